This design comes from an exercise in tuning for small area, a short achievable clock period and few clock cycles on the open sky130 flow, not from production work. Where RTL was checked, it was by simulation tests only, not by an equivalence proof against the original. Runs are listed by start time; runs that overlapped did not see each other's results, and the first one shown may already differ from the original design. Some runs may be left out. An edit can pass the tests and still lose a function that they never use. Only the layout flow was run in runs 2, 3 and 10; the RTL was not checked for function there.

## config.mk

```make
export PLATFORM = sky130hd
export DESIGN_NAME = conv2d_stream
export DESIGN_NICKNAME = conv2d_stream
export VERILOG_FILES = /design/flow/design.v
export SDC_FILE = /design/flow/constraint.sdc
export NUM_CORES = 4
export LEC_CHECK = 0
export CAP_MARGIN = 20
export CORE_MARGIN = 2
export CORE_UTILIZATION = 40
export SLEW_MARGIN = 20
```

## constraint.sdc

```tcl
create_clock -name core_clock -period 9.0 [get_ports {clk}]
set_input_delay 1.8000 -clock core_clock [delete_from_list [all_inputs] [get_ports {clk}]]
set_output_delay 1.8000 -clock core_clock [all_outputs]
set_load 0.01 [all_outputs]
```

## design.v

```verilog
package cnn_pkg;
  localparam int CNN_PIX_W = 8;
  typedef enum logic [1:0] {S_IDLE, S_RUN, S_DRAIN} conv_state_t;
  function automatic integer acc_width(input integer pix_w, input integer wt_w, input integer k);
    acc_width = pix_w + wt_w + $clog2(k * k) + 1;
  endfunction
  function automatic logic signed [63:0] sat_shift(input logic signed [63:0] acc,
                                                   input integer shift, input integer out_w);
    logic signed [63:0] s, hi, lo;
    s  = acc >>> shift;
    hi = (64'sd1 <<< (out_w - 1)) - 64'sd1;
    lo = -(64'sd1 <<< (out_w - 1));
    if (s > hi)      sat_shift = hi;
    else if (s < lo) sat_shift = lo;
    else             sat_shift = s;
  endfunction
endpackage
module conv_line_buffer
#(
  parameter int IMG_W = 28,
  parameter int K     = 3,
  parameter int PIX_W = 8,
  parameter int CW    = 5
) (
  input  logic                             clk,
  input  logic                             shift_en,
  input  logic [CW-1:0]                    col,
  input  logic [PIX_W-1:0]                 pix_in,
  output logic [K-1:0][K-1:0][PIX_W-1:0]   window_out
);
  logic [K-1:0][K-1:0][PIX_W-1:0] win;
  logic [K-1:0][PIX_W-1:0]        col_new;
  generate
    if (K > 1) begin : g_rows
      logic [PIX_W-1:0] ram [K-1][IMG_W];
      always_comb begin
        col_new = '0;
        col_new[K-1] = pix_in;
        for (int r = 0; r < K - 1; r++) col_new[r] = ram[K-2-r][col];
      end
      always_ff @(posedge clk) begin
        if (shift_en) begin
          ram[0][col] <= pix_in;
          for (int i = 1; i < K - 1; i++) ram[i][col] <= ram[i-1][col];
        end
      end
    end else begin : g_k1
      assign col_new = pix_in;
    end
  endgenerate
  always_comb begin
    window_out = win;
    for (int r = 0; r < K; r++) begin
      for (int c = 0; c < K - 1; c++) window_out[r][c] = win[r][c+1];
      window_out[r][K-1] = col_new[r];
    end
  end
  always_ff @(posedge clk) begin
    if (shift_en) win <= window_out;
  end
endmodule
import cnn_pkg::*;
module conv2d_stream
#(
  parameter int IMG_W  = 28,
  parameter int IMG_H  = 28,
  parameter int K      = 3,
  parameter int N_FILT = 4,
  parameter int PIX_W  = cnn_pkg::CNN_PIX_W,
  parameter int WT_W   = 8,
  parameter int OUT_W  = 16,
  parameter int SHIFT  = 4
) (
  input  logic                         clk,
  input  logic                         reset,
  input  logic                         in_valid,
  output logic                         in_ready,
  input  logic [PIX_W-1:0]             in_pix,
  input  logic                         wt_we,
  input  logic [((N_FILT*K*K > 1) ? $clog2(N_FILT*K*K) : 1)-1:0] wt_addr,
  input  logic [WT_W-1:0]              wt_data,
  output logic                         out_valid,
  input  logic                         out_ready,
  output logic [N_FILT*OUT_W-1:0]      out_data,
  output logic                         busy,
  output logic                         frame_done
);
  localparam int NT     = K * K;
  localparam int NW     = N_FILT * NT;
  localparam int CW     = (IMG_W > 1) ? $clog2(IMG_W) : 1;
  localparam int RW     = (IMG_H > 1) ? $clog2(IMG_H) : 1;
  localparam int ACC_W  = PIX_W + WT_W + $clog2(K * K) + 1;
  localparam int PROD_W = PIX_W + WT_W + 1;
  localparam int STAGES = 2;
  localparam logic signed [63:0] SAT_HI = (64'sd1 <<< (OUT_W - 1)) - 64'sd1;
  localparam logic signed [63:0] SAT_LO = -(64'sd1 <<< (OUT_W - 1));
  cnn_pkg::conv_state_t                 state;
  logic [CW-1:0]                        col;
  logic [RW-1:0]                        row;
  logic [STAGES:1]                      vld_pipe;
  logic [NW-1:0][WT_W-1:0]              wt, wt_next;
  logic [K-1:0][K-1:0][PIX_W-1:0]       win;
  logic [N_FILT-1:0][NT-1:0][PROD_W-1:0] prod_nxt, prod;
  logic [N_FILT-1:0][OUT_W-1:0]         res;
  logic adv, take, last_pix, win_hit, wt_ok;
  assign adv       = !out_valid || out_ready;
  assign in_ready  = adv && (state != S_DRAIN);
  assign take      = in_valid && in_ready;
  assign last_pix  = (col == CW'(IMG_W - 1)) && (row == RW'(IMG_H - 1));
  assign win_hit   = take && (row >= RW'(K - 1)) && (col >= CW'(K - 1));
  assign out_valid = vld_pipe[STAGES];
  assign wt_ok     = wt_we && (state == S_IDLE) && (32'(wt_addr) < NW);
  always_comb begin
    wt_next = wt;
    if (wt_ok) wt_next[wt_addr] = wt_data;
  end
  always_ff @(posedge clk) begin
    if (reset) wt <= '0;
    else       wt <= wt_next;
  end
  conv_line_buffer #(.IMG_W(IMG_W), .K(K), .PIX_W(PIX_W), .CW(CW)) u_lb (
    .clk        (clk),
    .shift_en   (take),
    .col        (col),
    .pix_in     (in_pix),
    .window_out (win)
  );
  generate
    for (genvar f = 0; f < N_FILT; f++) begin : g_filt
      logic signed [ACC_W-1:0] acc;
      logic signed [OUT_W-1:0] sat;
      for (genvar t = 0; t < NT; t++) begin : g_tap
        logic signed [PROD_W-1:0] px_s, wt_s;
        assign px_s = PROD_W'({1'b0, win[t/K][t%K]});
        assign wt_s = PROD_W'($signed(wt_next[f*NT+t]));
        assign prod_nxt[f][t] = px_s * wt_s;
      end
      always_comb begin
        acc = '0;
        for (int t = 0; t < NT; t++) acc = acc + ACC_W'($signed(prod[f][t]));
      end
      logic signed [63:0] sh;
      assign sh = 64'(acc) >>> SHIFT;
      assign sat = (sh > SAT_HI) ? OUT_W'(SAT_HI) :
                   (sh < SAT_LO) ? OUT_W'(SAT_LO) : OUT_W'(sh);
      assign res[f] = sat;
    end
  endgenerate
  always_ff @(posedge clk) begin
    if (adv) prod <= prod_nxt;
  end
  always_ff @(posedge clk) begin
    if (reset) begin
      vld_pipe <= '0;
      out_data <= '0;
    end else if (adv) begin
      vld_pipe <= {vld_pipe[STAGES-1:1], win_hit};
      if (vld_pipe[STAGES-1]) out_data <= res;
    end
  end
  always_ff @(posedge clk) begin
    if (reset) begin
      state      <= S_IDLE;
      busy       <= 1'b0;
      frame_done <= 1'b0;
      col        <= '0;
      row        <= '0;
    end else begin
      frame_done <= 1'b0;
      if (take) begin
        if (col == CW'(IMG_W - 1)) begin
          col <= '0;
          row <= (row == RW'(IMG_H - 1)) ? '0 : row + 1'b1;
        end else begin
          col <= col + 1'b1;
        end
      end
      case (state)
        S_IDLE: if (take) begin
          state <= last_pix ? S_DRAIN : S_RUN;
          busy  <= 1'b1;
        end
        S_RUN: if (take && last_pix) state <= S_DRAIN;
        S_DRAIN: if (out_valid && out_ready && !vld_pipe[STAGES-1]) begin
          state      <= S_IDLE;
          busy       <= 1'b0;
          frame_done <= 1'b1;
        end
        default: state <= S_IDLE;
      endcase
    end
  end
endmodule
```

## run.sh

```bash
#!/bin/bash
# synth_recipe.tcl (not shown) runs the flow's synth.tcl, then flattens the netlist and writes it again
# the make line also repeats each setting of config.mk as NAME=value (left out here)
make -C /OpenROAD-flow-scripts/flow DESIGN_CONFIG=/design/flow/config.mk WORK_HOME=/design/flow/orfs CLKGATE_MAP_FILE= SYNTH_SCRIPT=/design/flow/synth_recipe.tcl finish
```

==> flow_summary.yaml, run 1 <==
clocking:
  clock_path_buffers: 4
  post_cts_buffers: 0
  cts_buffers: 184
  cts.repair.resized: 0
  cts_tree: "built"
  cts_hold_buf: 0
  cts_sinks: 1481
  clk_pin_slew_ns: 0.06
  cts_root_buf: "clkbuf_16"
  htree_levels: 4
  clock_latency_ns: 0.92
critical_path:
  critPathMaxFanout: 8
  endpoint_kind: "flop"
  required_ns: 9.57
  critPathLaunchType: "input port"
  critical_path_arrival_ns: 9.02
  crit_type: "input port to flop"
timing:
  worst_slew_pin_slew_ns: 1.24
  rsz0062_at_grt: "false"
  finClkSkew_ns: 0.0980
  slew_headroom_pct: 17.2
  finalMaxSlewViolations: 0
  period_share_pct: 93.8
  period_needed_ns: 8.44
  hold_violations: 0
  setup_viol: 0
  clock.fmax_ghz: 0.118
  setup_tns_ns: 0
synth:
  ys_warn_count: 2
  synth_nets: 17700
  ys_types: 101
  synth_edf_count: 1108
  ys.flop_type: "edfxtp_1"
  synthArstFlopShare_pct: 0
  ys_seq_area_share_pct: 27.5
  ys_seq_elements: 1481
  netlist_area_mm2: 0.148
  post_synth.cell_area_avg_um2: 10.4
  netlist_instances: 14200
cells_and_area:
  syn_to_final_growth_pct: 12.1
  drive_above_1_share_pct: 10.7
  final_common_cell: "inv_1"
  final_area_mm2: 0.166
  seqCellArea_mm2: 0.0407
  multi_input_area_mm2: 0.0955
  layout_common_cells: "2509 x inv_1, 1816 x fa_1, 1630 x ha_1"
  nFillCells: 34800
  fin_cells: 19900
  nets: 18200
die:
  die_w_um: 613
  die_h_um: 613
  initial_core_util_pct: 40.2
  io_pins: 95
  core_area_mm2: 0.369
  rows: 223
  die-area_mm2: 0.375
drt:
  vias: 101000
  wl_mm: 423
  drc: 0
  drtPass1Iterations: 6
  drt-initial-drc-count: 7625
  vias_per_cell: 5.07
  ant_nets: 0
  post_drt_wl_per_cell_um: 21.3
hold_path:
  hold_class: "flop to flop"
grt:
  grt_pass1_vias: 103000
  grt_usage_pct: 22.8
  antenna_found_initial: 24
  grt_max_degree: 147
  grt_overflow_total: 0
  grt_pass1_wl_mm: 643
placement:
  hpwl_mm: 328
  io_buffers: 94
  gp_congestion: 0.924
  dp.cells: 19500
  place_area_mm2: 0.160
job:
  cap_violations: 0
run_status:
  outcome: "no timing/DRC/antenna violations"
path summary, 6_finish.rpt:
kind                     start           end  slack, ns  depth (start not counted)
hold reg to reg   out_data[63]  out_data[63]       0.48                          2
setup / recovery    wt_addr[0]     prod[305]       0.56                         28
setup reg to reg        col[2]      prod[50]       0.67                         25
hold / removal    out_data[63]  out_data[63]       0.48                          2
per-stage QoR:
step	hold slack (ns)	util, %	worst slack (ns)
2_1_floorplan	0.477	-	-3.24
3_3_place_gp	0.454	43.3	-0.205
3_5_place_dp	0.480	43.3	-0.260
4_1_cts	0.488	45.0	0.634
5_1_grt	0.506	45.0	0.0439
6_report	0.477	45.0	0.556
kinds of logic (layout without fill, tap and decap cells):
family,after synthesis,after routing,share of synthesized area (%)
simple gates,4076,4076,14.2
fa+ha+maj,3447,3447,38.3
buf+inv,3138,3827,8.14
flops,1481,1481,27.5
compound gates,1212,1212,5.48
xor+xnor,462,462,2.73
mux,421,421,3.64
other cells,0,5,0
synthesized netlist by cell type, drive strengths merged (290+ instances only):
master | n | area, um^2
fa | 1816 | 36400
ha | 1630 | 20400
nand2b | 351 | 2200
a21oi | 338 | 1710
inv | 2517 | 9450
mux2i | 290 | 2970
dfxtp | 373 | 7470
clkbuf | 475 | 1780
edfxtp | 1108 | 33300
nor2b | 1249 | 7810
xnor2 | 416 | 3640
nor2 | 1341 | 5150
nand2 | 443 | 1680
final cells by class:
class	count	area share, %
inverter	2520	5.70
clock buffer	221	2.98
antenna	5	0.00754
multi-input combinational	9618	57.5
clock inverter	116	0.709
sequential	1481	24.5
tap	4950	3.73
timing repair buffer	970	4.78
routing by layer:
| metal | share of wire, % | track usage, % |
|---|---|---|
| met5 | 0.013 | 0 |
| met1 | 43 | 30.9 |
| met2 | 47 | 37.7 |
| met4 | 3.4 | 6.57 |
| met3 | 6.5 | 3.48 |
worst max-delay path: stages:
cell and delay [ns]:
clkdlybuf4s50_1 0.58, buf_4 0.19, inv_1 0.07, ha_1 0.26, inv_2 0.12, nor2_1 0.08, a211oi_2 0.26, and2_1 0.87
nand2_1 0.23, buf_12 0.23, mux2i_1 0.15, buf_4 0.22, nand2b_1 0.15, fa_1 0.49, fa_1 0.52, inv_1 0.06
fa_1 0.54, inv_1 0.05, fa_1 0.47, inv_1 0.04, ha_1 0.28, o21ai_0 0.11, a21boi_0 0.15, o21ai_0 0.21
a21oi_1 0.12, a41o_1 0.27, o41a_1 0.33, xnor2_1 0.14
state kept, by name, indices dropped and copies added (netlist names), named ones only:
name	count
prod	612
u_lb.g_rows.ram	448
wt	288
out_data	64
u_lb.win	48
col	5
row	5
state	2
vld_pipe	2
busy	1
frame_done	1
Testbench counts, summed over its fixed seeds: cycles 18,872.
Power of run 1 is not shown: the default activity estimate is doubtful for this run.
## Run 2: large edit since run 1, in outline
design.v: 193 -> 6696 lines; modules unchanged: 0
  conv_line_buffer: edited, 44 -> 23 lines
  conv2d_stream: edited, 131 -> 6650 lines, shown in part
  csa_fa: new, 10 lines
  csa_ha: new, 9 lines
  code outside the modules changed too, not shown
==> module conv_line_buffer as of run 2 <==
module conv_line_buffer
#(
  parameter int IMG_W = 28,
  parameter int PIX_W = 8
) (
  input  logic                   clk,
  input  logic                   shift_en,
  input  logic [PIX_W-1:0]       pix_in,
  output logic [7:0][PIX_W-1:0]  taps
);
  logic [2*IMG_W+1:0][PIX_W-1:0] sr;
  always_ff @(posedge clk) begin
    if (shift_en) sr <= {sr[2*IMG_W:0], pix_in};
  end
  assign taps[7] = sr[1];
  assign taps[6] = sr[0];
  assign taps[5] = sr[2*IMG_W+1];
  assign taps[4] = sr[2*IMG_W];
  assign taps[3] = sr[2*IMG_W-1];
  assign taps[2] = sr[IMG_W+1];
  assign taps[1] = sr[IMG_W];
  assign taps[0] = sr[IMG_W-1];
endmodule
==> module conv2d_stream, changes in run 2, first 41 of 6708 lines <==
@@ -25,73 +25,6603 @@
 );
-  localparam int NT     = K * K;
-  localparam int NW     = N_FILT * NT;
-  localparam int CW     = (IMG_W > 1) ? $clog2(IMG_W) : 1;
-  localparam int RW     = (IMG_H > 1) ? $clog2(IMG_H) : 1;
-  localparam int ACC_W  = PIX_W + WT_W + $clog2(K * K) + 1;
-  localparam int PROD_W = PIX_W + WT_W + 1;
-  localparam int STAGES = 2;
-  localparam logic signed [63:0] SAT_HI = (64'sd1 <<< (OUT_W - 1)) - 64'sd1;
-  localparam logic signed [63:0] SAT_LO = -(64'sd1 <<< (OUT_W - 1));
-  cnn_pkg::conv_state_t                 state;
-  logic [CW-1:0]                        col;
-  logic [RW-1:0]                        row;
-  logic [STAGES:1]                      vld_pipe;
-  logic [NW-1:0][WT_W-1:0]              wt, wt_next;
-  logic [K-1:0][K-1:0][PIX_W-1:0]       win;
-  logic [N_FILT-1:0][NT-1:0][PROD_W-1:0] prod_nxt, prod;
-  logic [N_FILT-1:0][OUT_W-1:0]         res;
-  logic adv, take, last_pix, win_hit, wt_ok;
-  assign adv       = !out_valid || out_ready;
-  assign in_ready  = adv && (state != S_DRAIN);
-  assign take      = in_valid && in_ready;
-  assign last_pix  = (col == CW'(IMG_W - 1)) && (row == RW'(IMG_H - 1));
-  assign win_hit   = take && (row >= RW'(K - 1)) && (col >= CW'(K - 1));
-  assign out_valid = vld_pipe[STAGES];
-  assign wt_ok     = wt_we && (state == S_IDLE) && (32'(wt_addr) < NW);
+  localparam int NW = N_FILT * K * K;
+  logic [NW-1:0][WT_W-1:0] wt_n;
+  logic                    wq_v;
+  logic [5:0]              wq_a;
+  logic [WT_W-1:0]         wq_dn, wdat_n;
+  logic [NW-1:0]           wen;
+  always_ff @(posedge clk) begin
+    wq_v  <= !reset && wt_we && !busy && (wt_addr < 6'(NW));
+    wq_a  <= wt_addr;
+    wq_dn <= ~wt_data;
+  end
+  assign wdat_n = wq_dn | {WT_W{reset}};
   always_comb begin
-    wt_next = wt;
==> module csa_fa as of run 2 <==
module csa_fa (
  input  logic a,
  input  logic b,
  input  logic c,
  output logic s,
  output logic co
);
  assign s  = a ^ b ^ c;
  assign co = (a & b) | (a & c) | (b & c);
endmodule
==> module csa_ha as of run 2 <==
module csa_ha (
  input  logic a,
  input  logic b,
  output logic s,
  output logic co
);
  assign s  = a ^ b;
  assign co = a & b;
endmodule
--- a/config.mk
+++ b/config.mk
@@ -10,2 +10,4 @@
 export CORE_UTILIZATION = 40
+export SETUP_SLACK_MARGIN = 5
 export SLEW_MARGIN = 20
+export SYNTH_HIERARCHICAL = 1
==> run 2 against run 1 <==
Effect of this change:
- synthesized area decreased by 33%
- critical path type is now flop to flop
- count of clock-buffer cells in the layout decreased by 29
- routed wire length decreased by 9.7%
- non-clock buffer count decreased by 38
- register-to-register slack improved by 3.6 ns
- sequential share of layout area increased by 6.3 points
- maximum frequency increased by 77%
- flip-flop and latch count decreased by 188
- hold slack got worse by 0.076 ns
- synthesized cell count decreased by 44%
- still clean
==> flow_summary.yaml, run 2 <==
clocking:
  cts_root_buf: "clkbuf_16"
  cts_tree: "built"
  clk_pin_slew_ns: 0.07
  cts_buffers: 153
  clock_path_buffers: 3
  clock_latency_ns: 0.87
  htree_levels: 4
  cts_sinks: 1293
  cts_hold_buf: 0
synth:
  ys_warn_count: 8
  synth.area.top_cells: "edfxtp_1 35%, fa_1 26%, xor2_1 5.2%"
  yosysTopAreaCell: "edfxtp_1"
  synth_top_area_share_pct: 35.4
  synth_nets: 9697
  netlist_area_mm2: 0.0996
  ys.flop_type: "edfxtp_1"
  synth_edf_count: 1174
  netlist_instances: 8019
  ys_seq_area_share_pct: 37.8
  post_synth.cell_area_avg_um2: 12.4
  synth_commonest_cells: "1292 x fa_1, 1174 x edfxtp_1, 818 x o22ai_1"
  ys_seq_elements: 1293
  synthArstFlopShare_pct: 0
  ys_types: 81
  synth_most_common_cell: "fa_1"
drt:
  drc: 0
  wl_mm: 381
  vias: 69300
  post_drt_wl_per_cell_um: 31.6
  drtPass1Iterations: 6
  ant_nets: 0
  vias_per_cell: 5.74
  drt-initial-drc-count: 8099
die:
  die-area_mm2: 0.253
  die_h_um: 503
  die_w_um: 503
  io_pins: 95
  rows: 183
  initial_core_util_pct: 40.1
  core_area_mm2: 0.248
critical_path:
  path_common_cell: "fa_2"
  critical_path_arrival_ns: 5.34
  crit_type: "flop to flop"
  critPathLaunchType: "flop"
  reg2reg_depth: 11
  cp_slowest_cell: "fa_2"
  endpoint_kind: "flop"
  max_stage_delay_ns: 0.58
  required_ns: 9.58
  crit_path_cell_trace: "clkinvlp_4 > ha_4 > inv_6 > o22ai_4 > xor2_1 > fa_2 > fa_2 > fa_2 > fa_2 > fa_2 > fa_2"
  critPathMaxFanout: 5
cells_and_area:
  syn_to_final_growth_pct: 22.7
  drive_above_1_share_pct: 29.2
  fin_cells: 12100
  nets: 10300
  final_common_cell: "edfxtp_1"
  reg_top3: "u_lb.sr x464, wt_n x288"
  layout_common_cells: "1174 x edfxtp_1, 821 x fa_1, 651 x buf_4"
  seqCellArea_mm2: 0.0376
  largest_reg_flops: 464
  multi_input_area_mm2: 0.0647
  final_area_mm2: 0.122
  regMostFlops: "u_lb.sr"
  nFillCells: 21600
timing:
  worst_slew_pin_slew_ns: 1.25
  clock.fmax_ghz: 0.210
  period_share_pct: 52.9
  rsz0062_at_grt: "true"
  finClkSkew_ns: 0.0587
  hold_violations: 0
  setup_viol: 0
  fin_ws_ns: 4.23
  hold_ws_ns: 0.401
  slew_headroom_pct: 16.7
  finalMaxSlewViolations: 0
  period_needed_ns: 4.77
grt:
  grt_pass1_wl_mm: 529
  grt_pass1_vias: 70300
  grt_overflow_total: 0
  grt_usage_pct: 29.9
  grt_max_degree: 172
  antenna_found_initial: 23
placement:
  place_area_mm2: 0.104
  io_buffers: 94
  dp.cells: 11100
  hpwl_mm: 283
  place_ws_ns: 3.50
  gp_congestion: 0.975
hold_path:
  min_path_cells: 0
  hold_class: "flop to flop"
run_status:
  outcome: "no timing/DRC/antenna violations"
job:
  cap_violations: 0
==> run 2: changes by cell type in the layout (fill, tap and decap cells not counted), moves of 620 or more <==
cell,previous run,this run
inv_1,2509,301
o22ai_1,20,640
ha_1,1630,289
nor2b_1,1248,12
fa_1,1816,821
nor2_1,1316,357
==> run 2: per-layer routing <==
layer	track usage, %	part of all wire (%)
met3	7.37	9.4
met5	0	0.014
met4	12.8	5.1
met2	46.1	45
met1	40.2	41
==> run 2: layout make-up <==
type                       count  area share (%)
multi-input combinational   5719            53.0
sequential                  1293            30.8
timing repair buffer         932            6.76
tap                         3330            3.41
clock buffer                 192            3.35
inverter                     511            1.82
clock inverter                88           0.869
antenna                       11          0.0225
==> run 2: worst paths after layout <==
| path | from | endpoint | slack [ns] |
|---|---|---|---|
| min reg2reg | zr_f2[8] | bb_f2[68] | 0.40 |
| min | zr_f2[8] | bb_f2[68] | 0.40 |
| max reg2reg | wt_n[217] | bb_f3[31] | 4.23 |
| max | wt_n[217] | bb_f3[31] | 4.23 |
==> run 2: cell families (layout without fill, tap and decap cells) <==
logic type	Yosys count	count (layout)	synth area share, %
other	0	11	0
adders and majority gates	1653	1653	30.5
AOI/OAI and AO/OA	1460	1460	8.99
and+or+nand+nor	1187	1187	5.85
buffers and inverters	1007	1723	4.06
xor gates and xnor gates	1165	1165	10.2
DFF	1293	1293	37.8
muxes	254	254	2.59
==> run 2: what timing repair did <==
item,4_1_cts,5_1_grt
resized for setup,1265,412
gates cloned,2,0
endpoints found under the setup margin,228,194
setup buffers,562,129
pin swaps,483,365
hold endpoints to repair,0,0
==> run 2: metrics by stage <==
| stage | setup TNS [ns] | utilization (%) |
|---|---|---|
| after floorplan | -2269.74 | - |
| after global placement | 0 | 42.0 |
| after detailed placement | 0 | 42.0 |
| after CTS | 0 | 47.9 |
| after global routing | 0 | 49.2 |
| final | 0 | 49.2 |
==> run 2: Yosys stat by module, one instance, submodules excluded, excerpt <==
module / cells inside / copies in the design / area (um^2) / flip-flops and latches
conv2d_stream: 6203 / 1 / 59900 / 829
csa_fa: 1 / 1224 / 20.0 / 0
csa_ha: 1 / 64 / 12.5 / 0
==> run 2: critical path: cells and delay by family (launching register included) <==
| kind | cells | cell delay [ns] |
|---|---|---|
| xor+xnor | 1 | 0.24 |
| buf+inv | 2 | 0.22 |
| fa+ha+maj | 7 | 3.42 |
| flops | 1 | 0.45 |
| compound gates | 1 | 0.17 |
Power of run 2 is not shown: the default activity estimate is doubtful for this run.
==> run 3, diff against run 2 <==
--- a/config.mk
+++ b/config.mk
@@ -9,3 +9,3 @@
 export CORE_MARGIN = 2
-export CORE_UTILIZATION = 40
+export CORE_UTILIZATION = 60
 export SETUP_SLACK_MARGIN = 5
==> run 3 against run 2 <==
Effect of this change:
- synthesized cell count did not move
- via count rose by 1.6%
- still clean
- utilization rose by 23 points
- register-to-register slack improved by 0.20 ns
- critical path type unchanged
- count of clock-buffer cells in the layout fell by 18
- flip-flop and latch count did not move
- maximum frequency rose by 4.4%
- cell area fell by 2.8%
- clock skew fell by 0.0061 ns
- highest routed layer unchanged
==> flow_summary.yaml, run 3 <==
run_status:
  outcome: "no timing/DRC/antenna violations"
die:
  rows: 149
  die-area_mm2: 0.169
  io_pins: 95
  initial_core_util_pct: 60.4
  die_h_um: 411
  core_area_mm2: 0.165
  die_w_um: 411
cells_and_area:
  final_common_cell: "edfxtp_1"
  nFillCells: 11000
  drive_above_1_share_pct: 26.7
  largest_reg_flops: 464
  nets: 10200
  fin_cells: 10800
  reg_top3: "u_lb.sr x464, wt_n x288"
  layout_common_cells: "1174 x edfxtp_1, 871 x fa_1, 655 x o22ai_1"
  syn_to_final_growth_pct: 19.2
  regMostFlops: "u_lb.sr"
synth:
  synth_most_common_cell: "fa_1"
  synth_top_area_share_pct: 35.4
  ys_warn_count: 8
  synth.area.top_cells: "edfxtp_1 35%, fa_1 26%, xor2_1 5.2%"
  netlist_instances: 8019
  netlist_area_mm2: 0.0996
  yosysTopAreaCell: "edfxtp_1"
  synth_commonest_cells: "1292 x fa_1, 1174 x edfxtp_1, 818 x o22ai_1"
  ys_seq_elements: 1293
  ys_types: 81
  synthArstFlopShare_pct: 0
  post_synth.cell_area_avg_um2: 12.4
  ys.flop_type: "edfxtp_1"
  ys_seq_area_share_pct: 37.8
  synth_edf_count: 1174
  synth_nets: 9697
drt:
  post_drt_wl_per_cell_um: 31.4
  drt-initial-drc-count: 9789
  vias_per_cell: 6.52
  wl_mm: 339
  drc: 0
  drtPass1Iterations: 23
  vias: 70400
  ant_nets: 0
clocking:
  clock_path_buffers: 3
  cts_buffers: 145
  cts_tree: "built"
  cts_sinks: 1293
  cts_root_buf: "clkbuf_16"
  clock_latency_ns: 0.83
  htree_levels: 4
  clk_pin_slew_ns: 0.07
critical_path:
  reg2reg_depth: 12
  critical_path_arrival_ns: 5.13
  r2r_slack_ns: 4.43
  critPathMaxFanout: 6
  r2r_end: "bb_f2[43]"
  endpoint_kind: "flop"
  regToRegStartpoint: "wt_n[153]"
  crit_type: "flop to flop"
  critPathLaunchType: "flop"
  required_ns: 9.57
  crit_start: "wt_n[153]"
timing:
  hold_violations: 0
  setup_viol: 0
  worst_slew_pin_slew_ns: 1.28
  clock.fmax_ghz: 0.219
  period_needed_ns: 4.57
  fin_ws_ns: 4.43
  slew_headroom_pct: 14.5
  finalMaxSlewViolations: 0
  hold_ws_ns: 0.395
  period_share_pct: 50.7
  rsz0062_at_grt: "true"
  finClkSkew_ns: 0.0526
placement:
  place_ws_ns: 3.64
  dp.cells: 9932
  gp_congestion: 1.06
  hpwl_mm: 244
  io_buffers: 94
grt:
  grt_overflow_total: 0
  grt_max_degree: 188
  grt_pass1_wl_mm: 479
  grt_pass1_vias: 70000
  antenna_found_initial: 13
  grt_usage_pct: 39.9
hold_path:
  min_path_cells: 0
  hold_end: "bb_f2[70]"
  worstHoldStart: "zr_f2[10]"
  hold_class: "flop to flop"
job:
  cap_violations: 0
[run 3: cell counts after synthesis]
No cell type changed its count.
[run 3: how the worst max path moves through the flow]
stage	cells after the start	slack (ns)	to
5_1_grt	12	4.35	bb_f3[39]
3_5_place_dp	10	3.64	bb_f3[39]
3_3_place_gp	10	3.72	bb_f1[35]
4_1_cts	12	4.54	bb_f3[31]
2_1_floorplan	3	-3.11	lb
6_report	12	4.43	bb_f2[43]
[run 3: layer usage]
layer  track usage [%]  up-vias  share of wire [%]
li1                  -    29000                  -
met1              54.8    35700                 38
met2              58.0     4656                 43
met3              10.0     1058                 12
met4              23.0        4                7.3
met5                 0        -             0.0080
[run 3: through the flow]
| step | cell area [um^2] | util, % | setup TNS, ns |
|---|---|---|---|
| 2_1_floorplan | 100000 | - | -2269.74 |
| 3_3_place_gp | 103000 | 62.3 | 0 |
| 3_5_place_dp | 103000 | 62.3 | 0 |
| 4_1_cts | 116000 | 70.2 | 0 |
| 5_1_grt | 119000 | 72.0 | 0 |
| 6_report | 119000 | 72.0 | 0 |
[run 3: critical path, stage by stage, from the launching register on]
cell and delay (ns):
edfxtp_1 0.43, buf_6 0.16, buf_4 0.14, a21oi_4 0.17, buf_4 0.17, o22ai_4 0.07
xor2_1 0.24, fa_2 0.54, fa_2 0.38, fa_2 0.54, fa_2 0.47, fa_2 0.56
fa_1 0.41
[run 3: cell families (layout without fill, tap and decap cells)]
kind of cell	count (synthesis)	in the layout	share of synthesized area, %
AOI/OAI and AO/OA	1460	1460	8.99
xor gates and xnor gates	1165	1165	10.2
adders and majority gates	1653	1653	30.5
buffers and inverters	1007	1589	4.06
DFF	1293	1293	37.8
muxes	254	254	2.59
other	0	14	0
and+or+nand+nor	1187	1187	5.85
[run 3: cell type report]
| type | count | area, um^2 | area share (%) |
|---|---|---|---|
| Multi-Input combinational cell | 5719 | 63900 | 53.8 |
| Sequential cell | 1293 | 37600 | 31.7 |
| Timing Repair Buffer | 809 | 7110 | 5.98 |
| Clock buffer | 174 | 3830 | 3.22 |
| Tap cell | 2189 | 2740 | 2.31 |
| Inverter | 511 | 2170 | 1.83 |
| Clock inverter | 95 | 1350 | 1.13 |
| Antenna cell | 14 | 35.0 | 0.0295 |
[run 3: modules after synthesis (local to each module, per instance), a selection]
module / area (um^2) / flops+latches / cells inside / copies in the design
csa_fa: 20.0 / 0 / 1 / 1224
csa_ha: 12.5 / 0 / 1 / 64
conv2d_stream: 59900 / 829 / 6203 / 1
[run 3: what timing repair did]
item | 4_1_cts | 5_1_grt
setup buffers | 482 | 105
hold endpoints to repair | 0 | 0
hold buffers | 0 | 0
pin swaps | 353 | 263
endpoints found under the setup margin | 226 | 196
gates cloned | 1 | 1
resized for setup | 1051 | 432
Power of run 3 is not shown: the default activity estimate is doubtful for this run.
## Run 4: large edit since run 3, in outline
design.v: 6696 -> 6692 lines; modules unchanged: 3
  conv2d_stream: edited, 6650 -> 6646 lines, shown in part
==> module conv2d_stream, changes in run 4, first 52 of 1245 lines <==
@@ -26,19 +26,28 @@
   localparam int NW = N_FILT * K * K;
-  logic [NW-1:0][WT_W-1:0] wt_n;
-  logic                    wq_v;
-  logic [5:0]              wq_a;
-  logic [WT_W-1:0]         wq_dn, wdat_n;
-  logic [NW-1:0]           wen;
+  logic [NW-1:0][11:0] wenc;
+  logic                wq_v;
+  logic [5:0]          wq_a;
+  logic [WT_W-1:0]     wq_d;
+  logic [11:0]         wdat;
+  logic [NW-1:0]       wen;
   always_ff @(posedge clk) begin
-    wq_v  <= !reset && wt_we && !busy && (wt_addr < 6'(NW));
-    wq_a  <= wt_addr;
-    wq_dn <= ~wt_data;
+    wq_v <= !reset && wt_we && !busy && (wt_addr < 6'(NW));
+    wq_a <= wt_addr;
+    wq_d <= wt_data;
   end
-  assign wdat_n = wq_dn | {WT_W{reset}};
   always_comb begin
-    for (int a = 0; a < NW; a++) wen[a] = reset || (wq_v && wq_a == 6'(a));
+    for (int i = 0; i < 4; i++) begin
+      logic a, b, c;
+      a = wq_d[2*i+1];
+      b = wq_d[2*i];
+      c = (i == 0) ? 1'b0 : wq_d[(i == 0) ? 0 : 2*i-1];
+      wdat[i]     = !reset && (b ^ c);
+      wdat[4 + i] = !reset && ((a && !b && !c) || (!a && b && c));
+      wdat[8 + i] = !reset && a && !(b && c);
+    end
+    for (int k = 0; k < NW; k++) wen[k] = reset || (wq_v && wq_a == 6'(k));
   end
   always_ff @(posedge clk) begin
-    for (int a = 0; a < NW; a++) begin
-      if (wen[a]) wt_n[a] <= wdat_n;
+    for (int k = 0; k < NW; k++) begin
+      if (wen[k]) wenc[k] <= wdat;
     end
@@ -46,12 +55,24 @@
   logic [4:0] col, row;
-  logic       v_in, h_in, l_in;
-  logic [7:0] pix_n;    
-  logic       hold, en, shift, take_in;
-  logic       sk_valid;
-  assign en       = !sk_valid;
-  assign in_ready = !hold && (!v_in || en);
+  logic       v_in, h_in, l_in;    
+  logic       v_2, h_2, l_2;       
+  logic [7:0] pix_n, pix2_n;       
--- a/config.mk
+++ b/config.mk
@@ -9,4 +9,3 @@
 export CORE_MARGIN = 2
-export CORE_UTILIZATION = 60
-export SETUP_SLACK_MARGIN = 5
+export CORE_UTILIZATION = 50
 export SLEW_MARGIN = 20
==> run 4 against run 3 <==
Effect of this change:
- maximum frequency decreased by 3.6%
- count of clock-buffer cells in the layout increased by 31
- die area increased by 20%
- critical path type unchanged
==> flow_summary.yaml, run 4 <==
run_status:
  outcome: "no timing/DRC/antenna violations"
synth:
  synth_top_area_share_pct: 41.7
  synthArstFlopShare_pct: 0
  post_synth.cell_area_avg_um2: 14.0
  ys_seq_area_share_pct: 44.0
  synth_edf_count: 1386
  synth.area.top_cells: "edfxtp_1 42%, fa_1 26%, xor2_1 6.8%"
  synthAdderAreaFrac_pct: 29.2
  synth_compound_area_share_pct: 7.81
  yosys.area_share.simple_pct: 3.19
  ys_warn_count: 8
  synth_comb_area_leader: "adder cells"
  synth_nets: 8717
  yosysTopAreaCell: "edfxtp_1"
  synth_commonest_cells: "1386 x edfxtp_1, 1304 x fa_1, 1009 x o22ai_1"
  netlist_area_mm2: 0.0999
  ys.flop_type: "edfxtp_1"
  ys_seq_elements: 1502
  synth_most_common_cell: "edfxtp_1"
  muxShareOfSynthArea_pct: 0.0514
  ys_types: 59
  synth_xor_area_share_pct: 12.4
  netlist_instances: 7141
timing:
  worst_slew_pin_slew_ns: 1.32
  fin_ws_ns: 4.26
  hold_violations: 0
  period_needed_ns: 4.74
  period_share_pct: 52.6
  setup_viol: 0
  slew_headroom_pct: 12.1
  finalMaxSlewViolations: 0
  rsz0062_at_grt: "false"
  finClkSkew_ns: 0.0503
  clock.fmax_ghz: 0.211
cells_and_area:
  layout_common_cells: "1386 x edfxtp_1, 1304 x fa_1, 1009 x o22ai_1"
  reg_top3: "u_lb.sr x464, wenc x432"
  final_common_cell: "edfxtp_1"
  nets: 8684
  seqCellArea_mm2: 0.0439
  largest_reg_flops: 464
  multi_input_area_mm2: 0.0527
  drive_above_1_share_pct: 6.44
  syn_to_final_growth_pct: 9.09
  regMostFlops: "u_lb.sr"
  nFillCells: 16300
clocking:
  cts_hold_buf: 0
  clock_latency_ns: 0.88
  htree_levels: 4
  cts_sinks: 1502
  cts.repair.resized: 0
  clk_pin_slew_ns: 0.06
  post_cts_buffers: 0
  clock_path_buffers: 3
  cts_buffers: 168
  cts_root_buf: "clkbuf_16"
  cts_tree: "built"
critical_path:
  crit_path_cell_trace: "buf_4 > o22ai_1 > xor2_1 > fa_1 > fa_1 > fa_1 > fa_1 > fa_1"
  cp_slowest_cell: "edfxtp_1"
  crit_type: "flop to flop"
  reg2reg_depth: 8
  crit_cells: 8
  regToRegStartpoint: "u_lb.sr[455]"
  cp_num_buf_inv: 1
  critPathLaunchType: "flop"
  critPathMaxFanout: 17
  r2r_end: "bb_f2[53]"
  max_stage_delay_ns: 0.96
  crit_end: "bb_f2[53]"
  crit_family: "adder cells"
  endpoint_kind: "flop"
  r2r_slack_ns: 4.26
  critical_path_arrival_ns: 5.34
  crit_start: "u_lb.sr[455]"
  required_ns: 9.60
  path_common_cell: "fa_1"
die:
  die_w_um: 451
  initial_core_util_pct: 50.1
  io_pins: 95
  die_h_um: 451
  rows: 164
  core_area_mm2: 0.199
  die-area_mm2: 0.203
hold_path:
  hold_class: "flop to flop"
  min_path_cells: 0
drt:
  vias_per_cell: 6.08
  ant_nets: 0
  wl_mm: 314
  drtPass1Iterations: 7
  post_drt_wl_per_cell_um: 31.6
  vias: 60300
  drc: 0
  drt-initial-drc-count: 8024
placement:
  hpwl_mm: 231
  place_ws_ns: 3.55
  gp_congestion: 0.960
  io_buffers: 94
grt:
  grt_pass1_vias: 61900
  grt_overflow_total: 0
  grt_pass1_wl_mm: 447
  grt_usage_pct: 31.1
  antenna_found_initial: 23
  grt_max_degree: 199
job:
  cap_violations: 0
-- run 4: per-stage QoR --
step / utilization, % / instance area [um^2] / std cells / hold WS (ns) / setup TNS, ns
detailed placement: 51.9 / 103000 / 9592 / 0.391 / 0
floorplan: - / 99900 / 7141 / 0.361 / -105.35
finish: 54.7 / 109000 / 9916 / 0.402 / 0
CTS: 54.7 / 109000 / 9906 / 0.402 / 0
global placement: 51.9 / 103000 / 9592 / 0.387 / 0
global route: 54.7 / 109000 / 9909 / 0.406 / 0
-- run 4: per-module statistics from Yosys (local to each module, per instance), excerpt --
module / area, um^2 / copies in the design / flops+latches / cells
conv2d_stream: 60200 / 1 / 1038 / 5325
csa_fa: 20.0 / 1224 / 0 / 1
csa_ha: 12.5 / 64 / 0 / 1
-- run 4: kinds of logic (layout without fill, tap and decap cells) --
group | Yosys count | in the layout
buf+inv | 837 | 948
flops | 1502 | 1502
fa+ha+maj | 1549 | 1549
xor+xnor | 1410 | 1410
compound gates | 1236 | 1236
mux | 5 | 5
other cells | 0 | 8
simple gates | 602 | 602
-- run 4: how the worst min path moves through the flow --
stage | start | endpoint | slack (ns)
final | zr_f1[9] | bb_f1[99] | 0.40
after global routing | zr_f1[7] | bb_f1[96] | 0.41
after CTS | zr_f3[8] | bb_f3[98] | 0.40
after detailed placement | zr_f3[7] | bb_f3[96] | 0.39
after global placement | zr_f2[8] | bb_f2[98] | 0.39
after floorplan | xr_f1[0] | zr_f1[0] | 0.36
-- run 4: cell type report --
cell class / instances / share of cell area (%)
antenna: 8 / 0.0184
clock buffer: 205 / 4.08
clock inverter: 109 / 1.03
inverter: 437 / 1.51
multi-input combinational: 4802 / 48.3
sequential: 1502 / 40.3
tap: 2656 / 3.05
timing repair buffer: 197 / 1.64
-- run 4: per-layer routing --
layer | wire, um | share of wire (%) | track usage, %
met2 | 140000 | 45 | 46.4
met3 | 31900 | 10 | 7.58
met5 | 50 | 0.016 | 0
met1 | 126000 | 40 | 43.5
met4 | 15600 | 5.0 | 13.7
Testbench counts for the RTL of run 4, summed over its fixed seeds: cycles 18,896.
Power of run 4 is not shown: the default activity estimate is doubtful for this run.
==> run 5, diff against run 4 <==
--- a/config.mk
+++ b/config.mk
@@ -9,3 +9,4 @@
 export CORE_MARGIN = 2
-export CORE_UTILIZATION = 50
+export CORE_UTILIZATION = 55
+export SETUP_SLACK_MARGIN = 4.6
 export SLEW_MARGIN = 20
==> run 5 against run 4 <==
Effect of this change:
- clock skew is 0.016 ns lower
- setup slack better by 0.32 ns
- non-clock buffer count is 98 higher
- first-iteration DRC count is 5.0% higher
- final cell count is 1.9% lower
- synthesized cell count stayed put
- die area is 9.0% lower
- critical path depth is 1 lower
- global-route usage is 3.9 points higher
- critical endpoint is now bb_f3[53]
- highest routed layer is now met4
==> flow_summary.yaml, run 5 <==
timing:
  hold_violations: 0
  period_share_pct: 49.1
  clock.fmax_ghz: 0.226
  setup_viol: 0
  fin_ws_ns: 4.58
  worst_slew_pin_slew_ns: 1.23
  slew_headroom_pct: 18.0
  period_needed_ns: 4.42
  finClkSkew_ns: 0.0346
  finalMaxSlewViolations: 0
  rsz0062_at_grt: "false"
clocking:
  cts_sinks: 1502
  cts_hold_buf: 0
  cts_buffers: 168
  clock_path_buffers: 3
  htree_levels: 4
  clock_latency_ns: 0.85
  clk_pin_slew_ns: 0.06
  cts_root_buf: "clkbuf_16"
  cts_tree: "built"
drt:
  wl_mm: 320
  drc: 0
  post_drt_wl_per_cell_um: 32.9
  wl_met1_mm: 129
  vias: 61300
  vias_per_cell: 6.30
  dr_wl_met3_mm: 32.9
  top_layer_used: "met4"
  ant_nets: 0
  drtPass1Iterations: 5
  drt-initial-drc-count: 8425
  wl_met2_mm: 143
cells_and_area:
  nets: 8784
  syn_to_final_growth_pct: 9.76
  largest_reg_flops: 464
  regMostFlops: "u_lb.sr"
  nFillCells: 14000
  reg_top3: "u_lb.sr x464, wenc x432"
  final_common_cell: "edfxtp_1"
  drive_above_1_share_pct: 7.85
  layout_common_cells: "1386 x edfxtp_1, 1304 x fa_1, 1009 x o22ai_1"
critical_path:
  critPathLaunchType: "flop"
  crit_type: "flop to flop"
  cp_slowest_cell: "edfxtp_1"
  endpoint_kind: "flop"
  crit_end: "bb_f3[53]"
  r2r_slack_ns: 4.58
  path_common_cell: "fa_1"
  required_ns: 9.56
  crit_start: "u_lb.sr[2]"
  critPathMaxFanout: 17
  regToRegStartpoint: "u_lb.sr[2]"
  critical_path_arrival_ns: 4.97
  crit_path_cell_trace: "buf_4 > o22ai_1 > xor2_1 > fa_1 > fa_1 > fa_1 > fa_1"
  max_stage_delay_ns: 1.16
  r2r_end: "bb_f3[53]"
  reg2reg_depth: 7
synth:
  synth_most_common_cell: "edfxtp_1"
  ys_seq_area_share_pct: 44.0
  netlist_instances: 7141
  ys_warn_count: 8
  ys_seq_elements: 1502
  netlist_area_mm2: 0.0999
  synth_nets: 8717
  synth_edf_count: 1386
  synth_top_area_share_pct: 41.7
  synth_commonest_cells: "1386 x edfxtp_1, 1304 x fa_1, 1009 x o22ai_1"
  ys.flop_type: "edfxtp_1"
  yosysTopAreaCell: "edfxtp_1"
  ys_types: 59
  post_synth.cell_area_avg_um2: 14.0
  synthArstFlopShare_pct: 0
  synth.area.top_cells: "edfxtp_1 42%, fa_1 26%, xor2_1 6.8%"
grt:
  grt_overflow_total: 0
  grt_pass1_vias: 62500
  grt_pass1_wl_mm: 454
  antenna_found_initial: 18
  grt_usage_pct: 35.0
  grt_max_degree: 157
die:
  die_h_um: 430
  io_pins: 95
  rows: 156
  initial_core_util_pct: 55.3
  core_area_mm2: 0.181
  die-area_mm2: 0.185
  die_w_um: 430
run_status:
  outcome: "no timing/DRC/antenna violations"
placement:
  place_ws_ns: 3.49
  gp_congestion: 0.973
  io_buffers: 94
  hpwl_mm: 236
job:
  cap_violations: 0
hold_path:
  hold_class: "flop to flop"
==> run 5: what timing repair did <==
action / CTS / global route
endpoints found under the hold margin: 0 / 0
endpoints found under the setup margin: 236 / 33
setup buffers: 26 / 64
gates resized for setup: 0 / 2
gates cloned: 2 / 0
pin swaps: 1 / 0
==> run 5: metal layers <==
layer,GRT usage [%],vias to the layer above
li1,-,25100
met3,7.62,644
met2,52.3,3625
met5,0,-
met1,50.2,31900
met4,14.5,0
==> run 5: worst max-delay path, delay by kind of cell, from the launching register on <==
kind                       cells  cell delay (ns)
DFF                            1             1.16
AOI/OAI and AO/OA              1             0.18
xor gates and xnor gates       1             0.19
buffers and inverters          1             0.55
adders and majority gates      4             2.02
==> run 5: cells by family after synthesis <==
group | share of synthesized area [%]
compound gates | 7.81
xor+xnor | 12.4
fa+ha+maj | 29.2
buf+inv | 3.39
flops | 44.0
mux | 0.0514
simple gates | 3.19
==> run 5: per-module statistics from Yosys, one instance, submodules excluded, excerpt <==
module	times used	cell area [um^2]	cells	flip-flops and latches
conv2d_stream	1	60200	5325	1038
csa_fa	1224	20.0	1	0
csa_ha	64	12.5	1	0
==> run 5: through the flow <==
stage / hold WS [ns] / setup TNS (ns) / cells / cell area [um^2] / util, %
finish: 0.403 / 0 / 9731 / 110000 / 60.7
global route: 0.405 / 0 / 9721 / 110000 / 60.7
CTS: 0.401 / 0 / 9657 / 109000 / 60.4
detailed placement: 0.390 / 0 / 9316 / 103000 / 57.1
global placement: 0.386 / 0 / 9313 / 103000 / 57.1
floorplan: 0.361 / -105.35 / 7141 / 99900 / -
==> run 5: how the worst min path moves through the flow <==
stage | startpoint | to | slack, ns | cells after the start
after floorplan | xr_f1[0] | zr_f1[0] | 0.36 | 0
after global placement | zr_f0[9] | bb_f0[99] | 0.39 | 0
after CTS | zr_f2[9] | bb_f2[99] | 0.40 | 0
after detailed placement | zr_f2[9] | bb_f2[99] | 0.39 | 0
final | zr_f3[8] | bb_f3[98] | 0.40 | 0
after global routing | zr_f2[9] | bb_f2[99] | 0.40 | 0
==> run 5: area by class of cell <==
cell class	instances	area, um^2	area share [%]
Clock inverter	105	1280	1.17
Inverter	437	1640	1.50
Timing Repair Buffer	295	2650	2.41
Multi-Input combinational cell	4803	52700	48.1
Antenna cell	10	25.0	0.0228
Tap cell	2370	2970	2.70
Clock buffer	208	4440	4.05
Timing Repair inverter	1	7.51	0.00685
Sequential cell	1502	43900	40.1
Power of run 5 is not shown: the default activity estimate is doubtful for this run.
==> run 6, diff against run 5 <==
--- a/config.mk
+++ b/config.mk
@@ -10,3 +10,3 @@
 export CORE_UTILIZATION = 55
-export SETUP_SLACK_MARGIN = 4.6
+export SETUP_SLACK_MARGIN = 5.0
 export SLEW_MARGIN = 20
==> run 6 against run 5 <==
Effect of this change:
- critical path type unchanged
- hold slack worse by 0.012 ns
- final cell count is 1.1% higher
- synthesized area unchanged
- synthesized cell count stayed put
- maximum frequency is 9.4% higher
- first-iteration DRC count shrank 6.7%
- routed wire length grew 0.94%
- critical path depth increased by 1
- register-to-register slack gained 0.38 ns
==> flow_summary.yaml, run 6 <==
synth:
  synthAdderAreaFrac_pct: 29.2
  ys.flop_type: "edfxtp_1"
  synth_comb_area_leader: "adder cells"
  synth_nets: 8717
  ys_seq_area_share_pct: 44.0
  ys_warn_count: 8
  netlist_area_mm2: 0.0999
  netlist_instances: 7141
  synth.area.top_cells: "edfxtp_1 42%, fa_1 26%, xor2_1 6.8%"
  post_synth.cell_area_avg_um2: 14.0
  synthArstFlopShare_pct: 0
  synth_xor_area_share_pct: 12.4
  yosysTopAreaCell: "edfxtp_1"
  synth_most_common_cell: "edfxtp_1"
  yosys.area_share.simple_pct: 3.19
  synth_top_area_share_pct: 41.7
  muxShareOfSynthArea_pct: 0.0514
  synth_compound_area_share_pct: 7.81
  ys_types: 59
  synth_edf_count: 1386
  ys_seq_elements: 1502
  synth_commonest_cells: "1386 x edfxtp_1, 1304 x fa_1, 1009 x o22ai_1"
timing:
  period_share_pct: 44.9
  hold_violations: 0
  rsz0062_at_grt: "true"
  period_needed_ns: 4.04
  setup_tns_ns: 0
  hold_ws_ns: 0.391
  setup_viol: 0
  slew_headroom_pct: 21.0
  finClkSkew_ns: 0.0697
  finalMaxSlewViolations: 0
  clock.fmax_ghz: 0.248
  worst_slew_pin_slew_ns: 1.18
cells_and_area:
  final_common_cell: "edfxtp_1"
  syn_to_final_growth_pct: 11.5
  largest_reg_flops: 464
  regMostFlops: "u_lb.sr"
  layout_common_cells: "1386 x edfxtp_1, 1277 x fa_1, 1003 x o22ai_1"
  drive_above_1_share_pct: 9.91
  reg_top3: "u_lb.sr x464, wenc x432"
  nets: 8890
drt:
  vias: 61500
  vias_per_cell: 6.26
  post_drt_wl_per_cell_um: 32.8
  drtPass1Iterations: 5
  wl_mm: 323
  ant_nets: 0
  drt-initial-drc-count: 7864
  drc: 0
die:
  core_area_mm2: 0.181
  die_h_um: 430
  die_w_um: 430
  initial_core_util_pct: 55.3
  die-area_mm2: 0.185
  io_pins: 95
  rows: 156
job:
  cap_violations: 0
critical_path:
  crit_type: "flop to flop"
  critical_path_arrival_ns: 4.61
  critPathLaunchType: "flop"
  critPathMaxFanout: 16
  crit_start: "u_lb.sr[459]"
  required_ns: 9.57
  regToRegStartpoint: "u_lb.sr[459]"
  endpoint_kind: "flop"
clocking:
  cts_buffers: 169
  clock_path_buffers: 3
  cts_sinks: 1502
  clk_pin_slew_ns: 0.06
  clock_latency_ns: 0.87
  cts_tree: "built"
  cts_root_buf: "clkbuf_16"
  htree_levels: 4
grt:
  antenna_found_initial: 38
  grt_usage_pct: 35.3
  grt_pass1_vias: 62500
  grt_max_degree: 153
  grt_overflow_total: 0
  grt_pass1_wl_mm: 455
hold_path:
  worstHoldStart: "u_lb.sr[240]"
  hold_class: "flop to flop"
placement:
  io_buffers: 94
  hpwl_mm: 236
  gp_congestion: 0.977
run_status:
  outcome: "no timing/DRC/antenna violations"
-- run 6: logic make-up after synthesis --
| family | after synthesis |
|---|---|
| AO/OA/AOI/OAI | 1236 |
| adder cells (fa/ha/maj) | 1549 |
| multiplexers | 5 |
| flip-flops | 1502 |
| AND/OR/NAND/NOR | 602 |
| buffers and inverters | 837 |
| XOR/XNOR | 1410 |
-- run 6: worst paths after layout --
kind                                     end  slack, ns  cells past startpoint
worst max-delay path               bb_f1[53]       4.96                      8
worst min-delay path            u_lb.sr[248]       0.39                      0
worst max register to register     bb_f1[53]       4.96                      8
worst min register to register  u_lb.sr[248]       0.39                      0
-- run 6: timing repair --
item,CTS,global route
pin swaps,1,17
setup buffers,95,88
hold buffers,0,0
setup endpoints to repair,820,67
resized for setup,46,101
gates cloned,2,0
-- run 6: through the flow --
| step | instances | worst slack [ns] | utilization (%) | area (um^2) |
|---|---|---|---|---|
| after global routing | 9831 | 4.96 | 61.7 | 111000 |
| after global placement | 9326 | 3.79 | 57.1 | 103000 |
| after detailed placement | 9328 | 3.69 | 57.1 | 103000 |
| after floorplan | 7141 | -0.121 | - | 99900 |
| after CTS | 9742 | 5.00 | 61.1 | 110000 |
| final | 9836 | 4.96 | 61.7 | 111000 |
-- run 6: critical path, stage by stage, from the launching register on --
cell and delay [ns]:
edfxtp_1 0.49, buf_6 0.22, o22ai_1 0.20, xor2_1 0.23
fa_2 0.53, fa_1 0.53, fa_1 0.46, fa_1 0.62
fa_1 0.46
-- run 6: area by class of cell --
cell class              count  area, um^2
diodes                      6        15.0
clock buffers             209        4490
clock inverters           108        1710
fillers                 13800       69200
inverters                 437        1690
multi-input cells        4803       53000
flip-flops and latches   1502       43900
well taps                2370        2970
repair buffers            400        3580
repair inverters            1        7.51
-- run 6: routing by layer --
| metal | up-vias | GRT usage [%] | routed length (um) |
|---|---|---|---|
| li1 | 25300 | - | - |
| met1 | 31800 | 50.6 | 129000 |
| met2 | 3711 | 52.5 | 143000 |
| met3 | 690 | 7.98 | 35000 |
| met4 | 10 | 14.2 | 15500 |
| met5 | - | 0 | 72 |
-- run 6: modules after synthesis (local to each module, per instance), a selection --
module	cell area, um^2	flip-flops and latches	cells inside	times used
conv2d_stream	60200	1038	5325	1
csa_ha	12.5	0	1	64
csa_fa	20.0	0	1	1224
Power of run 6 is not shown: the default activity estimate is doubtful for this run.
==> run 7, diff against run 6 <==
--- a/config.mk
+++ b/config.mk
@@ -9,4 +9,4 @@
 export CORE_MARGIN = 2
-export CORE_UTILIZATION = 55
-export SETUP_SLACK_MARGIN = 5.0
+export CORE_UTILIZATION = 65
+export SETUP_SLACK_MARGIN = 5
 export SLEW_MARGIN = 20
==> run 7 against run 6 <==
Effect of this change:
- first-iteration DRC count up 12%
- routed wire length down 4.1%
- clock skew up 0.0055 ns
- hold slack worse by 0.021 ns
- cell area down 0.62%
- largest cell class unchanged
- utilization up 11 points
- still clean on timing, DRC and antenna
- maximum frequency down 0.32%
- count of clock-buffer cells in the layout down 15
- critical endpoint is now bb_f3[53]
- die area down 15%
- critical path depth unchanged
- via count up 1.8%
==> flow_summary.yaml, run 7 <==
timing:
  setup_viol: 0
  slew_headroom_pct: 21.2
  finClkSkew_ns: 0.0752
  period_share_pct: 45.0
  period_needed_ns: 4.05
  finalMaxSlewViolations: 0
  hold_violations: 0
  clock.fmax_ghz: 0.247
  hold_ws_ns: 0.370
  rsz0062_at_grt: "true"
  worst_slew_pin_slew_ns: 1.18
cells_and_area:
  drive_above_1_share_pct: 10.3
  multi_input_area_mm2: 0.0531
  seqCellArea_mm2: 0.0439
  syn_to_final_growth_pct: 10.8
  post-route-util_pct: 72.7
  nFillCells: 9928
  fin_cells: 9514
  layout_common_cells: "1386 x edfxtp_1, 1286 x fa_1, 995 x o22ai_1"
  largest_reg_flops: 464
  nets: 8916
  reg_top3: "u_lb.sr x464, wenc x432"
  regMostFlops: "u_lb.sr"
  final_common_cell: "edfxtp_1"
clocking:
  cts_root_buf: "clkbuf_16"
  cts_buffers: 163
  cts_hold_buf: 0
  cts_sinks: 1502
  clock_latency_ns: 0.84
  htree_levels: 4
  clk_pin_slew_ns: 0.06
  cts_tree: "built"
  clock_path_buffers: 3
synth:
  ys_seq_area_share_pct: 44.0
  synth_most_common_cell: "edfxtp_1"
  ys.flop_type: "edfxtp_1"
  netlist_instances: 7141
  ys_types: 59
  synth_commonest_cells: "1386 x edfxtp_1, 1304 x fa_1, 1009 x o22ai_1"
  synth_nets: 8717
  synthArstFlopShare_pct: 0
  yosysTopAreaCell: "edfxtp_1"
  synth_top_area_share_pct: 41.7
  ys_seq_elements: 1502
  post_synth.cell_area_avg_um2: 14.0
  synth.area.top_cells: "edfxtp_1 42%, fa_1 26%, xor2_1 6.8%"
  synth_edf_count: 1386
  netlist_area_mm2: 0.0999
  ys_warn_count: 8
grt:
  grt_pass1_wl_mm: 439
  grt_overflow_total: 0
  grt_usage_pct: 39.8
  antenna_found_initial: 15
  grt_pass1_vias: 63100
  grt_max_degree: 155
drt:
  drtPass1Iterations: 8
  vias: 62600
  drt-initial-drc-count: 8841
  vias_per_cell: 6.58
  post_drt_wl_per_cell_um: 32.5
  wl_mm: 310
  drc: 0
  ant_nets: 0
critical_path:
  cp_slowest_cell: "fa_1"
  critPathMaxFanout: 33
  cp_num_buf_inv: 1
  critical_path_arrival_ns: 4.59
  crit_start: "u_lb.sr[446]"
  crit_type: "flop to flop"
  path_common_cell: "fa_1"
  required_ns: 9.54
  max_stage_delay_ns: 0.60
  crit_path_cell_trace: "clkbuf_8 > o22ai_2 > xor2_1 > fa_1 > fa_1 > fa_1 > fa_1 > fa_1"
  critPathLaunchType: "flop"
  crit_family: "adder cells"
  endpoint_kind: "flop"
  regToRegStartpoint: "u_lb.sr[446]"
die:
  die-area_mm2: 0.157
  rows: 143
  io_pins: 95
  initial_core_util_pct: 65.6
  die_w_um: 396
  die_h_um: 396
  core_area_mm2: 0.152
hold_path:
  worstHoldStart: "u_lb.sr[37]"
  hold_class: "flop to flop"
placement:
  gp_congestion: 1.02
  dp.cells: 8970
  io_buffers: 94
  hpwl_mm: 225
job:
  cap_violations: 0
run_status:
  outcome: "no timing/DRC/antenna violations"
## run 7: cells by family after synthesis
family                   Yosys count  synth area share, %
XOR/XNOR                        1410                 12.4
multiplexers                       5               0.0514
AND/OR/NAND/NOR                  602                 3.19
buffers and inverters            837                 3.39
adder cells (fa/ha/maj)         1549                 29.2
flip-flops                      1502                 44.0
AO/OA/AOI/OAI                   1236                 7.81
## run 7: area by class of cell
| type | count | share of cell area, % |
|---|---|---|
| repair buffers | 431 | 3.46 |
| well taps | 2030 | 2.30 |
| multi-input cells | 4804 | 48.0 |
| inverters | 437 | 1.52 |
| flip-flops and latches | 1502 | 39.7 |
| clock inverters | 107 | 1.18 |
| diodes | 8 | 0.0181 |
| clock buffers | 194 | 3.85 |
| repair inverters | 1 | 0.00678 |
## run 7: repair_timing
item                                    in CTS  in global routing
setup buffers                               75                156
pin swaps                                    1                 38
endpoints found under the setup margin     929                360
cloned                                       3                  1
resized for setup                           40                114
## run 7: layer usage
| layer | global-route usage, % | vias up | part of all wire, % |
|---|---|---|---|
| met3 | 12.3 | 874 | 13 |
| met4 | 18.8 | 12 | 6.0 |
| li1 | - | 25400 | - |
| met5 | 0 | - | 0.044 |
| met2 | 57.1 | 4503 | 43 |
| met1 | 55.9 | 31800 | 37 |
## run 7: stage by stage
step           area, um^2  TNS [ns]  setup WS (ns)
3_3_place_gp       103000         0           3.51
2_1_floorplan       99900   -105.35         -0.121
3_5_place_dp       103000         0           3.38
5_1_grt            111000         0           4.87
4_1_cts            109000         0           5.00
6_report           111000         0           4.95
## run 7: per-module statistics from Yosys (local to each module, per instance), excerpt
module / cells / times used / cell area (um^2) / flip-flops and latches
conv2d_stream: 5325 / 1 / 60200 / 1038
csa_fa: 1 / 1224 / 20.0 / 0
csa_ha: 1 / 64 / 12.5 / 0
## run 7: path summary, 6_finish.rpt
path,to,slack (ns),cells past startpoint
worst max-delay path,bb_f3[53],4.95,8
worst min-delay path,u_lb.sr[45],0.37,0
worst max register to register,bb_f3[53],4.95,8
worst min register to register,u_lb.sr[45],0.37,0
## run 7: worst reg2reg max path: cells and delay by family, from the launching register on
family / cells / cell delay (ns)
buffers and inverters: 1 / 0.28
AO/OA/AOI/OAI: 1 / 0.28
flip-flops: 1 / 0.38
adder cells (fa/ha/maj): 5 / 2.49
XOR/XNOR: 1 / 0.36
Power of run 7 is not shown: the default activity estimate is doubtful for this run.
==> run 8: too many edits to list; what changed since run 7 <==
design.v: 6692 -> 6608 lines; modules unchanged: 3
  conv2d_stream: edited, 6646 -> 6562 lines, shown in part
==> module conv2d_stream, changes in run 8, first 99 of 3068 lines <==
@@ -977,2 +977,52 @@
   logic f0_512;
+  logic f0_513;
+  logic f0_514;
+  logic f0_515;
+  logic f0_516;
+  logic f0_517;
+  logic f0_518;
+  logic f0_519;
+  logic f0_520;
+  logic f0_521;
+  logic f0_522;
+  logic f0_523;
+  logic f0_524;
+  logic f0_525;
+  logic f0_526;
+  logic f0_527;
+  logic f0_528;
+  logic f0_529;
+  logic f0_530;
+  logic f0_531;
+  logic f0_532;
+  logic f0_533;
+  logic f0_534;
+  logic f0_535;
+  logic f0_536;
+  logic f0_537;
+  logic f0_538;
+  logic f0_539;
+  logic f0_540;
+  logic f0_541;
+  logic f0_542;
+  logic f0_543;
+  logic f0_544;
+  logic f0_545;
+  logic f0_546;
+  logic f0_547;
+  logic f0_548;
+  logic f0_549;
+  logic f0_550;
+  logic f0_551;
+  logic f0_552;
+  logic f0_553;
+  logic f0_554;
+  logic f0_555;
+  logic f0_556;
+  logic f0_557;
+  logic f0_558;
+  logic f0_559;
+  logic f0_560;
+  logic f0_561;
+  logic f0_562;
   logic f0fin_1;
@@ -1045,66 +1095,2 @@
   logic f0fin_68;
-  logic f0fin_69;
-  logic f0fin_70;
-  logic f0fin_71;
-  logic f0fin_72;
-  logic f0fin_73;
-  logic f0fin_74;
-  logic f0fin_75;
-  logic f0fin_76;
-  logic f0fin_77;
-  logic f0fin_78;
-  logic f0fin_79;
-  logic f0fin_80;
-  logic f0fin_81;
-  logic f0fin_82;
-  logic f0fin_83;
-  logic f0fin_84;
-  logic f0fin_85;
-  logic f0fin_86;
-  logic f0fin_87;
-  logic f0fin_88;
-  logic f0fin_89;
-  logic f0fin_90;
-  logic f0fin_91;
-  logic f0fin_92;
-  logic f0fin_93;
-  logic f0fin_94;
-  logic f0fin_95;
-  logic f0fin_96;
-  logic f0fin_97;
-  logic f0fin_98;
-  logic f0fin_99;
-  logic f0fin_100;
-  logic f0fin_101;
-  logic f0fin_102;
-  logic f0fin_103;
-  logic f0fin_104;
-  logic f0fin_105;
-  logic f0fin_106;
-  logic f0fin_107;
-  logic f0fin_108;
-  logic f0fin_109;
-  logic f0fin_110;
-  logic f0fin_111;
-  logic f0fin_112;
--- a/config.mk
+++ b/config.mk
@@ -9,3 +9,3 @@
 export CORE_MARGIN = 2
-export CORE_UTILIZATION = 65
+export CORE_UTILIZATION = 55
 export SETUP_SLACK_MARGIN = 5
==> run 8 against run 7 <==
Effect of this change:
- still clean
- first-iteration DRC count decreased by 6.4%
- synthesized area fell by 5.1%
- setup slack worse by 0.019 ns
- cell area shrank 4.6%
- routed wire length is 0.64% lower
- utilization shrank 11 points
- flip-flop and latch count down 148
- die area increased by 12%
- synthesized cell count shrank 3.1%
- critical path type unchanged
- critical endpoint is now bb_f3[15]
- largest cell class unchanged
- highest routed layer unchanged
==> flow_summary.yaml, run 8 <==
run_status:
  outcome: "no timing/DRC/antenna violations"
synth:
  synth_xor_area_share_pct: 13.0
  synth_edf_count: 1238
  netlist_area_mm2: 0.0948
  synth.area.top_cells: "edfxtp_1 39%, fa_1 28%, xor2_1 6.7%"
  synth_nets: 8458
  synthAdderAreaFrac_pct: 30.4
  ys_seq_elements: 1354
  synth_most_common_cell: "fa_1"
  synth_top_area_share_pct: 39.2
  ys_types: 65
  ys.flop_type: "edfxtp_1"
  synth_comb_area_leader: "adder cells"
  post_synth.cell_area_avg_um2: 13.7
  synth_commonest_cells: "1312 x fa_1, 1238 x edfxtp_1, 1008 x o22ai_1"
  yosys.area_share.simple_pct: 3.06
  ys_seq_area_share_pct: 41.7
  muxShareOfSynthArea_pct: 0.0224
  yosysTopAreaCell: "edfxtp_1"
  synth_compound_area_share_pct: 8.31
  ys_warn_count: 8
  netlist_instances: 6918
  synthArstFlopShare_pct: 0
cells_and_area:
  drive_above_1_share_pct: 10.8
  largest_reg_flops: 464
  syn_to_final_growth_pct: 11.4
  final_common_cell: "fa_1"
  regMostFlops: "u_lb.sr"
  layout_common_cells: "1258 x fa_1, 1238 x edfxtp_1, 989 x o22ai_1"
  nets: 8624
  nFillCells: 13300
  reg_top3: "u_lb.sr x464, wenc x432"
critical_path:
  crit_path_cell_trace: "clkbuf_8 > o22ai_1 > xor2_1 > fa_1 > fa_1 > fa_1 > fa_2 > fa_1"
  crit_type: "flop to flop"
  max_stage_delay_ns: 0.61
  critPathMaxFanout: 33
  path_common_cell: "fa_1"
  endpoint_kind: "flop"
  cp_slowest_cell: "fa_2"
  required_ns: 9.59
  critical_path_arrival_ns: 4.66
  critPathLaunchType: "flop"
timing:
  setup_viol: 0
  setup_tns_ns: 0
  clock.fmax_ghz: 0.246
  worst_slew_pin_slew_ns: 1.16
  period_needed_ns: 4.07
  hold_violations: 0
  rsz0062_at_grt: "true"
  finClkSkew_ns: 0.0384
  finalMaxSlewViolations: 0
  slew_headroom_pct: 22.5
  period_share_pct: 45.2
clocking:
  cts_buffers: 152
  cts_hold_buf: 0
  cts_tree: "built"
  htree_levels: 4
  cts_sinks: 1354
  clock_path_buffers: 3
  clock_latency_ns: 0.85
  cts_root_buf: "clkbuf_16"
  clk_pin_slew_ns: 0.06
placement:
  hpwl_mm: 226
  gp_congestion: 0.980
  io_buffers: 94
drt:
  drt-initial-drc-count: 8278
  ant_nets: 0
  vias: 59400
  drtPass1Iterations: 6
  post_drt_wl_per_cell_um: 32.3
  wl_mm: 308
  drc: 0
  vias_per_cell: 6.23
die:
  die-area_mm2: 0.176
  io_pins: 95
  initial_core_util_pct: 55.3
  die_h_um: 419
  core_area_mm2: 0.171
  rows: 152
  die_w_um: 419
hold_path:
  hold_class: "flop to flop"
grt:
  grt_overflow_total: 0
  grt_pass1_vias: 59600
  grt_usage_pct: 35.4
  grt_max_degree: 163
  grt_pass1_wl_mm: 432
  antenna_found_initial: 12
job:
  cap_violations: 0
## run 8: cell count changes after synthesis, moves of 13 or more
cell and delta:
edfxtp_1 -148, xor2_1 -46, ha_1 -44, xnor2_1 +39, nand2b_1 -14, nor2_1 +13, nor2b_1 -13
## run 8: per-layer routing
metal	global-route usage [%]	vias to the layer above	wire length (um)
li1	-	24400	-
met1	50.5	30500	122000
met2	52.1	3747	134000
met3	7.95	703	34900
met4	16.2	2	16600
met5	0	-	7
## run 8: cells by family after synthesis
| family | count (synthesis) |
|---|---|
| AOI/OAI and AO/OA | 1245 |
| xor gates and xnor gates | 1403 |
| adders and majority gates | 1513 |
| buffers and inverters | 842 |
| DFF | 1354 |
| muxes | 2 |
| and+or+nand+nor | 559 |
## run 8: area by class of cell
class / count / area [um^2] / share of cell area (%)
timing repair buffer: 408 / 3880 / 3.68
clock buffer: 197 / 4200 / 3.98
sequential: 1354 / 39500 / 37.4
inverter: 445 / 1720 / 1.63
antenna: 3 / 7.51 / 0.00711
multi-input combinational: 4723 / 52600 / 49.8
tap: 2310 / 2890 / 2.74
clock inverter: 81 / 783 / 0.742
## run 8: path summary, 6_finish.rpt
kind	from	to	slack, ns	cells past startpoint
worst max-delay path	u_lb.sr[440]	bb_f3[15]	4.93	8
worst min-delay path	u_lb.sr[120]	u_lb.sr[128]	0.39	0
worst max register to register	u_lb.sr[440]	bb_f3[15]	4.93	8
worst min register to register	u_lb.sr[120]	u_lb.sr[128]	0.39	0
## run 8: critical path: cells and delay by family (launching register included)
kind	cells	cell delay [ns]
flip-flops	1	0.39
XOR/XNOR	1	0.32
adder cells (fa/ha/maj)	5	2.51
buffers and inverters	1	0.29
AO/OA/AOI/OAI	1	0.26
## run 8: metrics by stage
stage          area, um^2  util, %  hold WS, ns  setup WS, ns  instances
2_1_floorplan       94800        -        0.386         0.893       6918
3_3_place_gp        97800     57.1        0.390          4.23       9026
3_5_place_dp        97800     57.1        0.391          4.16       9026
4_1_cts            104000     60.6        0.393          4.97       9391
5_1_grt            106000     61.6        0.410          4.91       9519
6_report           106000     61.6        0.388          4.93       9521
## run 8: repair_timing
action / 4_1_cts / 5_1_grt
endpoints found under the setup margin: 223 / 186
gates cloned: 0 / 3
pin swaps: 0 / 55
hold endpoints to repair: 0 / 0
gates resized for setup: 75 / 186
setup buffers: 87 / 124
## run 8: per-module statistics from Yosys (local to each module, per instance), excerpt
module	cells inside	area (um^2)	flops+latches	copies in the design
csa_ha	1	12.5	0	28
conv2d_stream	5130	55300	890	1
csa_fa	1	20.0	0	1232
Testbench counts for the RTL of run 8, summed over its fixed seeds: cycles 18,896.
Power of run 8 is not shown: the default activity estimate is doubtful for this run.
==> run 9, diff against run 8 <==
--- a/config.mk
+++ b/config.mk
@@ -10,2 +10,3 @@
 export CORE_UTILIZATION = 55
+export CTS_BUF_LIST = sky130_fd_sc_hd__clkbuf_4 sky130_fd_sc_hd__clkbuf_8
 export SETUP_SLACK_MARGIN = 5
==> run 9 against run 8 <==
Effect of this change:
- routed wire length grew 0.41%
- global-route usage rose by 0.078 points
- still clean
- utilization rose by 0.18 points
- flip-flop and latch count unchanged
- critical endpoint is now bb_f3[20]
- count of clock-buffer cells in the layout is 141 higher
- final cell count rose by 1.7%
- hold slack improved by 0.016 ns
- sequential share of layout area down 0.11 points
- synthesized cell count did not move
- first-iteration DRC count down 2.0%
- critical path type unchanged
- register-to-register slack hardly changed
- critical path depth unchanged
==> flow_summary.yaml, run 9 <==
critical_path:
  crit_type: "flop to flop"
  max_stage_delay_ns: 0.55
  critPathMaxFanout: 11
  crit_end: "bb_f3[20]"
  regToRegStartpoint: "u_lb.sr[454]"
  crit_cells: 8
  path_common_cell: "fa_1"
  crit_family: "adder cells"
  endpoint_kind: "flop"
  required_ns: 9.69
  crit_path_cell_trace: "buf_4 > o22ai_1 > xor2_1 > fa_1 > fa_1 > fa_1 > fa_1 > fa_1"
  critical_path_arrival_ns: 4.74
  crit_start: "u_lb.sr[454]"
  reg2reg_depth: 8
  cp_slowest_cell: "fa_1"
  r2r_slack_ns: 4.94
  r2r_end: "bb_f3[20]"
  critPathLaunchType: "flop"
  cp_num_buf_inv: 1
placement:
  place_ws_ns: 4.16
  hpwl_mm: 226
  io_buffers: 94
  gp_congestion: 0.980
  place_area_mm2: 0.0978
timing:
  setup_viol: 0
  worst_slew_pin_slew_ns: 1.14
  slew_headroom_pct: 23.7
  clock.fmax_ghz: 0.247
  finClkSkew_ns: 0.0659
  period_needed_ns: 4.06
  rsz0062_at_grt: "true"
  setup_tns_ns: 0
  hold_violations: 0
  fin_ws_ns: 4.94
  hold_ws_ns: 0.403
  period_share_pct: 45.1
  finalMaxSlewViolations: 0
synth:
  synth_edf_count: 1238
  synth_nets: 8458
  synthArstFlopShare_pct: 0
  synth_top_area_share_pct: 39.2
  post_synth.cell_area_avg_um2: 13.7
  ys.flop_type: "edfxtp_1"
  synth.area.top_cells: "edfxtp_1 39%, fa_1 28%, xor2_1 6.7%"
  synth_commonest_cells: "1312 x fa_1, 1238 x edfxtp_1, 1008 x o22ai_1"
  ys_seq_area_share_pct: 41.7
  ys_types: 65
  ys_warn_count: 8
  netlist_area_mm2: 0.0948
  netlist_instances: 6918
  synth_most_common_cell: "fa_1"
  ys_seq_elements: 1354
  yosysTopAreaCell: "edfxtp_1"
die:
  die-area_mm2: 0.176
  die_w_um: 419
  initial_core_util_pct: 55.3
  die_h_um: 419
  core_area_mm2: 0.171
  io_pins: 95
  rows: 152
clocking:
  cts_sinks: 1354
  htree_levels: 4
  cts_tree: "built"
  clk_pin_slew_ns: 0.06
  clock_latency_ns: 1.03
  cts_buffers: 231
  cts_root_buf: "clkbuf_8"
  clock_path_buffers: 3
drt:
  vias: 59800
  wl_mm: 309
  post_drt_wl_per_cell_um: 31.9
  drc: 0
  vias_per_cell: 6.18
  drtPass1Iterations: 6
  ant_nets: 0
  drt-initial-drc-count: 8109
grt:
  grt_pass1_vias: 60300
  grt_overflow_total: 0
  antenna_found_initial: 16
  grt_pass1_wl_mm: 434
  grt_usage_pct: 35.5
  grt_max_degree: 163
cells_and_area:
  layout_common_cells: "1239 x fa_1, 1238 x edfxtp_1, 981 x o22ai_1"
  reg_top3: "u_lb.sr x464, wenc x432"
  final_area_mm2: 0.106
  drive_above_1_share_pct: 13.3
  nFillCells: 13300
  nets: 8698
  syn_to_final_growth_pct: 11.7
  largest_reg_flops: 464
  regMostFlops: "u_lb.sr"
  final_common_cell: "fa_1"
hold_path:
  hold_class: "flop to flop"
job:
  cap_violations: 0
run_status:
  outcome: "no timing/DRC/antenna violations"
==> run 9: cell counts after synthesis <==
No cell type changed its count.
==> run 9: how the worst min path moves through the flow <==
| stage | startpoint | cells after the start | slack [ns] | endpoint |
|---|---|---|---|---|
| after detailed placement | zr_f3[10] | 0 | 0.39 | bb_f3[63] |
| after CTS | u_lb.sr[136] | 0 | 0.40 | u_lb.sr[144] |
| after floorplan | zr_f0[8] | 0 | 0.39 | bb_f0[60] |
| after global routing | zr_f1[10] | 0 | 0.41 | bb_f1[63] |
| after global placement | zr_f0[9] | 0 | 0.39 | bb_f0[62] |
| final | zr_f3[10] | 0 | 0.40 | bb_f3[63] |
==> run 9: modules after synthesis, one instance, submodules excluded, excerpt <==
| module | times used | cell area (um^2) | flops+latches | cells inside |
|---|---|---|---|---|
| conv2d_stream | 1 | 55300 | 890 | 5130 |
| csa_ha | 28 | 12.5 | 0 | 1 |
| csa_fa | 1232 | 20.0 | 0 | 1 |
==> run 9: cell type report <==
cell class	instances	area, um^2	share of cell area (%)
antenna	9	22.5	0.0213
clock buffer	338	4180	3.95
tap	2310	2890	2.73
multi-input combinational	4722	52700	49.8
clock inverter	100	1060	1.00
timing repair buffer	404	3790	3.58
inverter	445	1720	1.63
sequential	1354	39500	37.3
==> run 9: cell families (layout without fill, tap and decap cells) <==
family	Yosys count	in the layout	share of synthesized area, %
DFF	1354	1354	41.7
adders and majority gates	1513	1513	30.4
buffers and inverters	842	1287	3.60
AOI/OAI and AO/OA	1245	1245	8.31
other	0	9	0
and+or+nand+nor	559	559	3.06
xor gates and xnor gates	1403	1403	13.0
muxes	2	2	0.0224
==> run 9: per-stage QoR <==
step	std cells	util [%]
3_5_place_dp	9026	57.1
4_1_cts	9540	60.7
2_1_floorplan	6918	-
3_3_place_gp	9026	57.1
6_report	9682	61.8
5_1_grt	9677	61.8
==> run 9: per-layer routing <==
metal | track usage [%] | wire [um] | up-vias
li1 | - | - | 24600
met1 | 50.3 | 123000 | 30800
met2 | 52.6 | 136000 | 3717
met3 | 8.59 | 34100 | 713
met4 | 15.2 | 15500 | 2
met5 | 0 | 41 | -
==> run 9: worst reg2reg max path, cell delays in order, from the launching register on <==
cell and delay (ns):
edfxtp_1 0.40, buf_4 0.23, o22ai_1 0.28, xor2_1 0.30
fa_1 0.51, fa_1 0.55, fa_1 0.45, fa_1 0.53
fa_1 0.49
==> run 9: timing repair <==
action | CTS | global route
cloned | 0 | 3
pin swaps | 0 | 80
endpoints found under the setup margin | 220 | 112
hold buffers | 0 | 0
setup buffers | 76 | 130
gates resized for setup | 73 | 215
Power of run 9 is not shown: the default activity estimate is doubtful for this run.
## Run 10: large edit since run 9, in outline
design.v: 6608 -> 7951 lines; modules unchanged: 2
  conv_line_buffer: edited, 23 -> 32 lines
  conv2d_stream: edited, 6562 -> 7860 lines, shown in part
  hold_mux: new, 12 lines
  hold_mux1: new, 8 lines
  booth_sel: new, 9 lines
  booth_xq: new, 7 lines
==> module conv_line_buffer, changes in run 10 <==
@@ -10,5 +10,14 @@
 );
-  logic [2*IMG_W+1:0][PIX_W-1:0] sr;
-  always_ff @(posedge clk) begin
-    if (shift_en) sr <= {sr[2*IMG_W:0], pix_in};
+  localparam int N = 2 * IMG_W + 2;
+  logic [N-1:0][PIX_W-1:0] sr, sr_in;
+  assign sr_in = {sr[N-2:0], pix_in};
+  for (genvar k = 0; k < N; k++) begin : g_sr
+    if (k == 0 || k == 1 || k == IMG_W - 1 || k == IMG_W || k == IMG_W + 1 ||
+        k == 2 * IMG_W - 1 || k == 2 * IMG_W || k == 2 * IMG_W + 1) begin : g_tap
+      logic [PIX_W-1:0] d;
+      hold_mux #(.W(PIX_W)) u_hm (.sel(shift_en), .a(sr_in[k]), .b(sr[k]), .y(d));
+      always_ff @(posedge clk) sr[k] <= d;
+    end else begin : g_plain
+      always_ff @(posedge clk) if (shift_en) sr[k] <= sr_in[k];
+    end
   end
==> module conv2d_stream, changes in run 10, first 50 of 3968 lines <==
@@ -26,3 +26,3 @@
   localparam int NW = N_FILT * K * K;
-  logic [NW-1:0][11:0] wenc;
+  logic [NW-1:0][11:0] wenc_n;
   logic                wq_v;
@@ -43,5 +43,5 @@
       c = (i == 0) ? 1'b0 : wq_d[(i == 0) ? 0 : 2*i-1];
-      wdat[i]     = !reset && (b ^ c);
-      wdat[4 + i] = !reset && ((a && !b && !c) || (!a && b && c));
-      wdat[8 + i] = !reset && a && !(b && c);
+      wdat[i]     = reset || !(b ^ c);
+      wdat[4 + i] = reset || !((a && !b && !c) || (!a && b && c));
+      wdat[8 + i] = reset || !(a && !(b && c));
     end
@@ -49,7 +49,7 @@
   end
-  always_ff @(posedge clk) begin
-    for (int k = 0; k < NW; k++) begin
-      if (wen[k]) wenc[k] <= wdat;
-    end
+  logic [NW-1:0][11:0] wenc_d;
+  for (genvar k = 0; k < NW; k++) begin : g_wenc
+    hold_mux #(.W(12)) u_hm (.sel(wen[k]), .a(wdat), .b(wenc_n[k]), .y(wenc_d[k]));
   end
+  always_ff @(posedge clk) wenc_n <= wenc_d;
   logic [4:0] col, row;
@@ -66,5 +66,7 @@
   assign l_new    = (row == 5'(IMG_H - 1)) && (col == 5'(IMG_W - 1));
+  logic [7:0] pix_d;
+  hold_mux #(.W(8)) u_hm_pix (.sel(ld_head), .a(v_2 ? pix2_n : ~in_pix), .b(pix_n), .y(pix_d));
+  always_ff @(posedge clk) pix_n <= pix_d;
   always_ff @(posedge clk) begin
     if (ld_head) begin
-      pix_n <= v_2 ? pix2_n : ~in_pix;
       h_in  <= v_2 ? h_2 : h_new;
@@ -109,8 +111,8 @@
   logic [N_FILT*OUT_W-1:0] res;
-  logic [NW-1:0][3:0] bo, bt, bn;
+  logic [NW-1:0][3:0] bon, btn, bnn;
   always_comb begin
     for (int k = 0; k < NW; k++) begin
-      bo[k] = wenc[k][3:0];
-      bt[k] = wenc[k][7:4];
-      bn[k] = wenc[k][11:8];
+      bon[k] = wenc_n[k][3:0];
+      btn[k] = wenc_n[k][7:4];
+      bnn[k] = wenc_n[k][11:8];
     end
@@ -120,3 +122,3 @@
   always_ff @(posedge clk) begin
==> module hold_mux as of run 10 <==
module hold_mux #(
  parameter int W = 1
) (
  input  logic         sel,
  input  logic [W-1:0] a,
  input  logic [W-1:0] b,
  output logic [W-1:0] y
);
  for (genvar i = 0; i < W; i++) begin : g_bit
    hold_mux1 u_m (.sel(sel), .a(a[i]), .b(b[i]), .y(y[i]));
  end
endmodule
==> module hold_mux1 as of run 10 <==
module hold_mux1 (
  input  logic sel,
  input  logic a,
  input  logic b,
  output logic y
);
  assign y = sel ? a : b;
endmodule
==> module booth_sel as of run 10 <==
module booth_sel (
  input  logic sa_n,
  input  logic a_n,
  input  logic sb_n,
  input  logic b_n,
  output logic y
);
  assign y = !((sa_n || a_n) && (sb_n || b_n));
endmodule
==> module booth_xq as of run 10 <==
module booth_xq (
  input  logic pn,
  input  logic neg_n,
  output logic qn
);
  assign qn = !(pn ^ neg_n);
endmodule
--- a/config.mk
+++ b/config.mk
@@ -10,3 +10,2 @@
 export CORE_UTILIZATION = 55
-export CTS_BUF_LIST = sky130_fd_sc_hd__clkbuf_4 sky130_fd_sc_hd__clkbuf_8
 export SETUP_SLACK_MARGIN = 5
==> run 10 against run 9 <==
Effect of this change:
- cell area fell by 0.23%
- utilization rose by 0.48 points
- critical endpoint is now bb_f0[25]
- critical path type unchanged
- clock skew fell by 0.013 ns
- register-to-register slack improved by 0.04 ns
- first-iteration DRC count rose by 3.7%
- sequential share of layout area fell by 4.3 points
- synthesized cell count fell by 2.8%
- hold slack got worse by 0.0045 ns
- non-clock buffer count fell by 141
- largest cell class unchanged
==> flow_summary.yaml, run 10 <==
cells_and_area:
  regMostFlops: "u_lb.sr"
  syn_to_final_growth_pct: 12.2
  reg_top3: "u_lb.sr x464, wenc_n x432"
  nets: 8606
  final_area_mm2: 0.106
  drive_above_1_share_pct: 16.5
  layout_common_cells: "1303 x fa_1, 1266 x o22ai_1, 1223 x xnor2_1"
  final_common_cell: "fa_1"
  largest_reg_flops: 464
run_status:
  outcome: "no timing/DRC/antenna violations"
synth:
  netlist_instances: 6726
  ys.flop_type: "edfxtp_1"
  yosysTopAreaCell: "fa_1"
  ys_seq_elements: 1354
  post_synth.cell_area_avg_um2: 14.0
  ys_seq_area_share_pct: 36.6
  ys_types: 61
  synth.area.top_cells: "fa_1 28%, edfxtp_1 23%, dfxtp_1 13%"
  netlist_area_mm2: 0.0942
  synth_commonest_cells: "1312 x fa_1, 1296 x o22ai_1, 1223 x xnor2_1"
  synth_nets: 8266
  synthArstFlopShare_pct: 0
  synth_most_common_cell: "fa_1"
  synth_top_area_share_pct: 27.9
  synth_edf_count: 734
  ys_warn_count: 8
drt:
  ant_nets: 0
  post_drt_wl_per_cell_um: 32.8
  wl_mm: 309
  drc: 0
  vias_per_cell: 6.48
  drt-initial-drc-count: 8407
  vias: 61100
  drtPass1Iterations: 8
critical_path:
  critical_path_arrival_ns: 4.59
  endpoint_kind: "flop"
  critPathMaxFanout: 18
  required_ns: 9.58
  crit_type: "flop to flop"
  critPathLaunchType: "flop"
clocking:
  cts_tree: "built"
  cts_root_buf: "clkbuf_16"
  cts_sinks: 1354
  clk_pin_slew_ns: 0.06
  clock_path_buffers: 3
  cts_hold_buf: 0
  clock_latency_ns: 0.86
  cts_buffers: 154
  htree_levels: 4
placement:
  hpwl_mm: 232
  gp_congestion: 1.03
  place_area_mm2: 0.0982
  io_buffers: 94
timing:
  hold_violations: 0
  setup_viol: 0
  finClkSkew_ns: 0.0525
  worst_slew_pin_slew_ns: 1.24
  finalMaxSlewViolations: 0
  clock.fmax_ghz: 0.249
  setup_tns_ns: 0
  period_needed_ns: 4.02
  rsz0062_at_grt: "true"
  slew_headroom_pct: 17.1
  period_share_pct: 44.6
grt:
  grt_usage_pct: 35.5
  grt_pass1_vias: 60800
  antenna_found_initial: 5
  grt_pass1_wl_mm: 435
  grt_overflow_total: 0
  grt_max_degree: 147
hold_path:
  hold_class: "flop to flop"
die:
  core_area_mm2: 0.170
  die_w_um: 418
  initial_core_util_pct: 55.5
  die_h_um: 418
  rows: 151
  die-area_mm2: 0.175
  io_pins: 95
job:
  cap_violations: 0
## run 10: cell count changes after synthesis, sizes merged, moves of 303 or more
cell    previous run  this run
xor2             725        37
dfxtp            116       620
mux2               1       505
clkbuf           317        14
xnor2            678      1223
edfxtp          1238       734
## run 10: worst paths after layout
check	endpoint	startpoint	cells after the start	slack [ns]
max	bb_f0[25]	u_lb.sr[447]	8	4.98
min	u_lb.sr[55]	u_lb.sr[47]	0	0.40
max reg2reg	bb_f0[25]	u_lb.sr[447]	8	4.98
min reg2reg	u_lb.sr[55]	u_lb.sr[47]	0	0.40
## run 10: cell families after synthesis
family	synth area share, %
adder cells (fa/ha/maj)	30.6
AO/OA/AOI/OAI	10.1
flip-flops	36.6
XOR/XNOR	11.7
multiplexers	8.06
buffers and inverters	1.54
AND/OR/NAND/NOR	1.41
## run 10: worst max-delay path, cell delays in order (launching register included)
cell     delay, ns
dfxtp_1       0.36
buf_12        0.29
xnor2_1       0.16
o22ai_1       0.31
fa_1          0.52
fa_1          0.55
fa_1          0.48
fa_1          0.58
fa_1          0.44
## run 10: cell type report
cell class	instances	area (um^2)
multi-input combinational	5056	58600
clock inverter	89	1140
timing repair buffer	263	3160
fill	13000	64000
sequential	1354	34800
tap	2218	2780
inverter	237	893
antenna	4	10.0
clock buffer	201	4190
## run 10: layer usage
metal	GRT usage, %	vias to the layer above	part of all wire [%]
li1	-	25400	-
met1	49.4	31100	40
met2	51.6	3692	43
met3	7.51	791	10
met4	20.8	2	7.3
met5	0	-	0.011
## run 10: repair_timing
action                                  4_1_cts  5_1_grt
gates cloned                                  2        1
pin swaps                                     1        6
setup buffers                                 2       68
resized for setup                           253      212
endpoints found under the setup margin      830      247
## run 10: modules after synthesis, one instance, submodules excluded, a selection
module / cell area (um^2) / copies in the design
csa_fa: 20.0 / 1232
booth_xq: 8.76 / 1152
csa_ha: 12.5 / 28
conv2d_stream: 29600 / 1
hold_mux1: 15.0 / 504
booth_sel: 6.26 / 1296
## run 10: metrics by stage
step | setup WS (ns) | instances | utilization, % | hold slack [ns]
after detailed placement | 3.58 | 9055 | 57.9 | 0.390
after global routing | 4.93 | 9419 | 62.3 | 0.420
after floorplan | 0.446 | 6726 | - | 0.386
final | 4.98 | 9422 | 62.3 | 0.399
after global placement | 3.66 | 9053 | 57.9 | 0.387
after CTS | 4.94 | 9349 | 61.5 | 0.404
Power of run 10 is not shown: the default activity estimate is doubtful for this run.
==> run 11, diff against run 10 <==
--- a/design.v
+++ b/design.v
@@ -13,14 +13,5 @@
 );
-  localparam int N = 2 * IMG_W + 2;
-  logic [N-1:0][PIX_W-1:0] sr, sr_in;
-  assign sr_in = {sr[N-2:0], pix_in};
-  for (genvar k = 0; k < N; k++) begin : g_sr
-    if (k == 0 || k == 1 || k == IMG_W - 1 || k == IMG_W || k == IMG_W + 1 ||
-        k == 2 * IMG_W - 1 || k == 2 * IMG_W || k == 2 * IMG_W + 1) begin : g_tap
-      logic [PIX_W-1:0] d;
-      hold_mux #(.W(PIX_W)) u_hm (.sel(shift_en), .a(sr_in[k]), .b(sr[k]), .y(d));
-      always_ff @(posedge clk) sr[k] <= d;
-    end else begin : g_plain
-      always_ff @(posedge clk) if (shift_en) sr[k] <= sr_in[k];
-    end
+  logic [2*IMG_W+1:0][PIX_W-1:0] sr;
+  always_ff @(posedge clk) begin
+    if (shift_en) sr <= {sr[2*IMG_W:0], pix_in};
   end
@@ -85,7 +76,7 @@
   end
-  logic [NW-1:0][11:0] wenc_d;
-  for (genvar k = 0; k < NW; k++) begin : g_wenc
-    hold_mux #(.W(12)) u_hm (.sel(wen[k]), .a(wdat), .b(wenc_n[k]), .y(wenc_d[k]));
+  always_ff @(posedge clk) begin
+    for (int k = 0; k < NW; k++) begin
+      if (wen[k]) wenc_n[k] <= wdat;
+    end
   end
-  always_ff @(posedge clk) wenc_n <= wenc_d;
   logic [4:0] col, row;
@@ -102,7 +93,5 @@
   assign l_new    = (row == 5'(IMG_H - 1)) && (col == 5'(IMG_W - 1));
-  logic [7:0] pix_d;
-  hold_mux #(.W(8)) u_hm_pix (.sel(ld_head), .a(v_2 ? pix2_n : ~in_pix), .b(pix_n), .y(pix_d));
-  always_ff @(posedge clk) pix_n <= pix_d;
   always_ff @(posedge clk) begin
     if (ld_head) begin
+      pix_n <= v_2 ? pix2_n : ~in_pix;
       h_in  <= v_2 ? h_2 : h_new;
@@ -7896,22 +7885,2 @@
 endmodule
-module hold_mux #(
-  parameter int W = 1
-) (
-  input  logic         sel,
-  input  logic [W-1:0] a,
-  input  logic [W-1:0] b,
-  output logic [W-1:0] y
-);
-  for (genvar i = 0; i < W; i++) begin : g_bit
-    hold_mux1 u_m (.sel(sel), .a(a[i]), .b(b[i]), .y(y[i]));
-  end
-endmodule
-module hold_mux1 (
-  input  logic sel,
-  input  logic a,
-  input  logic b,
-  output logic y
-);
-  assign y = sel ? a : b;
-endmodule
 module booth_sel (
==> run 11 against run 10 <==
Effect of this change:
- utilization grew 1.1 points
- routed wire length grew 2.7%
- final cell count shrank 2.0%
- hold slack lost 0.0057 ns
- count of clock-buffer cells in the layout shrank 19
- synthesized area shrank 2.3%
- critical path type unchanged
- critical endpoint is now bb_f3[46]
- highest routed layer unchanged
==> flow_summary.yaml, run 11 <==
synth:
  yosysTopAreaCell: "edfxtp_1"
  synth_xor_area_share_pct: 12.0
  yosys.area_share.simple_pct: 1.74
  synth_top_area_share_pct: 40.4
  ys.flop_type: "edfxtp_1"
  synthArstFlopShare_pct: 0
  ys_types: 72
  synth_nets: 7830
  synth_compound_area_share_pct: 10.4
  synth_comb_area_leader: "adder cells"
  post_synth.cell_area_avg_um2: 14.6
  muxShareOfSynthArea_pct: 0.0449
  synth_commonest_cells: "1312 x fa_1, 1297 x o22ai_1, 1238 x edfxtp_1"
  synth.area.top_cells: "edfxtp_1 40%, fa_1 29%, xnor2_1 12%"
  netlist_instances: 6290
  synth_most_common_cell: "fa_1"
  netlist_area_mm2: 0.0920
  synth_edf_count: 1238
  synthAdderAreaFrac_pct: 31.3
  ys_seq_area_share_pct: 42.9
  ys_seq_elements: 1354
  ys_warn_count: 8
critical_path:
  crit_start: "u_lb.sr[6]"
  r2r_end: "bb_f3[46]"
  required_ns: 9.56
  critPathLaunchType: "flop"
  crit_end: "bb_f3[46]"
  critPathMaxFanout: 8
  critical_path_arrival_ns: 4.59
  endpoint_kind: "flop"
  r2r_slack_ns: 4.97
  regToRegStartpoint: "u_lb.sr[6]"
  reg2reg_depth: 8
  crit_type: "flop to flop"
cells_and_area:
  layout_common_cells: "1274 x o22ai_1, 1274 x fa_1, 1238 x edfxtp_1"
  largest_reg_flops: 464
  nFillCells: 12500
  syn_to_final_growth_pct: 14.8
  multi_input_area_mm2: 0.0520
  seqCellArea_mm2: 0.0395
  regMostFlops: "u_lb.sr"
  drive_above_1_share_pct: 12.4
  reg_top3: "u_lb.sr x464, wenc_n x432"
  nets: 8443
timing:
  clock.fmax_ghz: 0.248
  rsz0062_at_grt: "true"
  worst_slew_pin_slew_ns: 1.21
  period_share_pct: 44.7
  hold_violations: 0
  setup_viol: 0
  finalMaxSlewViolations: 0
  setup_tns_ns: 0
  period_needed_ns: 4.03
  slew_headroom_pct: 19.6
  fin_ws_ns: 4.97
  finClkSkew_ns: 0.0474
drt:
  drtPass1Iterations: 8
  ant_nets: 0
  vias_per_cell: 6.58
  wl_mm: 317
  drt-initial-drc-count: 8796
  drc: 0
  post_drt_wl_per_cell_um: 34.4
  vias: 60700
clocking:
  clk_pin_slew_ns: 0.06
  cts_buffers: 152
  clock_latency_ns: 0.85
  htree_levels: 4
  clock_path_buffers: 3
  cts_hold_buf: 0
  cts_root_buf: "clkbuf_16"
  cts_sinks: 1354
  cts_tree: "built"
die:
  io_pins: 95
  die_w_um: 413
  rows: 150
  die-area_mm2: 0.171
  initial_core_util_pct: 55.2
  core_area_mm2: 0.167
  die_h_um: 413
grt:
  grt_usage_pct: 37.4
  grt_overflow_total: 0
  grt_pass1_vias: 60100
  antenna_found_initial: 14
  grt_max_degree: 190
  grt_pass1_wl_mm: 440
placement:
  hpwl_mm: 238
  place_ws_ns: 4.25
  io_buffers: 94
  gp_congestion: 1.07
hold_path:
  hold_class: "flop to flop"
job:
  cap_violations: 0
run_status:
  outcome: "no timing/DRC/antenna violations"
-- run 11: cell types whose count changed in the layout (fill, tap and decap cells not counted), moves of 84 or more --
cell / delta
mux2_4: -504
dfxtp_1: -324
edfxtp_1: +504
xnor2_1: -84
dfxtp_2: -114
buf_4: +276
-- run 11: cells by family after synthesis --
logic type	after synthesis
DFF	1354
xor gates and xnor gates	1256
buffers and inverters	331
muxes	4
and+or+nand+nor	318
adders and majority gates	1513
AOI/OAI and AO/OA	1514
-- run 11: through the flow --
step	utilization, %	hold slack [ns]	instance area, um^2	cells
after detailed placement	57.6	0.389	95900	8600
after CTS	61.7	0.391	103000	9054
after global routing	63.4	0.408	106000	9232
after floorplan	-	0.386	92000	6290
final	63.4	0.393	106000	9234
after global placement	57.6	0.387	95900	8600
-- run 11: repair_timing --
item | 4_1_cts | 5_1_grt
endpoints found under the setup margin | 220 | 247
gates resized for setup | 66 | 177
hold endpoints to repair | 0 | 0
setup buffers | 176 | 174
cloned | 0 | 1
pin swaps | 0 | 9
-- run 11: final cells by class --
type / count / area share [%]
diodes: 3 / 0.00711
flip-flops and latches: 1354 / 37.4
inverters: 252 / 0.899
clock buffers: 182 / 3.77
well taps: 2204 / 2.61
clock inverters: 96 / 0.999
multi-input cells: 4606 / 49.3
repair buffers: 537 / 5.03
-- run 11: worst max-delay path, cell delays in order, from the launching register on --
cell and delay, ns:
edfxtp_1 0.45, buf_4 0.26, xnor2_1 0.20, o22ai_2 0.33, fa_1 0.53, fa_1 0.57, fa_1 0.43, fa_1 0.54
fa_1 0.41
-- run 11: worst min path at each step --
stage / start / end / slack, ns / cells after the start
finish: u_lb.sr[82] / u_lb.sr[90] / 0.39 / 0
global route: zr_f3[10] / bb_f3[63] / 0.41 / 0
CTS: u_lb.sr[82] / u_lb.sr[90] / 0.39 / 0
detailed placement: zr_f2[8] / bb_f2[60] / 0.39 / 0
global placement: zr_f0[9] / bb_f0[62] / 0.39 / 0
floorplan: zr_f0[8] / bb_f0[60] / 0.39 / 0
-- run 11: metal layers --
| layer | up-vias | global-route usage, % | part of all wire (%) |
|---|---|---|---|
| met4 | 2 | 20.1 | 6.6 |
| met3 | 844 | 8.61 | 12 |
| met5 | - | 0 | 0.0041 |
| li1 | 24700 | - | - |
| met2 | 4117 | 55.5 | 44 |
| met1 | 31100 | 51.6 | 38 |
-- run 11: modules after synthesis (local to each module, per instance), excerpt --
| module | flops+latches | area (um^2) | times used | cells inside |
|---|---|---|---|---|
| booth_xq | 0 | 8.76 | 1152 | 1 |
| booth_sel | 0 | 6.26 | 1296 | 1 |
| csa_fa | 0 | 20.0 | 1232 | 1 |
| conv2d_stream | 890 | 34400 | 1 | 2054 |
| csa_ha | 0 | 12.5 | 28 | 1 |
Testbench counts for the RTL of run 11, summed over its fixed seeds: cycles 18,896.
Power of run 11 is not shown: the default activity estimate is doubtful for this run.
==> run 12, diff against run 11 <==
--- a/config.mk
+++ b/config.mk
@@ -9,3 +9,3 @@
 export CORE_MARGIN = 2
-export CORE_UTILIZATION = 55
+export CORE_UTILIZATION = 45
 export SETUP_SLACK_MARGIN = 5
==> run 12 against run 11 <==
Effect of this change:
- still clean
- register-to-register slack got worse by 0.02 ns
- setup slack got worse by 0.019 ns
- count of clock-buffer cells in the layout increased by 15
- synthesized area unchanged
==> flow_summary.yaml, run 12 <==
clocking:
  clk_pin_slew_ns: 0.06
  clock_path_buffers: 3
  cts_buffers: 157
  cts_sinks: 1354
  htree_levels: 4
  cts_tree: "built"
  clock_latency_ns: 0.86
  cts_root_buf: "clkbuf_16"
critical_path:
  r2r_end: "bb_f2[25]"
  crit_path_cell_trace: "buf_4 > xnor2_2 > o22ai_1 > fa_1 > fa_2 > fa_1 > fa_1 > fa_1"
  required_ns: 9.59
  path_common_cell: "fa_1"
  critPathLaunchType: "flop"
  endpoint_kind: "flop"
  reg2reg_depth: 8
  cp_num_buf_inv: 1
  cp_slowest_cell: "fa_1"
  regToRegStartpoint: "u_lb.sr[456]"
  crit_type: "flop to flop"
  r2r_slack_ns: 4.96
  critPathMaxFanout: 8
  crit_family: "adder cells"
  max_stage_delay_ns: 0.65
  critical_path_arrival_ns: 4.64
grt:
  antenna_found_initial: 20
  grt_overflow_total: 0
  grt_pass1_vias: 59000
  grt_max_degree: 121
  grt_pass1_wl_mm: 440
  grt_usage_pct: 30.4
drt:
  wl_mm: 320
  drtPass1Iterations: 6
  post_drt_wl_per_cell_um: 32.9
  drc: 0
  drt-initial-drc-count: 8875
  ant_nets: 0
  vias: 60000
  vias_per_cell: 6.16
synth:
  ys_types: 72
  netlist_instances: 6290
  post_synth.cell_area_avg_um2: 14.6
  ys.flop_type: "edfxtp_1"
  synth_most_common_cell: "fa_1"
  ys_seq_area_share_pct: 42.9
  synth_nets: 7830
  synthArstFlopShare_pct: 0
  synth_edf_count: 1238
  synth_commonest_cells: "1312 x fa_1, 1297 x o22ai_1, 1238 x edfxtp_1"
  ys_seq_elements: 1354
  ys_warn_count: 8
  synth_top_area_share_pct: 40.4
  synth.area.top_cells: "edfxtp_1 40%, fa_1 29%, xnor2_1 12%"
  netlist_area_mm2: 0.0920
  yosysTopAreaCell: "edfxtp_1"
timing:
  worst_slew_pin_slew_ns: 1.19
  finalMaxSlewViolations: 0
  period_share_pct: 44.9
  clock.fmax_ghz: 0.247
  hold_ws_ns: 0.397
  setup_viol: 0
  finClkSkew_ns: 0.0583
  period_needed_ns: 4.04
  slew_headroom_pct: 20.6
  setup_tns_ns: 0
  rsz0062_at_grt: "true"
  hold_violations: 0
cells_and_area:
  multi_input_area_mm2: 0.0525
  layout_common_cells: "1253 x fa_1, 1238 x edfxtp_1, 1225 x o22ai_1"
  regMostFlops: "u_lb.sr"
  drive_above_1_share_pct: 14.0
  final_common_cell: "fa_1"
  reg_top3: "u_lb.sr x464, wenc_n x432"
  nets: 8472
  largest_reg_flops: 464
  syn_to_final_growth_pct: 16.2
  nFillCells: 16800
  seqCellArea_mm2: 0.0395
hold_path:
  worstHoldStart: "u_lb.sr[255]"
  hold_end: "u_lb.sr[263]"
  hold_class: "flop to flop"
  min_path_cells: 0
die:
  die_h_um: 456
  initial_core_util_pct: 45.4
  die_w_um: 456
  core_area_mm2: 0.203
  io_pins: 95
  die-area_mm2: 0.208
  rows: 165
placement:
  io_buffers: 94
  gp_congestion: 1.02
  hpwl_mm: 240
run_status:
  outcome: "no timing/DRC/antenna violations"
job:
  cap_violations: 0
## run 12: cell counts after synthesis
No cell type changed its count.
## run 12: logic make-up (layout without fill, tap and decap cells)
logic type | Yosys count | count (layout) | share of synthesized area [%]
AO/OA/AOI/OAI | 1514 | 1514 | 10.4
adder cells (fa/ha/maj) | 1513 | 1513 | 31.3
flip-flops | 1354 | 1354 | 42.9
XOR/XNOR | 1256 | 1256 | 12.0
buffers and inverters | 331 | 1106 | 1.61
AND/OR/NAND/NOR | 318 | 319 | 1.74
multiplexers | 4 | 4 | 0.0449
other | 0 | 6 | 0
## run 12: cell type report
cell class              count  area share, %
clock buffers             197           3.94
multi-input cells        4606           49.1
inverters                 252          0.892
flip-flops and latches   1354           36.9
clock inverters            96           1.07
well taps                2672           3.13
diodes                      6         0.0140
repair buffers            561           4.89
## run 12: timing repair
action                                  CTS  global route
pin swaps                                 2             7
resized for setup                        77           264
gates cloned                              2             0
endpoints found under the setup margin  599           176
hold buffers                              0             0
setup buffers                           162           209
## run 12: metrics by stage
stage | setup slack (ns) | cells | utilization (%) | area [um^2]
finish | 4.96 | 9744 | 52.7 | 107000
CTS | 4.97 | 9529 | 51.2 | 104000
floorplan | 0.893 | 6290 | - | 92000
detailed placement | 3.72 | 9072 | 47.6 | 96600
global route | 4.92 | 9740 | 52.7 | 107000
global placement | 3.78 | 9072 | 47.6 | 96600
## run 12: how the worst max path moves through the flow
stage                      endpoint  depth (start not counted)    startpoint  slack, ns
after global placement    bb_f1[55]                          6     out_ready       3.78
after global routing      bb_f2[25]                          8   wenc_n[237]       4.92
final                     bb_f2[25]                          8  u_lb.sr[456]       4.96
after floorplan            bb_f0[0]                          3     out_ready       0.89
after detailed placement  bb_f1[59]                          6     out_ready       3.72
after CTS                 bb_f2[25]                          8  u_lb.sr[456]       4.97
## run 12: layer usage
layer	up-vias	track usage, %	wire [um]
li1	24700	-	-
met1	31100	42.9	129000
met2	3551	44.6	139000
met3	682	6.92	33500
met4	6	14.3	18200
met5	-	0	114
## run 12: per-module statistics from Yosys (local to each module, per instance), a selection
module	copies in the design	flops+latches
conv2d_stream	1	890
csa_fa	1232	0
csa_ha	28	0
booth_xq	1152	0
booth_sel	1296	0
Power of run 12 is not shown: the default activity estimate is doubtful for this run.
==> run 13, diff against run 12 <==
--- a/config.mk
+++ b/config.mk
@@ -9,3 +9,3 @@
 export CORE_MARGIN = 2
-export CORE_UTILIZATION = 45
+export CORE_UTILIZATION = 65
 export SETUP_SLACK_MARGIN = 5
==> run 13 against run 12 <==
Effect of this change:
- still clean on timing, DRC and antenna
- first-iteration DRC count is 17% higher
- global-route usage increased by 12 points
- register-to-register slack is essentially flat
- flip-flop and latch count unchanged
- critical endpoint is now bb_f0[36]
==> flow_summary.yaml, run 13 <==
timing:
  finalMaxSlewViolations: 0
  setup_viol: 0
  worst_slew_pin_slew_ns: 1.17
  period_share_pct: 45.1
  hold_ws_ns: 0.402
  period_needed_ns: 4.06
  hold_violations: 0
  setup_tns_ns: 0
  fin_ws_ns: 4.94
  slew_headroom_pct: 22.0
  clock.fmax_ghz: 0.246
  finClkSkew_ns: 0.0403
  rsz0062_at_grt: "true"
drt:
  drc: 0
  top_layer_used: "met5"
  vias: 62000
  wl_mm: 309
  wl_met1_mm: 107
  ant_nets: 0
  drtPass1Iterations: 8
  wl_met2_mm: 133
  post_drt_wl_per_cell_um: 34.8
  drt-initial-drc-count: 10300
  vias_per_cell: 6.97
  dr_wl_met3_mm: 46.0
cells_and_area:
  layout_common_cells: "1238 x edfxtp_1, 1223 x fa_1, 1220 x o22ai_1"
  nFillCells: 8625
  largest_reg_flops: 464
  nets: 8424
  syn_to_final_growth_pct: 14.6
  drive_above_1_share_pct: 13.9
  final_common_cell: "edfxtp_1"
  reg_top3: "u_lb.sr x464, wenc_n x432"
  final_area_mm2: 0.105
  regMostFlops: "u_lb.sr"
clocking:
  cts_buffers: 145
  cts_hold_buf: 0
  clock_latency_ns: 0.81
  cts_root_buf: "clkbuf_16"
  clk_pin_slew_ns: 0.06
  cts_sinks: 1354
  cts_tree: "built"
  clock_path_buffers: 3
  htree_levels: 4
critical_path:
  crit_path_cell_trace: "buf_6 > xnor2_1 > o22ai_1 > fa_1 > fa_1 > fa_1 > fa_1 > fa_1"
  r2r_slack_ns: 4.94
  max_stage_delay_ns: 0.57
  cp_slowest_cell: "fa_1"
  cp_num_buf_inv: 1
  reg2reg_depth: 8
  critPathMaxFanout: 17
  regToRegStartpoint: "u_lb.sr[230]"
  crit_type: "flop to flop"
  crit_family: "adder cells"
  critPathLaunchType: "flop"
  required_ns: 9.52
  path_common_cell: "fa_1"
  endpoint_kind: "flop"
  r2r_end: "bb_f0[36]"
  critical_path_arrival_ns: 4.58
die:
  die-area_mm2: 0.145
  initial_core_util_pct: 65.2
  die_h_um: 380
  core_area_mm2: 0.141
  io_pins: 95
  die_w_um: 380
  rows: 138
synth:
  synth_edf_count: 1238
  synth_top_area_share_pct: 40.4
  ys_warn_count: 8
  synthArstFlopShare_pct: 0
  synth.area.top_cells: "edfxtp_1 40%, fa_1 29%, xnor2_1 12%"
  synth_commonest_cells: "1312 x fa_1, 1297 x o22ai_1, 1238 x edfxtp_1"
  netlist_area_mm2: 0.0920
  synth_most_common_cell: "fa_1"
  yosysTopAreaCell: "edfxtp_1"
  post_synth.cell_area_avg_um2: 14.6
  netlist_instances: 6290
  ys_seq_elements: 1354
  ys_types: 72
  ys.flop_type: "edfxtp_1"
  ys_seq_area_share_pct: 42.9
  synth_nets: 7830
run_status:
  outcome: "no timing/DRC/antenna violations"
placement:
  gp_congestion: 1.05
  hpwl_mm: 226
  io_buffers: 94
  place_area_mm2: 0.0955
  place_ws_ns: 4.01
grt:
  grt_pass1_wl_mm: 429
  grt_pass1_vias: 61100
  grt_usage_pct: 42.5
  antenna_found_initial: 10
  grt_max_degree: 159
  grt_overflow_total: 0
job:
  cap_violations: 0
hold_path:
  min_path_cells: 0
  hold_end: "u_lb.sr[83]"
  worstHoldStart: "u_lb.sr[75]"
  hold_class: "flop to flop"
[run 13: changes by cell type in the layout (fill, tap and decap cells not counted), moves of 6 or more]
| cell | before | now |
|---|---|---|
| buf_12 | 44 | 61 |
| fa_1 | 1253 | 1223 |
| fa_2 | 59 | 89 |
| buf_4 | 380 | 320 |
| clkbuf_16 | 159 | 148 |
| clkinv_8 | 1 | 7 |
| clkinv_1 | 25 | 11 |
| clkinv_16 | 14 | 2 |
[run 13: how the worst max path moves through the flow]
stage / startpoint / to / slack, ns / cells past startpoint
detailed placement: out_ready / u_lb.sr[216] / 4.01 / 6
global route: wenc_n[430] / xr_f3[9] / 4.87 / 13
CTS: u_lb.sr[443] / bb_f1[31] / 4.98 / 8
finish: u_lb.sr[230] / bb_f0[36] / 4.94 / 8
floorplan: out_ready / bb_f0[0] / 0.89 / 3
global placement: out_ready / u_lb.sr[136] / 4.08 / 6
[run 13: cells by family (layout without fill, tap and decap cells)]
kind of cell	Yosys count	in the layout	synth area share (%)
DFF	1354	1354	42.9
buffers and inverters	331	1041	1.61
AOI/OAI and AO/OA	1514	1514	10.4
other	0	4	0
muxes	4	4	0.0449
and+or+nand+nor	318	320	1.74
xor gates and xnor gates	1256	1256	12.0
adders and majority gates	1513	1513	31.3
[run 13: Yosys stat by module (local to each module, per instance), excerpt]
module / copies in the design / cells inside
conv2d_stream: 1 / 2054
booth_xq: 1152 / 1
csa_fa: 1232 / 1
booth_sel: 1296 / 1
csa_ha: 28 / 1
[run 13: layout make-up]
cell class	count	area [um^2]	share of cell area, %
clock buffer	186	3950	3.74
clock inverter	79	823	0.781
timing repair buffer	523	5180	4.91
sequential	1354	39500	37.5
tap	1890	2360	2.24
timing repair inverter	1	5.00	0.00475
antenna	4	10.0	0.00950
multi-input combinational	4607	52600	49.9
inverter	252	950	0.901
[run 13: metal layers]
layer	vias to the layer above	GRT usage (%)
li1	24600	-
met1	31100	58.1
met2	5207	61.4
met3	1155	12.5
met4	4	24.2
met5	-	0
[run 13: timing repair]
item | CTS | global route
resized for setup | 90 | 285
endpoints found under the setup margin | 514 | 428
pin swaps | 3 | 22
cloned | 1 | 2
setup buffers | 185 | 157
[run 13: through the flow]
step	std cells	util, %
3_3_place_gp	8281	67.7
3_5_place_dp	8282	67.7
5_1_grt	8892	74.7
2_1_floorplan	6290	-
4_1_cts	8733	72.6
6_report	8896	74.7
Power of run 13 is not shown: the default activity estimate is doubtful for this run.
==> run 14, diff against run 13 <==
--- a/config.mk
+++ b/config.mk
@@ -7,5 +7,6 @@
 export LEC_CHECK = 0
+export ABC_AREA = 1
 export CAP_MARGIN = 20
 export CORE_MARGIN = 2
-export CORE_UTILIZATION = 65
+export CORE_UTILIZATION = 55
 export SETUP_SLACK_MARGIN = 5
==> run 14 against run 13 <==
Effect of this change:
- highest routed layer is now met4
- sequential share of layout area fell by 11 points
- global-route usage fell by 7.5 points
- synthesized cell count rose to 3.1 times the previous value
- largest cell class unchanged
- flip-flop and latch count did not move
- clock skew barely moved
- cell area rose by 41%
==> flow_summary.yaml, run 14 <==
run_status:
  outcome: "no timing/DRC/antenna violations"
clocking:
  clk_pin_slew_ns: 0.06
  cts_sinks: 1354
  clock_path_buffers: 3
  cts_tree: "built"
  htree_levels: 4
  cts_buffers: 161
  cts_hold_buf: 0
  clock_latency_ns: 0.86
  cts_root_buf: "clkbuf_16"
placement:
  io_buffers: 94
  dp.cells: 22500
  gp_congestion: 0.995
  hpwl_mm: 322
synth:
  yosysTopAreaCell: "edfxtp_1"
  synth_commonest_cells: "7913 x inv_1, 7786 x nand2_1, 1312 x fa_1"
  synth_most_common_cell: "inv_1"
  synth_top_area_share_pct: 28.4
  ys_seq_area_share_pct: 30.1
  synth_edf_count: 1238
  synth_nets: 20800
  synthArstFlopShare_pct: 0
  ys_types: 40
  ys.flop_type: "edfxtp_1"
  netlist_area_mm2: 0.131
  synth.area.top_cells: "edfxtp_1 28%, inv_1 23%, nand2_1 22%"
  ys_warn_count: 8
  netlist_instances: 19200
  ys_seq_elements: 1354
  post_synth.cell_area_avg_um2: 6.82
die:
  die_h_um: 492
  die-area_mm2: 0.242
  initial_core_util_pct: 55.2
  die_w_um: 492
  io_pins: 95
  core_area_mm2: 0.237
  rows: 179
cells_and_area:
  largest_reg_flops: 464
  nets: 21400
  final_common_cell: "inv_1"
  layout_common_cells: "7906 x inv_1, 7745 x nand2_1, 1238 x edfxtp_1"
  post-route-util_pct: 62.4
  fin_cells: 23200
  drive_above_1_share_pct: 5.36
  syn_to_final_growth_pct: 13.0
  reg_top3: "u_lb.sr x464, wenc_n x432"
  regMostFlops: "u_lb.sr"
drt:
  wl_mm: 433
  drc: 0
  vias: 103000
  ant_nets: 0
  vias_per_cell: 4.46
  drt-initial-drc-count: 11500
  post_drt_wl_per_cell_um: 18.7
  drtPass1Iterations: 6
grt:
  grt_usage_pct: 35.0
  grt_pass1_wl_mm: 610
  grt_overflow_total: 0
  antenna_found_initial: 36
  grt_pass1_vias: 92200
  grt_max_degree: 169
timing:
  rsz0062_at_grt: "true"
  setup_viol: 0
  period_needed_ns: 4.11
  finalMaxSlewViolations: 0
  worst_slew_pin_slew_ns: 1.14
  slew_headroom_pct: 24.2
  finClkSkew_ns: 0.0407
  period_share_pct: 45.7
  hold_violations: 0
  clock.fmax_ghz: 0.243
critical_path:
  endpoint_kind: "flop"
  required_ns: 9.57
  critPathMaxFanout: 8
  critPathLaunchType: "flop"
  crit_type: "flop to flop"
  critical_path_arrival_ns: 4.68
job:
  cap_violations: 0
hold_path:
  hold_class: "flop to flop"
[run 14: cell count changes in the layout (fill, tap and decap cells not counted), moves of 113 or more]
cell,change
buf_12,+113
fa_1,-148
fa_2,+148
inv_1,+7655
nand2_1,+7681
o22ai_1,-1220
xnor2_1,-1104
[run 14: cell type report]
| type | count | area (um^2) |
|---|---|---|
| Multi-Input combinational cell | 9874 | 62200 |
| Clock buffer | 199 | 4280 |
| Clock inverter | 99 | 1340 |
| Tap cell | 3167 | 3960 |
| Sequential cell | 1354 | 39500 |
| Fill cell | 21600 | 89300 |
| Inverter | 7915 | 29700 |
| Timing Repair Buffer | 562 | 7120 |
| Antenna cell | 11 | 27.5 |
[run 14: cells by family (layout without fill, tap and decap cells)]
family / count (synthesis) / after routing / share of synthesized area [%]
and+or+nand+nor: 8107 / 8108 / 23.6
buffers and inverters: 7989 / 8775 / 23.1
adders and majority gates: 1513 / 1513 / 22.0
DFF: 1354 / 1354 / 30.1
AOI/OAI and AO/OA: 172 / 172 / 0.727
xor gates and xnor gates: 81 / 81 / 0.541
other: 0 / 11 / 0
[run 14: repair_timing]
action,CTS,global route
pin swaps,1,115
endpoints found under the setup margin,364,315
setup buffers,186,148
cloned,1,14
resized for setup,80,379
[run 14: modules after synthesis, one instance, submodules excluded, a selection]
module,flops+latches,times used,cells inside
conv2d_stream,890,1,2596
booth_sel,0,1296,7
csa_fa,0,1232,1
booth_xq,0,1152,5
csa_ha,0,28,1
[run 14: per-stage QoR]
step / TNS (ns) / hold slack, ns / setup WS (ns) / instance area, um^2
floorplan: -2799.78 / 0.386 / -3.88 / 131000
global placement: 0 / 0.386 / 4.08 / 136000
detailed placement: 0 / 0.389 / 4.01 / 137000
CTS: 0 / 0.399 / 4.93 / 145000
global route: 0 / 0.406 / 4.85 / 148000
finish: 0 / 0.397 / 4.89 / 148000
[run 14: per-layer routing]
metal | vias up | wire (um) | global-route usage (%) | share of wire, %
li1 | 53100 | - | - | -
met1 | 46200 | 182000 | 49.0 | 42
met2 | 3493 | 192000 | 55.1 | 44
met3 | 674 | 38500 | 4.91 | 8.9
met4 | 0 | 21300 | 14.0 | 4.9
met5 | - | 0 | 0 | 0
[run 14: critical path: stages (launching register included)]
cell,delay (ns)
edfxtp_1,0.43
buf_12,0.17
buf_12,0.13
clkbuf_16,0.19
inv_1,0.07
nand2_1,0.05
nand2_1,0.07
inv_1,0.04
nand2_1,0.07
nand2_2,0.08
fa_2,0.66
fa_2,0.48
fa_2,0.38
fa_2,0.55
fa_2,0.42
[run 14: path summary, 6_finish.rpt]
| kind | endpoint | from | cells past startpoint | slack, ns |
|---|---|---|---|---|
| max | bb_f2[15] | u_lb.sr[1] | 14 | 4.89 |
| min | u_lb.sr[90] | u_lb.sr[82] | 0 | 0.40 |
| max reg2reg | bb_f2[15] | u_lb.sr[1] | 14 | 4.89 |
| min reg2reg | u_lb.sr[90] | u_lb.sr[82] | 0 | 0.40 |
Power of run 14 is not shown: the default activity estimate is doubtful for this run.
==> run 15: too many edits to list; what changed since run 14 <==
design.v: 7920 -> 7912 lines; modules unchanged: 5
  conv2d_stream: edited, 7858 -> 7850 lines, shown in part
==> module conv2d_stream, changes in run 15, first 11 of 1239 lines <==
@@ -117,26 +117,18 @@
   end
-  logic [9:0] xr_f0;
-  logic [10:0] zr_f0;
-  always_ff @(posedge clk) begin
-    xr_f0 <= (10'(!bnn[0][0]) << 0) + (10'(!bnn[0][1]) << 2) + (10'(!bnn[0][2]) << 4) + (10'(!bnn[0][3]) << 6) + (10'(!bnn[1][0]) << 0) + (10'(!bnn[1][1]) << 2) + (10'(!bnn[1][2]) << 4) + (10'(!bnn[1][3]) << 6) + (10'(!bnn[2][0]) << 0) + (10'(!bnn[2][1]) << 2) + (10'(!bnn[2][2]) << 4) + (10'(!bnn[2][3]) << 6) + (10'(!bnn[3][0]) << 0) + (10'(!bnn[3][1]) << 2) + (10'(!bnn[3][2]) << 4) + (10'(!bnn[3][3]) << 6) + (10'(!bnn[4][0]) << 0) + (10'(!bnn[4][1]) << 2) + (10'(!bnn[4][2]) << 4) + (10'(!bnn[4][3]) << 6) + (10'(!bnn[5][0]) << 0) + (10'(!bnn[5][1]) << 2) + (10'(!bnn[5][2]) << 4) + (10'(!bnn[5][3]) << 6) + (10'(!bnn[6][0]) << 0) + (10'(!bnn[6][1]) << 2) + (10'(!bnn[6][2]) << 4) + (10'(!bnn[6][3]) << 6) + (10'(!bnn[7][0]) << 0) + (10'(!bnn[7][1]) << 2) + (10'(!bnn[7][2]) << 4) + (10'(!bnn[7][3]) << 6) + (10'(!bnn[8][0]) << 0) + (10'(!bnn[8][1]) << 2) + (10'(!bnn[8][2]) << 4) + (10'(!bnn[8][3]) << 6);
-    zr_f0 <= 11'd0 - 11'(xr_f0);
-  end
-  logic [9:0] xr_f1;
-  logic [10:0] zr_f1;
-  always_ff @(posedge clk) begin
--- a/config.mk
+++ b/config.mk
@@ -7,3 +7,2 @@
 export LEC_CHECK = 0
-export ABC_AREA = 1
 export CAP_MARGIN = 20
==> run 15 against run 14 <==
Effect of this change:
- non-clock buffer count decreased by 87
- clock skew is 0.0050 ns lower
- utilization grew 1.2 points
- final cell count decreased by 61%
- via count shrank 43%
- register-to-register slack better by 0.06 ns
- flip-flop and latch count shrank 44
- synthesized area down 31%
- critical path depth down 7
==> flow_summary.yaml, run 15 <==
clocking:
  cts_tree: "built"
  cts_hold_buf: 0
  cts_sinks: 1310
  clock_latency_ns: 0.82
  clock_path_buffers: 3
  htree_levels: 4
  cts_buffers: 145
  clk_pin_slew_ns: 0.06
  cts_root_buf: "clkbuf_16"
synth:
  ys_types: 67
  synth_top_area_share_pct: 41.0
  synth_edf_count: 1234
  synth.area.top_cells: "edfxtp_1 41%, fa_1 29%, xnor2_1 12%"
  post_synth.cell_area_avg_um2: 14.7
  netlist_area_mm2: 0.0903
  netlist_instances: 6149
  ys.flop_type: "edfxtp_1"
  ys_seq_elements: 1310
  synth_nets: 7689
  synth_commonest_cells: "1320 x fa_1, 1297 x o22ai_1, 1234 x edfxtp_1"
  ys_warn_count: 8
  yosysTopAreaCell: "edfxtp_1"
  synthArstFlopShare_pct: 0
  ys_seq_area_share_pct: 42.7
  synth_most_common_cell: "fa_1"
hold_path:
  hold_class: "flop to flop"
grt:
  antenna_found_initial: 8
  grt_pass1_wl_mm: 419
  grt_overflow_total: 0
  grt_pass1_vias: 58600
  grt_usage_pct: 35.7
  grt_max_degree: 184
timing:
  worst_slew_pin_slew_ns: 1.16
  period_share_pct: 45.0
  hold_violations: 0
  fin_ws_ns: 4.95
  period_needed_ns: 4.05
  setup_viol: 0
  finClkSkew_ns: 0.0357
  finalMaxSlewViolations: 0
  clock.fmax_ghz: 0.247
  slew_headroom_pct: 22.8
  setup_tns_ns: 0
  rsz0062_at_grt: "true"
cells_and_area:
  regMostFlops: "u_lb.sr"
  final_area_mm2: 0.104
  reg_top3: "u_lb.sr x464, wenc_n x432, out_data x64"
  layout_common_cells: "1259 x fa_1, 1234 x edfxtp_1, 1213 x o22ai_1"
  final_common_cell: "fa_1"
  nFillCells: 12100
  nets: 8231
  syn_to_final_growth_pct: 14.8
  largest_reg_flops: 464
  drive_above_1_share_pct: 13.1
drt:
  drc: 0
  ant_nets: 0
  vias: 58700
  vias_per_cell: 6.54
  drt-initial-drc-count: 8349
  post_drt_wl_per_cell_um: 33.2
  drtPass1Iterations: 6
  wl_mm: 299
critical_path:
  required_ns: 9.52
  critPathMaxFanout: 11
  critPathLaunchType: "flop"
  endpoint_kind: "flop"
  critical_path_arrival_ns: 4.57
  crit_type: "flop to flop"
placement:
  io_buffers: 94
  hpwl_mm: 223
  gp_congestion: 1.01
  place_ws_ns: 3.53
  place_area_mm2: 0.0943
die:
  die_w_um: 409
  die_h_um: 409
  initial_core_util_pct: 55.4
  io_pins: 95
  rows: 148
  core_area_mm2: 0.163
  die-area_mm2: 0.168
job:
  cap_violations: 0
run_status:
  outcome: "no timing/DRC/antenna violations"
-- run 15: cell types whose count changed in the layout (fill, tap and decap cells not counted), sizes merged, moves of 26 or more --
cell and delta:
inv -7682, nand2 -7686, buf -82, o22ai +1297
nand3 -87, xnor2 +1171, a21oi -26, nor2 -56
dfxtp -40, o21ai -26
-- run 15: what timing repair did --
| action | in CTS | in global routing |
|---|---|---|
| gates resized for setup | 87 | 287 |
| setup endpoints to repair | 603 | 459 |
| cloned | 2 | 0 |
| setup buffers | 193 | 92 |
| pin swaps | 1 | 26 |
-- run 15: cell type report --
cell class | instances | area, um^2 | share of cell area (%)
Inverter | 236 | 890 | 0.858
Tap cell | 2175 | 2720 | 2.62
Sequential cell | 1310 | 38600 | 37.2
Timing Repair Buffer | 475 | 4830 | 4.66
Clock inverter | 80 | 732 | 0.706
Clock buffer | 180 | 3950 | 3.81
Antenna cell | 2 | 5.00 | 0.00483
Multi-Input combinational cell | 4523 | 52000 | 50.1
-- run 15: metal layers --
| metal | vias to the layer above | share of wire, % | track usage [%] | wire length [um] |
|---|---|---|---|---|
| met3 | 710 | 11 | 8.02 | 32800 |
| met5 | - | 0.0023 | 0 | 7 |
| met1 | 30300 | 39 | 50.3 | 116000 |
| met2 | 3712 | 44 | 52.8 | 132000 |
| li1 | 24000 | - | - | - |
| met4 | 2 | 6.1 | 17.8 | 18100 |
-- run 15: worst paths after layout --
path,depth (start not counted),startpoint,slack [ns],end
min,0,u_lb.sr[353],0.41,u_lb.sr[361]
min reg2reg,0,u_lb.sr[353],0.41,u_lb.sr[361]
max reg2reg,7,wenc_n[395],4.95,bb_f3[41]
max,7,wenc_n[395],4.95,bb_f3[41]
-- run 15: cells by family after synthesis --
logic type	share of synthesized area [%]
muxes	0.0235
AOI/OAI and AO/OA	10.3
xor gates and xnor gates	11.9
DFF	42.7
adders and majority gates	31.9
buffers and inverters	1.59
and+or+nand+nor	1.56
-- run 15: stage by stage --
step           hold WS [ns]  std cells  utilization [%]
2_1_floorplan         0.400       6149                -
3_3_place_gp          0.401       8431             57.9
3_5_place_dp          0.405       8432             57.9
4_1_cts               0.408       8887             62.1
5_1_grt               0.415       8979             63.6
6_report              0.410       8981             63.6
-- run 15: Yosys stat by module, one instance, submodules excluded, excerpt --
module | times used | cells inside | flip-flops and latches | area (um^2)
booth_sel | 1296 | 1 | 0 | 6.26
booth_xq | 1152 | 1 | 0 | 8.76
conv2d_stream | 1 | 1913 | 846 | 32700
csa_fa | 1236 | 1 | 0 | 20.0
csa_ha | 24 | 1 | 0 | 12.5
-- run 15: critical path: stages, from the launching register on --
cell and delay [ns]:
edfxtp_1 0.62, xnor2_1 0.26, o22ai_1 0.27, fa_1 0.52
fa_1 0.59, fa_1 0.47, fa_1 0.52, fa_1 0.52
Testbench counts for the RTL of run 15, summed over its fixed seeds: cycles 18,896.
Power of run 15 is not shown: the default activity estimate is doubtful for this run.
==> run 16, diff against run 15 <==
--- a/design.v
+++ b/design.v
@@ -146,3 +146,159 @@
   logic [8:0] xpn_f0;
-  always_ff @(posedge clk) xp_f0 <= 11'd512 + 11'((10'(!bnn[0][0]) << 0) + (10'(!bnn[0][1]) << 2) + (10'(!bnn[0][2]) << 4) + (10'(!bnn[0][3]) << 6) + (10'(!bnn[1][0]) << 0) + (10'(!bnn[1][1]) << 2) + (10'(!bnn[1][2]) << 4) + (10'(!bnn[1][3]) << 6) + (10'(!bnn[2][0]) << 0) + (10'(!bnn[2][1]) << 2) + (10'(!bnn[2][2]) << 4) + (10'(!bnn[2][3]) << 6) + (10'(!bnn[3][0]) << 0) + (10'(!bnn[3][1]) << 2) + (10'(!bnn[3][2]) << 4) + (10'(!bnn[3][3]) << 6) + (10'(!bnn[4][0]) << 0) + (10'(!bnn[4][1]) << 2) + (10'(!bnn[4][2]) << 4) + (10'(!bnn[4][3]) << 6) + (10'(!bnn[5][0]) << 0) + (10'(!bnn[5][1]) << 2) + (10'(!bnn[5][2]) << 4) + (10'(!bnn[5][3]) << 6) + (10'(!bnn[6][0]) << 0) + (10'(!bnn[6][1]) << 2) + (10'(!bnn[6][2]) << 4) + (10'(!bnn[6][3]) << 6) + (10'(!bnn[7][0]) << 0) + (10'(!bnn[7][1]) << 2) + (10'(!bnn[7][2]) << 4) + (10'(!bnn[7][3]) << 6) + (10'(!bnn[8][0]) << 0) + (10'(!bnn[8][1]) << 2) + (10'(!bnn[8][2]) << 4) + (10'(!bnn[8][3]) << 6));
+  logic xneg_f0_0_0;
+  assign xneg_f0_0_0 = !bnn[0][0];
+  logic xneg_f0_0_1;
+  assign xneg_f0_0_1 = !bnn[0][1];
+  logic xneg_f0_0_2;
+  assign xneg_f0_0_2 = !bnn[0][2];
+  logic xneg_f0_0_3;
+  assign xneg_f0_0_3 = !bnn[0][3];
+  logic xneg_f0_1_0;
+  assign xneg_f0_1_0 = !bnn[1][0];
+  logic xneg_f0_1_1;
+  assign xneg_f0_1_1 = !bnn[1][1];
+  logic xneg_f0_1_2;
+  assign xneg_f0_1_2 = !bnn[1][2];
+  logic xneg_f0_1_3;
+  assign xneg_f0_1_3 = !bnn[1][3];
+  logic xneg_f0_2_0;
+  assign xneg_f0_2_0 = !bnn[2][0];
+  logic xneg_f0_2_1;
+  assign xneg_f0_2_1 = !bnn[2][1];
+  logic xneg_f0_2_2;
+  assign xneg_f0_2_2 = !bnn[2][2];
+  logic xneg_f0_2_3;
+  assign xneg_f0_2_3 = !bnn[2][3];
+  logic xneg_f0_3_0;
+  assign xneg_f0_3_0 = !bnn[3][0];
+  logic xneg_f0_3_1;
+  assign xneg_f0_3_1 = !bnn[3][1];
+  logic xneg_f0_3_2;
+  assign xneg_f0_3_2 = !bnn[3][2];
+  logic xneg_f0_3_3;
+  assign xneg_f0_3_3 = !bnn[3][3];
+  logic xneg_f0_4_0;
+  assign xneg_f0_4_0 = !bnn[4][0];
+  logic xneg_f0_4_1;
+  assign xneg_f0_4_1 = !bnn[4][1];
+  logic xneg_f0_4_2;
+  assign xneg_f0_4_2 = !bnn[4][2];
+  logic xneg_f0_4_3;
+  assign xneg_f0_4_3 = !bnn[4][3];
+  logic xneg_f0_5_0;
+  assign xneg_f0_5_0 = !bnn[5][0];
+  logic xneg_f0_5_1;
+  assign xneg_f0_5_1 = !bnn[5][1];
+  logic xneg_f0_5_2;
+  assign xneg_f0_5_2 = !bnn[5][2];
+  logic xneg_f0_5_3;
+  assign xneg_f0_5_3 = !bnn[5][3];
+  logic xneg_f0_6_0;
+  assign xneg_f0_6_0 = !bnn[6][0];
+  logic xneg_f0_6_1;
+  assign xneg_f0_6_1 = !bnn[6][1];
+  logic xneg_f0_6_2;
+  assign xneg_f0_6_2 = !bnn[6][2];
+  logic xneg_f0_6_3;
+  assign xneg_f0_6_3 = !bnn[6][3];
+  logic xneg_f0_7_0;
+  assign xneg_f0_7_0 = !bnn[7][0];
+  logic xneg_f0_7_1;
+  assign xneg_f0_7_1 = !bnn[7][1];
+  logic xneg_f0_7_2;
+  assign xneg_f0_7_2 = !bnn[7][2];
+  logic xneg_f0_7_3;
+  assign xneg_f0_7_3 = !bnn[7][3];
+  logic xneg_f0_8_0;
+  assign xneg_f0_8_0 = !bnn[8][0];
+  logic xneg_f0_8_1;
+  assign xneg_f0_8_1 = !bnn[8][1];
+  logic xneg_f0_8_2;
+  assign xneg_f0_8_2 = !bnn[8][2];
+  logic xneg_f0_8_3;
+  assign xneg_f0_8_3 = !bnn[8][3];
+  logic x0_1;
+  logic x0_2;
+  logic x0_3;
+  logic x0_4;
+  logic x0_5;
+  logic x0_6;
+  logic x0_7;
+  logic x0_8;
+  logic x0_9;
+  logic x0_10;
+  logic x0_11;
+  logic x0_12;
+  logic x0_13;
+  logic x0_14;
+  logic x0_15;
+  logic x0_16;
+  logic x0_17;
+  logic x0_18;
+  logic x0_19;
+  logic x0_20;
+  logic x0_21;
+  logic x0_22;
+  logic x0_23;
+  logic x0_24;
+  logic x0_25;
+  logic x0_26;
+  logic x0_27;
+  logic x0_28;
+  logic x0_29;
+  logic x0_30;
+  logic x0_31;
+  logic x0_32;
+  logic x0_33;
+  logic x0_34;
+  logic x0_35;
+  logic x0_36;
+  logic x0_37;
+  logic x0_38;
+  logic x0_39;
+  logic x0_40;
+  logic x0_41;
+  logic x0_42;
+  logic x0_43;
+  logic x0_44;
+  logic x0_45;
+  logic x0_46;
+  logic x0_47;
+  logic x0_48;
+  logic x0_49;
+  logic x0_50;
+  logic x0_51;
+  logic x0_52;
+  logic x0_53;
+  logic x0_54;
+  logic x0_55;
+  logic x0_56;
+  csa_fa u_x0_1 (.a(xneg_f0_0_0), .b(xneg_f0_1_0), .c(xneg_f0_2_0), .s(x0_1), .co(x0_2));
+  csa_ha u_x0_3 (.a(xneg_f0_3_0), .b(xneg_f0_4_0), .s(x0_3), .co(x0_4));
+  csa_fa u_x0_5 (.a(xneg_f0_0_1), .b(xneg_f0_1_1), .c(xneg_f0_2_1), .s(x0_5), .co(x0_6));
+  csa_ha u_x0_7 (.a(xneg_f0_3_1), .b(xneg_f0_4_1), .s(x0_7), .co(x0_8));
+  csa_fa u_x0_9 (.a(xneg_f0_0_2), .b(xneg_f0_1_2), .c(xneg_f0_2_2), .s(x0_9), .co(x0_10));
+  csa_ha u_x0_11 (.a(xneg_f0_3_2), .b(xneg_f0_4_2), .s(x0_11), .co(x0_12));
+  csa_fa u_x0_13 (.a(xneg_f0_0_3), .b(xneg_f0_1_3), .c(xneg_f0_2_3), .s(x0_13), .co(x0_14));
+  csa_ha u_x0_15 (.a(xneg_f0_3_3), .b(xneg_f0_4_3), .s(x0_15), .co(x0_16));
+  csa_fa u_x0_17 (.a(xneg_f0_5_0), .b(xneg_f0_6_0), .c(xneg_f0_7_0), .s(x0_17), .co(x0_18));
+  csa_fa u_x0_19 (.a(xneg_f0_5_1), .b(xneg_f0_6_1), .c(xneg_f0_7_1), .s(x0_19), .co(x0_20));
+  csa_fa u_x0_21 (.a(xneg_f0_5_2), .b(xneg_f0_6_2), .c(xneg_f0_7_2), .s(x0_21), .co(x0_22));
+  csa_fa u_x0_23 (.a(xneg_f0_5_3), .b(xneg_f0_6_3), .c(xneg_f0_7_3), .s(x0_23), .co(x0_24));
+  csa_ha u_x0_25 (.a(xneg_f0_8_0), .b(x0_1), .s(x0_25), .co(x0_26));
+  csa_ha u_x0_27 (.a(x0_2), .b(x0_4), .s(x0_27), .co(x0_28));
+  csa_fa u_x0_29 (.a(xneg_f0_8_1), .b(x0_5), .c(x0_7), .s(x0_29), .co(x0_30));
+  csa_ha u_x0_31 (.a(x0_6), .b(x0_8), .s(x0_31), .co(x0_32));
+  csa_fa u_x0_33 (.a(xneg_f0_8_2), .b(x0_9), .c(x0_11), .s(x0_33), .co(x0_34));
+  csa_ha u_x0_35 (.a(x0_10), .b(x0_12), .s(x0_35), .co(x0_36));
+  csa_fa u_x0_37 (.a(xneg_f0_8_3), .b(x0_13), .c(x0_15), .s(x0_37), .co(x0_38));
+  csa_ha u_x0_39 (.a(x0_14), .b(x0_16), .s(x0_39), .co(x0_40));
+  csa_ha u_x0_41 (.a(x0_3), .b(x0_17), .s(x0_41), .co(x0_42));
+  csa_fa u_x0_43 (.a(x0_18), .b(x0_26), .c(x0_27), .s(x0_43), .co(x0_44));
+  csa_fa u_x0_45 (.a(x0_19), .b(x0_28), .c(x0_29), .s(x0_45), .co(x0_46));
+  csa_fa u_x0_47 (.a(x0_20), .b(x0_30), .c(x0_31), .s(x0_47), .co(x0_48));
+  csa_fa u_x0_49 (.a(x0_21), .b(x0_32), .c(x0_33), .s(x0_49), .co(x0_50));
+  csa_fa u_x0_51 (.a(x0_22), .b(x0_34), .c(x0_35), .s(x0_51), .co(x0_52));
+  csa_fa u_x0_53 (.a(x0_23), .b(x0_36), .c(x0_37), .s(x0_53), .co(x0_54));
+  csa_fa u_x0_55 (.a(x0_24), .b(x0_38), .c(x0_39), .s(x0_55), .co(x0_56));
+  always_ff @(posedge clk) xp_f0 <= {1'b0, 1'b0, x0_40, x0_54, x0_52, x0_50, x0_48, x0_46, x0_44, x0_42, x0_25} + {1'b0, 1'b0, x0_56, x0_55, x0_53, x0_51, x0_49, x0_47, x0_45, x0_43, x0_41} + 11'd512;
   assign xpn_f0 = ~xp_f0[8:0];
@@ -150,3 +306,159 @@
   logic [8:0] xpn_f1;
-  always_ff @(posedge clk) xp_f1 <= 11'd512 + 11'((10'(!bnn[9][0]) << 0) + (10'(!bnn[9][1]) << 2) + (10'(!bnn[9][2]) << 4) + (10'(!bnn[9][3]) << 6) + (10'(!bnn[10][0]) << 0) + (10'(!bnn[10][1]) << 2) + (10'(!bnn[10][2]) << 4) + (10'(!bnn[10][3]) << 6) + (10'(!bnn[11][0]) << 0) + (10'(!bnn[11][1]) << 2) + (10'(!bnn[11][2]) << 4) + (10'(!bnn[11][3]) << 6) + (10'(!bnn[12][0]) << 0) + (10'(!bnn[12][1]) << 2) + (10'(!bnn[12][2]) << 4) + (10'(!bnn[12][3]) << 6) + (10'(!bnn[13][0]) << 0) + (10'(!bnn[13][1]) << 2) + (10'(!bnn[13][2]) << 4) + (10'(!bnn[13][3]) << 6) + (10'(!bnn[14][0]) << 0) + (10'(!bnn[14][1]) << 2) + (10'(!bnn[14][2]) << 4) + (10'(!bnn[14][3]) << 6) + (10'(!bnn[15][0]) << 0) + (10'(!bnn[15][1]) << 2) + (10'(!bnn[15][2]) << 4) + (10'(!bnn[15][3]) << 6) + (10'(!bnn[16][0]) << 0) + (10'(!bnn[16][1]) << 2) + (10'(!bnn[16][2]) << 4) + (10'(!bnn[16][3]) << 6) + (10'(!bnn[17][0]) << 0) + (10'(!bnn[17][1]) << 2) + (10'(!bnn[17][2]) << 4) + (10'(!bnn[17][3]) << 6));
+  logic xneg_f1_0_0;
+  assign xneg_f1_0_0 = !bnn[9][0];
+  logic xneg_f1_0_1;
+  assign xneg_f1_0_1 = !bnn[9][1];
+  logic xneg_f1_0_2;
+  assign xneg_f1_0_2 = !bnn[9][2];
+  logic xneg_f1_0_3;
+  assign xneg_f1_0_3 = !bnn[9][3];
+  logic xneg_f1_1_0;
+  assign xneg_f1_1_0 = !bnn[10][0];
+  logic xneg_f1_1_1;
+  assign xneg_f1_1_1 = !bnn[10][1];
+  logic xneg_f1_1_2;
+  assign xneg_f1_1_2 = !bnn[10][2];
+  logic xneg_f1_1_3;
+  assign xneg_f1_1_3 = !bnn[10][3];
+  logic xneg_f1_2_0;
+  assign xneg_f1_2_0 = !bnn[11][0];
+  logic xneg_f1_2_1;
+  assign xneg_f1_2_1 = !bnn[11][1];
+  logic xneg_f1_2_2;
+  assign xneg_f1_2_2 = !bnn[11][2];
+  logic xneg_f1_2_3;
+  assign xneg_f1_2_3 = !bnn[11][3];
+  logic xneg_f1_3_0;
+  assign xneg_f1_3_0 = !bnn[12][0];
+  logic xneg_f1_3_1;
+  assign xneg_f1_3_1 = !bnn[12][1];
+  logic xneg_f1_3_2;
+  assign xneg_f1_3_2 = !bnn[12][2];
+  logic xneg_f1_3_3;
+  assign xneg_f1_3_3 = !bnn[12][3];
+  logic xneg_f1_4_0;
+  assign xneg_f1_4_0 = !bnn[13][0];
+  logic xneg_f1_4_1;
+  assign xneg_f1_4_1 = !bnn[13][1];
+  logic xneg_f1_4_2;
+  assign xneg_f1_4_2 = !bnn[13][2];
+  logic xneg_f1_4_3;
+  assign xneg_f1_4_3 = !bnn[13][3];
+  logic xneg_f1_5_0;
+  assign xneg_f1_5_0 = !bnn[14][0];
+  logic xneg_f1_5_1;
+  assign xneg_f1_5_1 = !bnn[14][1];
+  logic xneg_f1_5_2;
+  assign xneg_f1_5_2 = !bnn[14][2];
+  logic xneg_f1_5_3;
+  assign xneg_f1_5_3 = !bnn[14][3];
+  logic xneg_f1_6_0;
+  assign xneg_f1_6_0 = !bnn[15][0];
+  logic xneg_f1_6_1;
+  assign xneg_f1_6_1 = !bnn[15][1];
+  logic xneg_f1_6_2;
+  assign xneg_f1_6_2 = !bnn[15][2];
+  logic xneg_f1_6_3;
+  assign xneg_f1_6_3 = !bnn[15][3];
+  logic xneg_f1_7_0;
+  assign xneg_f1_7_0 = !bnn[16][0];
+  logic xneg_f1_7_1;
+  assign xneg_f1_7_1 = !bnn[16][1];
+  logic xneg_f1_7_2;
+  assign xneg_f1_7_2 = !bnn[16][2];
+  logic xneg_f1_7_3;
+  assign xneg_f1_7_3 = !bnn[16][3];
+  logic xneg_f1_8_0;
+  assign xneg_f1_8_0 = !bnn[17][0];
+  logic xneg_f1_8_1;
+  assign xneg_f1_8_1 = !bnn[17][1];
+  logic xneg_f1_8_2;
+  assign xneg_f1_8_2 = !bnn[17][2];
+  logic xneg_f1_8_3;
+  assign xneg_f1_8_3 = !bnn[17][3];
+  logic x1_1;
+  logic x1_2;
+  logic x1_3;
+  logic x1_4;
+  logic x1_5;
+  logic x1_6;
+  logic x1_7;
+  logic x1_8;
+  logic x1_9;
+  logic x1_10;
+  logic x1_11;
+  logic x1_12;
+  logic x1_13;
+  logic x1_14;
+  logic x1_15;
+  logic x1_16;
+  logic x1_17;
+  logic x1_18;
+  logic x1_19;
+  logic x1_20;
+  logic x1_21;
+  logic x1_22;
+  logic x1_23;
+  logic x1_24;
+  logic x1_25;
+  logic x1_26;
+  logic x1_27;
+  logic x1_28;
+  logic x1_29;
+  logic x1_30;
+  logic x1_31;
+  logic x1_32;
+  logic x1_33;
+  logic x1_34;
+  logic x1_35;
+  logic x1_36;
+  logic x1_37;
+  logic x1_38;
+  logic x1_39;
+  logic x1_40;
+  logic x1_41;
+  logic x1_42;
+  logic x1_43;
+  logic x1_44;
+  logic x1_45;
+  logic x1_46;
+  logic x1_47;
+  logic x1_48;
+  logic x1_49;
+  logic x1_50;
+  logic x1_51;
+  logic x1_52;
+  logic x1_53;
+  logic x1_54;
+  logic x1_55;
+  logic x1_56;
+  csa_fa u_x1_1 (.a(xneg_f1_0_0), .b(xneg_f1_1_0), .c(xneg_f1_2_0), .s(x1_1), .co(x1_2));
+  csa_ha u_x1_3 (.a(xneg_f1_3_0), .b(xneg_f1_4_0), .s(x1_3), .co(x1_4));
+  csa_fa u_x1_5 (.a(xneg_f1_0_1), .b(xneg_f1_1_1), .c(xneg_f1_2_1), .s(x1_5), .co(x1_6));
+  csa_ha u_x1_7 (.a(xneg_f1_3_1), .b(xneg_f1_4_1), .s(x1_7), .co(x1_8));
+  csa_fa u_x1_9 (.a(xneg_f1_0_2), .b(xneg_f1_1_2), .c(xneg_f1_2_2), .s(x1_9), .co(x1_10));
+  csa_ha u_x1_11 (.a(xneg_f1_3_2), .b(xneg_f1_4_2), .s(x1_11), .co(x1_12));
+  csa_fa u_x1_13 (.a(xneg_f1_0_3), .b(xneg_f1_1_3), .c(xneg_f1_2_3), .s(x1_13), .co(x1_14));
+  csa_ha u_x1_15 (.a(xneg_f1_3_3), .b(xneg_f1_4_3), .s(x1_15), .co(x1_16));
+  csa_fa u_x1_17 (.a(xneg_f1_5_0), .b(xneg_f1_6_0), .c(xneg_f1_7_0), .s(x1_17), .co(x1_18));
+  csa_fa u_x1_19 (.a(xneg_f1_5_1), .b(xneg_f1_6_1), .c(xneg_f1_7_1), .s(x1_19), .co(x1_20));
+  csa_fa u_x1_21 (.a(xneg_f1_5_2), .b(xneg_f1_6_2), .c(xneg_f1_7_2), .s(x1_21), .co(x1_22));
+  csa_fa u_x1_23 (.a(xneg_f1_5_3), .b(xneg_f1_6_3), .c(xneg_f1_7_3), .s(x1_23), .co(x1_24));
+  csa_ha u_x1_25 (.a(xneg_f1_8_0), .b(x1_1), .s(x1_25), .co(x1_26));
+  csa_ha u_x1_27 (.a(x1_2), .b(x1_4), .s(x1_27), .co(x1_28));
+  csa_fa u_x1_29 (.a(xneg_f1_8_1), .b(x1_5), .c(x1_7), .s(x1_29), .co(x1_30));
+  csa_ha u_x1_31 (.a(x1_6), .b(x1_8), .s(x1_31), .co(x1_32));
+  csa_fa u_x1_33 (.a(xneg_f1_8_2), .b(x1_9), .c(x1_11), .s(x1_33), .co(x1_34));
+  csa_ha u_x1_35 (.a(x1_10), .b(x1_12), .s(x1_35), .co(x1_36));
+  csa_fa u_x1_37 (.a(xneg_f1_8_3), .b(x1_13), .c(x1_15), .s(x1_37), .co(x1_38));
+  csa_ha u_x1_39 (.a(x1_14), .b(x1_16), .s(x1_39), .co(x1_40));
+  csa_ha u_x1_41 (.a(x1_3), .b(x1_17), .s(x1_41), .co(x1_42));
+  csa_fa u_x1_43 (.a(x1_18), .b(x1_26), .c(x1_27), .s(x1_43), .co(x1_44));
+  csa_fa u_x1_45 (.a(x1_19), .b(x1_28), .c(x1_29), .s(x1_45), .co(x1_46));
+  csa_fa u_x1_47 (.a(x1_20), .b(x1_30), .c(x1_31), .s(x1_47), .co(x1_48));
+  csa_fa u_x1_49 (.a(x1_21), .b(x1_32), .c(x1_33), .s(x1_49), .co(x1_50));
+  csa_fa u_x1_51 (.a(x1_22), .b(x1_34), .c(x1_35), .s(x1_51), .co(x1_52));
+  csa_fa u_x1_53 (.a(x1_23), .b(x1_36), .c(x1_37), .s(x1_53), .co(x1_54));
+  csa_fa u_x1_55 (.a(x1_24), .b(x1_38), .c(x1_39), .s(x1_55), .co(x1_56));
+  always_ff @(posedge clk) xp_f1 <= {1'b0, 1'b0, x1_40, x1_54, x1_52, x1_50, x1_48, x1_46, x1_44, x1_42, x1_25} + {1'b0, 1'b0, x1_56, x1_55, x1_53, x1_51, x1_49, x1_47, x1_45, x1_43, x1_41} + 11'd512;
   assign xpn_f1 = ~xp_f1[8:0];
@@ -154,3 +466,159 @@
   logic [8:0] xpn_f2;
-  always_ff @(posedge clk) xp_f2 <= 11'd512 + 11'((10'(!bnn[18][0]) << 0) + (10'(!bnn[18][1]) << 2) + (10'(!bnn[18][2]) << 4) + (10'(!bnn[18][3]) << 6) + (10'(!bnn[19][0]) << 0) + (10'(!bnn[19][1]) << 2) + (10'(!bnn[19][2]) << 4) + (10'(!bnn[19][3]) << 6) + (10'(!bnn[20][0]) << 0) + (10'(!bnn[20][1]) << 2) + (10'(!bnn[20][2]) << 4) + (10'(!bnn[20][3]) << 6) + (10'(!bnn[21][0]) << 0) + (10'(!bnn[21][1]) << 2) + (10'(!bnn[21][2]) << 4) + (10'(!bnn[21][3]) << 6) + (10'(!bnn[22][0]) << 0) + (10'(!bnn[22][1]) << 2) + (10'(!bnn[22][2]) << 4) + (10'(!bnn[22][3]) << 6) + (10'(!bnn[23][0]) << 0) + (10'(!bnn[23][1]) << 2) + (10'(!bnn[23][2]) << 4) + (10'(!bnn[23][3]) << 6) + (10'(!bnn[24][0]) << 0) + (10'(!bnn[24][1]) << 2) + (10'(!bnn[24][2]) << 4) + (10'(!bnn[24][3]) << 6) + (10'(!bnn[25][0]) << 0) + (10'(!bnn[25][1]) << 2) + (10'(!bnn[25][2]) << 4) + (10'(!bnn[25][3]) << 6) + (10'(!bnn[26][0]) << 0) + (10'(!bnn[26][1]) << 2) + (10'(!bnn[26][2]) << 4) + (10'(!bnn[26][3]) << 6));
+  logic xneg_f2_0_0;
+  assign xneg_f2_0_0 = !bnn[18][0];
+  logic xneg_f2_0_1;
+  assign xneg_f2_0_1 = !bnn[18][1];
+  logic xneg_f2_0_2;
+  assign xneg_f2_0_2 = !bnn[18][2];
+  logic xneg_f2_0_3;
+  assign xneg_f2_0_3 = !bnn[18][3];
+  logic xneg_f2_1_0;
+  assign xneg_f2_1_0 = !bnn[19][0];
+  logic xneg_f2_1_1;
+  assign xneg_f2_1_1 = !bnn[19][1];
+  logic xneg_f2_1_2;
+  assign xneg_f2_1_2 = !bnn[19][2];
+  logic xneg_f2_1_3;
+  assign xneg_f2_1_3 = !bnn[19][3];
+  logic xneg_f2_2_0;
+  assign xneg_f2_2_0 = !bnn[20][0];
+  logic xneg_f2_2_1;
+  assign xneg_f2_2_1 = !bnn[20][1];
+  logic xneg_f2_2_2;
+  assign xneg_f2_2_2 = !bnn[20][2];
+  logic xneg_f2_2_3;
+  assign xneg_f2_2_3 = !bnn[20][3];
+  logic xneg_f2_3_0;
+  assign xneg_f2_3_0 = !bnn[21][0];
+  logic xneg_f2_3_1;
+  assign xneg_f2_3_1 = !bnn[21][1];
+  logic xneg_f2_3_2;
+  assign xneg_f2_3_2 = !bnn[21][2];
+  logic xneg_f2_3_3;
+  assign xneg_f2_3_3 = !bnn[21][3];
+  logic xneg_f2_4_0;
+  assign xneg_f2_4_0 = !bnn[22][0];
+  logic xneg_f2_4_1;
+  assign xneg_f2_4_1 = !bnn[22][1];
+  logic xneg_f2_4_2;
+  assign xneg_f2_4_2 = !bnn[22][2];
+  logic xneg_f2_4_3;
+  assign xneg_f2_4_3 = !bnn[22][3];
+  logic xneg_f2_5_0;
+  assign xneg_f2_5_0 = !bnn[23][0];
+  logic xneg_f2_5_1;
+  assign xneg_f2_5_1 = !bnn[23][1];
+  logic xneg_f2_5_2;
+  assign xneg_f2_5_2 = !bnn[23][2];
+  logic xneg_f2_5_3;
+  assign xneg_f2_5_3 = !bnn[23][3];
+  logic xneg_f2_6_0;
+  assign xneg_f2_6_0 = !bnn[24][0];
+  logic xneg_f2_6_1;
+  assign xneg_f2_6_1 = !bnn[24][1];
+  logic xneg_f2_6_2;
+  assign xneg_f2_6_2 = !bnn[24][2];
+  logic xneg_f2_6_3;
+  assign xneg_f2_6_3 = !bnn[24][3];
+  logic xneg_f2_7_0;
+  assign xneg_f2_7_0 = !bnn[25][0];
+  logic xneg_f2_7_1;
+  assign xneg_f2_7_1 = !bnn[25][1];
+  logic xneg_f2_7_2;
+  assign xneg_f2_7_2 = !bnn[25][2];
+  logic xneg_f2_7_3;
+  assign xneg_f2_7_3 = !bnn[25][3];
+  logic xneg_f2_8_0;
+  assign xneg_f2_8_0 = !bnn[26][0];
+  logic xneg_f2_8_1;
+  assign xneg_f2_8_1 = !bnn[26][1];
+  logic xneg_f2_8_2;
+  assign xneg_f2_8_2 = !bnn[26][2];
+  logic xneg_f2_8_3;
+  assign xneg_f2_8_3 = !bnn[26][3];
+  logic x2_1;
+  logic x2_2;
+  logic x2_3;
+  logic x2_4;
+  logic x2_5;
+  logic x2_6;
+  logic x2_7;
+  logic x2_8;
+  logic x2_9;
+  logic x2_10;
+  logic x2_11;
+  logic x2_12;
+  logic x2_13;
+  logic x2_14;
+  logic x2_15;
+  logic x2_16;
+  logic x2_17;
+  logic x2_18;
+  logic x2_19;
+  logic x2_20;
+  logic x2_21;
+  logic x2_22;
+  logic x2_23;
+  logic x2_24;
+  logic x2_25;
+  logic x2_26;
+  logic x2_27;
+  logic x2_28;
+  logic x2_29;
+  logic x2_30;
+  logic x2_31;
+  logic x2_32;
+  logic x2_33;
+  logic x2_34;
+  logic x2_35;
+  logic x2_36;
+  logic x2_37;
+  logic x2_38;
+  logic x2_39;
+  logic x2_40;
+  logic x2_41;
+  logic x2_42;
+  logic x2_43;
+  logic x2_44;
+  logic x2_45;
+  logic x2_46;
+  logic x2_47;
+  logic x2_48;
+  logic x2_49;
+  logic x2_50;
+  logic x2_51;
+  logic x2_52;
+  logic x2_53;
+  logic x2_54;
+  logic x2_55;
+  logic x2_56;
+  csa_fa u_x2_1 (.a(xneg_f2_0_0), .b(xneg_f2_1_0), .c(xneg_f2_2_0), .s(x2_1), .co(x2_2));
+  csa_ha u_x2_3 (.a(xneg_f2_3_0), .b(xneg_f2_4_0), .s(x2_3), .co(x2_4));
+  csa_fa u_x2_5 (.a(xneg_f2_0_1), .b(xneg_f2_1_1), .c(xneg_f2_2_1), .s(x2_5), .co(x2_6));
+  csa_ha u_x2_7 (.a(xneg_f2_3_1), .b(xneg_f2_4_1), .s(x2_7), .co(x2_8));
+  csa_fa u_x2_9 (.a(xneg_f2_0_2), .b(xneg_f2_1_2), .c(xneg_f2_2_2), .s(x2_9), .co(x2_10));
+  csa_ha u_x2_11 (.a(xneg_f2_3_2), .b(xneg_f2_4_2), .s(x2_11), .co(x2_12));
+  csa_fa u_x2_13 (.a(xneg_f2_0_3), .b(xneg_f2_1_3), .c(xneg_f2_2_3), .s(x2_13), .co(x2_14));
+  csa_ha u_x2_15 (.a(xneg_f2_3_3), .b(xneg_f2_4_3), .s(x2_15), .co(x2_16));
+  csa_fa u_x2_17 (.a(xneg_f2_5_0), .b(xneg_f2_6_0), .c(xneg_f2_7_0), .s(x2_17), .co(x2_18));
+  csa_fa u_x2_19 (.a(xneg_f2_5_1), .b(xneg_f2_6_1), .c(xneg_f2_7_1), .s(x2_19), .co(x2_20));
+  csa_fa u_x2_21 (.a(xneg_f2_5_2), .b(xneg_f2_6_2), .c(xneg_f2_7_2), .s(x2_21), .co(x2_22));
+  csa_fa u_x2_23 (.a(xneg_f2_5_3), .b(xneg_f2_6_3), .c(xneg_f2_7_3), .s(x2_23), .co(x2_24));
+  csa_ha u_x2_25 (.a(xneg_f2_8_0), .b(x2_1), .s(x2_25), .co(x2_26));
+  csa_ha u_x2_27 (.a(x2_2), .b(x2_4), .s(x2_27), .co(x2_28));
+  csa_fa u_x2_29 (.a(xneg_f2_8_1), .b(x2_5), .c(x2_7), .s(x2_29), .co(x2_30));
+  csa_ha u_x2_31 (.a(x2_6), .b(x2_8), .s(x2_31), .co(x2_32));
+  csa_fa u_x2_33 (.a(xneg_f2_8_2), .b(x2_9), .c(x2_11), .s(x2_33), .co(x2_34));
+  csa_ha u_x2_35 (.a(x2_10), .b(x2_12), .s(x2_35), .co(x2_36));
+  csa_fa u_x2_37 (.a(xneg_f2_8_3), .b(x2_13), .c(x2_15), .s(x2_37), .co(x2_38));
+  csa_ha u_x2_39 (.a(x2_14), .b(x2_16), .s(x2_39), .co(x2_40));
+  csa_ha u_x2_41 (.a(x2_3), .b(x2_17), .s(x2_41), .co(x2_42));
+  csa_fa u_x2_43 (.a(x2_18), .b(x2_26), .c(x2_27), .s(x2_43), .co(x2_44));
+  csa_fa u_x2_45 (.a(x2_19), .b(x2_28), .c(x2_29), .s(x2_45), .co(x2_46));
+  csa_fa u_x2_47 (.a(x2_20), .b(x2_30), .c(x2_31), .s(x2_47), .co(x2_48));
+  csa_fa u_x2_49 (.a(x2_21), .b(x2_32), .c(x2_33), .s(x2_49), .co(x2_50));
+  csa_fa u_x2_51 (.a(x2_22), .b(x2_34), .c(x2_35), .s(x2_51), .co(x2_52));
+  csa_fa u_x2_53 (.a(x2_23), .b(x2_36), .c(x2_37), .s(x2_53), .co(x2_54));
+  csa_fa u_x2_55 (.a(x2_24), .b(x2_38), .c(x2_39), .s(x2_55), .co(x2_56));
+  always_ff @(posedge clk) xp_f2 <= {1'b0, 1'b0, x2_40, x2_54, x2_52, x2_50, x2_48, x2_46, x2_44, x2_42, x2_25} + {1'b0, 1'b0, x2_56, x2_55, x2_53, x2_51, x2_49, x2_47, x2_45, x2_43, x2_41} + 11'd512;
   assign xpn_f2 = ~xp_f2[8:0];
@@ -158,3 +626,159 @@
   logic [8:0] xpn_f3;
-  always_ff @(posedge clk) xp_f3 <= 11'd512 + 11'((10'(!bnn[27][0]) << 0) + (10'(!bnn[27][1]) << 2) + (10'(!bnn[27][2]) << 4) + (10'(!bnn[27][3]) << 6) + (10'(!bnn[28][0]) << 0) + (10'(!bnn[28][1]) << 2) + (10'(!bnn[28][2]) << 4) + (10'(!bnn[28][3]) << 6) + (10'(!bnn[29][0]) << 0) + (10'(!bnn[29][1]) << 2) + (10'(!bnn[29][2]) << 4) + (10'(!bnn[29][3]) << 6) + (10'(!bnn[30][0]) << 0) + (10'(!bnn[30][1]) << 2) + (10'(!bnn[30][2]) << 4) + (10'(!bnn[30][3]) << 6) + (10'(!bnn[31][0]) << 0) + (10'(!bnn[31][1]) << 2) + (10'(!bnn[31][2]) << 4) + (10'(!bnn[31][3]) << 6) + (10'(!bnn[32][0]) << 0) + (10'(!bnn[32][1]) << 2) + (10'(!bnn[32][2]) << 4) + (10'(!bnn[32][3]) << 6) + (10'(!bnn[33][0]) << 0) + (10'(!bnn[33][1]) << 2) + (10'(!bnn[33][2]) << 4) + (10'(!bnn[33][3]) << 6) + (10'(!bnn[34][0]) << 0) + (10'(!bnn[34][1]) << 2) + (10'(!bnn[34][2]) << 4) + (10'(!bnn[34][3]) << 6) + (10'(!bnn[35][0]) << 0) + (10'(!bnn[35][1]) << 2) + (10'(!bnn[35][2]) << 4) + (10'(!bnn[35][3]) << 6));
+  logic xneg_f3_0_0;
+  assign xneg_f3_0_0 = !bnn[27][0];
+  logic xneg_f3_0_1;
+  assign xneg_f3_0_1 = !bnn[27][1];
+  logic xneg_f3_0_2;
+  assign xneg_f3_0_2 = !bnn[27][2];
+  logic xneg_f3_0_3;
+  assign xneg_f3_0_3 = !bnn[27][3];
+  logic xneg_f3_1_0;
+  assign xneg_f3_1_0 = !bnn[28][0];
+  logic xneg_f3_1_1;
+  assign xneg_f3_1_1 = !bnn[28][1];
+  logic xneg_f3_1_2;
+  assign xneg_f3_1_2 = !bnn[28][2];
+  logic xneg_f3_1_3;
+  assign xneg_f3_1_3 = !bnn[28][3];
+  logic xneg_f3_2_0;
+  assign xneg_f3_2_0 = !bnn[29][0];
+  logic xneg_f3_2_1;
+  assign xneg_f3_2_1 = !bnn[29][1];
+  logic xneg_f3_2_2;
+  assign xneg_f3_2_2 = !bnn[29][2];
+  logic xneg_f3_2_3;
+  assign xneg_f3_2_3 = !bnn[29][3];
+  logic xneg_f3_3_0;
+  assign xneg_f3_3_0 = !bnn[30][0];
+  logic xneg_f3_3_1;
+  assign xneg_f3_3_1 = !bnn[30][1];
+  logic xneg_f3_3_2;
+  assign xneg_f3_3_2 = !bnn[30][2];
+  logic xneg_f3_3_3;
+  assign xneg_f3_3_3 = !bnn[30][3];
+  logic xneg_f3_4_0;
+  assign xneg_f3_4_0 = !bnn[31][0];
+  logic xneg_f3_4_1;
+  assign xneg_f3_4_1 = !bnn[31][1];
+  logic xneg_f3_4_2;
+  assign xneg_f3_4_2 = !bnn[31][2];
+  logic xneg_f3_4_3;
+  assign xneg_f3_4_3 = !bnn[31][3];
+  logic xneg_f3_5_0;
+  assign xneg_f3_5_0 = !bnn[32][0];
+  logic xneg_f3_5_1;
+  assign xneg_f3_5_1 = !bnn[32][1];
+  logic xneg_f3_5_2;
+  assign xneg_f3_5_2 = !bnn[32][2];
+  logic xneg_f3_5_3;
+  assign xneg_f3_5_3 = !bnn[32][3];
+  logic xneg_f3_6_0;
+  assign xneg_f3_6_0 = !bnn[33][0];
+  logic xneg_f3_6_1;
+  assign xneg_f3_6_1 = !bnn[33][1];
+  logic xneg_f3_6_2;
+  assign xneg_f3_6_2 = !bnn[33][2];
+  logic xneg_f3_6_3;
+  assign xneg_f3_6_3 = !bnn[33][3];
+  logic xneg_f3_7_0;
+  assign xneg_f3_7_0 = !bnn[34][0];
+  logic xneg_f3_7_1;
+  assign xneg_f3_7_1 = !bnn[34][1];
+  logic xneg_f3_7_2;
+  assign xneg_f3_7_2 = !bnn[34][2];
+  logic xneg_f3_7_3;
+  assign xneg_f3_7_3 = !bnn[34][3];
+  logic xneg_f3_8_0;
+  assign xneg_f3_8_0 = !bnn[35][0];
+  logic xneg_f3_8_1;
+  assign xneg_f3_8_1 = !bnn[35][1];
+  logic xneg_f3_8_2;
+  assign xneg_f3_8_2 = !bnn[35][2];
+  logic xneg_f3_8_3;
+  assign xneg_f3_8_3 = !bnn[35][3];
+  logic x3_1;
+  logic x3_2;
+  logic x3_3;
+  logic x3_4;
+  logic x3_5;
+  logic x3_6;
+  logic x3_7;
+  logic x3_8;
+  logic x3_9;
+  logic x3_10;
+  logic x3_11;
+  logic x3_12;
+  logic x3_13;
+  logic x3_14;
+  logic x3_15;
+  logic x3_16;
+  logic x3_17;
+  logic x3_18;
+  logic x3_19;
+  logic x3_20;
+  logic x3_21;
+  logic x3_22;
+  logic x3_23;
+  logic x3_24;
+  logic x3_25;
+  logic x3_26;
+  logic x3_27;
+  logic x3_28;
+  logic x3_29;
+  logic x3_30;
+  logic x3_31;
+  logic x3_32;
+  logic x3_33;
+  logic x3_34;
+  logic x3_35;
+  logic x3_36;
+  logic x3_37;
+  logic x3_38;
+  logic x3_39;
+  logic x3_40;
+  logic x3_41;
+  logic x3_42;
+  logic x3_43;
+  logic x3_44;
+  logic x3_45;
+  logic x3_46;
+  logic x3_47;
+  logic x3_48;
+  logic x3_49;
+  logic x3_50;
+  logic x3_51;
+  logic x3_52;
+  logic x3_53;
+  logic x3_54;
+  logic x3_55;
+  logic x3_56;
+  csa_fa u_x3_1 (.a(xneg_f3_0_0), .b(xneg_f3_1_0), .c(xneg_f3_2_0), .s(x3_1), .co(x3_2));
+  csa_ha u_x3_3 (.a(xneg_f3_3_0), .b(xneg_f3_4_0), .s(x3_3), .co(x3_4));
+  csa_fa u_x3_5 (.a(xneg_f3_0_1), .b(xneg_f3_1_1), .c(xneg_f3_2_1), .s(x3_5), .co(x3_6));
+  csa_ha u_x3_7 (.a(xneg_f3_3_1), .b(xneg_f3_4_1), .s(x3_7), .co(x3_8));
+  csa_fa u_x3_9 (.a(xneg_f3_0_2), .b(xneg_f3_1_2), .c(xneg_f3_2_2), .s(x3_9), .co(x3_10));
+  csa_ha u_x3_11 (.a(xneg_f3_3_2), .b(xneg_f3_4_2), .s(x3_11), .co(x3_12));
+  csa_fa u_x3_13 (.a(xneg_f3_0_3), .b(xneg_f3_1_3), .c(xneg_f3_2_3), .s(x3_13), .co(x3_14));
+  csa_ha u_x3_15 (.a(xneg_f3_3_3), .b(xneg_f3_4_3), .s(x3_15), .co(x3_16));
+  csa_fa u_x3_17 (.a(xneg_f3_5_0), .b(xneg_f3_6_0), .c(xneg_f3_7_0), .s(x3_17), .co(x3_18));
+  csa_fa u_x3_19 (.a(xneg_f3_5_1), .b(xneg_f3_6_1), .c(xneg_f3_7_1), .s(x3_19), .co(x3_20));
+  csa_fa u_x3_21 (.a(xneg_f3_5_2), .b(xneg_f3_6_2), .c(xneg_f3_7_2), .s(x3_21), .co(x3_22));
+  csa_fa u_x3_23 (.a(xneg_f3_5_3), .b(xneg_f3_6_3), .c(xneg_f3_7_3), .s(x3_23), .co(x3_24));
+  csa_ha u_x3_25 (.a(xneg_f3_8_0), .b(x3_1), .s(x3_25), .co(x3_26));
+  csa_ha u_x3_27 (.a(x3_2), .b(x3_4), .s(x3_27), .co(x3_28));
+  csa_fa u_x3_29 (.a(xneg_f3_8_1), .b(x3_5), .c(x3_7), .s(x3_29), .co(x3_30));
+  csa_ha u_x3_31 (.a(x3_6), .b(x3_8), .s(x3_31), .co(x3_32));
+  csa_fa u_x3_33 (.a(xneg_f3_8_2), .b(x3_9), .c(x3_11), .s(x3_33), .co(x3_34));
+  csa_ha u_x3_35 (.a(x3_10), .b(x3_12), .s(x3_35), .co(x3_36));
+  csa_fa u_x3_37 (.a(xneg_f3_8_3), .b(x3_13), .c(x3_15), .s(x3_37), .co(x3_38));
+  csa_ha u_x3_39 (.a(x3_14), .b(x3_16), .s(x3_39), .co(x3_40));
+  csa_ha u_x3_41 (.a(x3_3), .b(x3_17), .s(x3_41), .co(x3_42));
+  csa_fa u_x3_43 (.a(x3_18), .b(x3_26), .c(x3_27), .s(x3_43), .co(x3_44));
+  csa_fa u_x3_45 (.a(x3_19), .b(x3_28), .c(x3_29), .s(x3_45), .co(x3_46));
+  csa_fa u_x3_47 (.a(x3_20), .b(x3_30), .c(x3_31), .s(x3_47), .co(x3_48));
+  csa_fa u_x3_49 (.a(x3_21), .b(x3_32), .c(x3_33), .s(x3_49), .co(x3_50));
+  csa_fa u_x3_51 (.a(x3_22), .b(x3_34), .c(x3_35), .s(x3_51), .co(x3_52));
+  csa_fa u_x3_53 (.a(x3_23), .b(x3_36), .c(x3_37), .s(x3_53), .co(x3_54));
+  csa_fa u_x3_55 (.a(x3_24), .b(x3_38), .c(x3_39), .s(x3_55), .co(x3_56));
+  always_ff @(posedge clk) xp_f3 <= {1'b0, 1'b0, x3_40, x3_54, x3_52, x3_50, x3_48, x3_46, x3_44, x3_42, x3_25} + {1'b0, 1'b0, x3_56, x3_55, x3_53, x3_51, x3_49, x3_47, x3_45, x3_43, x3_41} + 11'd512;
   assign xpn_f3 = ~xp_f3[8:0];
==> run 16 against run 15 <==
Effect of this change:
- flip-flop and latch count unchanged
- hold slack worse by 0.019 ns
- first-iteration DRC count is 2.4% higher
- maximum frequency is 0.18% lower
- global-route usage increased by 0.16 points
- non-clock buffer count fell by 27
- via count is 1.3% lower
- routed wire length shrank 0.14%
- register-to-register slack hardly changed
- critical path depth is 1 higher
- critical endpoint is now bb_f1[37]
- highest routed layer unchanged
==> flow_summary.yaml, run 16 <==
synth:
  yosysTopAreaCell: "edfxtp_1"
  synth_most_common_cell: "fa_1"
  netlist_area_mm2: 0.0899
  synth_top_area_share_pct: 41.2
  ys.flop_type: "edfxtp_1"
  netlist_instances: 6073
  synth_nets: 7585
  synth_edf_count: 1234
  ys_types: 66
  ys_seq_elements: 1310
  synth.area.top_cells: "edfxtp_1 41%, fa_1 29%, xnor2_1 12%"
  ys_warn_count: 8
  ys_seq_area_share_pct: 42.9
  synthArstFlopShare_pct: 0
  post_synth.cell_area_avg_um2: 14.8
  synth_commonest_cells: "1312 x fa_1, 1296 x o22ai_1, 1234 x edfxtp_1"
critical_path:
  reg2reg_depth: 8
  crit_type: "flop to flop"
  r2r_slack_ns: 4.94
  required_ns: 9.54
  critical_path_arrival_ns: 4.60
  endpoint_kind: "flop"
  crit_end: "bb_f1[37]"
  critPathLaunchType: "flop"
  critPathMaxFanout: 16
  regToRegStartpoint: "u_lb.sr[458]"
  r2r_end: "bb_f1[37]"
  crit_start: "u_lb.sr[458]"
cells_and_area:
  largest_reg_flops: 464
  layout_common_cells: "1253 x fa_1, 1234 x edfxtp_1, 1210 x o22ai_1"
  reg_top3: "u_lb.sr x464, wenc_n x432, out_data x64"
  fin_cells: 8894
  final_common_cell: "fa_1"
  drive_above_1_share_pct: 13.0
  regMostFlops: "u_lb.sr"
  nets: 8104
  syn_to_final_growth_pct: 15.1
grt:
  grt_pass1_vias: 57900
  grt_overflow_total: 0
  grt_pass1_wl_mm: 418
  grt_max_degree: 180
  antenna_found_initial: 10
  grt_usage_pct: 35.9
die:
  die-area_mm2: 0.167
  core_area_mm2: 0.163
  initial_core_util_pct: 55.3
  die_h_um: 408
  rows: 148
  die_w_um: 408
  io_pins: 95
timing:
  fin_ws_ns: 4.94
  finClkSkew_ns: 0.0452
  worst_slew_pin_slew_ns: 1.12
  setup_tns_ns: 0
  slew_headroom_pct: 25.3
  finalMaxSlewViolations: 0
  hold_ws_ns: 0.391
  period_needed_ns: 4.06
  period_share_pct: 45.1
  rsz0062_at_grt: "true"
  clock.fmax_ghz: 0.246
  setup_viol: 0
  hold_violations: 0
drt:
  vias_per_cell: 6.52
  drc: 0
  drtPass1Iterations: 11
  wl_mm: 298
  ant_nets: 0
  vias: 58000
  post_drt_wl_per_cell_um: 33.5
  drt-initial-drc-count: 8546
clocking:
  cts_sinks: 1310
  htree_levels: 4
  cts_hold_buf: 0
  cts_buffers: 147
  clock_path_buffers: 3
  cts_tree: "built"
  clock_latency_ns: 0.85
  clk_pin_slew_ns: 0.06
  cts_root_buf: "clkbuf_16"
placement:
  dp.cells: 8352
  gp_congestion: 1.02
  io_buffers: 94
  hpwl_mm: 221
  place_ws_ns: 3.64
hold_path:
  hold_class: "flop to flop"
  worstHoldStart: "u_lb.sr[58]"
run_status:
  outcome: "no timing/DRC/antenna violations"
job:
  cap_violations: 0
run 16: cells by family (layout without fill, tap and decap cells):
kind of cell               after synthesis  count (layout)  share of synthesized area [%]
xor gates and xnor gates              1230            1230                           12.0
DFF                                   1310            1310                           42.9
and+or+nand+nor                        216             217                           1.20
other                                    0               2                              0
muxes                                    1               1                         0.0125
buffers and inverters                  301             944                           1.52
adders and majority gates             1485            1485                           31.6
AOI/OAI and AO/OA                     1530            1530                           10.8
run 16: metal layers:
metal	track usage [%]	vias up	wire length, um
met3	9.24	723	35400
met5	0	-	66
met2	52.6	3776	131000
li1	-	23800	-
met1	50.6	29700	115000
met4	16.7	8	16700
run 16: modules after synthesis (local to each module, per instance), excerpt:
| module | copies in the design | area (um^2) | flip-flops and latches | cells |
|---|---|---|---|---|
| conv2d_stream | 1 | 30300 | 846 | 1725 |
| csa_fa | 1308 | 20.0 | 0 | 1 |
| csa_ha | 64 | 12.5 | 0 | 1 |
| booth_xq | 1152 | 8.76 | 0 | 1 |
| booth_sel | 1296 | 6.26 | 0 | 1 |
run 16: how the worst min path moves through the flow:
stage                   endpoint  slack (ns)  cells past startpoint
global route         u_lb.sr[66]        0.39                      0
detailed placement  u_lb.sr[104]        0.40                      0
global placement     u_lb.sr[29]        0.40                      0
CTS                  u_lb.sr[66]        0.39                      0
finish               u_lb.sr[66]        0.39                      0
floorplan                     lb        0.40                      0
run 16: repair_timing:
item                       4_1_cts  5_1_grt
setup endpoints to repair      830      199
setup buffers                   90      173
resized for setup              114      228
gates cloned                     2        1
pin swaps                        2       14
run 16: cell type report:
cell class | instances | area (um^2)
Tap cell | 2175 | 2720
Fill cell | 12100 | 59100
Clock inverter | 90 | 1160
Clock buffer | 184 | 3910
Antenna cell | 2 | 5.00
Multi-Input combinational cell | 4463 | 51500
Timing Repair Buffer | 448 | 4840
Inverter | 221 | 833
Timing Repair inverter | 1 | 7.51
Sequential cell | 1310 | 38600
run 16: worst max-delay path, cell delays in order, from the launching register on:
cell and delay (ns):
edfxtp_1 0.34, buf_6 0.36, xnor2_1 0.22, o22ai_1 0.16, fa_1 0.66, fa_1 0.52, fa_1 0.46, fa_1 0.46
fa_1 0.57
run 16: per-stage QoR:
step / util (%) / instance area (um^2)
3_3_place_gp: 57.7 / 93900
4_1_cts: 61.7 / 100000
2_1_floorplan: - / 89900
5_1_grt: 63.7 / 104000
3_5_place_dp: 57.7 / 93900
6_report: 63.7 / 104000
Testbench counts for the RTL of run 16, summed over its fixed seeds: cycles 18,896.
Power of run 16 is not shown: the default activity estimate is doubtful for this run.
==> run 17, diff against run 16 <==
--- a/config.mk
+++ b/config.mk
@@ -10,3 +10,3 @@
 export CORE_UTILIZATION = 55
-export SETUP_SLACK_MARGIN = 5
+export SETUP_SLACK_MARGIN = 4.9
 export SLEW_MARGIN = 20
==> run 17 against run 16 <==
Effect of this change:
- hold slack got worse by 0.0028 ns
- critical path depth did not move
- utilization is 1.5 points lower
- global-route usage is 0.065 points lower
- sequential share of layout area grew 0.91 points
- still clean on timing, DRC and antenna
- synthesized area unchanged
==> flow_summary.yaml, run 17 <==
synth:
  synth_commonest_cells: "1312 x fa_1, 1296 x o22ai_1, 1234 x edfxtp_1"
  synthArstFlopShare_pct: 0
  yosysTopAreaCell: "edfxtp_1"
  synth_top_area_share_pct: 41.2
  synth_edf_count: 1234
  ys_seq_elements: 1310
  netlist_instances: 6073
  post_synth.cell_area_avg_um2: 14.8
  ys.flop_type: "edfxtp_1"
  ys_types: 66
  netlist_area_mm2: 0.0899
  ys_seq_area_share_pct: 42.9
  synth_nets: 7585
  synth.area.top_cells: "edfxtp_1 41%, fa_1 29%, xnor2_1 12%"
  synth_most_common_cell: "fa_1"
  ys_warn_count: 8
drt:
  ant_nets: 0
  vias_per_cell: 6.54
  drtPass1Iterations: 8
  wl_mm: 296
  drc: 0
  vias: 57500
  post_drt_wl_per_cell_um: 33.7
  drt-initial-drc-count: 8501
grt:
  grtUsageMet2_pct: 52.4
  grt_usage_pct: 35.8
  grt_max_degree: 180
  grt.busiest_layer: "met2"
  met1_usage_pct: 50.5
  grt_pass1_vias: 57800
  grt_pass1_wl_mm: 417
  grt_overflow_total: 0
  grt_util_met3_pct: 9.27
  antenna_found_initial: 17
clocking:
  cts_buffers: 147
  cts_root_buf: "clkbuf_16"
  cts_hold_buf: 0
  cts_sinks: 1310
  clock_path_buffers: 3
  cts_tree: "built"
  clock_latency_ns: 0.84
  htree_levels: 4
  clk_pin_slew_ns: 0.06
die:
  die-area_mm2: 0.167
  rows: 148
  initial_core_util_pct: 55.3
  io_pins: 95
  die_h_um: 408
  die_w_um: 408
  core_area_mm2: 0.163
critical_path:
  critPathLaunchType: "flop"
  r2r_end: "bb_f1[25]"
  max_stage_delay_ns: 0.58
  required_ns: 9.54
  regToRegStartpoint: "u_lb.sr[446]"
  cp_slowest_cell: "fa_1"
  critical_path_arrival_ns: 4.65
  path_common_cell: "fa_1"
  reg2reg_depth: 8
  crit_end: "bb_f1[25]"
  critPathMaxFanout: 17
  crit_type: "flop to flop"
  crit_cells: 8
  crit_path_cell_trace: "clkbuf_8 > xnor2_1 > o22ai_1 > fa_1 > fa_1 > fa_1 > fa_1 > fa_1"
  r2r_slack_ns: 4.89
  cp_num_buf_inv: 1
  endpoint_kind: "flop"
  crit_start: "u_lb.sr[446]"
  crit_family: "adder cells"
job:
  cap_violations: 0
cells_and_area:
  largest_reg_flops: 464
  final_common_cell: "fa_1"
  regMostFlops: "u_lb.sr"
  nets: 7991
  nFillCells: 12400
  layout_common_cells: "1308 x fa_1, 1256 x o22ai_1, 1234 x edfxtp_1"
  drive_above_1_share_pct: 8.90
  syn_to_final_growth_pct: 12.4
  reg_top3: "u_lb.sr x464, wenc_n x432, out_data x64"
timing:
  setup_tns_ns: 0
  period_share_pct: 45.7
  slew_headroom_pct: 23.8
  hold_violations: 0
  period_needed_ns: 4.11
  clock.fmax_ghz: 0.243
  worst_slew_pin_slew_ns: 1.14
  setup_viol: 0
  finClkSkew_ns: 0.0412
  rsz0062_at_grt: "true"
  finalMaxSlewViolations: 0
hold_path:
  hold_class: "flop to flop"
  worstHoldStart: "u_lb.sr[58]"
placement:
  io_buffers: 94
  hpwl_mm: 221
  gp_congestion: 1.02
run_status:
  outcome: "no timing/DRC/antenna violations"
[run 17: logic make-up after synthesis]
| family | after synthesis | synth area share [%] |
|---|---|---|
| AO/OA/AOI/OAI | 1530 | 10.8 |
| adder cells (fa/ha/maj) | 1485 | 31.6 |
| flip-flops | 1310 | 42.9 |
| XOR/XNOR | 1230 | 12.0 |
| buffers and inverters | 301 | 1.52 |
| AND/OR/NAND/NOR | 216 | 1.20 |
| multiplexers | 1 | 0.0125 |
[run 17: through the flow]
step	std cells	util [%]	cell area [um^2]	hold WS (ns)	setup WS [ns]
2_1_floorplan	6073	-	89900	0.400	0.921
3_3_place_gp	8351	57.7	93900	0.401	3.70
3_5_place_dp	8352	57.7	93900	0.405	3.64
4_1_cts	8692	61.3	99700	0.390	4.89
5_1_grt	8779	62.2	101000	0.394	4.83
6_report	8781	62.2	101000	0.388	4.89
[run 17: layout make-up]
cell class / count / area [um^2] / area share, %
multi-input combinational: 4463 / 50500 / 50.0
timing repair inverter: 1 / 7.51 / 0.00743
clock inverter: 90 / 1160 / 1.15
timing repair buffer: 335 / 3310 / 3.27
tap: 2175 / 2720 / 2.69
sequential: 1310 / 38600 / 38.2
inverter: 221 / 833 / 0.825
antenna: 2 / 5.00 / 0.00495
clock buffer: 184 / 3910 / 3.87
[run 17: modules after synthesis (local to each module, per instance), a selection]
| module | area (um^2) | flip-flops and latches | copies in the design | cells inside |
|---|---|---|---|---|
| conv2d_stream | 30300 | 846 | 1 | 1725 |
| csa_fa | 20.0 | 0 | 1308 | 1 |
| csa_ha | 12.5 | 0 | 64 | 1 |
| booth_xq | 8.76 | 0 | 1152 | 1 |
| booth_sel | 6.26 | 0 | 1296 | 1 |
[run 17: timing repair]
action | in CTS | in global routing
hold endpoints to repair | 0 | 0
resized for setup | 46 | 98
pin swaps | 1 | 2
endpoints found under the setup margin | 723 | 68
setup buffers | 64 | 87
gates cloned | 2 | 0
[run 17: layer usage]
| layer | vias to the layer above | part of all wire, % |
|---|---|---|
| met3 | 699 | 11 |
| met4 | 10 | 5.6 |
| met5 | - | 0.024 |
| met1 | 29600 | 39 |
| met2 | 3684 | 44 |
| li1 | 23500 | - |
[run 17: worst min-delay path by stage]
stage	end	cells after the start
floorplan	lb	0
global placement	u_lb.sr[29]	0
detailed placement	u_lb.sr[104]	0
CTS	u_lb.sr[66]	0
global route	u_lb.sr[66]	0
finish	u_lb.sr[66]	0
Power of run 17 is not shown: the default activity estimate is doubtful for this run.

-- re-timing with driven ports --
Ports are ideal in the flow. The routed layouts listed here were re-timed in OpenROAD.
Step 1 sets driving cells, clkbuf_16 on the clock port and buf_2 on the other inputs (assumed; they add their load-dependent delay and slew).
Step 2 also shifts input and output timing later by t, the mid clock arrival at the registers, as if the neighbouring blocks saw the same clock.
Slacks: ideal / step 1 / step 2; pairs: ideal / step 1.
run	t, ns	slack for setup (ns)	worst slew at a driven data input, ns
run 1	0.989	0.556 / 0.653 / -0.337	0.25
run 2	0.934	4.235 / 4.235 / 4.235	0.06
run 3	0.893	4.434 / 4.434 / 4.431	0.04
run 4	0.946	4.262 / 4.262 / 3.607	0.04
run 5	0.926	4.583 / 4.583 / 3.831	0.03
run 6	0.930	4.962 / 4.962 / 4.467	0.05
run 7	0.896	4.949 / 4.949 / 4.256	0.14
run 8	0.925	4.930 / 4.930 / 4.393	0.04
run 9	1.079	4.944 / 4.944 / 4.161	0.04
run 10	0.923	4.985 / 4.985 / 4.421	0.04
run 11	0.915	4.975 / 4.975 / 4.290	0.05
run 12	0.917	4.955 / 4.955 / 4.162	0.05
run 13	0.873	4.941 / 4.941 / 4.194	0.05
run 14	0.933	4.888 / 4.888 / 4.098	0.05
run 15	0.893	4.948 / 4.948 / 4.324	0.04
run 16	0.916	4.940 / 4.940 / 4.294	0.05
run 17	0.915	4.887 / 4.887 / 4.183	0.06
With both steps, setup timing fails in run 1, where it was met with ideal ports. The setup slack of run 1, which loses most, moves by +0.097 ns with the drivers and by -0.893 ns with both steps.
